What follows belongs to an exercise in optimizing a design on an open flow for a short achievable clock period and few clock cycles per item; a production flow would make more cautious choices.
Where RTL was checked, it was by simulation tests only, not by an equivalence proof against the original.
Order is by start time. A run may have started before the one above it ended, and the first run may already hold edits.
Not every run is shown, and edits may drop behaviour that the tests do not exercise.
Only the layout flow was run in runs 2 and 3; the RTL was not checked for function there.
Power figures rest on the tool's default switching activity, not on a simulated workload.

### design/flow/run.sh
#!/bin/bash
# synth_recipe.tcl (not shown) runs the flow's synth.tcl, then flattens the netlist and writes it again
# the make line also repeats each setting of config.mk as NAME=value (left out here)
make -C /OpenROAD-flow-scripts/flow DESIGN_CONFIG=/design/flow/config.mk WORK_HOME=/design/flow/orfs CLKGATE_MAP_FILE= SYNTH_SCRIPT=/design/flow/synth_recipe.tcl finish
### design/flow/config.mk
export PLATFORM = sky130hd
export DESIGN_NAME = ex_stage
export DESIGN_NICKNAME = ex_stage
export VERILOG_FILES = /design/flow/design.v
export SDC_FILE = /design/flow/constraint.sdc
export NUM_CORES = 4
export LEC_CHECK = 0
export CAP_MARGIN = 20
export CORE_MARGIN = 2
export CORE_UTILIZATION = 25
export SETUP_SLACK_MARGIN = 0.3
export SLEW_MARGIN = 20
### design/flow/constraint.sdc
create_clock -name core_clock -period 9.0 [get_ports {clk}]
set_input_delay 1.8000 -clock core_clock [delete_from_list [all_inputs] [get_ports {clk}]]
set_output_delay 1.8000 -clock core_clock [all_outputs]
set_load 0.01 [all_outputs]
### design/flow/design.v
package ex_stage_pkg;
    localparam int XLEN_DEF = 64;
    localparam logic [1:0] ALUOP_ADD   = 2'b00;
    localparam logic [1:0] ALUOP_SUB   = 2'b01;
    localparam logic [1:0] ALUOP_RTYPE = 2'b10;
    localparam logic [1:0] ALUOP_ITYPE = 2'b11;
    typedef enum logic [3:0] {
        ALU_ADD  = 4'b0000,
        ALU_SUB  = 4'b1000,
        ALU_AND  = 4'b0111,
        ALU_OR   = 4'b0110,
        ALU_XOR  = 4'b0100,
        ALU_SLL  = 4'b0001,
        ALU_SRL  = 4'b0101,
        ALU_SRA  = 4'b1101,
        ALU_SLT  = 4'b0010,
        ALU_SLTU = 4'b0011
    } alu_op_e;
    typedef enum logic [1:0] {
        IDLE = 2'b00,
        BUSY = 2'b01,
        DONE = 2'b10
    } mul_state_e;
    typedef struct packed {
        logic branch;
        logic memread;
        logic memtoreg;
        logic memwrite;
        logic regwrite;
    } ctrl_t;
endpackage
module ex_stage_mul_iter #(
    parameter int XLEN  = 64,
    parameter int ITERS = 64
) (
    input  logic            clk,
    input  logic            reset,
    input  logic            i_start,
    input  logic            i_step,
    input  logic [XLEN-1:0] i_a,
    input  logic [XLEN-1:0] i_b,
    output logic            o_done,
    output logic [XLEN-1:0] o_product
);
    localparam int CW = (ITERS > 1) ? $clog2(ITERS) : 1;
    logic [CW-1:0]   r_cnt;
    logic [XLEN-1:0] r_mcand, r_mplier, r_acc;
    always_ff @(posedge clk or posedge reset) begin
        if (reset) begin
            r_cnt    <= '0;
            r_mcand  <= '0;
            r_mplier <= '0;
            r_acc    <= '0;
        end else if (i_start) begin
            r_cnt    <= CW'(ITERS - 1);
            r_mcand  <= i_a;
            r_mplier <= i_b;
            r_acc    <= '0;
        end else if (i_step) begin
            r_acc    <= r_acc + (r_mplier[0] ? r_mcand : '0);
            r_mcand  <= r_mcand << 1;
            r_mplier <= r_mplier >> 1;
            if (r_cnt != '0) r_cnt <= r_cnt - CW'(1);
        end
    end
    assign o_done    = (r_cnt == '0);
    assign o_product = r_acc;
endmodule
module ex_stage
#(
    parameter int XLEN      = ex_stage_pkg::XLEN_DEF,
    parameter int MUL_ITERS = XLEN
) (
    input  logic            clk,
    input  logic            reset,
    input  logic [XLEN-1:0] pc_ex,
    input  logic [XLEN-1:0] rdata1_ex,
    input  logic [XLEN-1:0] rdata2_ex,
    input  logic [XLEN-1:0] imm_ex,
    input  logic [4:0]      rs1_ex,
    input  logic [4:0]      rs2_ex,
    input  logic [4:0]      rd_ex,
    input  logic [3:0]      funct_ex,
    input  logic [1:0]      aluop_ex,
    input  logic            alusrc_ex,
    input  logic            mul_ex,
    input  logic            branch_ex,
    input  logic            memread_ex,
    input  logic            memtoreg_ex,
    input  logic            memwrite_ex,
    input  logic            regwrite_ex,
    input  logic [4:0]      memwb_rd,
    input  logic            memwb_regwrite,
    input  logic [XLEN-1:0] memwb_wdata,
    input  logic            ex_flush,
    output logic [XLEN-1:0] mem_branch_tgt,
    output logic [XLEN-1:0] mem_alu_result,
    output logic [XLEN-1:0] mem_store_data,
    output logic            mem_zero,
    output logic [4:0]      mem_rd,
    output logic            mem_branch,
    output logic            mem_memread,
    output logic            mem_memtoreg,
    output logic            mem_memwrite,
    output logic            mem_regwrite,
    output logic            ex_stall
);
    localparam int SHW = $clog2(XLEN);
    ex_stage_pkg::mul_state_e      r_state, w_state_nxt;
    logic [XLEN-1:0] w_fwd_a, w_fwd_b, w_op_b, w_alu, w_product;
    logic [SHW-1:0]  w_shamt;
    ex_stage_pkg::alu_op_e         w_alu_op;
    ex_stage_pkg::ctrl_t           w_ctrl_ex;
    logic            w_start, w_step, w_stall, w_sel_mul, w_bubble, w_mul_done;
    logic [XLEN-1:0] r_alu_result, r_store_data, r_branch_tgt, r_mul_store;
    logic            r_zero;
    logic [4:0]      r_rd, r_mul_rd;
    ex_stage_pkg::ctrl_t           r_ctrl, r_mul_ctrl;
    assign w_ctrl_ex = {branch_ex, memread_ex, memtoreg_ex, memwrite_ex, regwrite_ex};
    always_comb begin
        w_fwd_a = rdata1_ex;
        if (r_ctrl.regwrite && !r_ctrl.memtoreg && r_rd != 5'd0 && r_rd == rs1_ex)
            w_fwd_a = r_alu_result;
        else if (memwb_regwrite && memwb_rd != 5'd0 && memwb_rd == rs1_ex)
            w_fwd_a = memwb_wdata;
        w_fwd_b = rdata2_ex;
        if (r_ctrl.regwrite && !r_ctrl.memtoreg && r_rd != 5'd0 && r_rd == rs2_ex)
            w_fwd_b = r_alu_result;
        else if (memwb_regwrite && memwb_rd != 5'd0 && memwb_rd == rs2_ex)
            w_fwd_b = memwb_wdata;
    end
    assign w_op_b   = alusrc_ex ? imm_ex : w_fwd_b;
    assign w_shamt  = w_op_b[SHW-1:0];
    logic [3:0] w_funct;
    always_comb begin
        w_funct = funct_ex;
        if (aluop_ex == ex_stage_pkg::ALUOP_ITYPE && funct_ex[2:0] != 3'b101) w_funct = {1'b0, funct_ex[2:0]};
        case (aluop_ex)
            ex_stage_pkg::ALUOP_ADD: w_alu_op = ex_stage_pkg::ALU_ADD;
            ex_stage_pkg::ALUOP_SUB: w_alu_op = ex_stage_pkg::ALU_SUB;
            default: begin
                case (w_funct)
                    4'b1000: w_alu_op = ex_stage_pkg::ALU_SUB;
                    4'b0111: w_alu_op = ex_stage_pkg::ALU_AND;
                    4'b0110: w_alu_op = ex_stage_pkg::ALU_OR;
                    4'b0100: w_alu_op = ex_stage_pkg::ALU_XOR;
                    4'b0001: w_alu_op = ex_stage_pkg::ALU_SLL;
                    4'b0101: w_alu_op = ex_stage_pkg::ALU_SRL;
                    4'b1101: w_alu_op = ex_stage_pkg::ALU_SRA;
                    4'b0010: w_alu_op = ex_stage_pkg::ALU_SLT;
                    4'b0011: w_alu_op = ex_stage_pkg::ALU_SLTU;
                    default: w_alu_op = ex_stage_pkg::ALU_ADD;
                endcase
            end
        endcase
    end
    always_comb begin
        w_alu = '0;
        case (w_alu_op)
            ex_stage_pkg::ALU_ADD:  w_alu = w_fwd_a + w_op_b;
            ex_stage_pkg::ALU_SUB:  w_alu = w_fwd_a - w_op_b;
            ex_stage_pkg::ALU_AND:  w_alu = w_fwd_a & w_op_b;
            ex_stage_pkg::ALU_OR:   w_alu = w_fwd_a | w_op_b;
            ex_stage_pkg::ALU_XOR:  w_alu = w_fwd_a ^ w_op_b;
            ex_stage_pkg::ALU_SLL:  w_alu = w_fwd_a << w_shamt;
            ex_stage_pkg::ALU_SRL:  w_alu = w_fwd_a >> w_shamt;
            ex_stage_pkg::ALU_SRA:  w_alu = XLEN'($signed(w_fwd_a) >>> w_shamt);
            ex_stage_pkg::ALU_SLT:  w_alu = {{(XLEN-1){1'b0}}, $signed(w_fwd_a) < $signed(w_op_b)};
            ex_stage_pkg::ALU_SLTU: w_alu = {{(XLEN-1){1'b0}}, w_fwd_a < w_op_b};
            default:  w_alu = '0;
        endcase
    end
    always_ff @(posedge clk or posedge reset) begin
        if (reset) r_state <= ex_stage_pkg::IDLE;
        else       r_state <= w_state_nxt;
    end
    always_comb begin
        w_state_nxt = r_state;
        case (r_state)
            ex_stage_pkg::IDLE:    if (mul_ex && !ex_flush) w_state_nxt = ex_stage_pkg::BUSY;
            ex_stage_pkg::BUSY:    if (ex_flush) w_state_nxt = ex_stage_pkg::IDLE;
                     else if (w_mul_done) w_state_nxt = ex_stage_pkg::DONE;
            ex_stage_pkg::DONE:    w_state_nxt = ex_stage_pkg::IDLE;
            default: w_state_nxt = ex_stage_pkg::IDLE;
        endcase
    end
    always_comb begin
        w_start   = 1'b0;
        w_step    = 1'b0;
        w_stall   = 1'b0;
        w_sel_mul = 1'b0;
        w_bubble  = ex_flush;
        case (r_state)
            ex_stage_pkg::IDLE: begin
                w_start  = mul_ex && !ex_flush;
                w_stall  = w_start;
                w_bubble = ex_flush || w_start;
            end
            ex_stage_pkg::BUSY: begin
                w_step   = !ex_flush;
                w_stall  = !ex_flush;
                w_bubble = 1'b1;
            end
            ex_stage_pkg::DONE:    w_sel_mul = !ex_flush;
            default: ;
        endcase
    end
    assign ex_stall = w_stall && !reset;
    ex_stage_mul_iter #(.XLEN(XLEN), .ITERS(MUL_ITERS)) u_mul (
        .clk       (clk),
        .reset     (reset),
        .i_start   (w_start),
        .i_step    (w_step),
        .i_a       (w_fwd_a),
        .i_b       (w_fwd_b),
        .o_done    (w_mul_done),
        .o_product (w_product)
    );
    always_ff @(posedge clk or posedge reset) begin
        if (reset) begin
            r_mul_rd    <= '0;
            r_mul_ctrl  <= '0;
            r_mul_store <= '0;
        end else if (w_start) begin
            r_mul_rd    <= rd_ex;
            r_mul_ctrl  <= w_ctrl_ex;
            r_mul_store <= w_fwd_b;
        end
    end
    always_ff @(posedge clk or posedge reset) begin
        if (reset) begin
            r_alu_result <= '0;
            r_store_data <= '0;
            r_branch_tgt <= '0;
            r_zero       <= 1'b0;
            r_rd         <= '0;
            r_ctrl       <= '0;
        end else begin
            r_branch_tgt <= pc_ex + (imm_ex << 1);
            if (w_sel_mul) begin
                r_alu_result <= w_product;
                r_zero       <= (w_product == '0);
                r_rd         <= r_mul_rd;
                r_store_data <= r_mul_store;
                r_ctrl       <= r_mul_ctrl;
            end else begin
                r_alu_result <= w_alu;
                r_zero       <= (w_alu == '0);
                r_rd         <= rd_ex;
                r_store_data <= w_fwd_b;
                r_ctrl       <= w_bubble ? '0 : w_ctrl_ex;
            end
        end
    end
    assign mem_alu_result = r_alu_result;
    assign mem_store_data = r_store_data;
    assign mem_branch_tgt = r_branch_tgt;
    assign mem_zero       = r_zero;
    assign mem_rd         = r_rd;
    assign mem_branch     = r_ctrl.branch;
    assign mem_memread    = r_ctrl.memread;
    assign mem_memtoreg   = r_ctrl.memtoreg;
    assign mem_memwrite   = r_ctrl.memwrite;
    assign mem_regwrite   = r_ctrl.regwrite;
endmodule
==> flow_summary.toml, run 1 <==
[global_route]
grt_max_degree = 126
grt_usage_pct = 42.58
overflow = 0
use_met1_pct = 52.65
met3_usage_pct = 14.08
busiest_layer = "met2"
grt.met2_usage_pct = 61.71
grt_pass1_wl_mm = 598.1
grt_pass1_vias = 65496
antenna_found_initial = 73

[die]
die_w_um = 455.1
rows = 165
core_um2 = 202300
die_y_um = 455.1
ios = 561
start_util_pct = 25.14
dieArea_um2 = 207100

[sta]
fin_worst_skew_ns = 0.06809
finalSetupViolations = 0
worstMarginPinSlew_ns = 1.325
fmax_mhz = 116.2
drv_slew = 0
post-route-period-util_pct = 95.66
setup_ws_ns = 0.3906
hold_ws_ns = 0.4633
finalHoldViolCount = 0
finalSetupTns_ns = 0
fin_crit_ns = 8.609
maxSlewHeadroom_pct = 11.64
rsz0062_at_grt = "no"

[placement]
dp_slack_ns = -0.6615
routabilityCongestion = 1.085
dp_cells = 11156
io_buffers = 560
dp_hpwl_mm = 373.7

[routing]
drcViolationCount = 0
viasPerCell = 6.177
wl_per_cell_um = 40.87
routed_wl_mm = 461.7
drt-initial-drc-count = 10080
num_vias = 69769
dr.pass1.iters = 10
ant_nets = 0

[pwr]
leakage_nw = 31.67
irDropWorstVdd_uv = 194.6
fin_total_pwr_mw = 13.81
powerDensity_nw_per_um2 = 192.6

[worst_setup_path]
path_max_fanout = 9
crit_path_end_kind = "register"
max_stage_delay_ns = 0.56
critPathSlowestCell = "or4_4"
crit_path_frequent_cell = "buf_4"
required_ns = 9.63
cp-start-kind = "input port"
cp.arrival_ns = 9.24
path_class = "in -> reg"

[cts]
cts_buffers = 57
cts.sinks = 477
root_buffer = "clkbuf_16"
cts_max_path_buffers = 3
postCtsSetupRepairBufs = 0
clk_pin_slew_ns = 0.07
htreeDepth = 2
clk_latency_ns = 0.77
cts_tree = "done"

[synthesis]
synth_area_per_cell_um2 = 7.214
ys_warn_count = 2
synth_cell_types = 115
synth_cells = 7052
synthesis.area_um2 = 50870
synthArstFlopShare_pct = 100.0
ys_ff_latch = 477
synth_edf_count = 0
ys.flop_type = "dfrtp_1"
ys_seq_area_share_pct = 23.46

[layout]
drive_gt1_share_pct = 20.21
nets = 9229
syn_to_final_growth_pct = 40.92
ff_latch_area_um2 = 11940
multi_input_area_um2 = 36490
fin_cells = 11295
fillers = 21582

[hold_path]
hold_class = "reg -> reg"

[run_status]
status = "complete, no violations"

[flow_run]
maxCapViolCount = 0
-- cell usage after synthesis (all sizes together) (18+ instances only) --
cell type,number,share of area [%]
a31o,20,0.34
and2,96,1.2
a311oi,30,0.54
nor2b,34,0.42
o221ai,41,0.71
a21o,117,1.7
buf,182,1.9
ha,325,8.0
nand4,70,0.87
a21boi,18,0.27
mux4,27,1.2
nand2b,33,0.41
o21ai,470,4.7
nor4,66,0.91
o31ai,50,0.79
or2,20,0.25
a211o,18,0.31
mux2i,126,2.5
xor2,45,0.77
or3,38,0.47
o21a,31,0.46
clkbuf,324,2.4
a21oi,524,5.2
o22ai,59,0.73
nand3,313,3.1
nand2,1214,9.0
a22o,66,1.1
and3,53,0.67
o2111ai,26,0.45
xnor2,99,1.7
nor3,186,1.8
a31oi,254,3.2
nor2,693,5.2
a221o,26,0.51
dfrtp,477,23
a211oi,90,1.4
o21bai,52,0.77
inv,222,1.6
a32oi,53,0.91
a221oi,68,1.2
a22oi,44,0.65
o211ai,109,1.6
-- what timing repair did --
| action | 4_1_cts | 5_1_grt |
|---|---|---|
| pin swaps | 0 | 5 |
| setup endpoints to repair | 2 | 3 |
| gates resized for setup | 6 | 45 |
| hold buffers | 0 | 0 |
-- flip-flops by register name, indices dropped and copies added (netlist names), 6 cells and up --
register / flops
r_alu_result: 64
r_branch_tgt: 64
r_mul_store: 64
r_store_data: 64
u_mul.r_acc: 64
u_mul.r_cnt: 6
u_mul.r_mcand: 64
u_mul.r_mplier: 64
-- critical path, delay by kind of cell --
family          cells  cell delay (ns)
buf+inv             8             1.75
simple gates       10             2.77
fa+ha+maj           1             0.37
compound gates     10             2.53
-- per-layer routing --
layer	vias to the layer above	wire length, µm
met2	4701	189900
met3	1176	50760
li1	28957	-
met1	34895	180200
met5	-	453
met4	40	40340
-- kinds of logic (layout without fill, tap and decap cells) --
logic type | Yosys count | count (layout) | share of synthesized area (%)
flops | 477 | 477 | 23.46
other cells | 0 | 33 | 0
simple gates | 2875 | 2875 | 25.23
mux | 170 | 170 | 4.051
buf+inv | 731 | 2269 | 6.004
compound gates | 2326 | 2326 | 30.62
fa+ha+maj | 329 | 329 | 8.151
xor+xnor | 144 | 144 | 2.479
-- final timing paths --
check | startpoint | endpoint | slack (ns) | cells after the start
worst max-delay path | memwb_rd[2] | r_zero | 0.39 | 29
worst min-delay path | r_mul_rd[0] | r_rd[0] | 0.46 | 2
worst max register to register | r_rd[2] | r_zero | 1.43 | 27
worst min register to register | r_mul_rd[0] | r_rd[0] | 0.46 | 2
max in group asynchronous | reset | u_mul.r_acc[5] | 5.40 | 4
min in group asynchronous | reset | u_mul.r_mcand[55] | 1.64 | 2
-- cell type report --
cell class / instances / share of cell area (%)
diodes: 33 / 0.1152
clock inverters: 35 / 0.5917
inverters: 225 / 1.190
repair buffers: 1938 / 23.69
well taps: 2672 / 4.664
clock buffers: 71 / 2.204
flip-flops and latches: 477 / 16.65
multi-input cells: 5844 / 50.89
-- placed cells by master, fill, tap and decap left out, drive strengths merged, types with 254 or more instances in the layout --
cell / instances
o21ai: 470
clkdlybuf4s50: 559
a21oi: 524
ha: 325
nand3: 313
a31oi: 254
nand2: 1214
buf: 1379
nor2: 693
dfrtp: 477
-- stage by stage --
| stage | util (%) | cell area, µm² |
|---|---|---|
| 2_1_floorplan | - | 50880 |
| 3_3_place_gp | 34.26 | 69310 |
| 3_5_place_dp | 34.29 | 69370 |
| 4_1_cts | 35.29 | 71400 |
| 5_1_grt | 35.40 | 71610 |
| 6_report | 35.43 | 71690 |
-- where the power goes --
part,internal (mW),switching [mW]
Sequential,2.62,0.783
Clock,1.43,1.14
Combinational,3.08,4.76
Total,7.13,6.67
Testbench counts, summed over its fixed seeds: cycles 114,230, items 16,000.
==> run 2: too many edits to list; what changed since run 1 <==
design/flow/design.v: 265 -> 7823 lines; modules unchanged: 0
  ex_stage_mul_iter: edited, 37 -> 7632 lines, shown in part
  ex_stage: edited, 197 -> 160 lines
==> module ex_stage_mul_iter, changes in run 2, first 63 of 7661 lines <==
@@ -1,37 +1,7632 @@
 module ex_stage_mul_iter #(
-    parameter int XLEN  = 64,
-    parameter int ITERS = 64
+    parameter int XLEN = 64
 ) (
     input  logic            clk,
-    input  logic            reset,
-    input  logic            i_start,
-    input  logic            i_step,
     input  logic [XLEN-1:0] i_a,
     input  logic [XLEN-1:0] i_b,
-    output logic            o_done,
     output logic [XLEN-1:0] o_product
 );
-    localparam int CW = (ITERS > 1) ? $clog2(ITERS) : 1;
-    logic [CW-1:0]   r_cnt;
-    logic [XLEN-1:0] r_mcand, r_mplier, r_acc;
-    always_ff @(posedge clk or posedge reset) begin
-        if (reset) begin
-            r_cnt    <= '0;
-            r_mcand  <= '0;
-            r_mplier <= '0;
-            r_acc    <= '0;
-        end else if (i_start) begin
-            r_cnt    <= CW'(ITERS - 1);
-            r_mcand  <= i_a;
-            r_mplier <= i_b;
-            r_acc    <= '0;
-        end else if (i_step) begin
-            r_acc    <= r_acc + (r_mplier[0] ? r_mcand : '0);
-            r_mcand  <= r_mcand << 1;
-            r_mplier <= r_mplier >> 1;
-            if (r_cnt != '0) r_cnt <= r_cnt - CW'(1);
-        end
+    logic [31:0] w_one, w_two, w_neg;
+    logic r_cs_0_0;
+    logic r_cs_0_1;
+    logic r_cs_1_0;
+    logic r_cs_2_0;
+    logic r_cs_2_1;
+    logic r_cs_2_2;
+    logic r_cs_3_0;
+    logic r_cs_3_1;
+    logic r_cs_4_0;
+    logic r_cs_4_1;
+    logic r_cs_4_2;
+    logic r_cs_4_3;
+    logic r_cs_5_0;
+    logic r_cs_5_1;
+    logic r_cs_5_2;
+    logic r_cs_6_0;
+    logic r_cs_6_1;
+    logic r_cs_6_2;
+    logic r_cs_6_3;
+    logic r_cs_6_4;
+    logic r_cs_7_0;
+    logic r_cs_7_1;
+    logic r_cs_7_2;
+    logic r_cs_7_3;
+    logic r_cs_8_0;
+    logic r_cs_8_1;
+    logic r_cs_8_2;
==> module ex_stage as of run 2 <==
module ex_stage
#(
    parameter int XLEN = ex_stage_pkg::XLEN_DEF
) (
    input  logic            clk,
    input  logic            reset,
    input  logic [XLEN-1:0] pc_ex,
    input  logic [XLEN-1:0] rdata1_ex,
    input  logic [XLEN-1:0] rdata2_ex,
    input  logic [XLEN-1:0] imm_ex,
    input  logic [4:0]      rs1_ex,
    input  logic [4:0]      rs2_ex,
    input  logic [4:0]      rd_ex,
    input  logic [3:0]      funct_ex,
    input  logic [1:0]      aluop_ex,
    input  logic            alusrc_ex,
    input  logic            mul_ex,
    input  logic            branch_ex,
    input  logic            memread_ex,
    input  logic            memtoreg_ex,
    input  logic            memwrite_ex,
    input  logic            regwrite_ex,
    input  logic [4:0]      memwb_rd,
    input  logic            memwb_regwrite,
    input  logic [XLEN-1:0] memwb_wdata,
    input  logic            ex_flush,
    output logic [XLEN-1:0] mem_branch_tgt,
    output logic [XLEN-1:0] mem_alu_result,
    output logic [XLEN-1:0] mem_store_data,
    output logic            mem_zero,
    output logic [4:0]      mem_rd,
    output logic            mem_branch,
    output logic            mem_memread,
    output logic            mem_memtoreg,
    output logic            mem_memwrite,
    output logic            mem_regwrite,
    output logic            ex_stall
);
    localparam int SHW = $clog2(XLEN);
    logic [XLEN-1:0] r_store_data, r_branch_tgt;
    logic [4:0]      r_rd;
    ex_stage_pkg::ctrl_t r_ctrl;
    logic            r_fwd_en;      
    logic            r_mul_busy;    
    logic            r_mul_fwd;     
    ex_stage_pkg::ctrl_t w_ctrl_ex;
    assign w_ctrl_ex = {branch_ex, memread_ex, memtoreg_ex, memwrite_ex, regwrite_ex};
    logic w_a_ex, w_a_wb, w_b_ex, w_b_wb, w_wb_en;
    assign w_wb_en = memwb_regwrite && memwb_rd != 5'd0;
    assign w_a_ex  = r_fwd_en && r_rd == rs1_ex;
    assign w_a_wb  = w_wb_en && memwb_rd == rs1_ex;
    assign w_b_ex  = r_fwd_en && r_rd == rs2_ex;
    assign w_b_wb  = w_wb_en && memwb_rd == rs2_ex;
    logic [XLEN-1:0] w_fwd_a, w_fwd_b, w_op_b;
    assign w_fwd_a = w_a_ex ? mem_alu_result : w_a_wb ? memwb_wdata : rdata1_ex;
    assign w_fwd_b = w_b_ex ? mem_alu_result : w_b_wb ? memwb_wdata : rdata2_ex;
    assign w_op_b  = alusrc_ex ? imm_ex : w_fwd_b;
    logic [3:0] w_f;
    always_comb begin
        if (aluop_ex == ex_stage_pkg::ALUOP_ADD)      w_f = 4'b0000;
        else if (aluop_ex == ex_stage_pkg::ALUOP_SUB) w_f = 4'b1000;
        else if (aluop_ex == ex_stage_pkg::ALUOP_ITYPE && funct_ex[2:0] != 3'b101) w_f = {1'b0, funct_ex[2:0]};
        else w_f = funct_ex;
    end
    logic w_sub, w_and, w_or, w_xor, w_sll, w_srl, w_sra, w_slt, w_sltu, w_add;
    assign w_sub  = w_f == 4'b1000;
    assign w_and  = w_f == 4'b0111;
    assign w_or   = w_f == 4'b0110;
    assign w_xor  = w_f == 4'b0100;
    assign w_sll  = w_f == 4'b0001;
    assign w_srl  = w_f == 4'b0101;
    assign w_sra  = w_f == 4'b1101;
    assign w_slt  = w_f == 4'b0010;
    assign w_sltu = w_f == 4'b0011;
    assign w_add  = !(w_sub || w_and || w_or || w_xor || w_sll || w_srl || w_sra || w_slt || w_sltu);
    logic [XLEN-1:0] w_sum, w_diff, w_shl, w_shr, w_log;
    logic [SHW-1:0]  w_shamt;
    logic            w_lt;
    assign w_shamt = w_op_b[SHW-1:0];
    assign w_sum   = w_fwd_a + w_op_b;
    assign w_diff  = w_fwd_a - w_op_b;
    assign w_shl   = w_fwd_a << w_shamt;
    assign w_shr   = XLEN'($signed({w_sra & w_fwd_a[XLEN-1], w_fwd_a}) >>> w_shamt);
    assign w_lt    = w_slt ? ($signed(w_fwd_a) < $signed(w_op_b)) : (w_fwd_a < w_op_b);
    assign w_log   = ({XLEN{w_and}} & (w_fwd_a & w_op_b))
                   | ({XLEN{w_or}}  & (w_fwd_a | w_op_b))
                   | ({XLEN{w_xor}} & (w_fwd_a ^ w_op_b));
    logic w_ma_ex, w_ma_wb, w_mb_ex, w_mb_wb;
    logic [XLEN-1:0] w_mul_a, w_mul_b, w_product;
    assign w_ma_ex = r_mul_fwd && r_rd == rs1_ex;
    assign w_ma_wb = memwb_regwrite && memwb_rd == rs1_ex;
    assign w_mb_ex = r_mul_fwd && r_rd == rs2_ex;
    assign w_mb_wb = memwb_regwrite && memwb_rd == rs2_ex;
    assign w_mul_a = (rs1_ex == 5'd0) ? '0 : w_ma_ex ? mem_alu_result : w_ma_wb ? memwb_wdata : rdata1_ex;
    assign w_mul_b = (rs2_ex == 5'd0) ? '0 : w_mb_ex ? mem_alu_result : w_mb_wb ? memwb_wdata : rdata2_ex;
    ex_stage_mul_iter #(.XLEN(XLEN)) u_mul (
        .clk       (clk),
        .i_a       (w_mul_a),
        .i_b       (w_mul_b),
        .o_product (w_product)
    );
    logic w_stall, w_bubble;
    assign w_stall  = mul_ex && !ex_flush && !r_mul_busy;
    assign w_bubble = ex_flush || (mul_ex && !r_mul_busy);
    assign ex_stall = w_stall && !reset;
    always_ff @(posedge clk or posedge reset) begin
        if (reset) begin
            r_mul_busy <= 1'b0;
            r_ctrl     <= '0;
            r_fwd_en   <= 1'b0;
            r_mul_fwd  <= 1'b0;
        end else begin
            r_mul_busy <= w_stall;
            r_ctrl     <= w_bubble ? '0 : w_ctrl_ex;
            r_fwd_en   <= !w_bubble && regwrite_ex && !memtoreg_ex && rd_ex != 5'd0;
            r_mul_fwd  <= !w_bubble && regwrite_ex && !memtoreg_ex;
        end
    end
    logic [XLEN-1:0] r_sum, r_diff, r_shl, r_shr, r_log, r_prod;
    logic            r_lt;
    logic            r_s_sum, r_s_diff, r_s_shl, r_s_shr, r_s_log, r_s_lt, r_s_prod;
    always_ff @(posedge clk) begin
        r_branch_tgt <= pc_ex + (imm_ex << 1);
        r_rd         <= rd_ex;
        r_store_data <= w_fwd_b;
        r_sum        <= w_sum;
        r_diff       <= w_diff;
        r_shl        <= w_shl;
        r_shr        <= w_shr;
        r_log        <= w_log;
        r_lt         <= w_lt;
        r_prod       <= w_product;
        r_s_prod     <= r_mul_busy;
        r_s_sum      <= !r_mul_busy && w_add;
        r_s_diff     <= !r_mul_busy && w_sub;
        r_s_shl      <= !r_mul_busy && w_sll;
        r_s_shr      <= !r_mul_busy && (w_srl || w_sra);
        r_s_log      <= !r_mul_busy && (w_and || w_or || w_xor);
        r_s_lt       <= !r_mul_busy && (w_slt || w_sltu);
    end
    assign mem_alu_result = ({XLEN{r_s_sum}}  & r_sum)
                          | ({XLEN{r_s_diff}} & r_diff)
                          | ({XLEN{r_s_shl}}  & r_shl)
                          | ({XLEN{r_s_shr}}  & r_shr)
                          | ({XLEN{r_s_log}}  & r_log)
                          | ({XLEN{r_s_prod}} & r_prod)
                          | {{(XLEN-1){1'b0}}, r_s_lt & r_lt};
    assign mem_zero = !((r_s_sum  && r_sum  != '0) || (r_s_diff && r_diff != '0) ||
                        (r_s_shl  && r_shl  != '0) || (r_s_shr  && r_shr  != '0) ||
                        (r_s_log  && r_log  != '0) || (r_s_prod && r_prod != '0) ||
                        (r_s_lt   && r_lt));
    assign mem_store_data = r_store_data;
    assign mem_branch_tgt = r_branch_tgt;
    assign mem_rd         = r_rd;
    assign mem_branch     = r_ctrl.branch;
    assign mem_memread    = r_ctrl.memread;
    assign mem_memtoreg   = r_ctrl.memtoreg;
    assign mem_memwrite   = r_ctrl.memwrite;
    assign mem_regwrite   = r_ctrl.regwrite;
endmodule
--- a/design/flow/config.mk
+++ b/design/flow/config.mk
@@ -7,6 +7,8 @@
 export LEC_CHECK = 0
 export CAP_MARGIN = 20
+export CELL_PAD_IN_SITES_DETAIL_PLACEMENT = 1
 export CORE_MARGIN = 2
-export CORE_UTILIZATION = 25
-export SETUP_SLACK_MARGIN = 0.3
+export CORE_UTILIZATION = 20
+export PLACE_DENSITY = 0.35
+export SETUP_SLACK_MARGIN = 4.5
 export SLEW_MARGIN = 20
==> flow_summary.toml, run 2 <==
[layout]
syn_to_final_growth_pct = 64.99
fillers = 64910
nets = 18575
ff_latch_area_um2 = 24530
drive_gt1_share_pct = 41.10
final_cell_mix = "buf_4, dfxtp_1, a21oi_1"
final_util_pct = 33.13
mostFrequentLayoutCell = "buf_4"
multi_input_area_um2 = 104100

[synthesis]
synth_cells = 14913
synth_area_per_cell_um2 = 7.774
ys_seq_area_share_pct = 21.10
synth.top_cells.by_area = "dfxtp_1, fa_1, a21oi_1, o21ai_0, ha_1"
ys_warn_count = 2
synthArstFlopShare_pct = 0.6557
synth_common_cells = "a21oi_1, o21ai_0, inv_1, clkbuf_1, dfxtp_1"
ys.flop_type = "dfxtp_1"
synthesis.area_um2 = 115900
ys_ff_latch = 1220
yosysTopAreaCell = "dfxtp_1"
synth_top_area_share_pct = 20.93
synth_edf_count = 0
synth_cell_types = 108
synth_most_common_cell = "a21oi_1"

[worst_setup_path]
max_stage_delay_ns = 0.63
crit_path_end_kind = "register"
path_class = "reg -> reg"
cp.arrival_ns = 7.13
path_depth = 23
required_ns = 9.85
critPathBufInv = 6
crit_family = "adder cells"
r2r_cells = 23
timing.rr.end = "r_prod[57]"
path_max_fanout = 5
r2r_slack_ns = 2.72
r2r-start = "u_mul.r_cs_27_0"
critPathSlowestCell = "fa_2"
cp-endpoint = "r_prod[57]"
cp-start-kind = "register"
worstPathCellList = "fa_2 > fa_2 > inv_2 > fa_1 > inv_1 > fa_1 > inv_2 > fa_2 > inv_2 > ha_4 > and3_4 > and3_4 > nand2_4 > a211oi_4 > a221oi_4 > a211oi_2 > buf_4 > o211ai_1 > buf_6 > o311a_4 > o21ai_4 > nand3_2 > a22oi_2"
cp-startpoint = "u_mul.r_cs_27_0"

[routing]
dr.pass1.iters = 12
num_vias = 150176
ant_nets = 0
drcViolationCount = 0
routed_wl_mm = 1087
drt-initial-drc-count = 21011
viasPerCell = 6.030
wl_per_cell_um = 43.63

[cts]
cts_buffers = 179
cts.sinks = 1220
clk_pin_slew_ns = 0.06
clk_latency_ns = 1.03
root_buffer = "clkbuf_16"
htreeDepth = 4
cts_tree = "done"
cts_max_path_buffers = 4

[sta]
fmax_mhz = 159.2
rsz0062_at_grt = "yes"
maxSlewHeadroom_pct = -7.574
worstMarginPinSlew_ns = 1.614
drv_slew = 3
post-route-period-util_pct = 69.80
fin_worst_skew_ns = 0.09005
finalSetupTns_ns = 0
finalSetupViolations = 0
fin_crit_ns = 6.282
finalHoldViolCount = 0

[global_route]
grt_pass1_wl_mm = 1385
grt_pass1_vias = 140659
grt_usage_pct = 34.86
antenna_found_initial = 188
overflow = 0
grt_max_degree = 90

[die]
dieArea_um2 = 585800
rows = 279
ios = 561
core_um2 = 577400
die_y_um = 765.4
start_util_pct = 20.08
die_w_um = 765.4

[hold_path]
hold_class = "reg -> reg"

[run_status]
status = "failed layout checks"
failed_checks = "capacitance limit, slew limit"

[placement]
dp_hpwl_mm = 709.2
routabilityCongestion = 1.061
io_buffers = 560

[flow_run]
maxCapViolCount = 1
==> run 2: changes by cell type in the layout (fill, tap and decap cells not counted), sizes merged, moves of 262 or more <==
cell | previous run | this run
o22ai | 59 | 656
nand2 | 1214 | 920
mux2i | 126 | 388
fa | 4 | 903
o21ai | 470 | 1529
dfxtp | 0 | 1212
a22oi | 44 | 439
a21oi | 524 | 1721
inv | 224 | 1272
dfrtp | 477 | 8
buf | 1379 | 2815
o221ai | 41 | 501
==> run 2: cell families (layout without fill, tap and decap cells) <==
| family | Yosys count | count (layout) | share of synthesized area (%) |
|---|---|---|---|
| fa+ha+maj | 1296 | 1296 | 19.80 |
| xor+xnor | 406 | 406 | 3.067 |
| flops | 1220 | 1220 | 21.10 |
| simple gates | 2671 | 2717 | 10.30 |
| compound gates | 5934 | 5952 | 31.85 |
| other cells | 0 | 97 | 0 |
| buf+inv | 2930 | 5032 | 9.847 |
| mux | 456 | 456 | 4.035 |
==> run 2: area by class of cell <==
class,count,area share [%]
multi-input cells,10827,54.44
inverters,1278,2.678
flip-flops and latches,1220,12.82
clock buffers,229,2.629
repair inverters,13,0.1053
clock inverters,95,0.6927
well taps,7727,5.055
diodes,97,0.1269
repair buffers,3417,21.45
==> run 2: worst min path at each step <==
stage	depth (start not counted)	start	to
detailed placement	1	u_mul.r_cs_0_1	r_prod[0]
CTS	1	u_mul.r_cs_0_1	r_prod[0]
global placement	1	u_mul.r_cs_0_1	r_prod[0]
finish	1	u_mul.r_cs_0_1	r_prod[0]
floorplan	1	u_mul.r_cs_0_0	r_prod[0]
global route	1	u_mul.r_cs_0_1	r_prod[0]
==> run 2: metal layers <==
metal	global-route usage, %	part of all wire [%]	vias up
met5	1.624	0.29	-
met4	26.59	9.9	136
met3	15.25	14	3524
met2	47.49	38	11342
met1	42.59	38	77251
li1	-	-	57923
==> run 2: metrics by stage <==
| stage | std cells | cell area, µm² | hold slack (ns) | worst slack [ns] |
|---|---|---|---|---|
| final | 24903 | 191300 | 0.4724 | 2.718 |
| after global routing | 24833 | 191100 | 0.4885 | 2.615 |
| after CTS | 24184 | 177500 | 0.4694 | 2.597 |
| after detailed placement | 22200 | 135200 | 0.4508 | 0.1573 |
| after global placement | 22195 | 135100 | 0.4503 | 0.1482 |
| after floorplan | 14913 | 123900 | 0.4200 | 2.986 |
==> run 2: what timing repair did <==
action	CTS	global route
endpoints found under the hold margin	0	0
pin swaps	1154	1035
hold buffers	0	0
gates cloned	226	36
setup buffers	1434	583
setup endpoints to repair	1110	955
gates resized for setup	4526	1945
Power of run 2 is left out: the tool's default activity adds up to more than one toggle a clock period on the data nets, which glitch-free logic cannot reach.
==> run 3, diff against run 2 <==
--- a/design/flow/config.mk
+++ b/design/flow/config.mk
@@ -8,7 +8,8 @@
 export CAP_MARGIN = 20
 export CELL_PAD_IN_SITES_DETAIL_PLACEMENT = 1
+export CELL_PAD_IN_SITES_GLOBAL_PLACEMENT = 2
 export CORE_MARGIN = 2
-export CORE_UTILIZATION = 20
-export PLACE_DENSITY = 0.35
-export SETUP_SLACK_MARGIN = 4.5
+export CORE_UTILIZATION = 28
+export PLACE_DENSITY = 0.45
+export SETUP_SLACK_MARGIN = 3.5
 export SLEW_MARGIN = 20
==> flow_summary.toml, run 3 <==
[layout]
final_cell_mix = "a21oi_1, o21ai_0, dfxtp_1"
drive_gt1_share_pct = 22.27
mostFrequentLayoutCell = "a21oi_1"
fin_cells = 21304
syn_to_final_growth_pct = 33.76
nets = 17253
final_area_um2 = 155100

[routing]
routed_wl_mm = 1042
drcViolationCount = 0
drt-initial-drc-count = 19435
num_vias = 141292
ant_nets = 0
dr.pass1.iters = 9
viasPerCell = 6.632
wl_per_cell_um = 48.92

[sta]
maxSlewHeadroom_pct = 9.654
fin_crit_ns = 6.454
fmax_mhz = 154.9
worstMarginPinSlew_ns = 1.346
finalSetupViolations = 0
post-route-period-util_pct = 71.71
rsz0062_at_grt = "yes"
drv_slew = 0
finalSetupTns_ns = 0
finalHoldViolCount = 0
fin_worst_skew_ns = 0.06584

[worst_setup_path]
required_ns = 9.91
critPathBufInv = 4
critPathSlowestCell = "dfxtp_2"
cp.arrival_ns = 7.36
path_max_fanout = 5
path_class = "reg -> reg"
cp-start-kind = "register"
crit_path_frequent_cell = "fa_1"
crit_family = "adder cells"
max_stage_delay_ns = 0.56
worstPathCellList = "inv_1 > fa_1 > inv_1 > fa_1 > inv_1 > fa_1 > fa_1 > clkinvlp_4 > ha_1 > a21oi_2 > o21ai_0 > a21oi_2 > nor2b_1 > o21ai_0 > a21oi_1 > o41ai_1 > o311a_4 > nor2_1 > or3_1 > a21oi_2 > xnor2_1"
crit_path_end_kind = "register"

[hold_path]
hold_class = "reg -> reg"

[die]
core_um2 = 412800
die_w_um = 647.5
die_y_um = 647.5
dieArea_um2 = 419200
rows = 236
start_util_pct = 28.08
ios = 561

[global_route]
overflow = 0
antenna_found_initial = 180
grt_pass1_wl_mm = 1311
grt_usage_pct = 46.34
grt_pass1_vias = 135031
grt_max_degree = 110

[synthesis]
synth_cell_types = 108
synthArstFlopShare_pct = 0.6557
ys_warn_count = 2
synth_common_cells = "a21oi_1, o21ai_0, inv_1, clkbuf_1, dfxtp_1"
synth_most_common_cell = "a21oi_1"
synth_top_area_share_pct = 20.93
synth.top_cells.by_area = "dfxtp_1, fa_1, a21oi_1, o21ai_0, ha_1"
synth_area_per_cell_um2 = 7.774
synth_edf_count = 0
synth_cells = 14913
ys.flop_type = "dfxtp_1"
synthesis.area_um2 = 115900
yosysTopAreaCell = "dfxtp_1"
ys_ff_latch = 1220
ys_seq_area_share_pct = 21.10

[cts]
clk_latency_ns = 1.02
cts_max_path_buffers = 4
cts.sinks = 1220
cts_tree = "done"
clk_pin_slew_ns = 0.06
root_buffer = "clkbuf_16"
htreeDepth = 4
cts_buffers = 178

[placement]
dp_cells = 20104
routabilityCongestion = 1.089
dp_hpwl_mm = 764.8
placed_area_um2 = 130200
io_buffers = 560

[run_status]
status = "complete, no violations"

[flow_run]
maxCapViolCount = 0
-- run 3: per-layer routing --
metal  routed length (µm)  track usage [%]  part of all wire [%]
met2               422300            67.28                    41
met3               124100            15.99                    12
met1               395600            57.08                    38
met5                  961          0.01156                 0.092
met4                99340            32.62                   9.5
-- run 3: logic make-up after synthesis --
group	share of synthesized area, %
mux	4.035
xor+xnor	3.067
fa+ha+maj	19.80
simple gates	10.30
flops	21.10
compound gates	31.85
buf+inv	9.847
-- run 3: stage by stage --
stage	setup WS [ns]	util [%]	hold slack (ns)
after global placement	0.5273	31.54	0.4439
after global routing	2.472	37.52	0.4829
after detailed placement	0.5516	31.55	0.4481
after CTS	2.775	35.09	0.4694
after floorplan	2.986	-	0.4200
final	2.546	37.56	0.4721
-- run 3: final timing paths --
path | endpoint | start | slack, ns | cells after the start
worst min register to register | r_prod[0] | u_mul.r_cs_0_0 | 0.47 | 1
min in group asynchronous | r_ctrl[1] | reset | 1.13 | 2
max in group asynchronous | r_fwd_en | reset | 7.53 | 2
worst max-delay path | r_prod[55] | u_mul.r_cs_42_11 | 2.55 | 21
worst min-delay path | r_prod[0] | u_mul.r_cs_0_0 | 0.47 | 1
worst max register to register | r_prod[55] | u_mul.r_cs_42_11 | 2.55 | 21
-- run 3: worst register-to-register path, cell delays in order, from the launching register on --
cell and delay [ns]:
dfxtp_2 0.56, inv_1 0.14, fa_1 0.55, inv_1 0.06
fa_1 0.49, inv_1 0.06, fa_1 0.47, fa_1 0.55
clkinvlp_4 0.28, ha_1 0.52, a21oi_2 0.30, o21ai_0 0.18
a21oi_2 0.28, nor2b_1 0.13, o21ai_0 0.31, a21oi_1 0.11
o41ai_1 0.36, o311a_4 0.35, nor2_1 0.06, or3_1 0.33
a21oi_2 0.15, xnor2_1 0.13
-- run 3: cell type report --
cell class              count  area, µm²
diodes                     80      200.2
flip-flops and latches   1220      24500
fillers                 47415     257700
repair buffers           2152      23240
repair inverters            2      13.76
inverters                1278       5035
well taps                5474       6849
clock buffers             238       5041
multi-input cells       10782      89030
clock inverters            78       1161
-- run 3: what timing repair did --
action / 4_1_cts / 5_1_grt
resized for setup: 1192 / 1313
setup endpoints to repair: 887 / 386
hold buffers: 0 / 0
pin swaps: 252 / 487
setup buffers: 310 / 404
gates cloned: 36 / 54
Power of run 3 is left out for the same reason.
==> run 4, diff against run 3 <==
--- a/design/flow/design.v
+++ b/design/flow/design.v
@@ -7737,13 +7737,13 @@
     assign w_sltu = w_f == 4'b0011;
     assign w_add  = !(w_sub || w_and || w_or || w_xor || w_sll || w_srl || w_sra || w_slt || w_sltu);
-    logic [XLEN-1:0] w_sum, w_diff, w_shl, w_shr, w_log;
+    logic [XLEN-1:0] w_sum, w_diff, w_sh_in, w_sh, w_log;
     logic [SHW-1:0]  w_shamt;
-    logic            w_lt;
     assign w_shamt = w_op_b[SHW-1:0];
     assign w_sum   = w_fwd_a + w_op_b;
     assign w_diff  = w_fwd_a - w_op_b;
-    assign w_shl   = w_fwd_a << w_shamt;
-    assign w_shr   = XLEN'($signed({w_sra & w_fwd_a[XLEN-1], w_fwd_a}) >>> w_shamt);
-    assign w_lt    = w_slt ? ($signed(w_fwd_a) < $signed(w_op_b)) : (w_fwd_a < w_op_b);
+    for (genvar i = 0; i < XLEN; i++) begin : g_rev_in
+        assign w_sh_in[i] = w_sll ? w_fwd_a[XLEN-1-i] : w_fwd_a[i];
+    end
+    assign w_sh    = XLEN'($signed({w_sra & w_fwd_a[XLEN-1], w_sh_in}) >>> w_shamt);
     assign w_log   = ({XLEN{w_and}} & (w_fwd_a & w_op_b))
                    | ({XLEN{w_or}}  & (w_fwd_a | w_op_b))
@@ -7780,7 +7780,7 @@
         end
     end
-    logic [XLEN-1:0] r_sum, r_diff, r_shl, r_shr, r_log, r_prod;
-    logic            r_lt;
-    logic            r_s_sum, r_s_diff, r_s_shl, r_s_shr, r_s_log, r_s_lt, r_s_prod;
+    logic [XLEN-1:0] r_sum, r_diff, r_sh, r_log, r_prod, w_sh_rev;
+    logic            r_a_sign, r_b_sign;
+    logic            r_s_sum, r_s_diff, r_s_shl, r_s_shr, r_s_log, r_s_slt, r_s_sltu, r_s_prod;
     always_ff @(posedge clk) begin
         r_branch_tgt <= pc_ex + (imm_ex << 1);
@@ -7789,8 +7789,8 @@
         r_sum        <= w_sum;
         r_diff       <= w_diff;
-        r_shl        <= w_shl;
-        r_shr        <= w_shr;
+        r_sh         <= w_sh;
         r_log        <= w_log;
-        r_lt         <= w_lt;
+        r_a_sign     <= w_fwd_a[XLEN-1];
+        r_b_sign     <= w_op_b[XLEN-1];
         r_prod       <= w_product;
         r_s_prod     <= r_mul_busy;
@@ -7800,17 +7800,21 @@
         r_s_shr      <= !r_mul_busy && (w_srl || w_sra);
         r_s_log      <= !r_mul_busy && (w_and || w_or || w_xor);
-        r_s_lt       <= !r_mul_busy && (w_slt || w_sltu);
+        r_s_slt      <= !r_mul_busy && w_slt;
+        r_s_sltu     <= !r_mul_busy && w_sltu;
+    end
+    for (genvar i = 0; i < XLEN; i++) begin : g_rev_out
+        assign w_sh_rev[i] = r_sh[XLEN-1-i];
     end
+    logic w_lt;
+    assign w_lt = (r_s_slt  && ((r_a_sign != r_b_sign) ? r_a_sign : r_diff[XLEN-1]))
+               || (r_s_sltu && ((r_a_sign != r_b_sign) ? r_b_sign : r_diff[XLEN-1]));
     assign mem_alu_result = ({XLEN{r_s_sum}}  & r_sum)
                           | ({XLEN{r_s_diff}} & r_diff)
-                          | ({XLEN{r_s_shl}}  & r_shl)
-                          | ({XLEN{r_s_shr}}  & r_shr)
+                          | ({XLEN{r_s_shl}}  & w_sh_rev)
+                          | ({XLEN{r_s_shr}}  & r_sh)
                           | ({XLEN{r_s_log}}  & r_log)
                           | ({XLEN{r_s_prod}} & r_prod)
-                          | {{(XLEN-1){1'b0}}, r_s_lt & r_lt};
-    assign mem_zero = !((r_s_sum  && r_sum  != '0) || (r_s_diff && r_diff != '0) ||
-                        (r_s_shl  && r_shl  != '0) || (r_s_shr  && r_shr  != '0) ||
-                        (r_s_log  && r_log  != '0) || (r_s_prod && r_prod != '0) ||
-                        (r_s_lt   && r_lt));
+                          | {{(XLEN-1){1'b0}}, w_lt};
+    assign mem_zero       = mem_alu_result == '0;
     assign mem_store_data = r_store_data;
     assign mem_branch_tgt = r_branch_tgt;
--- a/design/flow/config.mk
+++ b/design/flow/config.mk
@@ -8,8 +8,7 @@
 export CAP_MARGIN = 20
 export CELL_PAD_IN_SITES_DETAIL_PLACEMENT = 1
-export CELL_PAD_IN_SITES_GLOBAL_PLACEMENT = 2
 export CORE_MARGIN = 2
-export CORE_UTILIZATION = 28
-export PLACE_DENSITY = 0.45
-export SETUP_SLACK_MARGIN = 3.5
+export CORE_UTILIZATION = 20
+export PLACE_DENSITY = 0.35
+export SETUP_SLACK_MARGIN = 4.5
 export SLEW_MARGIN = 20
==> flow_summary.toml, run 4 <==
[cts]
cts_max_path_buffers = 4
cts.sinks = 1158
cts_tree = "done"
hold_buffers = 0
clk_latency_ns = 1.05
htreeDepth = 4
clk_pin_slew_ns = 0.06
root_buffer = "clkbuf_16"
cts_buffers = 172

[routing]
num_vias = 146432
drt-initial-drc-count = 21103
viasPerCell = 6.078
dr.pass1.iters = 7
wl_per_cell_um = 44.30
routed_wl_mm = 1067
ant_nets = 0
drcViolationCount = 0

[die]
dieArea_um2 = 566800
die_w_um = 752.9
die_y_um = 752.9
start_util_pct = 20.04
ios = 561
core_um2 = 559800
rows = 275

[sta]
fin_worst_skew_ns = 0.1144
post-route-period-util_pct = 66.26
rsz0062_at_grt = "yes"
finalSetupViolations = 0
worstMarginPinSlew_ns = 1.316
finalHoldViolCount = 0
finalSetupTns_ns = 0
fmax_mhz = 167.7
maxSlewHeadroom_pct = 11.65
drv_slew = 0
fin_crit_ns = 5.964

[layout]
final_cell_mix = "buf_4, dfxtp_1, a21oi_1"
drive_gt1_share_pct = 43.07
syn_to_final_growth_pct = 67.88
multi_input_area_um2 = 102100
nets = 17986
fillers = 62635
mostFrequentLayoutCell = "buf_4"
ff_latch_area_um2 = 23280

[synthesis]
synth_top_area_share_pct = 20.52
synthesis.area_um2 = 112200
synth_common_cells = "a21oi_1, o21ai_0, clkbuf_1, inv_1, dfxtp_1"
ys_warn_count = 2
ys.flop_type = "dfxtp_1"
ys_ff_latch = 1158
synth.top_cells.by_area = "dfxtp_1, fa_1, a21oi_1, o21ai_0, clkbuf_1"
synthArstFlopShare_pct = 0.6908
synth_most_common_cell = "a21oi_1"
synth_cell_types = 101
yosysTopAreaCell = "dfxtp_1"
ys_seq_area_share_pct = 20.70
synth_area_per_cell_um2 = 7.856
synth_edf_count = 0
synth_cells = 14278

[worst_setup_path]
r2r_slack_ns = 3.04
crit_path_frequent_cell = "inv_2"
cp-endpoint = "r_prod[61]"
r2r-start = "u_mul.r_cs_32_11"
required_ns = 9.90
critPathBufInv = 8
cp.arrival_ns = 6.86
crit_family = "adder cells"
critPathSlowestCell = "fa_2"
crit_path_end_kind = "register"
path_max_fanout = 3
cp-start-kind = "register"
cp-startpoint = "u_mul.r_cs_32_11"
r2r_cells = 24
max_stage_delay_ns = 0.66
path_depth = 24
path_class = "reg -> reg"
worstPathCellList = "inv_2 > fa_2 > inv_2 > fa_1 > inv_2 > fa_2 > inv_2 > fa_1 > inv_2 > fa_1 > clkinvlp_4 > ha_4 > nand2_4 > nor2_4 > nand4b_1 > o2bb2ai_4 > buf_12 > a21oi_4 > buf_12 > o31ai_4 > nand2_2 > a2111oi_4 > a221oi_2 > xnor2_1"
timing.rr.end = "r_prod[61]"

[flow_run]
maxCapViolCount = 0

[global_route]
grt_usage_pct = 34.99
antenna_found_initial = 165
grt_pass1_wl_mm = 1347
grt_pass1_vias = 135677
grt_max_degree = 71
overflow = 0

[placement]
io_buffers = 560
routabilityCongestion = 1.034
dp_hpwl_mm = 699.2

[hold_path]
hold_class = "reg -> reg"

[run_status]
status = "complete, no violations"
[run 4: kinds of logic after synthesis]
logic type	synth area share, %
xor gates and xnor gates	3.175
DFF	20.70
and+or+nand+nor	9.024
adders and majority gates	20.43
AOI/OAI and AO/OA	33.02
buffers and inverters	9.901
muxes	3.748
[run 4: routing by layer]
layer	track usage, %	wire [µm]	up-vias
li1	-	-	56217
met1	43.63	406800	75270
met2	47.13	404500	11409
met3	15.54	149100	3464
met4	25.21	104900	72
met5	1.195	1724	-
[run 4: through the flow]
step           setup WS (ns)  util [%]  area (µm²)  hold slack (ns)  cells
2_1_floorplan          2.816         -      119200           0.4200  14278
3_3_place_gp          0.2542     23.49      131500           0.6816  21397
3_5_place_dp          0.2953     23.49      131500           0.6836  21399
4_1_cts                3.001     30.99      173500           0.7306  23332
5_1_grt                2.897     33.60      188100           0.7564  24000
6_report               3.036     33.64      188300           0.7633  24091
[run 4: worst min path at each step]
stage,start,end,slack (ns),cells past startpoint
floorplan,u_mul.r_cs_0_0,r_prod[0],0.42,1
detailed placement,u_mul.r_cs_1_0,r_prod[1],0.68,1
global route,u_mul.r_cs_0_0,r_prod[0],0.76,1
finish,r_mul_busy,r_s_prod,0.76,0
global placement,u_mul.r_cs_0_0,r_prod[0],0.68,1
CTS,u_mul.r_cs_1_0,r_prod[1],0.73,1
[run 4: area by class of cell]
type	count	share of cell area (%)
multi-input combinational	10274	54.23
tap	7479	4.969
sequential	1158	12.36
antenna	135	0.1794
clock inverter	70	0.5302
timing repair inverter	6	0.02525
inverter	1283	2.721
clock buffer	232	2.577
timing repair buffer	3454	22.41
[run 4: timing repair]
| action | CTS | global route |
|---|---|---|
| pin swaps | 1120 | 1071 |
| hold endpoints to repair | 0 | 0 |
| setup endpoints to repair | 1023 | 877 |
| setup buffers | 1426 | 582 |
| resized for setup | 4570 | 2009 |
| gates cloned | 205 | 42 |
Testbench counts for the RTL of run 4, summed over its fixed seeds: cycles 18,102, items 16,000.
Power of run 4 is left out for the same reason.
--- run 5: outline of the changes from run 4 ---
design/flow/design.v: 7827 -> 8327 lines; modules unchanged: 0
  ex_stage_mul_iter: edited, 7632 -> 8042 lines, shown in part
  ex_stage_blkadd: new, 29 lines
  ex_stage_blksel: new, 29 lines
  ex_stage: edited, 164 -> 196 lines
==> module ex_stage_mul_iter, changes in run 5, first 78 of 8091 lines <==
@@ -5,5 +5,6 @@
     input  logic [XLEN-1:0] i_a,
     input  logic [XLEN-1:0] i_b,
-    output logic [XLEN-1:0] o_product
+    output logic [XLEN-1:0] o_x,
+    output logic [XLEN-1:0] o_y
 );
     logic [31:0] w_one, w_two, w_neg;
@@ -189,4 +190,5 @@
     logic r_cs_24_11;
     logic r_cs_24_12;
+    logic r_cs_24_13;
     logic r_cs_25_0;
     logic r_cs_25_1;
@@ -215,4 +217,6 @@
     logic r_cs_26_11;
     logic r_cs_26_12;
+    logic r_cs_26_13;
+    logic r_cs_26_14;
     logic r_cs_27_0;
     logic r_cs_27_1;
@@ -228,4 +232,5 @@
     logic r_cs_27_11;
     logic r_cs_27_12;
+    logic r_cs_27_13;
     logic r_cs_28_0;
     logic r_cs_28_1;
@@ -241,4 +246,7 @@
     logic r_cs_28_11;
     logic r_cs_28_12;
+    logic r_cs_28_13;
+    logic r_cs_28_14;
+    logic r_cs_28_15;
     logic r_cs_29_0;
     logic r_cs_29_1;
@@ -254,4 +262,6 @@
     logic r_cs_29_11;
     logic r_cs_29_12;
+    logic r_cs_29_13;
+    logic r_cs_29_14;
     logic r_cs_30_0;
     logic r_cs_30_1;
@@ -267,4 +277,8 @@
     logic r_cs_30_11;
     logic r_cs_30_12;
+    logic r_cs_30_13;
+    logic r_cs_30_14;
+    logic r_cs_30_15;
+    logic r_cs_30_16;
     logic r_cs_31_0;
     logic r_cs_31_1;
@@ -280,4 +294,7 @@
     logic r_cs_31_11;
     logic r_cs_31_12;
+    logic r_cs_31_13;
+    logic r_cs_31_14;
+    logic r_cs_31_15;
     logic r_cs_32_0;
     logic r_cs_32_1;
@@ -293,4 +310,9 @@
     logic r_cs_32_11;
     logic r_cs_32_12;
+    logic r_cs_32_13;
+    logic r_cs_32_14;
+    logic r_cs_32_15;
+    logic r_cs_32_16;
+    logic r_cs_32_17;
     logic r_cs_33_0;
     logic r_cs_33_1;
@@ -306,4 +328,8 @@
     logic r_cs_33_11;
     logic r_cs_33_12;
+    logic r_cs_33_13;
+    logic r_cs_33_14;
+    logic r_cs_33_15;
+    logic r_cs_33_16;
     logic r_cs_34_0;
     logic r_cs_34_1;
==> module ex_stage_blkadd as of run 5 <==
module ex_stage_blkadd #(
    parameter int XLEN = 64,
    parameter int BW   = 16
) (
    input  logic [XLEN-1:0]      i_x,
    input  logic [XLEN-1:0]      i_y,
    input  logic                 i_cin,
    output logic [XLEN-1:0]      o_s0,
    output logic [XLEN-1:0]      o_s1,
    output logic [XLEN/BW-1:0]   o_g,
    output logic [XLEN/BW-1:0]   o_p
);
    for (genvar k = 0; k < XLEN / BW; k++) begin : g_blk
        logic [BW:0] w_t0, w_t1;
        assign w_t0 = {1'b0, i_x[k*BW +: BW]} + {1'b0, i_y[k*BW +: BW]};
        assign w_t1 = {1'b0, i_x[k*BW +: BW]} - {1'b1, ~i_y[k*BW +: BW]};
        if (k == 0) begin : g_first
            assign o_s0[BW-1:0] = i_cin ? w_t1[BW-1:0] : w_t0[BW-1:0];
            assign o_s1[BW-1:0] = i_cin ? w_t1[BW-1:0] : w_t0[BW-1:0];
            assign o_g[0]       = i_cin ? w_t1[BW] : w_t0[BW];
            assign o_p[0]       = i_cin ? w_t1[BW] : w_t0[BW];
        end else begin : g_rest
            assign o_s0[k*BW +: BW] = w_t0[BW-1:0];
            assign o_s1[k*BW +: BW] = w_t1[BW-1:0];
            assign o_g[k] = w_t0[BW];
            assign o_p[k] = w_t1[BW];
        end
    end
endmodule
==> module ex_stage_blksel as of run 5 <==
module ex_stage_blksel #(
    parameter int XLEN = 64,
    parameter int BW   = 16
) (
    input  logic [XLEN-1:0]      i_s0,
    input  logic [XLEN-1:0]      i_s1,
    input  logic [XLEN/BW-1:0]   i_g,
    input  logic [XLEN/BW-1:0]   i_p,
    output logic [XLEN-1:0]      o_sum,
    output logic                 o_zero
);
    localparam int NB = XLEN / BW;
    logic [NB-1:0] w_c;    
    assign w_c[0] = 1'b0;
    for (genvar k = 1; k < NB; k++) begin : g_c
        assign w_c[k] = i_g[k-1] || (i_p[k-1] && w_c[k-1]);
    end
    logic [NB-1:0] w_z;    
    for (genvar k = 0; k < NB; k++) begin : g_sel
        if (k == 0) begin : g_first
            assign o_sum[BW-1:0] = i_s0[BW-1:0];
            assign w_z[0] = i_s0[BW-1:0] == '0;
        end else begin : g_rest
            assign o_sum[k*BW +: BW] = w_c[k] ? i_s1[k*BW +: BW] : i_s0[k*BW +: BW];
            assign w_z[k] = w_c[k] ? (i_s1[k*BW +: BW] == '0) : (i_s0[k*BW +: BW] == '0);
        end
    end
    assign o_zero = &w_z;
endmodule
==> module ex_stage, changes in run 5 <==
@@ -74,9 +74,15 @@
     assign w_sltu = w_f == 4'b0011;
     assign w_add  = !(w_sub || w_and || w_or || w_xor || w_sll || w_srl || w_sra || w_slt || w_sltu);
-    logic [XLEN-1:0] w_sum, w_diff, w_sh_in, w_sh, w_log;
+    logic [XLEN-1:0] w_sh_in, w_sh, w_log;
     logic [SHW-1:0]  w_shamt;
     assign w_shamt = w_op_b[SHW-1:0];
-    assign w_sum   = w_fwd_a + w_op_b;
-    assign w_diff  = w_fwd_a - w_op_b;
+    logic [XLEN-1:0] w_sum_s0, w_sum_s1, w_dif_s0, w_dif_s1;
+    logic [XLEN/16-1:0] w_sum_g, w_sum_p, w_dif_g, w_dif_p;
+    ex_stage_blkadd #(.XLEN(XLEN), .BW(16)) u_add (
+        .i_x(w_fwd_a), .i_y(w_op_b), .i_cin(1'b0),
+        .o_s0(w_sum_s0), .o_s1(w_sum_s1), .o_g(w_sum_g), .o_p(w_sum_p));
+    ex_stage_blkadd #(.XLEN(XLEN), .BW(16)) u_sub (
+        .i_x(w_fwd_a), .i_y(~w_op_b), .i_cin(1'b1),
+        .o_s0(w_dif_s0), .o_s1(w_dif_s1), .o_g(w_dif_g), .o_p(w_dif_p));
     for (genvar i = 0; i < XLEN; i++) begin : g_rev_in
         assign w_sh_in[i] = w_sll ? w_fwd_a[XLEN-1-i] : w_fwd_a[i];
@@ -87,5 +93,5 @@
                    | ({XLEN{w_xor}} & (w_fwd_a ^ w_op_b));
     logic w_ma_ex, w_ma_wb, w_mb_ex, w_mb_wb;
-    logic [XLEN-1:0] w_mul_a, w_mul_b, w_product;
+    logic [XLEN-1:0] w_mul_a, w_mul_b, w_mx, w_my;
     assign w_ma_ex = r_mul_fwd && r_rd == rs1_ex;
     assign w_ma_wb = memwb_regwrite && memwb_rd == rs1_ex;
@@ -98,6 +104,12 @@
         .i_a       (w_mul_a),
         .i_b       (w_mul_b),
-        .o_product (w_product)
+        .o_x       (w_mx),
+        .o_y       (w_my)
     );
+    logic [XLEN-1:0] w_prd_s0, w_prd_s1;
+    logic [XLEN/16-1:0] w_prd_g, w_prd_p;
+    ex_stage_blkadd #(.XLEN(XLEN), .BW(16)) u_prd (
+        .i_x(w_mx), .i_y(w_my), .i_cin(1'b0),
+        .o_s0(w_prd_s0), .o_s1(w_prd_s1), .o_g(w_prd_g), .o_p(w_prd_p));
     logic w_stall, w_bubble;
     assign w_stall  = mul_ex && !ex_flush && !r_mul_busy;
@@ -117,5 +129,8 @@
         end
     end
-    logic [XLEN-1:0] r_sum, r_diff, r_sh, r_log, r_prod, w_sh_rev;
+    logic [XLEN-1:0] r_sum_s0, r_sum_s1, r_dif_s0, r_dif_s1, r_prd_s0, r_prd_s1;
+    logic [XLEN/16-1:0] r_sum_g, r_sum_p, r_dif_g, r_dif_p, r_prd_g, r_prd_p;
+    logic [XLEN-1:0] r_sum, r_diff, r_prod, r_sh, r_log, w_sh_rev;
+    logic            w_sum_zero, w_dif_zero, w_prd_zero;
     logic            r_a_sign, r_b_sign;
     logic            r_s_sum, r_s_diff, r_s_shl, r_s_shr, r_s_log, r_s_slt, r_s_sltu, r_s_prod;
@@ -124,11 +139,20 @@
         r_rd         <= rd_ex;
         r_store_data <= w_fwd_b;
-        r_sum        <= w_sum;
-        r_diff       <= w_diff;
+        r_sum_s0     <= w_sum_s0;
+        r_sum_s1     <= w_sum_s1;
+        r_sum_g      <= w_sum_g;
+        r_sum_p      <= w_sum_p;
+        r_dif_s0     <= w_dif_s0;
+        r_dif_s1     <= w_dif_s1;
+        r_dif_g      <= w_dif_g;
+        r_dif_p      <= w_dif_p;
+        r_prd_s0     <= w_prd_s0;
+        r_prd_s1     <= w_prd_s1;
+        r_prd_g      <= w_prd_g;
+        r_prd_p      <= w_prd_p;
         r_sh         <= w_sh;
         r_log        <= w_log;
         r_a_sign     <= w_fwd_a[XLEN-1];
         r_b_sign     <= w_op_b[XLEN-1];
-        r_prod       <= w_product;
         r_s_prod     <= r_mul_busy;
         r_s_sum      <= !r_mul_busy && w_add;
@@ -143,4 +167,10 @@
         assign w_sh_rev[i] = r_sh[XLEN-1-i];
     end
+    ex_stage_blksel #(.XLEN(XLEN), .BW(16)) u_sum_sel (
+        .i_s0(r_sum_s0), .i_s1(r_sum_s1), .i_g(r_sum_g), .i_p(r_sum_p), .o_sum(r_sum), .o_zero(w_sum_zero));
+    ex_stage_blksel #(.XLEN(XLEN), .BW(16)) u_dif_sel (
+        .i_s0(r_dif_s0), .i_s1(r_dif_s1), .i_g(r_dif_g), .i_p(r_dif_p), .o_sum(r_diff), .o_zero(w_dif_zero));
+    ex_stage_blksel #(.XLEN(XLEN), .BW(16)) u_prd_sel (
+        .i_s0(r_prd_s0), .i_s1(r_prd_s1), .i_g(r_prd_g), .i_p(r_prd_p), .o_sum(r_prod), .o_zero(w_prd_zero));
     logic w_lt;
     assign w_lt = (r_s_slt  && ((r_a_sign != r_b_sign) ? r_a_sign : r_diff[XLEN-1]))
@@ -153,5 +183,7 @@
                           | ({XLEN{r_s_prod}} & r_prod)
                           | {{(XLEN-1){1'b0}}, w_lt};
-    assign mem_zero       = mem_alu_result == '0;
+    assign mem_zero       = !((r_s_sum  && !w_sum_zero) || (r_s_diff && !w_dif_zero) ||
+                              (r_s_prod && !w_prd_zero) || ((r_s_shl || r_s_shr) && r_sh != '0) ||
+                              (r_s_log  && r_log != '0) || w_lt);
     assign mem_store_data = r_store_data;
     assign mem_branch_tgt = r_branch_tgt;
==> flow_summary.toml, run 5 <==
[synthesis]
synth_most_common_cell = "a21oi_1"
ys.flop_type = "dfxtp_1"
ys_warn_count = 2
synthArstFlopShare_pct = 0.5281
synth_area_per_cell_um2 = 8.106
synth_cell_types = 101
synthesis.area_um2 = 122600
ys_ff_latch = 1515
synth.top_cells.by_area = "dfxtp_1, fa_1, a21oi_1, o21ai_0, o221ai_1"
synth_common_cells = "a21oi_1, dfxtp_1, inv_1, o21ai_0, clkbuf_1"
synth_cells = 15126
synth_top_area_share_pct = 24.60
yosysTopAreaCell = "dfxtp_1"
synth_edf_count = 0
ys_seq_area_share_pct = 24.77

[sta]
maxSlewHeadroom_pct = -2.382
worstMarginPinSlew_ns = 1.536
finalSetupViolations = 0
drv_slew = 1
rsz0062_at_grt = "yes"
post-route-period-util_pct = 65.31
fin_worst_skew_ns = 0.08680
fmax_mhz = 170.1
hold_ws_ns = 0.4649
finalHoldViolCount = 0
finalSetupTns_ns = 0
fin_crit_ns = 5.878

[layout]
final_cell_mix = "dfxtp_1, a21oi_1, buf_4"
drive_gt1_share_pct = 33.85
syn_to_final_growth_pct = 50.08
fillers = 69060
mostFrequentLayoutCell = "dfxtp_1"
nets = 18179

[global_route]
grt_max_degree = 90
grt_usage_pct = 31.26
busiest_layer = "met2"
grt.met2_usage_pct = 43.50
met3_usage_pct = 12.15
grt_pass1_vias = 135004
grt_pass1_wl_mm = 1324
overflow = 0
use_met1_pct = 41.07
antenna_found_initial = 165

[placement]
io_buffers = 560
routabilityCongestion = 1.039
dp_hpwl_mm = 721.0

[worst_setup_path]
required_ns = 7.20
path_max_fanout = 2
critPathBufInv = 1
critPathSlowestCell = "nor4_2"
path_class = "reg -> out"
cp-start-kind = "register"
cp.arrival_ns = 4.08
worstPathCellList = "nor4_2 > nand4_1 > or4_1 > a221o_2 > nor4_4 > buf_2"
max_stage_delay_ns = 0.90
crit_family = "simple AND/OR/NAND/NOR gates"
crit_path_end_kind = "output pin"

[die]
die_w_um = 787
ios = 561
die_y_um = 787
dieArea_um2 = 619400
rows = 287
core_um2 = 610800
start_util_pct = 20.07

[cts]
cts_buffers = 215
cts_max_path_buffers = 4
root_buffer = "clkbuf_16"
clk_latency_ns = 1.07
cts.sinks = 1515
clk_pin_slew_ns = 0.06
htreeDepth = 4
cts_tree = "done"

[routing]
drcViolationCount = 0
wl_per_cell_um = 42.00
num_vias = 144493
routed_wl_mm = 1044
dr.pass1.iters = 9
drt-initial-drc-count = 19225
viasPerCell = 5.813
ant_nets = 0

[run_status]
failed_checks = "slew limit"
status = "failed layout checks"

[hold_path]
hold_class = "reg -> reg"

[flow_run]
maxCapViolCount = 0
==> run 5: cell count changes in the layout (fill, tap and decap cells not counted), moves of 153 or more <==
| cell | change |
|---|---|
| dfxtp_1 | +315 |
| a21oi_1 | +229 |
| nand2_1 | +228 |
| o22ai_1 | +219 |
| buf_12 | -217 |
| o21ai_1 | -199 |
| o221ai_1 | +181 |
| inv_1 | +153 |
==> run 5: area by class of cell <==
class / instances / area [µm²] / area share, %
Multi-Input combinational cell: 10663 / 99490 / 54.06
Antenna cell: 74 / 185.2 / 0.1006
Clock inverter: 92 / 1274 / 0.6921
Clock buffer: 302 / 6262 / 3.403
Timing Repair Buffer: 2734 / 30520 / 16.58
Timing Repair inverter: 8 / 76.32 / 0.04147
Tap cell: 8092 / 10120 / 5.502
Inverter: 1378 / 5612 / 3.049
Sequential cell: 1515 / 30490 / 16.57
==> run 5: kinds of logic (layout without fill, tap and decap cells) <==
logic type	after synthesis	in the layout	share of synthesized area, %
AO/OA/AOI/OAI	5777	5782	29.48
buffers and inverters	3015	4514	9.551
AND/OR/NAND/NOR	2477	2539	9.097
flip-flops	1515	1515	24.77
adder cells (fa/ha/maj)	1309	1309	18.99
XOR/XNOR	546	546	3.922
multiplexers	487	487	4.186
other	0	74	0
==> run 5: per-stage QoR <==
step	cells	cell area, µm²	worst slack, ns	util (%)
floorplan	15126	126600	3.454	-
global placement	22701	139500	0.9094	22.84
detailed placement	22705	139600	0.8951	22.86
CTS	24148	170000	2.872	27.83
global route	24795	183900	3.239	30.10
finish	24858	184000	3.122	30.13
==> run 5: repair_timing <==
action / 4_1_cts / 5_1_grt
setup buffers: 932 / 574
resized for setup: 3365 / 1890
cloned: 117 / 57
pin swaps: 672 / 911
hold buffers: 0 / 0
endpoints found under the setup margin: 1415 / 853
endpoints found under the hold margin: 0 / 0
==> run 5: final timing paths <==
kind | endpoint | startpoint | slack (ns) | depth (start not counted)
min in group asynchronous | r_ctrl[1] | reset | 1.06 | 2
worst min-delay path | r_s_prod | r_mul_busy | 0.46 | 0
worst min register to register | r_s_prod | r_mul_busy | 0.46 | 0
max in group asynchronous | r_fwd_en | reset | 7.68 | 2
worst max-delay path | mem_zero | r_log[27] | 3.12 | 6
worst max register to register | u_mul.r_cs_56_9 | r_prd_p[0] | 3.29 | 32
==> run 5: worst register-to-register path, delay by kind of cell (launching register included) <==
kind	cells	cell delay [ns]
mux	1	0.41
compound gates	6	1.00
simple gates	1	0.30
fa+ha+maj	2	0.88
buf+inv	22	2.60
flops	1	0.35
==> run 5: routing by layer <==
metal | up-vias | part of all wire (%)
met4 | 114 | 7.7
met3 | 2607 | 12
met1 | 75069 | 41
met5 | - | 0.11
li1 | 57041 | -
met2 | 9662 | 39
Testbench counts for the RTL of run 5, summed over its fixed seeds: cycles 18,102, items 16,000.
Power of run 5 is left out for the same reason.
## Run 6: large edit since run 5, in outline
design/flow/design.v: 8327 -> 11921 lines; modules unchanged: 2
  ex_stage_mul_s1: new, 3919 lines, not shown
  ex_stage_mul_s2: new, 5012 lines, shown in part
  ex_stage_mul_iter: edited, 8042 -> 2691 lines, not shown
  ex_stage: edited, 196 -> 210 lines
==> module ex_stage_mul_s2 as of run 6, first 67 of 5012 lines <==
module ex_stage_mul_s2 (
    input  logic [891:0] i_rows,
    output logic [63:0] o_x,
    output logic [63:0] o_y
);
    logic r_cs_0_0;
    assign r_cs_0_0 = i_rows[0];
    logic r_cs_0_1;
    assign r_cs_0_1 = i_rows[1];
    logic r_cs_1_0;
    assign r_cs_1_0 = i_rows[2];
    logic r_cs_2_0;
    assign r_cs_2_0 = i_rows[3];
    logic r_cs_2_1;
    assign r_cs_2_1 = i_rows[4];
    logic r_cs_2_2;
    assign r_cs_2_2 = i_rows[5];
    logic r_cs_3_0;
    assign r_cs_3_0 = i_rows[6];
    logic r_cs_3_1;
    assign r_cs_3_1 = i_rows[7];
    logic r_cs_4_0;
    assign r_cs_4_0 = i_rows[8];
    logic r_cs_4_1;
    assign r_cs_4_1 = i_rows[9];
    logic r_cs_4_2;
    assign r_cs_4_2 = i_rows[10];
    logic r_cs_4_3;
    assign r_cs_4_3 = i_rows[11];
    logic r_cs_5_0;
    assign r_cs_5_0 = i_rows[12];
    logic r_cs_5_1;
    assign r_cs_5_1 = i_rows[13];
    logic r_cs_5_2;
    assign r_cs_5_2 = i_rows[14];
    logic r_cs_6_0;
    assign r_cs_6_0 = i_rows[15];
    logic r_cs_6_1;
    assign r_cs_6_1 = i_rows[16];
    logic r_cs_6_2;
    assign r_cs_6_2 = i_rows[17];
    logic r_cs_6_3;
    assign r_cs_6_3 = i_rows[18];
    logic r_cs_6_4;
    assign r_cs_6_4 = i_rows[19];
    logic r_cs_7_0;
    assign r_cs_7_0 = i_rows[20];
    logic r_cs_7_1;
    assign r_cs_7_1 = i_rows[21];
    logic r_cs_7_2;
    assign r_cs_7_2 = i_rows[22];
    logic r_cs_7_3;
    assign r_cs_7_3 = i_rows[23];
    logic r_cs_8_0;
    assign r_cs_8_0 = i_rows[24];
    logic r_cs_8_1;
    assign r_cs_8_1 = i_rows[25];
    logic r_cs_8_2;
    assign r_cs_8_2 = i_rows[26];
    logic r_cs_8_3;
    assign r_cs_8_3 = i_rows[27];
    logic r_cs_8_4;
    assign r_cs_8_4 = i_rows[28];
    logic r_cs_8_5;
    assign r_cs_8_5 = i_rows[29];
    logic r_cs_9_0;
    assign r_cs_9_0 = i_rows[30];
==> module ex_stage, changes in run 6 <==
@@ -129,6 +129,15 @@
         end
     end
-    logic [XLEN-1:0] r_sum_s0, r_sum_s1, r_dif_s0, r_dif_s1, r_prd_s0, r_prd_s1;
-    logic [XLEN/16-1:0] r_sum_g, r_sum_p, r_dif_g, r_dif_p, r_prd_g, r_prd_p;
+    logic [XLEN-1:0]    r_sum_s0, r_prd_s0, w_dif_s0_q;
+    logic [XLEN-1:16]   r_sum_s1, r_prd_s1, w_dif_s1_q;
+    logic [15:1]        r_dif_s0_0;
+    logic [31:17]       r_dif_s0_1, r_dif_s1_1;
+    logic [47:33]       r_dif_s0_2, r_dif_s1_2;
+    logic [63:49]       r_dif_s0_3, r_dif_s1_3;
+    assign w_dif_s0_q = {r_dif_s0_3, r_sum_s1[48], r_dif_s0_2, r_sum_s1[32], r_dif_s0_1, r_sum_s1[16],
+                         r_dif_s0_0, r_sum_s0[0]};
+    assign w_dif_s1_q = {r_dif_s1_3, r_sum_s0[48], r_dif_s1_2, r_sum_s0[32], r_dif_s1_1, r_sum_s0[16]};
+    logic [2:0]         r_sum_g, r_dif_g, r_prd_g;
+    logic [2:1]         r_sum_p, r_dif_p, r_prd_p;
     logic [XLEN-1:0] r_sum, r_diff, r_prod, r_sh, r_log, w_sh_rev;
     logic            w_sum_zero, w_dif_zero, w_prd_zero;
@@ -140,15 +149,20 @@
         r_store_data <= w_fwd_b;
         r_sum_s0     <= w_sum_s0;
-        r_sum_s1     <= w_sum_s1;
-        r_sum_g      <= w_sum_g;
-        r_sum_p      <= w_sum_p;
-        r_dif_s0     <= w_dif_s0;
-        r_dif_s1     <= w_dif_s1;
-        r_dif_g      <= w_dif_g;
-        r_dif_p      <= w_dif_p;
+        r_sum_s1     <= w_sum_s1[XLEN-1:16];
+        r_sum_g      <= w_sum_g[2:0];
+        r_sum_p      <= w_sum_p[2:1];
+        r_dif_s0_0   <= w_dif_s0[15:1];
+        r_dif_s0_1   <= w_dif_s0[31:17];
+        r_dif_s0_2   <= w_dif_s0[47:33];
+        r_dif_s0_3   <= w_dif_s0[63:49];
+        r_dif_s1_1   <= w_dif_s1[31:17];
+        r_dif_s1_2   <= w_dif_s1[47:33];
+        r_dif_s1_3   <= w_dif_s1[63:49];
+        r_dif_g      <= w_dif_g[2:0];
+        r_dif_p      <= w_dif_p[2:1];
         r_prd_s0     <= w_prd_s0;
-        r_prd_s1     <= w_prd_s1;
-        r_prd_g      <= w_prd_g;
-        r_prd_p      <= w_prd_p;
+        r_prd_s1     <= w_prd_s1[XLEN-1:16];
+        r_prd_g      <= w_prd_g[2:0];
+        r_prd_p      <= w_prd_p[2:1];
         r_sh         <= w_sh;
         r_log        <= w_log;
@@ -168,9 +182,9 @@
     end
     ex_stage_blksel #(.XLEN(XLEN), .BW(16)) u_sum_sel (
-        .i_s0(r_sum_s0), .i_s1(r_sum_s1), .i_g(r_sum_g), .i_p(r_sum_p), .o_sum(r_sum), .o_zero(w_sum_zero));
+        .i_s0(r_sum_s0), .i_s1({r_sum_s1, 16'd0}), .i_g({1'b0, r_sum_g}), .i_p({1'b0, r_sum_p, 1'b0}), .o_sum(r_sum), .o_zero(w_sum_zero));
     ex_stage_blksel #(.XLEN(XLEN), .BW(16)) u_dif_sel (
-        .i_s0(r_dif_s0), .i_s1(r_dif_s1), .i_g(r_dif_g), .i_p(r_dif_p), .o_sum(r_diff), .o_zero(w_dif_zero));
+        .i_s0(w_dif_s0_q), .i_s1({w_dif_s1_q, 16'd0}), .i_g({1'b0, r_dif_g}), .i_p({1'b0, r_dif_p, 1'b0}), .o_sum(r_diff), .o_zero(w_dif_zero));
     ex_stage_blksel #(.XLEN(XLEN), .BW(16)) u_prd_sel (
-        .i_s0(r_prd_s0), .i_s1(r_prd_s1), .i_g(r_prd_g), .i_p(r_prd_p), .o_sum(r_prod), .o_zero(w_prd_zero));
+        .i_s0(r_prd_s0), .i_s1({r_prd_s1, 16'd0}), .i_g({1'b0, r_prd_g}), .i_p({1'b0, r_prd_p, 1'b0}), .o_sum(r_prod), .o_zero(w_prd_zero));
     logic w_lt;
     assign w_lt = (r_s_slt  && ((r_a_sign != r_b_sign) ? r_a_sign : r_diff[XLEN-1]))
--- a/design/flow/config.mk
+++ b/design/flow/config.mk
@@ -6,5 +6,5 @@
 export NUM_CORES = 4
 export LEC_CHECK = 0
-export CAP_MARGIN = 20
+export CAP_MARGIN = 40
 export CELL_PAD_IN_SITES_DETAIL_PLACEMENT = 1
 export CORE_MARGIN = 2
@@ -12,3 +12,4 @@
 export PLACE_DENSITY = 0.35
 export SETUP_SLACK_MARGIN = 4.5
-export SLEW_MARGIN = 20
+export SLEW_MARGIN = 40
+export SYNTH_HIERARCHICAL = 1
==> flow_summary.toml, run 6 <==
[run_status]
status = "complete, no violations"

[sta]
fin_crit_ns = 5.625
worstMarginPinSlew_ns = 1.066
drv_slew = 0
maxSlewHeadroom_pct = 28.68
fmax_mhz = 177.8
finalHoldViolCount = 0
finalSetupTns_ns = 0
finalSetupViolations = 0
fin_worst_skew_ns = 0.1413
post-route-period-util_pct = 62.50
rsz0062_at_grt = "yes"

[cts]
clk_pin_slew_ns = 0.06
cts_tree = "done"
cts.sinks = 1515
root_buffer = "clkbuf_16"
cts_buffers = 216
htreeDepth = 4
cts_max_path_buffers = 4
clk_latency_ns = 1.04

[routing]
wl_per_cell_um = 36.27
routed_wl_mm = 989.2
num_vias = 146154
viasPerCell = 5.359
ant_nets = 0
dr.pass1.iters = 6
drt-initial-drc-count = 16109
drcViolationCount = 0

[synthesis]
ys_warn_count = 8
synthesis.area_um2 = 137900
synth_area_per_cell_um2 = 7.855
synth_cells = 17558

[placement]
routabilityCongestion = 0.9950
dp_hpwl_mm = 665.0
io_buffers = 560
placed_area_um2 = 151700

[worst_setup_path]
critPathBufInv = 1
worstPathCellList = "nor4_4 > nand4_1 > o41ai_2 > o21ai_2 > a2111oi_4 > buf_2"
cp-start-kind = "register"
required_ns = 7.20
critPathSlowestCell = "nand4_1"
crit_path_end_kind = "output pin"
r2r_slack_ns = 3.60
path_max_fanout = 2
crit_family = "compound AO/OA/AOI/OAI gates"
path_class = "reg -> out"
cp.arrival_ns = 3.82
max_stage_delay_ns = 0.73

[hold_path]
hold_class = "reg -> reg"

[die]
ios = 561
rows = 305
core_um2 = 688400
die_y_um = 834.4
die_w_um = 834.4
start_util_pct = 20.03
dieArea_um2 = 696300

[flow_run]
maxCapViolCount = 0

[global_route]
grt_pass1_wl_mm = 1251
grt_max_degree = 79
antenna_found_initial = 88
grt_pass1_vias = 138249
grt_usage_pct = 25.84
overflow = 0

[layout]
final_cell_mix = "nor2_1, dfxtp_1, a21oi_1"
final_area_um2 = 196700
drive_gt1_share_pct = 33.23
mostFrequentLayoutCell = "nor2_1"
syn_to_final_growth_pct = 42.63
nets = 19579
## run 6: worst paths after layout
check,from,cells past startpoint,to
worst max-delay path,r_log[49],6,mem_zero
worst min-delay path,r_mul_busy,0,r_s_prod
worst max register to register,u_mul.r_cs_57_3,18,r_prd_s0[63]
worst min register to register,r_mul_busy,0,r_s_prod
max in group asynchronous,reset,2,r_mul_fwd
min in group asynchronous,reset,2,r_ctrl[1]
## run 6: through the flow
stage / instances / util, % / hold slack [ns] / setup WS [ns]
after CTS: 26504 / 26.18 / 0.5635 / 3.516
after floorplan: 17576 / - / 0.4087 / 3.770
final: 27275 / 28.57 / 0.5736 / 3.375
after global placement: 25149 / 21.94 / 0.5557 / 1.167
after global routing: 27242 / 28.56 / 0.5757 / 3.481
after detailed placement: 25188 / 22.04 / 0.5561 / 1.479
## run 6: cell type report
cell class | count | area [µm²]
Multi-Input combinational cell | 11846 | 106900
Inverter | 1454 | 5804
Clock inverter | 101 | 1555
Timing Repair Buffer | 2802 | 34020
Tap cell | 9210 | 11520
Antenna cell | 50 | 125.1
Sequential cell | 1515 | 30590
Timing Repair inverter | 4 | 32.53
Clock buffer | 293 | 6166
Fill cell | 78744 | 491700
## run 6: repair_timing
item,in CTS,in global routing
setup endpoints to repair,1394,778
gates cloned,135,93
pin swaps,646,888
setup buffers,787,626
hold buffers,0,0
gates resized for setup,2628,2056
## run 6: routing by layer
metal | vias up | routed length, µm | GRT usage [%] | part of all wire (%)
met1 | 75521 | 389000 | 33.04 | 39
li1 | 60278 | - | - | -
met2 | 8007 | 418900 | 39.78 | 42
met3 | 2306 | 99250 | 5.859 | 10
met4 | 42 | 81450 | 15.24 | 8.2
met5 | - | 636 | 0 | 0.064
Testbench counts for the RTL of run 6, summed over its fixed seeds: cycles 18,102, items 16,000.
Power of run 6 is left out for the same reason.
==> run 7, diff against run 6 <==
--- a/design/flow/design.v
+++ b/design/flow/design.v
@@ -11689,6 +11689,5 @@
     input  logic [XLEN/BW-1:0]   i_g,
     input  logic [XLEN/BW-1:0]   i_p,
-    output logic [XLEN-1:0]      o_sum,
-    output logic                 o_zero
+    output logic [XLEN-1:0]      o_sum
 );
     localparam int NB = XLEN / BW;
@@ -11698,15 +11697,11 @@
         assign w_c[k] = i_g[k-1] || (i_p[k-1] && w_c[k-1]);
     end
-    logic [NB-1:0] w_z;    
     for (genvar k = 0; k < NB; k++) begin : g_sel
         if (k == 0) begin : g_first
             assign o_sum[BW-1:0] = i_s0[BW-1:0];
-            assign w_z[0] = i_s0[BW-1:0] == '0;
         end else begin : g_rest
             assign o_sum[k*BW +: BW] = w_c[k] ? i_s1[k*BW +: BW] : i_s0[k*BW +: BW];
-            assign w_z[k] = w_c[k] ? (i_s1[k*BW +: BW] == '0) : (i_s0[k*BW +: BW] == '0);
         end
     end
-    assign o_zero = &w_z;
 endmodule
 module ex_stage
@@ -11803,4 +11798,12 @@
                    | ({XLEN{w_or}}  & (w_fwd_a | w_op_b))
                    | ({XLEN{w_xor}} & (w_fwd_a ^ w_op_b));
+    logic w_z_sum, w_z_dif, w_z_sh, w_z_log;
+    logic [XLEN-1:0] w_sh_mask;
+    assign w_z_sum = ((w_fwd_a ^ w_op_b) ^ {(w_fwd_a[XLEN-2:0] | w_op_b[XLEN-2:0]), 1'b0}) == '0;
+    assign w_z_dif = w_fwd_a == w_op_b;
+    always_comb for (int i = 0; i < XLEN; i++) w_sh_mask[i] = (i >= int'(w_shamt));
+    assign w_z_sh  = (w_sh_in & w_sh_mask) == '0;
+    assign w_z_log = (w_and && (w_fwd_a & w_op_b) == '0) || (w_or && w_fwd_a == '0 && w_op_b == '0)
+                  || (w_xor && w_z_dif);
     logic w_ma_ex, w_ma_wb, w_mb_ex, w_mb_wb;
     logic [XLEN-1:0] w_mul_a, w_mul_b, w_mx, w_my;
@@ -11818,4 +11821,6 @@
         .o_y       (w_my)
     );
+    logic w_z_prd;
+    assign w_z_prd = ((w_mx ^ w_my) ^ {(w_mx[XLEN-2:0] | w_my[XLEN-2:0]), 1'b0}) == '0;
     logic [XLEN-1:0] w_prd_s0, w_prd_s1;
     logic [XLEN/16-1:0] w_prd_g, w_prd_p;
@@ -11852,5 +11857,5 @@
     logic [2:1]         r_sum_p, r_dif_p, r_prd_p;
     logic [XLEN-1:0] r_sum, r_diff, r_prod, r_sh, r_log, w_sh_rev;
-    logic            w_sum_zero, w_dif_zero, w_prd_zero;
+    logic            r_z_sum, r_z_dif, r_z_prd, r_z_sh, r_z_log;
     logic            r_a_sign, r_b_sign;
     logic            r_s_sum, r_s_diff, r_s_shl, r_s_shr, r_s_log, r_s_slt, r_s_sltu, r_s_prod;
@@ -11873,4 +11878,9 @@
         r_dif_p      <= w_dif_p[2:1];
         r_prd_s0     <= w_prd_s0;
+        r_z_sum      <= w_z_sum;
+        r_z_dif      <= w_z_dif;
+        r_z_prd      <= w_z_prd;
+        r_z_sh       <= w_z_sh;
+        r_z_log      <= w_z_log;
         r_prd_s1     <= w_prd_s1[XLEN-1:16];
         r_prd_g      <= w_prd_g[2:0];
@@ -11893,9 +11903,9 @@
     end
     ex_stage_blksel #(.XLEN(XLEN), .BW(16)) u_sum_sel (
-        .i_s0(r_sum_s0), .i_s1({r_sum_s1, 16'd0}), .i_g({1'b0, r_sum_g}), .i_p({1'b0, r_sum_p, 1'b0}), .o_sum(r_sum), .o_zero(w_sum_zero));
+        .i_s0(r_sum_s0), .i_s1({r_sum_s1, 16'd0}), .i_g({1'b0, r_sum_g}), .i_p({1'b0, r_sum_p, 1'b0}), .o_sum(r_sum));
     ex_stage_blksel #(.XLEN(XLEN), .BW(16)) u_dif_sel (
-        .i_s0(w_dif_s0_q), .i_s1({w_dif_s1_q, 16'd0}), .i_g({1'b0, r_dif_g}), .i_p({1'b0, r_dif_p, 1'b0}), .o_sum(r_diff), .o_zero(w_dif_zero));
+        .i_s0(w_dif_s0_q), .i_s1({w_dif_s1_q, 16'd0}), .i_g({1'b0, r_dif_g}), .i_p({1'b0, r_dif_p, 1'b0}), .o_sum(r_diff));
     ex_stage_blksel #(.XLEN(XLEN), .BW(16)) u_prd_sel (
-        .i_s0(r_prd_s0), .i_s1({r_prd_s1, 16'd0}), .i_g({1'b0, r_prd_g}), .i_p({1'b0, r_prd_p, 1'b0}), .o_sum(r_prod), .o_zero(w_prd_zero));
+        .i_s0(r_prd_s0), .i_s1({r_prd_s1, 16'd0}), .i_g({1'b0, r_prd_g}), .i_p({1'b0, r_prd_p, 1'b0}), .o_sum(r_prod));
     logic w_lt;
     assign w_lt = (r_s_slt  && ((r_a_sign != r_b_sign) ? r_a_sign : r_diff[XLEN-1]))
@@ -11908,7 +11918,7 @@
                           | ({XLEN{r_s_prod}} & r_prod)
                           | {{(XLEN-1){1'b0}}, w_lt};
-    assign mem_zero       = !((r_s_sum  && !w_sum_zero) || (r_s_diff && !w_dif_zero) ||
-                              (r_s_prod && !w_prd_zero) || ((r_s_shl || r_s_shr) && r_sh != '0) ||
-                              (r_s_log  && r_log != '0) || w_lt);
+    assign mem_zero       = !((r_s_sum  && !r_z_sum) || (r_s_diff && !r_z_dif) ||
+                              (r_s_prod && !r_z_prd) || ((r_s_shl || r_s_shr) && !r_z_sh) ||
+                              (r_s_log  && !r_z_log) || w_lt);
     assign mem_store_data = r_store_data;
     assign mem_branch_tgt = r_branch_tgt;
--- a/design/flow/config.mk
+++ b/design/flow/config.mk
@@ -8,7 +8,8 @@
 export CAP_MARGIN = 40
 export CELL_PAD_IN_SITES_DETAIL_PLACEMENT = 1
+export CELL_PAD_IN_SITES_GLOBAL_PLACEMENT = 1
 export CORE_MARGIN = 2
-export CORE_UTILIZATION = 20
-export PLACE_DENSITY = 0.35
+export CORE_UTILIZATION = 25
+export PLACE_DENSITY = 0.4
 export SETUP_SLACK_MARGIN = 4.5
 export SLEW_MARGIN = 40
==> flow_summary.toml, run 7 <==
[global_route]
grt_pass1_wl_mm = 1314
grt_max_degree = 152
grt_pass1_vias = 140635
grt_usage_pct = 33.35
antenna_found_initial = 146
overflow = 0

[cts]
hold_buffers = 0
clk_latency_ns = 1.06
root_buffer = "clkbuf_16"
htreeDepth = 4
cts_buffers = 226
cts.sinks = 1520
cts_tree = "done"
clk_pin_slew_ns = 0.07
cts_max_path_buffers = 4

[worst_setup_path]
cp-startpoint = "u_mul.r_cs_58_12"
cp-endpoint = "r_z_prd"
path_class = "reg -> reg"
cp-start-kind = "register"
required_ns = 9.91
crit_path_end_kind = "register"
r2r_slack_ns = 3.14
r2r-start = "u_mul.r_cs_58_12"
cp.arrival_ns = 6.77
r2r_cells = 17
path_max_fanout = 2
timing.rr.end = "r_z_prd"

[layout]
fillers = 63616
fin_cells = 26213
nets = 20270
final_cell_mix = "nor2_1, a21oi_1, dfxtp_1"
ff_latch_area_um2 = 30630
drive_gt1_share_pct = 33.31
multi_input_area_um2 = 109900
syn_to_final_growth_pct = 41.50
mostFrequentLayoutCell = "nor2_1"

[sta]
finalSetupTns_ns = 0
worstMarginPinSlew_ns = 0.9364
finalSetupViolations = 0
maxSlewHeadroom_pct = 37.12
drv_slew = 0
finalHoldViolCount = 0
post-route-period-util_pct = 65.16
fin_crit_ns = 5.864
rsz0062_at_grt = "yes"
fmax_mhz = 170.5
fin_worst_skew_ns = 0.08695

[die]
dieArea_um2 = 571900
start_util_pct = 25.07
die_y_um = 756.3
die_w_um = 756.3
ios = 561
rows = 276
core_um2 = 564300

[routing]
wl_per_cell_um = 40.47
viasPerCell = 5.677
ant_nets = 0
drcViolationCount = 0
num_vias = 148799
drt-initial-drc-count = 15931
routed_wl_mm = 1061
dr.pass1.iters = 6

[hold_path]
hold_class = "reg -> reg"

[flow_run]
maxCapViolCount = 0

[placement]
routabilityCongestion = 0.9908
io_buffers = 560
dp_hpwl_mm = 721.1
dp_cells = 23994

[synthesis]
ys_warn_count = 8
synthesis.area_um2 = 141500
synth_area_per_cell_um2 = 7.838
synth_cells = 18050

[run_status]
status = "complete, no violations"
==> run 7: cell types whose count changed in the layout (fill, tap and decap cells not counted), moves of 43 or more <==
cell / delta
a211oi_1: +43
a21oi_1: +117
a22oi_1: -62
buf_6: +210
ha_1: +57
inv_1: +180
nand2_1: -116
nand3_1: -92
nor2_1: +137
o21a_1: -47
xor2_1: +43
==> run 7: area by class of cell <==
class | count | share of cell area (%)
diodes | 56 | 0.07000
clock buffers | 316 | 3.240
clock inverters | 92 | 0.6744
inverters | 1624 | 3.227
multi-input cells | 12117 | 54.92
flip-flops and latches | 1520 | 15.30
well taps | 7506 | 4.692
repair buffers | 2980 | 17.87
repair inverters | 2 | 0.006250
==> run 7: timing repair <==
item,4_1_cts,5_1_grt
setup buffers,837,724
endpoints found under the setup margin,1421,844
pin swaps,758,912
gates cloned,73,120
resized for setup,2992,2230
==> run 7: worst min path at each step <==
| stage | start | endpoint | slack, ns | cells after the start |
|---|---|---|---|---|
| 6_report | u_mul.r_cs_1_0 | r_prd_s0[1] | 0.76 | 3 |
| 5_1_grt | r_mul_busy | r_s_prod | 0.74 | 0 |
| 4_1_cts | r_mul_busy | r_s_prod | 0.76 | 0 |
| 3_5_place_dp | u_mul.r_cs_0_1 | r_prd_s0[0] | 0.76 | 3 |
| 3_3_place_gp | u_mul.r_cs_0_1 | r_prd_s0[0] | 0.74 | 3 |
| 2_1_floorplan | r_mul_busy | r_s_prod | 0.41 | 0 |
==> run 7: per-layer routing <==
metal	wire length [µm]	GRT usage [%]	up-vias
li1	-	-	62154
met1	453200	45.23	78142
met4	66800	14.10	54
met5	508	0	-
met2	452900	51.53	6747
met3	87430	6.456	1702
==> run 7: metrics by stage <==
step	hold slack (ns)	setup WS [ns]	util [%]	cell area (µm²)
after global placement	0.7390	1.301	26.91	151800
after CTS	0.7557	3.075	32.23	181900
after global routing	0.7436	3.054	35.46	200100
final	0.7570	3.136	35.48	200200
after floorplan	0.4100	3.800	-	147400
after detailed placement	0.7589	1.383	27.07	152800
==> run 7: worst max-delay path: stages (launching register included) <==
cell	delay, ns
dfxtp_1	0.31
inv_1	0.10
fa_2	0.69
inv_1	0.09
fa_1	0.49
fa_1	0.51
inv_1	0.05
fa_2	0.34
fa_1	0.54
inv_1	0.06
fa_2	0.70
inv_1	0.12
ha_4	0.19
xor2_4	0.51
nand2_2	0.16
a2111oi_4	0.24
nand4_1	0.23
nor4_4	0.38
Testbench counts for the RTL of run 7, summed over its fixed seeds: cycles 18,102, items 16,000.
Power of run 7 is left out for the same reason.
==> run 8, diff against run 7 <==
--- a/design/flow/design.v
+++ b/design/flow/design.v
@@ -11681,28 +11681,4 @@
     end
 endmodule
-module ex_stage_blksel #(
-    parameter int XLEN = 64,
-    parameter int BW   = 16
-) (
-    input  logic [XLEN-1:0]      i_s0,
-    input  logic [XLEN-1:0]      i_s1,
-    input  logic [XLEN/BW-1:0]   i_g,
-    input  logic [XLEN/BW-1:0]   i_p,
-    output logic [XLEN-1:0]      o_sum
-);
-    localparam int NB = XLEN / BW;
-    logic [NB-1:0] w_c;    
-    assign w_c[0] = 1'b0;
-    for (genvar k = 1; k < NB; k++) begin : g_c
-        assign w_c[k] = i_g[k-1] || (i_p[k-1] && w_c[k-1]);
-    end
-    for (genvar k = 0; k < NB; k++) begin : g_sel
-        if (k == 0) begin : g_first
-            assign o_sum[BW-1:0] = i_s0[BW-1:0];
-        end else begin : g_rest
-            assign o_sum[k*BW +: BW] = w_c[k] ? i_s1[k*BW +: BW] : i_s0[k*BW +: BW];
-        end
-    end
-endmodule
 module ex_stage
 #(
@@ -11845,4 +11821,13 @@
         end
     end
+    function automatic logic [3:1] blk_carry(input logic [3:0] g, input logic [3:0] p);
+        blk_carry[1] = g[0];
+        blk_carry[2] = g[1] | (p[1] & g[0]);
+        blk_carry[3] = g[2] | (p[2] & g[1]) | (p[2] & p[1] & g[0]);
+    endfunction
+    logic [3:1] w_sum_c, w_dif_c, w_prd_c;
+    assign w_sum_c = blk_carry(w_sum_g, w_sum_p);
+    assign w_dif_c = blk_carry(w_dif_g, w_dif_p);
+    assign w_prd_c = blk_carry(w_prd_g, w_prd_p);
     logic [XLEN-1:0]    r_sum_s0, r_prd_s0, w_dif_s0_q;
     logic [XLEN-1:16]   r_sum_s1, r_prd_s1, w_dif_s1_q;
@@ -11854,10 +11839,12 @@
                          r_dif_s0_0, r_sum_s0[0]};
     assign w_dif_s1_q = {r_dif_s1_3, r_sum_s0[48], r_dif_s1_2, r_sum_s0[32], r_dif_s1_1, r_sum_s0[16]};
-    logic [2:0]         r_sum_g, r_dif_g, r_prd_g;
-    logic [2:1]         r_sum_p, r_dif_p, r_prd_p;
-    logic [XLEN-1:0] r_sum, r_diff, r_prod, r_sh, r_log, w_sh_rev;
+    logic [3:1]      r_sum_l, r_sum_h, r_dif_l, r_dif_h, r_prd_l, r_prd_h;
+    logic [XLEN-1:0] r_sh, r_log, w_sh_rev;
     logic            r_z_sum, r_z_dif, r_z_prd, r_z_sh, r_z_log;
-    logic            r_a_sign, r_b_sign;
+    logic            r_dif_c3, r_a_sign, r_b_sign;
     logic            r_s_sum, r_s_diff, r_s_shl, r_s_shr, r_s_log, r_s_slt, r_s_sltu, r_s_prod;
+    logic            w_s_sum, w_s_dif;
+    assign w_s_sum = !r_mul_busy && w_add;
+    assign w_s_dif = !r_mul_busy && w_sub;
     always_ff @(posedge clk) begin
         r_branch_tgt <= pc_ex + (imm_ex << 1);
@@ -11866,6 +11853,4 @@
         r_sum_s0     <= w_sum_s0;
         r_sum_s1     <= w_sum_s1[XLEN-1:16];
-        r_sum_g      <= w_sum_g[2:0];
-        r_sum_p      <= w_sum_p[2:1];
         r_dif_s0_0   <= w_dif_s0[15:1];
         r_dif_s0_1   <= w_dif_s0[31:17];
@@ -11875,7 +11860,12 @@
         r_dif_s1_2   <= w_dif_s1[47:33];
         r_dif_s1_3   <= w_dif_s1[63:49];
-        r_dif_g      <= w_dif_g[2:0];
-        r_dif_p      <= w_dif_p[2:1];
         r_prd_s0     <= w_prd_s0;
+        r_prd_s1     <= w_prd_s1[XLEN-1:16];
+        r_sum_l      <= {3{w_s_sum}} & ~w_sum_c;
+        r_sum_h      <= {3{w_s_sum}} & w_sum_c;
+        r_dif_l      <= {3{w_s_dif}} & ~w_dif_c;
+        r_dif_h      <= {3{w_s_dif}} & w_dif_c;
+        r_prd_l      <= {3{r_mul_busy}} & ~w_prd_c;
+        r_prd_h      <= {3{r_mul_busy}} & w_prd_c;
         r_z_sum      <= w_z_sum;
         r_z_dif      <= w_z_dif;
@@ -11883,38 +11873,41 @@
         r_z_sh       <= w_z_sh;
         r_z_log      <= w_z_log;
-        r_prd_s1     <= w_prd_s1[XLEN-1:16];
-        r_prd_g      <= w_prd_g[2:0];
-        r_prd_p      <= w_prd_p[2:1];
         r_sh         <= w_sh;
         r_log        <= w_log;
+        r_dif_c3     <= w_dif_c[3];
         r_a_sign     <= w_fwd_a[XLEN-1];
         r_b_sign     <= w_op_b[XLEN-1];
+        r_s_slt      <= !r_mul_busy && w_slt;
+        r_s_sltu     <= !r_mul_busy && w_sltu;
         r_s_prod     <= r_mul_busy;
-        r_s_sum      <= !r_mul_busy && w_add;
-        r_s_diff     <= !r_mul_busy && w_sub;
+        r_s_sum      <= w_s_sum;
+        r_s_diff     <= w_s_dif;
         r_s_shl      <= !r_mul_busy && w_sll;
         r_s_shr      <= !r_mul_busy && (w_srl || w_sra);
         r_s_log      <= !r_mul_busy && (w_and || w_or || w_xor);
-        r_s_slt      <= !r_mul_busy && w_slt;
-        r_s_sltu     <= !r_mul_busy && w_sltu;
     end
     for (genvar i = 0; i < XLEN; i++) begin : g_rev_out
         assign w_sh_rev[i] = r_sh[XLEN-1-i];
     end
-    ex_stage_blksel #(.XLEN(XLEN), .BW(16)) u_sum_sel (
-        .i_s0(r_sum_s0), .i_s1({r_sum_s1, 16'd0}), .i_g({1'b0, r_sum_g}), .i_p({1'b0, r_sum_p, 1'b0}), .o_sum(r_sum));
-    ex_stage_blksel #(.XLEN(XLEN), .BW(16)) u_dif_sel (
-        .i_s0(w_dif_s0_q), .i_s1({w_dif_s1_q, 16'd0}), .i_g({1'b0, r_dif_g}), .i_p({1'b0, r_dif_p, 1'b0}), .o_sum(r_diff));
-    ex_stage_blksel #(.XLEN(XLEN), .BW(16)) u_prd_sel (
-        .i_s0(r_prd_s0), .i_s1({r_prd_s1, 16'd0}), .i_g({1'b0, r_prd_g}), .i_p({1'b0, r_prd_p, 1'b0}), .o_sum(r_prod));
-    logic w_lt;
-    assign w_lt = (r_s_slt  && ((r_a_sign != r_b_sign) ? r_a_sign : r_diff[XLEN-1]))
-               || (r_s_sltu && ((r_a_sign != r_b_sign) ? r_b_sign : r_diff[XLEN-1]));
-    assign mem_alu_result = ({XLEN{r_s_sum}}  & r_sum)
-                          | ({XLEN{r_s_diff}} & r_diff)
+    logic w_dif_msb, w_lt;
+    assign w_dif_msb = r_dif_c3 ? w_dif_s1_q[XLEN-1] : w_dif_s0_q[XLEN-1];
+    assign w_lt = (r_s_slt  && ((r_a_sign != r_b_sign) ? r_a_sign : w_dif_msb))
+               || (r_s_sltu && ((r_a_sign != r_b_sign) ? r_b_sign : w_dif_msb));
+    logic [XLEN-1:0] w_add_res;
+    assign w_add_res[15:0] = ({16{r_s_sum}}  & r_sum_s0[15:0])
+                           | ({16{r_s_diff}} & w_dif_s0_q[15:0])
+                           | ({16{r_s_prod}} & r_prd_s0[15:0]);
+    for (genvar k = 1; k < 4; k++) begin : g_res
+        assign w_add_res[k*16 +: 16] = ({16{r_sum_l[k]}} & r_sum_s0[k*16 +: 16])
+                                     | ({16{r_sum_h[k]}} & r_sum_s1[k*16 +: 16])
+                                     | ({16{r_dif_l[k]}} & w_dif_s0_q[k*16 +: 16])
+                                     | ({16{r_dif_h[k]}} & w_dif_s1_q[k*16 +: 16])
+                                     | ({16{r_prd_l[k]}} & r_prd_s0[k*16 +: 16])
+                                     | ({16{r_prd_h[k]}} & r_prd_s1[k*16 +: 16]);
+    end
+    assign mem_alu_result = w_add_res
                           | ({XLEN{r_s_shl}}  & w_sh_rev)
                           | ({XLEN{r_s_shr}}  & r_sh)
                           | ({XLEN{r_s_log}}  & r_log)
-                          | ({XLEN{r_s_prod}} & r_prod)
                           | {{(XLEN-1){1'b0}}, w_lt};
     assign mem_zero       = !((r_s_sum  && !r_z_sum) || (r_s_diff && !r_z_dif) ||
--- a/design/flow/config.mk
+++ b/design/flow/config.mk
@@ -8,8 +8,7 @@
 export CAP_MARGIN = 40
 export CELL_PAD_IN_SITES_DETAIL_PLACEMENT = 1
-export CELL_PAD_IN_SITES_GLOBAL_PLACEMENT = 1
 export CORE_MARGIN = 2
-export CORE_UTILIZATION = 25
-export PLACE_DENSITY = 0.4
+export CORE_UTILIZATION = 20
+export PLACE_DENSITY = 0.35
 export SETUP_SLACK_MARGIN = 4.5
 export SLEW_MARGIN = 40
==> flow_summary.toml, run 8 <==
[run_status]
status = "complete, no violations"

[global_route]
grt_pass1_wl_mm = 1404
antenna_found_initial = 146
grt_usage_pct = 29.09
use_met1_pct = 37.01
overflow = 0
grt.met2_usage_pct = 43.17
met3_usage_pct = 7.901
grt_pass1_vias = 146472
grt_max_degree = 80
busiest_layer = "met2"

[sta]
maxSlewHeadroom_pct = 32.08
fin_worst_skew_ns = 0.1568
fmax_mhz = 172.8
drv_slew = 0
finalSetupViolations = 0
finalHoldViolCount = 0
finalSetupTns_ns = 0
rsz0062_at_grt = "yes"
post-route-period-util_pct = 64.29
fin_crit_ns = 5.786
worstMarginPinSlew_ns = 1.016
hold_ws_ns = 0.7644

[synthesis]
synth_cells = 17788
synth_area_per_cell_um2 = 7.867
ys_warn_count = 8
synthesis.area_um2 = 139900

[cts]
cts_buffers = 212
root_buffer = "clkbuf_16"
clk_pin_slew_ns = 0.06
hold_buffers = 0
cts_max_path_buffers = 4
cts.sinks = 1524
clk_latency_ns = 1.10
cts_tree = "done"
htreeDepth = 4

[worst_setup_path]
critPathSlowestCell = "fa_2"
max_stage_delay_ns = 0.71
path_class = "reg -> reg"
worstPathCellList = "fa_1 > inv_2 > fa_1 > inv_2 > fa_2 > inv_2 > fa_2 > fa_1 > inv_4 > fa_2 > ha_4 > a211oi_4 > a21oi_2 > a21o_1 > a21oi_4 > buf_12 > clkinvlp_4 > a21oi_4 > buf_12 > and2_4"
cp.arrival_ns = 6.82
r2r_cells = 20
cp-start-kind = "register"
r2r_slack_ns = 3.21
crit_path_end_kind = "register"
required_ns = 10.04
path_max_fanout = 2

[placement]
routabilityCongestion = 1.020
dp_hpwl_mm = 741.9
io_buffers = 560

[routing]
drcViolationCount = 0
wl_per_cell_um = 41.28
num_vias = 162466
dr.pass1.iters = 9
ant_nets = 0
routed_wl_mm = 1180
drt-initial-drc-count = 21742
viasPerCell = 5.683

[die]
ios = 561
die_w_um = 840.5
die_y_um = 840.5
start_util_pct = 20.05
rows = 307
core_um2 = 697900
dieArea_um2 = 706400

[layout]
syn_to_final_growth_pct = 56.38
final_cell_mix = "buf_4, dfxtp_1, nor2_1"
drive_gt1_share_pct = 39.35
mostFrequentLayoutCell = "buf_4"
fillers = 78158
nets = 20856

[flow_run]
maxCapViolCount = 0

[hold_path]
whs_path_depth = 0
hold_class = "reg -> reg"
[run 8: final timing paths]
path / start / endpoint
min in group asynchronous: reset / r_mul_busy
worst min-delay path: r_mul_busy / r_s_prod
worst max-delay path: u_mul.r_cs_29_3 / r_prd_l[3]
worst max register to register: u_mul.r_cs_29_3 / r_prd_l[3]
max in group asynchronous: reset / r_mul_fwd
worst min register to register: r_mul_busy / r_s_prod
[run 8: metrics by stage]
stage	utilization [%]	setup slack, ns	cell area [µm²]	instances
after floorplan	-	3.673	151000	17806
after global placement	22.39	0.7784	156200	25556
after detailed placement	22.47	0.8358	156800	25583
after CTS	27.21	3.315	189900	27133
after global routing	31.33	3.210	218700	28521
final	31.36	3.214	218800	28588
[run 8: per-layer routing]
layer	up-vias	part of all wire, %
li1	63478	-
met1	83896	38
met2	11414	41
met3	3602	12
met4	76	9.5
met5	-	0.10
[run 8: cell type report]
type	count	area, µm²	share of cell area (%)
multi-input combinational	11933	114000	52.09
timing repair buffer	3760	48130	21.99
sequential	1524	30670	14.01
tap	9270	11600	5.300
inverter	1619	6650	3.039
clock buffer	281	6057	2.768
clock inverter	107	1491	0.6815
antenna	91	227.7	0.1041
timing repair inverter	3	21.27	0.009720
[run 8: worst max-delay path, delay by kind of cell (launching register included)]
family,cells,cell delay (ns)
AO/OA/AOI/OAI,5,1.04
adder cells (fa/ha/maj),7,3.57
buffers and inverters,7,0.69
flip-flops,1,0.32
AND/OR/NAND/NOR,1,0.14
[run 8: timing repair]
item,CTS,global route
gates cloned,170,213
setup buffers,992,1149
setup endpoints to repair,1415,935
pin swaps,696,1180
resized for setup,2952,3094
Testbench counts for the RTL of run 8, summed over its fixed seeds: cycles 18,102, items 16,000.
Power of run 8 is left out for the same reason.
## Run 9: large edit since run 8, in outline
design/flow/design.v: 11924 -> 10635 lines; modules unchanged: 1
  ex_stage_mul_s1: edited, 3919 -> 4448 lines, not shown
  ex_stage_mul_s2: edited, 5012 -> 3776 lines, shown in part
  ex_stage_mul_iter: edited, 2691 -> 2081 lines, not shown
  ex_stage_booth_enc: new, 14 lines
  ex_stage: edited, 242 -> 256 lines
==> module ex_stage_mul_s2, changes in run 9, first 57 of 7550 lines <==
@@ -1,4 +1,4 @@
 module ex_stage_mul_s2 (
-    input  logic [891:0] i_rows,
+    input  logic [687:0] i_rows,
     output logic [63:0] o_x,
     output logic [63:0] o_y
@@ -366,4647 +366,3411 @@
     logic r_cs_24_12;
     assign r_cs_24_12 = i_rows[180];
-    logic r_cs_24_13;
-    assign r_cs_24_13 = i_rows[181];
     logic r_cs_25_0;
-    assign r_cs_25_0 = i_rows[182];
+    assign r_cs_25_0 = i_rows[181];
     logic r_cs_25_1;
-    assign r_cs_25_1 = i_rows[183];
+    assign r_cs_25_1 = i_rows[182];
     logic r_cs_25_2;
-    assign r_cs_25_2 = i_rows[184];
+    assign r_cs_25_2 = i_rows[183];
     logic r_cs_25_3;
-    assign r_cs_25_3 = i_rows[185];
+    assign r_cs_25_3 = i_rows[184];
     logic r_cs_25_4;
-    assign r_cs_25_4 = i_rows[186];
+    assign r_cs_25_4 = i_rows[185];
     logic r_cs_25_5;
-    assign r_cs_25_5 = i_rows[187];
+    assign r_cs_25_5 = i_rows[186];
     logic r_cs_25_6;
-    assign r_cs_25_6 = i_rows[188];
+    assign r_cs_25_6 = i_rows[187];
     logic r_cs_25_7;
-    assign r_cs_25_7 = i_rows[189];
+    assign r_cs_25_7 = i_rows[188];
     logic r_cs_25_8;
-    assign r_cs_25_8 = i_rows[190];
+    assign r_cs_25_8 = i_rows[189];
     logic r_cs_25_9;
-    assign r_cs_25_9 = i_rows[191];
+    assign r_cs_25_9 = i_rows[190];
     logic r_cs_25_10;
-    assign r_cs_25_10 = i_rows[192];
+    assign r_cs_25_10 = i_rows[191];
     logic r_cs_25_11;
-    assign r_cs_25_11 = i_rows[193];
+    assign r_cs_25_11 = i_rows[192];
     logic r_cs_25_12;
-    assign r_cs_25_12 = i_rows[194];
+    assign r_cs_25_12 = i_rows[193];
     logic r_cs_26_0;
-    assign r_cs_26_0 = i_rows[195];
+    assign r_cs_26_0 = i_rows[194];
     logic r_cs_26_1;
-    assign r_cs_26_1 = i_rows[196];
+    assign r_cs_26_1 = i_rows[195];
     logic r_cs_26_2;
==> module ex_stage_booth_enc as of run 9 <==
module ex_stage_booth_enc (
    input  logic [63:0] i_b,
    output logic [31:0] o_one,
    output logic [31:0] o_two,
    output logic [31:0] o_neg
);
    logic [64:0] w_bx;
    assign w_bx = {i_b, 1'b0};
    for (genvar i = 0; i < 32; i++) begin : g_dig
        assign o_one[i] = w_bx[2*i+1] ^ w_bx[2*i];
        assign o_two[i] = (w_bx[2*i+2] & ~w_bx[2*i+1] & ~w_bx[2*i]) | (~w_bx[2*i+2] & w_bx[2*i+1] & w_bx[2*i]);
        assign o_neg[i] = w_bx[2*i+2];
    end
endmodule
==> module ex_stage, changes in run 9 <==
@@ -101,5 +101,5 @@
                   || (w_xor && w_z_dif);
     logic w_ma_ex, w_ma_wb, w_mb_ex, w_mb_wb;
-    logic [XLEN-1:0] w_mul_a, w_mul_b, w_mx, w_my;
+    logic [XLEN-1:0] w_mul_a, w_mx, w_my;
     assign w_ma_ex = r_mul_fwd && r_rd == rs1_ex;
     assign w_ma_wb = memwb_regwrite && memwb_rd == rs1_ex;
@@ -107,9 +107,23 @@
     assign w_mb_wb = memwb_regwrite && memwb_rd == rs2_ex;
     assign w_mul_a = (rs1_ex == 5'd0) ? '0 : w_ma_ex ? mem_alu_result : w_ma_wb ? memwb_wdata : rdata1_ex;
-    assign w_mul_b = (rs2_ex == 5'd0) ? '0 : w_mb_ex ? mem_alu_result : w_mb_wb ? memwb_wdata : rdata2_ex;
+    logic [31:0] w_one_ex, w_two_ex, w_neg_ex, w_one_wb, w_two_wb, w_neg_wb, w_one_rf, w_two_rf, w_neg_rf;
+    logic [31:0] w_one, w_two, w_neg;
+    ex_stage_booth_enc u_enc_ex (.i_b(mem_alu_result), .o_one(w_one_ex), .o_two(w_two_ex), .o_neg(w_neg_ex));
+    ex_stage_booth_enc u_enc_wb (.i_b(memwb_wdata),    .o_one(w_one_wb), .o_two(w_two_wb), .o_neg(w_neg_wb));
+    ex_stage_booth_enc u_enc_rf (.i_b(rdata2_ex),      .o_one(w_one_rf), .o_two(w_two_rf), .o_neg(w_neg_rf));
+    logic w_mb_z, w_mb_sex, w_mb_swb, w_mb_srf;
+    assign w_mb_z   = rs2_ex == 5'd0;
+    assign w_mb_sex = !w_mb_z && w_mb_ex;
+    assign w_mb_swb = !w_mb_z && !w_mb_ex && w_mb_wb;
+    assign w_mb_srf = !w_mb_z && !w_mb_ex && !w_mb_wb;
+    assign w_one = ({32{w_mb_sex}} & w_one_ex) | ({32{w_mb_swb}} & w_one_wb) | ({32{w_mb_srf}} & w_one_rf);
+    assign w_two = ({32{w_mb_sex}} & w_two_ex) | ({32{w_mb_swb}} & w_two_wb) | ({32{w_mb_srf}} & w_two_rf);
+    assign w_neg = ({32{w_mb_sex}} & w_neg_ex) | ({32{w_mb_swb}} & w_neg_wb) | ({32{w_mb_srf}} & w_neg_rf);
     ex_stage_mul_iter #(.XLEN(XLEN)) u_mul (
         .clk       (clk),
         .i_a       (w_mul_a),
-        .i_b       (w_mul_b),
+        .i_one     (w_one),
+        .i_two     (w_two),
+        .i_neg     (w_neg),
         .o_x       (w_mx),
         .o_y       (w_my)
==> flow_summary.toml, run 9 <==
[cts]
root_buffer = "clkbuf_16"
clk_pin_slew_ns = 0.06
cts.sinks = 1320
clk_latency_ns = 1.01
htreeDepth = 4
cts_tree = "done"
cts_buffers = 190
hold_buffers = 0
cts_max_path_buffers = 4

[sta]
fmax_mhz = 187.3
worstMarginPinSlew_ns = 1.111
post-route-period-util_pct = 59.32
finalHoldViolCount = 0
maxSlewHeadroom_pct = 25.67
fin_crit_ns = 5.339
finalSetupViolations = 0
rsz0062_at_grt = "yes"
finalSetupTns_ns = 0
drv_slew = 0
fin_worst_skew_ns = 0.1373

[routing]
ant_nets = 0
drcViolationCount = 0
wl_per_cell_um = 39.09
drt-initial-drc-count = 13401
dr.pass1.iters = 10
viasPerCell = 5.241
num_vias = 118800
routed_wl_mm = 886.1

[worst_setup_path]
required_ns = 9.78
path_max_fanout = 2
path_class = "reg -> reg"
cp.arrival_ns = 6.12
crit_path_end_kind = "register"
cp-start-kind = "register"

[layout]
syn_to_final_growth_pct = 52.30
drive_gt1_share_pct = 42.39
nets = 16391
mostFrequentLayoutCell = "dfxtp_1"
fillers = 65533
final_cell_mix = "dfxtp_1, inv_1, buf_4"

[hold_path]
hold_class = "reg -> reg"

[die]
start_util_pct = 20.11
die_w_um = 777.1
core_um2 = 594500
dieArea_um2 = 603900
ios = 561
rows = 283
die_y_um = 777.1

[synthesis]
synth_area_per_cell_um2 = 8.885
ys_warn_count = 8
synth_cells = 13454
synthesis.area_um2 = 119500

[global_route]
overflow = 0
grt_max_degree = 89
antenna_found_initial = 143
grt_pass1_wl_mm = 1140
grt_pass1_vias = 117030
grt_usage_pct = 27.88

[placement]
routabilityCongestion = 1.024
io_buffers = 560
dp_hpwl_mm = 609.0

[run_status]
status = "complete, no violations"

[flow_run]
maxCapViolCount = 0
==> run 9: worst paths after layout <==
| path | start | end | slack, ns | cells past startpoint |
|---|---|---|---|---|
| max | u_mul.r_cs_60_9 | r_z_prd | 3.66 | 16 |
| max in group asynchronous | reset | r_mul_fwd | 7.57 | 2 |
| min reg2reg | u_mul.r_cs_0_0 | r_prd_s0[0] | 0.72 | 3 |
| max reg2reg | u_mul.r_cs_60_9 | r_z_prd | 3.66 | 16 |
| min in group asynchronous | reset | r_ctrl[1] | 1.16 | 2 |
| min | u_mul.r_cs_0_0 | r_prd_s0[0] | 0.72 | 3 |
==> run 9: critical path, cell delays in order, from the launching register on <==
cell and delay [ns]:
dfxtp_1 0.34, inv_1 0.07, fa_1 0.55, inv_1 0.06, fa_1 0.42, fa_1 0.54, inv_1 0.06, fa_1 0.53
inv_1 0.06, fa_2 0.64, inv_1 0.07, ha_1 0.29, xor2_1 0.20, nand4_1 0.45, nor4_1 0.35, nand4_1 0.23
nor4_4 0.25
==> run 9: metrics by stage <==
stage	util (%)	instances	cell area [µm²]	setup slack, ns	hold slack (ns)
floorplan	-	13472	126700	3.210	0.4131
global placement	22.61	20443	134400	0.9966	0.6927
detailed placement	22.73	20491	135200	1.101	0.7006
CTS	28.82	22093	171300	3.671	0.7269
global route	30.60	22608	181900	3.435	0.8023
finish	30.62	22668	182000	3.661	0.7176
==> run 9: area by class of cell <==
class / instances / area [µm²] / share of cell area, %
inverters: 1492 / 5786 / 3.178
well taps: 7837 / 9806 / 5.386
diodes: 94 / 235.2 / 0.1292
multi-input cells: 8747 / 97980 / 53.82
clock inverters: 80 / 1060 / 0.5821
clock buffers: 261 / 5487 / 3.014
repair inverters: 1 / 20.02 / 0.01100
flip-flops and latches: 1320 / 26570 / 14.59
repair buffers: 2836 / 35110 / 19.29
==> run 9: metal layers <==
metal  vias up  track usage, %  part of all wire (%)
met5         -           1.841                  0.32
met4       102           15.30                   7.4
met2      7222           40.82                    41
met3      2415           10.12                    11
met1     61975           35.27                    40
li1      47086               -                     -
==> run 9: timing repair <==
item / 4_1_cts / 5_1_grt
pin swaps: 1119 / 929
setup buffers: 1096 / 454
cloned: 165 / 26
gates resized for setup: 3684 / 1402
setup endpoints to repair: 1216 / 814
Testbench counts for the RTL of run 9, summed over its fixed seeds: cycles 18,102, items 16,000.
Power of run 9 is left out for the same reason.
==> run 10, diff against run 9 <==
==> design/flow/design.v: back to that of run 8 <==
--- a/design/flow/config.mk
+++ b/design/flow/config.mk
@@ -9,6 +9,6 @@
 export CELL_PAD_IN_SITES_DETAIL_PLACEMENT = 1
 export CORE_MARGIN = 2
-export CORE_UTILIZATION = 20
-export PLACE_DENSITY = 0.35
+export CORE_UTILIZATION = 15
+export PLACE_DENSITY = 0.3
 export SETUP_SLACK_MARGIN = 4.5
 export SLEW_MARGIN = 40
==> flow_summary.toml, run 10 <==
[placement]
dp_hpwl_mm = 799.9
io_buffers = 560
routabilityCongestion = 0.9754
dp_cells = 28653

[sta]
post-route-period-util_pct = 63.86
finalSetupTns_ns = 0
finalSetupViolations = 0
maxSlewHeadroom_pct = 27.70
fin_worst_skew_ns = 0.1520
fmax_mhz = 174.0
hold_ws_ns = 0.6680
rsz0062_at_grt = "yes"
drv_slew = 0
fin_crit_ns = 5.747
finalHoldViolCount = 0
worstMarginPinSlew_ns = 1.077

[layout]
fin_cells = 31775
nets = 21020
syn_to_final_growth_pct = 62.86
fillers = 105280
drive_gt1_share_pct = 42.65
final_cell_mix = "buf_4, dfxtp_1, nor2_1"
mostFrequentLayoutCell = "buf_4"

[cts]
cts_buffers = 226
root_buffer = "clkbuf_16"
cts_tree = "done"
clk_pin_slew_ns = 0.08
hold_buffers = 0
cts_max_path_buffers = 4
clk_latency_ns = 1.09
htreeDepth = 4
cts.sinks = 1524

[routing]
wl_per_cell_um = 37.76
routed_wl_mm = 1200
drt-initial-drc-count = 16300
dr.pass1.iters = 8
drcViolationCount = 0
ant_nets = 0
viasPerCell = 4.935
num_vias = 156808

[worst_setup_path]
cp-startpoint = "u_mul.r_cs_50_12"
path_max_fanout = 4
critPathSlowestCell = "fa_2"
cp.arrival_ns = 6.70
crit_path_end_kind = "register"
required_ns = 9.95
path_class = "reg -> reg"
crit_path_frequent_cell = "inv_1"
critPathBufInv = 5
crit_family = "adder cells"
worstPathCellList = "inv_1 > fa_2 > inv_1 > fa_1 > fa_1 > inv_1 > fa_1 > fa_1 > inv_1 > fa_2 > inv_1 > ha_2 > nand2_1 > o21ai_0 > a221oi_1 > nand4_1 > nor4_2"
max_stage_delay_ns = 0.64
r2r_cells = 17
cp-start-kind = "register"
r2r-start = "u_mul.r_cs_50_12"
timing.rr.end = "r_z_prd"
r2r_slack_ns = 3.25

[global_route]
grt_pass1_wl_mm = 1491
antenna_found_initial = 183
overflow = 0
grt_usage_pct = 23.33
grt_max_degree = 80
grt_pass1_vias = 150420

[synthesis]
synth_area_per_cell_um2 = 7.867
ys_warn_count = 8
synthesis.area_um2 = 139900
synth_cells = 17788

[hold_path]
min_from = "u_mul.r_cs_0_1"
whs_path_depth = 3
whs_endpoint = "r_prd_s0[0]"
hold_class = "reg -> reg"

[die]
core_um2 = 929700
dieArea_um2 = 940700
rows = 354
start_util_pct = 15.05
die_w_um = 969.9
die_y_um = 969.9
ios = 561

[run_status]
status = "complete, no violations"

[flow_run]
maxCapViolCount = 0
run 10: worst max-delay path by stage:
stage                 endpoint  cells after the start
floorplan           r_dif_h[3]                     19
global placement    r_dif_h[3]                     19
detailed placement  r_dif_h[3]                     19
CTS                    r_z_prd                     17
global route           r_z_prd                     18
finish                 r_z_prd                     17
run 10: per-layer routing:
metal	track usage [%]	vias up	share of wire [%]
met1	29.73	82215	40
li1	-	63868	-
met3	4.896	2679	8.3
met4	14.35	58	8.9
met2	36.06	7988	43
met5	0	-	0.032
run 10: timing repair:
| item | in CTS | in global routing |
|---|---|---|
| gates cloned | 225 | 128 |
| pin swaps | 1107 | 1351 |
| setup endpoints to repair | 1390 | 1156 |
| resized for setup | 4351 | 2636 |
| setup buffers | 1491 | 772 |
run 10: final cells by class:
| class | count | area [µm²] | share of cell area, % |
|---|---|---|---|
| sequential | 1524 | 30660 | 13.45 |
| tap | 12282 | 15370 | 6.742 |
| clock inverter | 104 | 1403 | 0.6154 |
| multi-input combinational | 11937 | 117600 | 51.59 |
| timing repair inverter | 4 | 48.80 | 0.02141 |
| timing repair buffer | 3905 | 49620 | 21.77 |
| inverter | 1619 | 6490 | 2.847 |
| clock buffer | 311 | 6519 | 2.860 |
| antenna | 89 | 222.7 | 0.09772 |
run 10: worst reg2reg max path, cell delays in order, from the launching register on:
cell and delay (ns):
dfxtp_1 0.36, inv_1 0.14, fa_2 0.60, inv_1 0.10, fa_1 0.50, fa_1 0.39, inv_1 0.08, fa_1 0.41
fa_1 0.59, inv_1 0.07, fa_2 0.64, inv_1 0.07, ha_2 0.41, nand2_1 0.24, o21ai_0 0.15, a221oi_1 0.36
nand4_1 0.22, nor4_2 0.28
run 10: stage by stage:
step,instance area (µm²),utilization [%],setup WS [ns]
after global placement,160400,17.26,0.4934
after floorplan,151000,-,3.673
after global routing,227800,24.50,3.114
after detailed placement,161600,17.38,0.9035
final,227900,24.52,3.253
after CTS,206700,22.24,3.211
Testbench counts for the RTL of run 10, summed over its fixed seeds: cycles 18,102, items 16,000.
Power of run 10 is left out for the same reason.
==> run 11: too many edits to list; what changed since run 10 <==
design/flow/design.v: 11924 -> 10640 lines; modules unchanged: 1
  ex_stage_mul_s1: edited, 3919 -> 4448 lines, not shown
  ex_stage_mul_s2: edited, 5012 -> 3776 lines, shown in part
  ex_stage_mul_iter: edited, 2691 -> 2081 lines, not shown
  ex_stage_booth_enc: new, 14 lines
  ex_stage: edited, 242 -> 261 lines
==> module ex_stage_mul_s2, changes in run 11, first 57 of 7550 lines <==
@@ -1,4 +1,4 @@
 module ex_stage_mul_s2 (
-    input  logic [891:0] i_rows,
+    input  logic [687:0] i_rows,
     output logic [63:0] o_x,
     output logic [63:0] o_y
@@ -366,4647 +366,3411 @@
     logic r_cs_24_12;
     assign r_cs_24_12 = i_rows[180];
-    logic r_cs_24_13;
-    assign r_cs_24_13 = i_rows[181];
     logic r_cs_25_0;
-    assign r_cs_25_0 = i_rows[182];
+    assign r_cs_25_0 = i_rows[181];
     logic r_cs_25_1;
-    assign r_cs_25_1 = i_rows[183];
+    assign r_cs_25_1 = i_rows[182];
     logic r_cs_25_2;
-    assign r_cs_25_2 = i_rows[184];
+    assign r_cs_25_2 = i_rows[183];
     logic r_cs_25_3;
-    assign r_cs_25_3 = i_rows[185];
+    assign r_cs_25_3 = i_rows[184];
     logic r_cs_25_4;
-    assign r_cs_25_4 = i_rows[186];
+    assign r_cs_25_4 = i_rows[185];
     logic r_cs_25_5;
-    assign r_cs_25_5 = i_rows[187];
+    assign r_cs_25_5 = i_rows[186];
     logic r_cs_25_6;
-    assign r_cs_25_6 = i_rows[188];
+    assign r_cs_25_6 = i_rows[187];
     logic r_cs_25_7;
-    assign r_cs_25_7 = i_rows[189];
+    assign r_cs_25_7 = i_rows[188];
     logic r_cs_25_8;
-    assign r_cs_25_8 = i_rows[190];
+    assign r_cs_25_8 = i_rows[189];
     logic r_cs_25_9;
-    assign r_cs_25_9 = i_rows[191];
+    assign r_cs_25_9 = i_rows[190];
     logic r_cs_25_10;
-    assign r_cs_25_10 = i_rows[192];
+    assign r_cs_25_10 = i_rows[191];
     logic r_cs_25_11;
-    assign r_cs_25_11 = i_rows[193];
+    assign r_cs_25_11 = i_rows[192];
     logic r_cs_25_12;
-    assign r_cs_25_12 = i_rows[194];
+    assign r_cs_25_12 = i_rows[193];
     logic r_cs_26_0;
-    assign r_cs_26_0 = i_rows[195];
+    assign r_cs_26_0 = i_rows[194];
     logic r_cs_26_1;
-    assign r_cs_26_1 = i_rows[196];
+    assign r_cs_26_1 = i_rows[195];
     logic r_cs_26_2;
==> module ex_stage_booth_enc as of run 11 <==
module ex_stage_booth_enc (
    input  logic [63:0] i_b,
    output logic [31:0] o_one,
    output logic [31:0] o_two,
    output logic [31:0] o_neg
);
    logic [64:0] w_bx;
    assign w_bx = {i_b, 1'b0};
    for (genvar i = 0; i < 32; i++) begin : g_dig
        assign o_one[i] = w_bx[2*i+1] ^ w_bx[2*i];
        assign o_two[i] = (w_bx[2*i+2] & ~w_bx[2*i+1] & ~w_bx[2*i]) | (~w_bx[2*i+2] & w_bx[2*i+1] & w_bx[2*i]);
        assign o_neg[i] = w_bx[2*i+2];
    end
endmodule
==> module ex_stage, changes in run 11 <==
@@ -101,5 +101,5 @@
                   || (w_xor && w_z_dif);
     logic w_ma_ex, w_ma_wb, w_mb_ex, w_mb_wb;
-    logic [XLEN-1:0] w_mul_a, w_mul_b, w_mx, w_my;
+    logic [XLEN-1:0] w_mul_a, w_mx, w_my;
     assign w_ma_ex = r_mul_fwd && r_rd == rs1_ex;
     assign w_ma_wb = memwb_regwrite && memwb_rd == rs1_ex;
@@ -107,16 +107,34 @@
     assign w_mb_wb = memwb_regwrite && memwb_rd == rs2_ex;
     assign w_mul_a = (rs1_ex == 5'd0) ? '0 : w_ma_ex ? mem_alu_result : w_ma_wb ? memwb_wdata : rdata1_ex;
-    assign w_mul_b = (rs2_ex == 5'd0) ? '0 : w_mb_ex ? mem_alu_result : w_mb_wb ? memwb_wdata : rdata2_ex;
+    logic [31:0] w_one_ex, w_two_ex, w_neg_ex, w_one_wb, w_two_wb, w_neg_wb, w_one_rf, w_two_rf, w_neg_rf;
+    logic [31:0] w_one, w_two, w_neg;
+    ex_stage_booth_enc u_enc_ex (.i_b(mem_alu_result), .o_one(w_one_ex), .o_two(w_two_ex), .o_neg(w_neg_ex));
+    ex_stage_booth_enc u_enc_wb (.i_b(memwb_wdata),    .o_one(w_one_wb), .o_two(w_two_wb), .o_neg(w_neg_wb));
+    ex_stage_booth_enc u_enc_rf (.i_b(rdata2_ex),      .o_one(w_one_rf), .o_two(w_two_rf), .o_neg(w_neg_rf));
+    logic w_mb_z, w_mb_sex, w_mb_swb, w_mb_srf;
+    assign w_mb_z   = rs2_ex == 5'd0;
+    assign w_mb_sex = !w_mb_z && w_mb_ex;
+    assign w_mb_swb = !w_mb_z && !w_mb_ex && w_mb_wb;
+    assign w_mb_srf = !w_mb_z && !w_mb_ex && !w_mb_wb;
+    assign w_one = ({32{w_mb_sex}} & w_one_ex) | ({32{w_mb_swb}} & w_one_wb) | ({32{w_mb_srf}} & w_one_rf);
+    assign w_two = ({32{w_mb_sex}} & w_two_ex) | ({32{w_mb_swb}} & w_two_wb) | ({32{w_mb_srf}} & w_two_rf);
+    assign w_neg = ({32{w_mb_sex}} & w_neg_ex) | ({32{w_mb_swb}} & w_neg_wb) | ({32{w_mb_srf}} & w_neg_rf);
     ex_stage_mul_iter #(.XLEN(XLEN)) u_mul (
         .clk       (clk),
         .i_a       (w_mul_a),
-        .i_b       (w_mul_b),
+        .i_one     (w_one),
+        .i_two     (w_two),
+        .i_neg     (w_neg),
         .o_x       (w_mx),
         .o_y       (w_my)
     );
-    logic w_z_prd;
-    assign w_z_prd = ((w_mx ^ w_my) ^ {(w_mx[XLEN-2:0] | w_my[XLEN-2:0]), 1'b0}) == '0;
     logic [XLEN-1:0] w_prd_s0, w_prd_s1;
     logic [XLEN/16-1:0] w_prd_g, w_prd_p;
+    logic [XLEN-1:0] w_prd_t;
+    logic [3:0]      w_z_prd;
+    assign w_prd_t = (w_mx ^ w_my) ^ {(w_mx[XLEN-2:0] | w_my[XLEN-2:0]), 1'b0};
+    for (genvar k = 0; k < 4; k++) begin : g_zp
+        assign w_z_prd[k] = w_prd_t[k*16 +: 16] == '0;
+    end
     ex_stage_blkadd #(.XLEN(XLEN), .BW(16)) u_prd (
         .i_x(w_mx), .i_y(w_my), .i_cin(1'b0),
@@ -159,5 +177,6 @@
     logic [3:1]      r_sum_l, r_sum_h, r_dif_l, r_dif_h, r_prd_l, r_prd_h;
     logic [XLEN-1:0] r_sh, r_log, w_sh_rev;
-    logic            r_z_sum, r_z_dif, r_z_prd, r_z_sh, r_z_log;
+    logic            r_z_sum, r_z_dif, r_z_sh, r_z_log;
+    logic [3:0]      r_z_prd;
     logic            r_dif_c3, r_a_sign, r_b_sign;
     logic            r_s_sum, r_s_diff, r_s_shl, r_s_shr, r_s_log, r_s_slt, r_s_sltu, r_s_prod;
@@ -187,6 +206,6 @@
         r_prd_h      <= {3{r_mul_busy}} & w_prd_c;
         r_z_sum      <= w_z_sum;
+        r_z_prd      <= w_z_prd;
         r_z_dif      <= w_z_dif;
-        r_z_prd      <= w_z_prd;
         r_z_sh       <= w_z_sh;
         r_z_log      <= w_z_log;
@@ -230,5 +249,5 @@
                           | {{(XLEN-1){1'b0}}, w_lt};
     assign mem_zero       = !((r_s_sum  && !r_z_sum) || (r_s_diff && !r_z_dif) ||
-                              (r_s_prod && !r_z_prd) || ((r_s_shl || r_s_shr) && !r_z_sh) ||
+                              (r_s_prod && !(&r_z_prd)) || ((r_s_shl || r_s_shr) && !r_z_sh) ||
                               (r_s_log  && !r_z_log) || w_lt);
     assign mem_store_data = r_store_data;
--- a/design/flow/config.mk
+++ b/design/flow/config.mk
@@ -9,6 +9,6 @@
 export CELL_PAD_IN_SITES_DETAIL_PLACEMENT = 1
 export CORE_MARGIN = 2
-export CORE_UTILIZATION = 15
-export PLACE_DENSITY = 0.3
+export CORE_UTILIZATION = 20
+export PLACE_DENSITY = 0.35
 export SETUP_SLACK_MARGIN = 4.5
 export SLEW_MARGIN = 40
==> flow_summary.toml, run 11 <==
[routing]
wl_per_cell_um = 37.42
drt-initial-drc-count = 13511
drcViolationCount = 0
num_vias = 116538
ant_nets = 0
viasPerCell = 5.117
dr.pass1.iters = 9
routed_wl_mm = 852.4

[cts]
htreeDepth = 4
clk_pin_slew_ns = 0.06
cts_tree = "done"
cts_max_path_buffers = 4
clk_latency_ns = 0.98
cts_buffers = 176
cts.sinks = 1323
root_buffer = "clkbuf_16"

[layout]
drive_gt1_share_pct = 39.91
final_util_pct = 30.03
nets = 16348
final_area_um2 = 179700
final_cell_mix = "dfxtp_1, inv_1, buf_4"
mostFrequentLayoutCell = "dfxtp_1"
syn_to_final_growth_pct = 49.51

[placement]
io_buffers = 560
routabilityCongestion = 1.018
dp_hpwl_mm = 580.6
placed_area_um2 = 133300

[die]
die_y_um = 779.3
rows = 284
dieArea_um2 = 607300
ios = 561
die_w_um = 779.3
core_um2 = 598400
start_util_pct = 20.09

[hold_path]
hold_class = "reg -> reg"
whs_path_depth = 4

[worst_setup_path]
crit_path_frequent_cell = "buf_12"
worstPathCellList = "buf_12 > or4_4 > or2_4 > nand3_4 > buf_12 > buf_12 > mux2i_2 > o21ai_1 > buf_4 > mux2_4 > buf_6 > ha_4 > and3_1 > a221o_2 > a31oi_4 > nand2b_4 > nand2b_4 > a21o_4 > a21oi_2 > nor2b_1"
path_class = "in -> reg"
required_ns = 9.79
crit_path_end_kind = "register"
max_stage_delay_ns = 0.54
critPathSlowestCell = "or4_4"
cp.arrival_ns = 6.09
r2r_slack_ns = 3.97
cp-start-kind = "input port"
r2r_cells = 20
path_max_fanout = 7

[sta]
fmax_mhz = 188.7
rsz0062_at_grt = "yes"
finalHoldViolCount = 0
hold_ws_ns = 0.7497
finalSetupViolations = 0
fin_worst_skew_ns = 0.1154
worstMarginPinSlew_ns = 1.047
finalSetupTns_ns = 0
drv_slew = 0
post-route-period-util_pct = 58.90
maxSlewHeadroom_pct = 30.20
fin_crit_ns = 5.301

[global_route]
grt_max_degree = 75
overflow = 0
grt_pass1_vias = 115201
grt_pass1_wl_mm = 1100
antenna_found_initial = 148
grt_usage_pct = 26.58

[synthesis]
synthesis.area_um2 = 120200
ys_warn_count = 8
synth_cells = 13504
synth_area_per_cell_um2 = 8.902

[flow_run]
maxCapViolCount = 0

[run_status]
status = "complete, no violations"
run 11: critical path: cells and delay by family:
family	cells	cell delay (ns)
buffers and inverters	5	0.75
AO/OA/AOI/OAI	5	1.06
adder cells (fa/ha/maj)	1	0.27
multiplexers	2	0.53
AND/OR/NAND/NOR	7	1.61
run 11: per-stage QoR:
step / worst slack (ns) / cells
finish: 3.699 / 22776
global route: 3.693 / 22714
CTS: 3.786 / 22219
detailed placement: 1.211 / 20683
global placement: 1.017 / 20650
floorplan: 3.344 / 13522
run 11: repair_timing:
action / CTS / global route
gates resized for setup: 3743 / 1532
hold buffers: 0 / 0
setup buffers: 1072 / 437
pin swaps: 1047 / 1069
gates cloned: 157 / 23
endpoints found under the setup margin: 1228 / 755
run 11: final cells by class:
type	instances	area, µm²
antenna	94	235.2
clock buffer	251	5089
clock inverter	56	614.3
fill	66607	418700
inverter	1495	5816
multi-input combinational	8774	97210
sequential	1323	26630
tap	8008	10020
timing repair buffer	2774	34100
timing repair inverter	1	8.758
run 11: worst paths after layout:
kind / from / end
max in group asynchronous: reset / r_mul_busy
setup reg to reg: u_mul.r_cs_31_11 / r_prd_l[3]
hold reg to reg: u_mul.r_cs_0_1 / r_z_prd[0]
setup / recovery: memwb_rd[3] / r_sum_l[3]
min in group asynchronous: reset / r_ctrl[2]
hold / removal: u_mul.r_cs_0_1 / r_z_prd[0]
run 11: metal layers:
metal | wire length (µm) | share of wire (%) | track usage [%]
met2 | 346300 | 41 | 38.26
met3 | 82230 | 9.6 | 6.729
met4 | 66050 | 7.7 | 15.49
met5 | 184 | 0.022 | 0
met1 | 357700 | 42 | 35.78
Testbench counts for the RTL of run 11, summed over its fixed seeds: cycles 18,102, items 16,000.
Power of run 11 is left out for the same reason.
==> run 12, diff against run 11 <==
--- a/design/flow/design.v
+++ b/design/flow/design.v
@@ -10342,9 +10342,17 @@
     input  logic [XLEN-1:0]      i_y,
     input  logic                 i_cin,
+    input  logic                 i_sel,
     output logic [XLEN-1:0]      o_s0,
     output logic [XLEN-1:0]      o_s1,
-    output logic [XLEN/BW-1:0]   o_g,
-    output logic [XLEN/BW-1:0]   o_p
+    output logic [3:1]           o_c,
+    output logic [3:1]           o_sel_l,
+    output logic [3:1]           o_sel_h
 );
+    logic [XLEN/BW-1:0] o_g, o_p;
+    assign o_c[1] = o_g[0];
+    assign o_c[2] = o_g[1] | (o_p[1] & o_g[0]);
+    assign o_c[3] = o_g[2] | (o_p[2] & o_g[1]) | (o_p[2] & o_p[1] & o_g[0]);
+    assign o_sel_l = {3{i_sel}} & ~o_c;
+    assign o_sel_h = {3{i_sel}} & o_c;
     for (genvar k = 0; k < XLEN / BW; k++) begin : g_blk
         logic [BW:0] w_t0, w_t1;
@@ -10378,4 +10386,61 @@
     end
 endmodule
+module ex_stage_fwd_slice #(
+    parameter int W   = 16,
+    parameter bit IMM = 1'b0,
+    parameter bit X0  = 1'b0
+) (
+    input  logic [4:0]   i_rs,
+    input  logic [4:0]   i_ex_rd,
+    input  logic [4:0]   i_wb_rd,
+    input  logic         i_ex_en,
+    input  logic         i_wb_we,
+    input  logic         i_use_imm,
+    input  logic [W-1:0] i_imm,
+    input  logic [W-1:0] i_ex,
+    input  logic [W-1:0] i_wb,
+    input  logic [W-1:0] i_rf,
+    output logic [W-1:0] o_val
+);
+    logic w_ex, w_wb;
+    logic [W-1:0] w_fwd;
+    assign w_ex = i_ex_en && i_ex_rd == i_rs;
+    if (X0) begin : g_x0
+        assign w_wb  = i_wb_we && i_wb_rd == i_rs;
+        assign w_fwd = (i_rs == 5'd0) ? '0 : w_ex ? i_ex : w_wb ? i_wb : i_rf;
+    end else begin : g_rf
+        assign w_wb  = i_wb_we && i_wb_rd != 5'd0 && i_wb_rd == i_rs;
+        assign w_fwd = w_ex ? i_ex : w_wb ? i_wb : i_rf;
+    end
+    if (IMM) begin : g_imm
+        assign o_val = i_use_imm ? i_imm : w_fwd;
+    end else begin : g_noimm
+        assign o_val = w_fwd;
+    end
+endmodule
+module ex_stage_booth_sel #(
+    parameter int N = 8
+) (
+    input  logic [4:0]   i_rs,
+    input  logic [4:0]   i_ex_rd,
+    input  logic [4:0]   i_wb_rd,
+    input  logic         i_ex_en,
+    input  logic         i_wb_we,
+    input  logic [N-1:0] i_one_ex, i_two_ex, i_neg_ex,
+    input  logic [N-1:0] i_one_wb, i_two_wb, i_neg_wb,
+    input  logic [N-1:0] i_one_rf, i_two_rf, i_neg_rf,
+    output logic [N-1:0] o_one, o_two, o_neg
+);
+    logic w_z, w_ex, w_wb, w_sex, w_swb, w_srf;
+    assign w_z   = i_rs == 5'd0;
+    assign w_ex  = i_ex_en && i_ex_rd == i_rs;
+    assign w_wb  = i_wb_we && i_wb_rd == i_rs;
+    assign w_sex = !w_z && w_ex;
+    assign w_swb = !w_z && !w_ex && w_wb;
+    assign w_srf = !w_z && !w_ex && !w_wb;
+    assign o_one = ({N{w_sex}} & i_one_ex) | ({N{w_swb}} & i_one_wb) | ({N{w_srf}} & i_one_rf);
+    assign o_two = ({N{w_sex}} & i_two_ex) | ({N{w_swb}} & i_two_wb) | ({N{w_srf}} & i_two_rf);
+    assign o_neg = ({N{w_sex}} & i_neg_ex) | ({N{w_swb}} & i_neg_wb) | ({N{w_srf}} & i_neg_rf);
+endmodule
 module ex_stage
 #(
@@ -10425,14 +10490,23 @@
     ex_stage_pkg::ctrl_t w_ctrl_ex;
     assign w_ctrl_ex = {branch_ex, memread_ex, memtoreg_ex, memwrite_ex, regwrite_ex};
-    logic w_a_ex, w_a_wb, w_b_ex, w_b_wb, w_wb_en;
-    assign w_wb_en = memwb_regwrite && memwb_rd != 5'd0;
-    assign w_a_ex  = r_fwd_en && r_rd == rs1_ex;
-    assign w_a_wb  = w_wb_en && memwb_rd == rs1_ex;
-    assign w_b_ex  = r_fwd_en && r_rd == rs2_ex;
-    assign w_b_wb  = w_wb_en && memwb_rd == rs2_ex;
-    logic [XLEN-1:0] w_fwd_a, w_fwd_b, w_op_b;
-    assign w_fwd_a = w_a_ex ? mem_alu_result : w_a_wb ? memwb_wdata : rdata1_ex;
-    assign w_fwd_b = w_b_ex ? mem_alu_result : w_b_wb ? memwb_wdata : rdata2_ex;
-    assign w_op_b  = alusrc_ex ? imm_ex : w_fwd_b;
+    logic [XLEN-1:0] w_fwd_a, w_fwd_b, w_op_b, w_mul_a;
+    for (genvar k = 0; k < XLEN / 16; k++) begin : g_fwd
+        ex_stage_fwd_slice #(.W(16), .IMM(1'b0), .X0(1'b0)) u_a (
+            .i_rs(rs1_ex), .i_ex_rd(r_rd), .i_wb_rd(memwb_rd), .i_ex_en(r_fwd_en), .i_wb_we(memwb_regwrite),
+            .i_use_imm(1'b0), .i_imm(16'd0), .i_ex(mem_alu_result[k*16 +: 16]),
+            .i_wb(memwb_wdata[k*16 +: 16]), .i_rf(rdata1_ex[k*16 +: 16]), .o_val(w_fwd_a[k*16 +: 16]));
+        ex_stage_fwd_slice #(.W(16), .IMM(1'b0), .X0(1'b0)) u_b (
+            .i_rs(rs2_ex), .i_ex_rd(r_rd), .i_wb_rd(memwb_rd), .i_ex_en(r_fwd_en), .i_wb_we(memwb_regwrite),
+            .i_use_imm(1'b0), .i_imm(16'd0), .i_ex(mem_alu_result[k*16 +: 16]),
+            .i_wb(memwb_wdata[k*16 +: 16]), .i_rf(rdata2_ex[k*16 +: 16]), .o_val(w_fwd_b[k*16 +: 16]));
+        ex_stage_fwd_slice #(.W(16), .IMM(1'b1), .X0(1'b0)) u_opb (
+            .i_rs(rs2_ex), .i_ex_rd(r_rd), .i_wb_rd(memwb_rd), .i_ex_en(r_fwd_en), .i_wb_we(memwb_regwrite),
+            .i_use_imm(alusrc_ex), .i_imm(imm_ex[k*16 +: 16]), .i_ex(mem_alu_result[k*16 +: 16]),
+            .i_wb(memwb_wdata[k*16 +: 16]), .i_rf(rdata2_ex[k*16 +: 16]), .o_val(w_op_b[k*16 +: 16]));
+        ex_stage_fwd_slice #(.W(16), .IMM(1'b0), .X0(1'b1)) u_ma (
+            .i_rs(rs1_ex), .i_ex_rd(r_rd), .i_wb_rd(memwb_rd), .i_ex_en(r_mul_fwd), .i_wb_we(memwb_regwrite),
+            .i_use_imm(1'b0), .i_imm(16'd0), .i_ex(mem_alu_result[k*16 +: 16]),
+            .i_wb(memwb_wdata[k*16 +: 16]), .i_rf(rdata1_ex[k*16 +: 16]), .o_val(w_mul_a[k*16 +: 16]));
+    end
     logic [3:0] w_f;
     always_comb begin
@@ -10457,11 +10531,12 @@
     assign w_shamt = w_op_b[SHW-1:0];
     logic [XLEN-1:0] w_sum_s0, w_sum_s1, w_dif_s0, w_dif_s1;
-    logic [XLEN/16-1:0] w_sum_g, w_sum_p, w_dif_g, w_dif_p;
+    logic [3:1]      w_sum_c, w_sum_l, w_sum_h, w_dif_c, w_dif_l, w_dif_h;
+    logic            w_s_sum, w_s_dif;    
     ex_stage_blkadd #(.XLEN(XLEN), .BW(16)) u_add (
         .i_x(w_fwd_a), .i_y(w_op_b), .i_cin(1'b0),
-        .o_s0(w_sum_s0), .o_s1(w_sum_s1), .o_g(w_sum_g), .o_p(w_sum_p));
+        .i_sel(w_s_sum), .o_s0(w_sum_s0), .o_s1(w_sum_s1), .o_c(w_sum_c), .o_sel_l(w_sum_l), .o_sel_h(w_sum_h));
     ex_stage_blkadd #(.XLEN(XLEN), .BW(16)) u_sub (
         .i_x(w_fwd_a), .i_y(~w_op_b), .i_cin(1'b1),
-        .o_s0(w_dif_s0), .o_s1(w_dif_s1), .o_g(w_dif_g), .o_p(w_dif_p));
+        .i_sel(w_s_dif), .o_s0(w_dif_s0), .o_s1(w_dif_s1), .o_c(w_dif_c), .o_sel_l(w_dif_l), .o_sel_h(w_dif_h));
     for (genvar i = 0; i < XLEN; i++) begin : g_rev_in
         assign w_sh_in[i] = w_sll ? w_fwd_a[XLEN-1-i] : w_fwd_a[i];
@@ -10479,11 +10554,5 @@
     assign w_z_log = (w_and && (w_fwd_a & w_op_b) == '0) || (w_or && w_fwd_a == '0 && w_op_b == '0)
                   || (w_xor && w_z_dif);
-    logic w_ma_ex, w_ma_wb, w_mb_ex, w_mb_wb;
-    logic [XLEN-1:0] w_mul_a, w_mx, w_my;
-    assign w_ma_ex = r_mul_fwd && r_rd == rs1_ex;
-    assign w_ma_wb = memwb_regwrite && memwb_rd == rs1_ex;
-    assign w_mb_ex = r_mul_fwd && r_rd == rs2_ex;
-    assign w_mb_wb = memwb_regwrite && memwb_rd == rs2_ex;
-    assign w_mul_a = (rs1_ex == 5'd0) ? '0 : w_ma_ex ? mem_alu_result : w_ma_wb ? memwb_wdata : rdata1_ex;
+    logic [XLEN-1:0] w_mx, w_my;
     logic [31:0] w_one_ex, w_two_ex, w_neg_ex, w_one_wb, w_two_wb, w_neg_wb, w_one_rf, w_two_rf, w_neg_rf;
     logic [31:0] w_one, w_two, w_neg;
@@ -10491,12 +10560,12 @@
     ex_stage_booth_enc u_enc_wb (.i_b(memwb_wdata),    .o_one(w_one_wb), .o_two(w_two_wb), .o_neg(w_neg_wb));
     ex_stage_booth_enc u_enc_rf (.i_b(rdata2_ex),      .o_one(w_one_rf), .o_two(w_two_rf), .o_neg(w_neg_rf));
-    logic w_mb_z, w_mb_sex, w_mb_swb, w_mb_srf;
-    assign w_mb_z   = rs2_ex == 5'd0;
-    assign w_mb_sex = !w_mb_z && w_mb_ex;
-    assign w_mb_swb = !w_mb_z && !w_mb_ex && w_mb_wb;
-    assign w_mb_srf = !w_mb_z && !w_mb_ex && !w_mb_wb;
-    assign w_one = ({32{w_mb_sex}} & w_one_ex) | ({32{w_mb_swb}} & w_one_wb) | ({32{w_mb_srf}} & w_one_rf);
-    assign w_two = ({32{w_mb_sex}} & w_two_ex) | ({32{w_mb_swb}} & w_two_wb) | ({32{w_mb_srf}} & w_two_rf);
-    assign w_neg = ({32{w_mb_sex}} & w_neg_ex) | ({32{w_mb_swb}} & w_neg_wb) | ({32{w_mb_srf}} & w_neg_rf);
+    for (genvar k = 0; k < 4; k++) begin : g_bsel
+        ex_stage_booth_sel #(.N(8)) u_bsel (
+            .i_rs(rs2_ex), .i_ex_rd(r_rd), .i_wb_rd(memwb_rd), .i_ex_en(r_mul_fwd), .i_wb_we(memwb_regwrite),
+            .i_one_ex(w_one_ex[k*8 +: 8]), .i_two_ex(w_two_ex[k*8 +: 8]), .i_neg_ex(w_neg_ex[k*8 +: 8]),
+            .i_one_wb(w_one_wb[k*8 +: 8]), .i_two_wb(w_two_wb[k*8 +: 8]), .i_neg_wb(w_neg_wb[k*8 +: 8]),
+            .i_one_rf(w_one_rf[k*8 +: 8]), .i_two_rf(w_two_rf[k*8 +: 8]), .i_neg_rf(w_neg_rf[k*8 +: 8]),
+            .o_one(w_one[k*8 +: 8]), .o_two(w_two[k*8 +: 8]), .o_neg(w_neg[k*8 +: 8]));
+    end
     ex_stage_mul_iter #(.XLEN(XLEN)) u_mul (
         .clk       (clk),
@@ -10509,5 +10578,5 @@
     );
     logic [XLEN-1:0] w_prd_s0, w_prd_s1;
-    logic [XLEN/16-1:0] w_prd_g, w_prd_p;
+    logic [3:1]      w_prd_c, w_prd_l, w_prd_h;
     logic [XLEN-1:0] w_prd_t;
     logic [3:0]      w_z_prd;
@@ -10518,5 +10587,5 @@
     ex_stage_blkadd #(.XLEN(XLEN), .BW(16)) u_prd (
         .i_x(w_mx), .i_y(w_my), .i_cin(1'b0),
-        .o_s0(w_prd_s0), .o_s1(w_prd_s1), .o_g(w_prd_g), .o_p(w_prd_p));
+        .i_sel(r_mul_busy), .o_s0(w_prd_s0), .o_s1(w_prd_s1), .o_c(w_prd_c), .o_sel_l(w_prd_l), .o_sel_h(w_prd_h));
     logic w_stall, w_bubble;
     assign w_stall  = mul_ex && !ex_flush && !r_mul_busy;
@@ -10536,13 +10605,4 @@
         end
     end
-    function automatic logic [3:1] blk_carry(input logic [3:0] g, input logic [3:0] p);
-        blk_carry[1] = g[0];
-        blk_carry[2] = g[1] | (p[1] & g[0]);
-        blk_carry[3] = g[2] | (p[2] & g[1]) | (p[2] & p[1] & g[0]);
-    endfunction
-    logic [3:1] w_sum_c, w_dif_c, w_prd_c;
-    assign w_sum_c = blk_carry(w_sum_g, w_sum_p);
-    assign w_dif_c = blk_carry(w_dif_g, w_dif_p);
-    assign w_prd_c = blk_carry(w_prd_g, w_prd_p);
     logic [XLEN-1:0]    r_sum_s0, r_prd_s0, w_dif_s0_q;
     logic [XLEN-1:16]   r_sum_s1, r_prd_s1, w_dif_s1_q;
@@ -10560,5 +10620,4 @@
     logic            r_dif_c3, r_a_sign, r_b_sign;
     logic            r_s_sum, r_s_diff, r_s_shl, r_s_shr, r_s_log, r_s_slt, r_s_sltu, r_s_prod;
-    logic            w_s_sum, w_s_dif;
     assign w_s_sum = !r_mul_busy && w_add;
     assign w_s_dif = !r_mul_busy && w_sub;
@@ -10578,10 +10637,10 @@
         r_prd_s0     <= w_prd_s0;
         r_prd_s1     <= w_prd_s1[XLEN-1:16];
-        r_sum_l      <= {3{w_s_sum}} & ~w_sum_c;
-        r_sum_h      <= {3{w_s_sum}} & w_sum_c;
-        r_dif_l      <= {3{w_s_dif}} & ~w_dif_c;
-        r_dif_h      <= {3{w_s_dif}} & w_dif_c;
-        r_prd_l      <= {3{r_mul_busy}} & ~w_prd_c;
-        r_prd_h      <= {3{r_mul_busy}} & w_prd_c;
+        r_sum_l      <= w_sum_l;
+        r_sum_h      <= w_sum_h;
+        r_dif_l      <= w_dif_l;
+        r_dif_h      <= w_dif_h;
+        r_prd_l      <= w_prd_l;
+        r_prd_h      <= w_prd_h;
         r_z_sum      <= w_z_sum;
         r_z_prd      <= w_z_prd;
==> flow_summary.toml, run 12 <==
[worst_setup_path]
r2r-start = "r_s_shr"
required_ns = 9.78
path_class = "reg -> reg"
path_max_fanout = 5
timing.rr.end = "u_mul.r_cs_62_11"
cp-start-kind = "register"
cp.arrival_ns = 6.03
r2r_slack_ns = 3.75
r2r_cells = 24
crit_path_end_kind = "register"

[die]
ios = 561
rows = 291
die_y_um = 797.8
dieArea_um2 = 636400
start_util_pct = 20.07
core_um2 = 627700
die_w_um = 797.8

[routing]
viasPerCell = 5.178
routed_wl_mm = 887.7
wl_per_cell_um = 37.25
drt-initial-drc-count = 12348
ant_nets = 0
dr.pass1.iters = 9
num_vias = 123405
drcViolationCount = 0

[sta]
finalSetupTns_ns = 0
fmax_mhz = 190.4
worstMarginPinSlew_ns = 1.088
fin_worst_skew_ns = 0.1181
rsz0062_at_grt = "yes"
fin_crit_ns = 5.253
finalHoldViolCount = 0
post-route-period-util_pct = 58.37
maxSlewHeadroom_pct = 27.13
finalSetupViolations = 0
drv_slew = 0

[cts]
root_buffer = "clkbuf_16"
cts.sinks = 1323
htreeDepth = 4
hold_buffers = 0
cts_tree = "done"
clk_latency_ns = 1.01
cts_buffers = 190
cts_max_path_buffers = 4
clk_pin_slew_ns = 0.06

[synthesis]
ys_warn_count = 8
synth_cells = 14366
synth_area_per_cell_um2 = 8.772
synthesis.area_um2 = 126000

[layout]
drive_gt1_share_pct = 37.77
mostFrequentLayoutCell = "inv_1"
ff_latch_area_um2 = 26620
nets = 17057
fillers = 70611
multi_input_area_um2 = 101500
syn_to_final_growth_pct = 45.61
final_cell_mix = "inv_1, dfxtp_1, buf_4"

[placement]
routabilityCongestion = 0.9979
io_buffers = 560
dp_hpwl_mm = 613.5

[run_status]
status = "complete, no violations"

[hold_path]
whs_endpoint = "r_z_prd[0]"
min_from = "u_mul.r_cs_0_1"
hold_class = "reg -> reg"
whs_path_depth = 4

[global_route]
antenna_found_initial = 125
grt_pass1_vias = 124488
grt_max_degree = 68
overflow = 0
grt_usage_pct = 26.48
grt_pass1_wl_mm = 1158

[flow_run]
maxCapViolCount = 0
[run 12: worst max-delay path, cell delays in order (launching register included)]
cell and delay [ns]:
dfxtp_4 0.35, buf_6 0.11, buf_12 0.14, a222oi_1 0.75, nand3_2 0.23, buf_6 0.18
buf_6 0.10, buf_6 0.10, buf_6 0.10, buf_6 0.10, buf_6 0.10, buf_8 0.12
buf_6 0.11, nand2b_4 0.14, o21ai_4 0.19, and3_4 0.22, nand3_4 0.08, a31oi_4 0.26
buf_12 0.15, buf_12 0.13, buf_12 0.11, a22oi_2 0.06, xnor2_2 0.18, fa_2 0.56
fa_2 0.43
[run 12: routing by layer]
metal / up-vias / part of all wire [%] / track usage [%] / routed length (µm)
met5: - / 0.034 / 0 / 305
met4: 48 / 9.3 / 18.93 / 82750
met3: 2028 / 8.2 / 6.329 / 72350
met2: 6126 / 44 / 41.10 / 386900
met1: 64658 / 39 / 32.10 / 345400
li1: 50545 / - / - / -
[run 12: metrics by stage]
| step | std cells | cell area (µm²) | hold slack [ns] | worst slack, ns | util, % |
|---|---|---|---|---|---|
| after floorplan | 14384 | 132100 | 0.4790 | 3.540 | - |
| after global placement | 21789 | 140500 | 0.6844 | 1.371 | 22.38 |
| after detailed placement | 21828 | 141500 | 0.6789 | 1.596 | 22.54 |
| after CTS | 23324 | 172800 | 0.7003 | 3.797 | 27.53 |
| after global routing | 23796 | 183400 | 0.7287 | 3.763 | 29.22 |
| final | 23832 | 183500 | 0.7035 | 3.747 | 29.23 |
[run 12: cell type report]
class                           count  share of cell area, %
Clock buffer                      252                  2.931
Inverter                         1552                  3.247
Tap cell                         8350                  5.694
Sequential cell                  1323                  14.51
Timing Repair inverter              5                0.03546
Antenna cell                       67                0.09137
Multi-Input combinational cell   9454                  55.32
Clock inverter                     95                 0.5953
Timing Repair Buffer             2734                  17.58
[run 12: how the worst max path moves through the flow]
stage,cells after the start,start,slack [ns],endpoint
floorplan,21,rs2_ex[1],3.54,r_dif_c3
global placement,16,memwb_rd[0],1.37,r_dif_c3
detailed placement,12,rs2_ex[4],1.60,u_mul.r_cs_41_7
CTS,19,u_mul.r_cs_31_9,3.80,r_prd_l[3]
global route,24,r_s_shr,3.76,u_mul.r_cs_55_11
finish,24,r_s_shr,3.75,u_mul.r_cs_62_11
[run 12: repair_timing]
| item | CTS | global route |
|---|---|---|
| endpoints found under the hold margin | 0 | 0 |
| cloned | 117 | 25 |
| gates resized for setup | 3112 | 1402 |
| setup buffers | 1032 | 410 |
| setup endpoints to repair | 1192 | 722 |
| pin swaps | 928 | 944 |
Testbench counts for the RTL of run 12, summed over its fixed seeds: cycles 18,102, items 16,000.
Power of run 12 is left out for the same reason.

==> what the ideal ports hide <==
No port has a modelled driver above. Below, the same layouts with a new extraction and two added sets of constraints.
Step 1 (the two cells are an assumption about what drives the block):
set clk [get_ports {clk}]
set_driving_cell -lib_cell sky130_fd_sc_hd__clkbuf_16 $clk
set_driving_cell -lib_cell sky130_fd_sc_hd__buf_2 [delete_from_list [all_inputs] $clk]
Step 2 adds t to the input delays and takes it off the output delays; t is the mean of the earliest and latest rising clock arrival at the registers after step 1. Input paths then give back, and output paths get back, about the clock's delay inside the block.
a / b / c = no drivers / after step 1 / after step 2; a / b = the first two.
| run | t, ns | slack for setup (ns) | hold slack, ns | slew at the worst register clock pin (ns) | cell pins on the clock port's net |
|---|---|---|---|---|---|
| run 1 | 0.807 | 0.391 / 0.451 / -0.356 | 0.463 / 0.463 / 0.463 | 0.11 / 0.11 | 1 |
| run 2 | 1.122 | 2.718 / 2.718 / 1.823 | 0.472 / 0.472 / 0.472 | 0.08 / 0.08 | 1 |
| run 3 | 1.089 | 2.546 / 2.546 / 1.886 | 0.472 / 0.472 / 0.472 | 0.07 / 0.07 | 1 |
| run 4 | 1.103 | 3.036 / 2.968 / 1.929 | 0.763 / 0.763 / 0.763 | 0.08 / 0.08 | 1 |
| run 5 | 1.151 | 3.122 / 2.991 / 2.583 | 0.465 / 0.465 / 0.465 | 0.07 / 0.07 | 1 |
| run 6 | 1.131 | 3.375 / 3.214 / 3.044 | 0.574 / 0.574 / 0.574 | 0.07 / 0.07 | 1 |
| run 7 | 1.160 | 3.136 / 3.136 / 2.741 | 0.757 / 0.757 / 0.757 | 0.08 / 0.08 | 1 |
| run 8 | 1.173 | 3.214 / 3.214 / 2.493 | 0.764 / 0.764 / 0.764 | 0.08 / 0.08 | 1 |
| run 9 | 1.091 | 3.661 / 3.557 / 2.467 | 0.718 / 0.718 / 0.718 | 0.09 / 0.09 | 1 |
| run 10 | 1.168 | 3.253 / 3.253 / 2.521 | 0.668 / 0.668 / 0.668 | 0.09 / 0.09 | 1 |
| run 11 | 1.060 | 3.699 / 3.783 / 2.722 | 0.750 / 0.750 / 0.750 | 0.08 / 0.08 | 1 |
| run 12 | 1.077 | 3.747 / 3.681 / 2.703 | 0.703 / 0.703 / 0.703 | 0.08 / 0.08 | 1 |
With both steps, setup timing fails in run 1, where it was met with ideal ports. For run 9, which loses most, drivers alone change the setup slack by -0.104 ns; drivers and shift together by -1.194 ns.
